Background: an optimization exercise with open tools, aiming at a short achievable clock period and few clock cycles. Do not read the settings as production practice.
Where RTL was checked, it was by simulation tests only, not by an equivalence proof against the original.
Order is by start time. A run may have started before the one above it ended, and the first run may already hold edits.
Some runs may be left out. An edit can pass the tests and still lose a function that they never use.
No functional check of the RTL was part of run 3.

[design/flow/config.mk]
export PLATFORM = sky130hd
export DESIGN_NAME = roi_crop_mosaic_address_gen_core
export DESIGN_NICKNAME = roi_crop_mosaic_address_gen_core
export VERILOG_FILES = /design/flow/design.v
export SDC_FILE = /design/flow/constraint.sdc
export NUM_CORES = 4
export LEC_CHECK = 0
export CAP_MARGIN = 20
export CORE_MARGIN = 2
export CORE_UTILIZATION = 30
export SLEW_MARGIN = 20
[design/flow/run.sh]
#!/bin/bash
# synth_recipe.tcl (not shown) runs the flow's synth.tcl, then flattens the netlist and writes it again
# the make line also repeats each setting of config.mk as NAME=value (left out here)
make -C /OpenROAD-flow-scripts/flow DESIGN_CONFIG=/design/flow/config.mk WORK_HOME=/design/flow/orfs CLKGATE_MAP_FILE= SYNTH_SCRIPT=/design/flow/synth_recipe.tcl finish
[design/flow/design.v]
package rcmag_pkg;
    localparam int TILE_SIZE   = 32;
    localparam int HALF_TILE   = TILE_SIZE / 2;
    localparam int MAX_REGIONS = 200;
    localparam int MAX_TILES   = 64;
    localparam int DIM_W   = 13;
    localparam int SCALE_W = 5;
    localparam int TILES_W = 7;
    localparam int BOX_W   = 12;
    localparam int ADDR_W  = 27;
    localparam int SLOT_W  = 8;
    localparam int POS_W   = 6;
    localparam int LEN_W   = 6;
    localparam int TL_W    = 16;
    localparam int CX_W    = 17;
    localparam int MUL_W   = 13;
    localparam int MW_W    = 12;
    localparam int TY_W    = 11;
    localparam int IDX_W   = 3;
    localparam logic [IDX_W-1:0] REG_IMAGE_WIDTH  = 3'd0;
    localparam logic [IDX_W-1:0] REG_IMAGE_HEIGHT = 3'd1;
    localparam logic [IDX_W-1:0] REG_SCALE_X      = 3'd2;
    localparam logic [IDX_W-1:0] REG_SCALE_Y      = 3'd3;
    localparam logic [IDX_W-1:0] REG_MOSAIC_COLS  = 3'd4;
    localparam logic [IDX_W-1:0] REG_MOSAIC_ROWS  = 3'd5;
    localparam logic [1:0] KIND_TOP_LEFT = 2'd0;
    localparam logic [1:0] KIND_LUMA     = 2'd1;
    localparam logic [1:0] KIND_CHROMA   = 2'd2;
    localparam logic [1:0] KIND_CLEAR    = 2'd3;
    localparam logic ACTION_FRAME  = 1'b0;
    localparam logic ACTION_REGION = 1'b1;
    typedef struct packed {
        logic [DIM_W-1:0]   image_width;
        logic [DIM_W-1:0]   image_height;
        logic [SCALE_W-1:0] scale_x;
        logic [SCALE_W-1:0] scale_y;
        logic [TILES_W-1:0] mosaic_cols;
        logic [TILES_W-1:0] mosaic_rows;
    } cfg_t;
    typedef struct packed {
        logic             action;
        logic [BOX_W-1:0] box_left;
        logic [BOX_W-1:0] box_right;
        logic [BOX_W-1:0] box_top;
        logic [BOX_W-1:0] box_bottom;
    } item_t;
    typedef struct packed {
        logic [1:0]        kind;
        logic [SLOT_W-1:0] slot;
        logic [ADDR_W-1:0] src_addr;
        logic [ADDR_W-1:0] dst_addr;
        logic [LEN_W-1:0]  copy_len;
        logic [TL_W-1:0]   top_left_x;
        logic [TL_W-1:0]   top_left_y;
        logic              last;
    } result_t;
    typedef struct packed {
        logic [MUL_W-1:0]  a;
        logic [MUL_W-1:0]  b;
        logic [ADDR_W-1:0] c;
    } mac_req_t;
    typedef enum logic [3:0] {
        ST_IDLE,
        ST_CLEAR,
        ST_CX,
        ST_CY,
        ST_CLAMP,
        ST_TL,
        ST_LSRC,
        ST_WH,
        ST_CSRC,
        ST_MWMH,
        ST_CDST,
        ST_LDST,
        ST_ROW_L,
        ST_ROW_C
    } state_t;
endpackage
module rcmag_mac (
    input  rcmag_pkg::mac_req_t              req,
    output logic [rcmag_pkg::ADDR_W-1:0]     res
);
    logic [2*rcmag_pkg::MUL_W-1:0] prod;
    assign prod = req.a * req.b;
    assign res  = rcmag_pkg::ADDR_W'(prod) + req.c;
endmodule
module rcmag_ctrl (
    input  logic                              clk,
    input  logic                              rst_n,
    input  rcmag_pkg::cfg_t                   cfg,
    input  logic                              in_valid,
    output logic                              in_ready,
    input  rcmag_pkg::item_t                  in_item,
    output logic                              emit_valid,
    output rcmag_pkg::result_t                emit_data,
    input  logic                              emit_ready,
    output rcmag_pkg::mac_req_t               mac_req,
    input  logic [rcmag_pkg::ADDR_W-1:0]      mac_res
);
    rcmag_pkg::state_t state_reg, state_next;
    logic [rcmag_pkg::SLOT_W-1:0] slot_count_reg;
    logic [rcmag_pkg::POS_W-1:0]  slot_col_reg;
    logic [rcmag_pkg::POS_W-1:0]  slot_row_reg;
    logic [rcmag_pkg::BOX_W-1:0]  sx_reg, sy_reg;
    logic [rcmag_pkg::SLOT_W-1:0] cur_slot_reg;
    logic [rcmag_pkg::POS_W-1:0]  cur_col_reg, cur_row_reg;
    logic [rcmag_pkg::CX_W-1:0]   cx_reg, cy_reg;
    logic [rcmag_pkg::DIM_W-1:0]  x0_reg, y0_reg, y1_reg, h_reg;
    logic [rcmag_pkg::LEN_W-1:0]  len_reg;
    logic [rcmag_pkg::TL_W-1:0]   tlx_reg, tly_reg;
    logic                         active_reg;
    logic [rcmag_pkg::ADDR_W-1:0] lsrc_reg, csrc_reg, ldst_reg, cdst_reg, scratch_reg;
    logic [rcmag_pkg::TILES_W-1:0] cols_cl, rows_cl;
    logic [rcmag_pkg::MW_W-1:0]    mw, mh;
    logic [rcmag_pkg::TY_W-1:0]    tx, ty;
    logic                          in_fire, emit_fire, last_row, room;
    logic [rcmag_pkg::BOX_W:0]     sum_x, sum_y;
    logic [rcmag_pkg::DIM_W-1:0]   y0_half_up;
    logic [rcmag_pkg::TILES_W-1:0] col_inc;
    logic [rcmag_pkg::CX_W-1:0] x0_c, y0_c;
    logic [rcmag_pkg::CX_W:0]   x1_raw, y1_raw, x1_c, y1_c;
    logic                       nx, ny;
    always_comb
    begin
        if (cfg.mosaic_cols == '0)
            cols_cl = rcmag_pkg::TILES_W'(1);
        else if (cfg.mosaic_cols > rcmag_pkg::TILES_W'(rcmag_pkg::MAX_TILES))
            cols_cl = rcmag_pkg::TILES_W'(rcmag_pkg::MAX_TILES);
        else
            cols_cl = cfg.mosaic_cols;
        if (cfg.mosaic_rows == '0)
            rows_cl = rcmag_pkg::TILES_W'(1);
        else if (cfg.mosaic_rows > rcmag_pkg::TILES_W'(rcmag_pkg::MAX_TILES))
            rows_cl = rcmag_pkg::TILES_W'(rcmag_pkg::MAX_TILES);
        else
            rows_cl = cfg.mosaic_rows;
    end
    assign mw = rcmag_pkg::MW_W'(cols_cl * rcmag_pkg::TILE_SIZE);
    assign mh = rcmag_pkg::MW_W'(rows_cl * rcmag_pkg::TILE_SIZE);
    assign tx = rcmag_pkg::TY_W'(cur_col_reg * rcmag_pkg::TILE_SIZE);
    assign ty = rcmag_pkg::TY_W'(cur_row_reg * rcmag_pkg::TILE_SIZE);
    assign in_fire   = in_valid && in_ready;
    assign emit_fire = emit_valid && emit_ready;
    assign last_row  = ({1'b0, h_reg} + 1'b1) == {1'b0, y1_reg};
    assign room      = {19'd0, cur_slot_reg} < mac_res;
    assign sum_x     = {1'b0, in_item.box_left} + {1'b0, in_item.box_right};
    assign sum_y     = {1'b0, in_item.box_top} + {1'b0, in_item.box_bottom};
    assign y0_half_up = {1'b0, y0_reg[rcmag_pkg::DIM_W-1:1]} + {12'd0, y0_reg[0]};
    assign col_inc   = {1'b0, slot_col_reg} + 1'b1;
    always_comb
    begin
        x0_c   = (cx_reg >= rcmag_pkg::CX_W'(rcmag_pkg::HALF_TILE))
                 ? cx_reg - rcmag_pkg::CX_W'(rcmag_pkg::HALF_TILE) : '0;
        y0_c   = (cy_reg >= rcmag_pkg::CX_W'(rcmag_pkg::HALF_TILE))
                 ? cy_reg - rcmag_pkg::CX_W'(rcmag_pkg::HALF_TILE) : '0;
        x1_raw = {1'b0, cx_reg} + (rcmag_pkg::CX_W+1)'(rcmag_pkg::HALF_TILE);
        y1_raw = {1'b0, cy_reg} + (rcmag_pkg::CX_W+1)'(rcmag_pkg::HALF_TILE);
        x1_c   = (x1_raw > {5'd0, cfg.image_width}) ? {5'd0, cfg.image_width} : x1_raw;
        y1_c   = (y1_raw > {5'd0, cfg.image_height}) ? {5'd0, cfg.image_height} : y1_raw;
        nx     = x1_c > {1'b0, x0_c};
        ny     = y1_c > {1'b0, y0_c};
    end
    always_comb
    begin
        state_next = state_reg;
        unique case (state_reg)
            rcmag_pkg::ST_IDLE:
            begin
                if (in_fire)
                begin
                    if (in_item.action == rcmag_pkg::ACTION_FRAME)
                        state_next = rcmag_pkg::ST_CLEAR;
                    else if (slot_count_reg < rcmag_pkg::SLOT_W'(rcmag_pkg::MAX_REGIONS))
                        state_next = rcmag_pkg::ST_CX;
                end
            end
            rcmag_pkg::ST_CLEAR: if (emit_fire) state_next = rcmag_pkg::ST_IDLE;
            rcmag_pkg::ST_CX:    state_next = rcmag_pkg::ST_CY;
            rcmag_pkg::ST_CY:    state_next = rcmag_pkg::ST_CLAMP;
            rcmag_pkg::ST_CLAMP: state_next = rcmag_pkg::ST_TL;
            rcmag_pkg::ST_TL:
            begin
                if (emit_fire)
                    state_next = active_reg ? rcmag_pkg::ST_LSRC : rcmag_pkg::ST_IDLE;
            end
            rcmag_pkg::ST_LSRC:  state_next = rcmag_pkg::ST_WH;
            rcmag_pkg::ST_WH:    state_next = rcmag_pkg::ST_CSRC;
            rcmag_pkg::ST_CSRC:  state_next = rcmag_pkg::ST_MWMH;
            rcmag_pkg::ST_MWMH:  state_next = rcmag_pkg::ST_CDST;
            rcmag_pkg::ST_CDST:  state_next = rcmag_pkg::ST_LDST;
            rcmag_pkg::ST_LDST:  state_next = rcmag_pkg::ST_ROW_L;
            rcmag_pkg::ST_ROW_L:
            begin
                if (emit_fire)
                begin
                    if (!h_reg[0])
                        state_next = rcmag_pkg::ST_ROW_C;
                    else if (last_row)
                        state_next = rcmag_pkg::ST_IDLE;
                end
            end
            rcmag_pkg::ST_ROW_C:
            begin
                if (emit_fire)
                    state_next = last_row ? rcmag_pkg::ST_IDLE : rcmag_pkg::ST_ROW_L;
            end
            default: state_next = rcmag_pkg::ST_IDLE;
        endcase
    end
    always_comb
    begin
        in_ready   = 1'b0;
        emit_valid = 1'b0;
        emit_data  = '0;
        emit_data.slot = cur_slot_reg;
        mac_req    = '0;
        unique case (state_reg)
            rcmag_pkg::ST_IDLE: in_ready = 1'b1;
            rcmag_pkg::ST_CLEAR:
            begin
                mac_req.a          = {1'b0, mw};
                mac_req.b          = {1'b0, mh};
                emit_valid         = 1'b1;
                emit_data.kind     = rcmag_pkg::KIND_CLEAR;
                emit_data.slot     = '0;
                emit_data.dst_addr = mac_res;
                emit_data.last     = 1'b1;
            end
            rcmag_pkg::ST_CX:
            begin
                mac_req.a = {8'd0, cfg.scale_x};
                mac_req.b = {1'b0, sx_reg};
            end
            rcmag_pkg::ST_CY:
            begin
                mac_req.a = {8'd0, cfg.scale_y};
                mac_req.b = {1'b0, sy_reg};
            end
            rcmag_pkg::ST_CLAMP:
            begin
                mac_req.a = {6'd0, cols_cl};
                mac_req.b = {6'd0, rows_cl};
            end
            rcmag_pkg::ST_TL:
            begin
                emit_valid           = 1'b1;
                emit_data.kind       = rcmag_pkg::KIND_TOP_LEFT;
                emit_data.top_left_x = tlx_reg;
                emit_data.top_left_y = tly_reg;
                emit_data.last       = !active_reg;
            end
            rcmag_pkg::ST_LSRC:
            begin
                mac_req.a = y0_reg;
                mac_req.b = cfg.image_width;
                mac_req.c = {14'd0, x0_reg};
            end
            rcmag_pkg::ST_WH:
            begin
                mac_req.a = cfg.image_width;
                mac_req.b = cfg.image_height;
            end
            rcmag_pkg::ST_CSRC:
            begin
                mac_req.a = y0_half_up;
                mac_req.b = cfg.image_width;
                mac_req.c = scratch_reg + {14'd0, x0_reg};
            end
            rcmag_pkg::ST_MWMH:
            begin
                mac_req.a = {1'b0, mw};
                mac_req.b = {1'b0, mh};
            end
            rcmag_pkg::ST_CDST:
            begin
                mac_req.a = {3'd0, ty[rcmag_pkg::TY_W-1:1]};
                mac_req.b = {1'b0, mw};
                mac_req.c = scratch_reg + {16'd0, tx};
            end
            rcmag_pkg::ST_LDST:
            begin
                mac_req.a = {2'd0, ty};
                mac_req.b = {1'b0, mw};
                mac_req.c = {16'd0, tx};
            end
            rcmag_pkg::ST_ROW_L:
            begin
                emit_valid         = 1'b1;
                emit_data.kind     = rcmag_pkg::KIND_LUMA;
                emit_data.src_addr = lsrc_reg;
                emit_data.dst_addr = ldst_reg;
                emit_data.copy_len = len_reg;
                emit_data.last     = last_row && h_reg[0];
            end
            rcmag_pkg::ST_ROW_C:
            begin
                emit_valid         = 1'b1;
                emit_data.kind     = rcmag_pkg::KIND_CHROMA;
                emit_data.src_addr = csrc_reg;
                emit_data.dst_addr = cdst_reg;
                emit_data.copy_len = len_reg;
                emit_data.last     = last_row;
            end
            default: in_ready = 1'b0;
        endcase
    end
    always_ff @(posedge clk or negedge rst_n)
    begin
        if (!rst_n)
        begin
            state_reg      <= rcmag_pkg::ST_IDLE;
            slot_count_reg <= '0;
            slot_col_reg   <= '0;
            slot_row_reg   <= '0;
        end
        else
        begin
            state_reg <= state_next;
            if (in_fire)
            begin
                if (in_item.action == rcmag_pkg::ACTION_FRAME)
                begin
                    slot_count_reg <= '0;
                    slot_col_reg   <= '0;
                    slot_row_reg   <= '0;
                end
                else if (slot_count_reg < rcmag_pkg::SLOT_W'(rcmag_pkg::MAX_REGIONS))
                begin
                    slot_count_reg <= slot_count_reg + 1'b1;
                    if (col_inc >= cols_cl)
                    begin
                        slot_col_reg <= '0;
                        if (slot_row_reg != '1)
                            slot_row_reg <= slot_row_reg + 1'b1;
                    end
                    else
                        slot_col_reg <= col_inc[rcmag_pkg::POS_W-1:0];
                end
            end
        end
    end
    always_ff @(posedge clk)
    begin
        unique case (state_reg)
            rcmag_pkg::ST_IDLE:
            begin
                if (in_fire)
                begin
                    sx_reg       <= sum_x[rcmag_pkg::BOX_W:1];
                    sy_reg       <= sum_y[rcmag_pkg::BOX_W:1];
                    cur_slot_reg <= slot_count_reg;
                    cur_col_reg  <= slot_col_reg;
                    cur_row_reg  <= slot_row_reg;
                end
            end
            rcmag_pkg::ST_CX: cx_reg <= mac_res[rcmag_pkg::CX_W-1:0];
            rcmag_pkg::ST_CY: cy_reg <= mac_res[rcmag_pkg::CX_W-1:0];
            rcmag_pkg::ST_CLAMP:
            begin
                x0_reg     <= x0_c[rcmag_pkg::DIM_W-1:0];
                y0_reg     <= y0_c[rcmag_pkg::DIM_W-1:0];
                y1_reg     <= y1_c[rcmag_pkg::DIM_W-1:0];
                len_reg    <= rcmag_pkg::LEN_W'(x1_c - {1'b0, x0_c});
                tlx_reg    <= (x0_c > rcmag_pkg::CX_W'(16'hFFFF)) ? '1 : x0_c[rcmag_pkg::TL_W-1:0];
                tly_reg    <= (y0_c > rcmag_pkg::CX_W'(16'hFFFF)) ? '1 : y0_c[rcmag_pkg::TL_W-1:0];
                active_reg <= room && nx && ny;
            end
            rcmag_pkg::ST_LSRC: lsrc_reg    <= mac_res;
            rcmag_pkg::ST_WH:   scratch_reg <= mac_res;
            rcmag_pkg::ST_CSRC: csrc_reg    <= mac_res;
            rcmag_pkg::ST_MWMH: scratch_reg <= mac_res;
            rcmag_pkg::ST_CDST: cdst_reg    <= mac_res;
            rcmag_pkg::ST_LDST:
            begin
                ldst_reg <= mac_res;
                h_reg    <= y0_reg;
            end
            rcmag_pkg::ST_ROW_L:
            begin
                if (emit_fire)
                begin
                    lsrc_reg <= lsrc_reg + {14'd0, cfg.image_width};
                    ldst_reg <= ldst_reg + {15'd0, mw};
                    if (h_reg[0])
                        h_reg <= h_reg + 1'b1;
                end
            end
            rcmag_pkg::ST_ROW_C:
            begin
                if (emit_fire)
                begin
                    csrc_reg <= csrc_reg + {14'd0, cfg.image_width};
                    cdst_reg <= cdst_reg + {15'd0, mw};
                    h_reg    <= h_reg + 1'b1;
                end
            end
            default: h_reg <= h_reg;
        endcase
    end
endmodule
module roi_crop_mosaic_address_gen_core (
    input  logic         clk,
    input  logic         rst_n,
    input  logic         s_tvalid,
    output logic         s_tready,
    input  logic [47:0]  s_tdata,   
    input  logic         s_tuser,   
    output logic         m_tvalid,
    input  logic         m_tready,
    output logic [103:0] m_tdata,   
    output logic [1:0]   m_tuser,   
    output logic         m_tlast,
    input  logic         cfg_valid,
    output logic         cfg_ready,
    input  logic [2:0]   cfg_index,
    input  logic [12:0]  cfg_data
);
    rcmag_pkg::cfg_t     cfg_reg;
    rcmag_pkg::item_t    in_item;
    rcmag_pkg::result_t  emit_data;
    rcmag_pkg::result_t  out_data_reg;
    rcmag_pkg::mac_req_t mac_req;
    logic [rcmag_pkg::ADDR_W-1:0] mac_res;
    logic emit_valid, emit_ready, out_valid_reg;
    assign cfg_ready = 1'b1;
    always_ff @(posedge clk or negedge rst_n)
    begin
        if (!rst_n)
        begin
            cfg_reg.image_width  <= 13'd3840;
            cfg_reg.image_height <= 13'd2160;
            cfg_reg.scale_x      <= 5'd8;
            cfg_reg.scale_y      <= 5'd8;
            cfg_reg.mosaic_cols  <= 7'd20;
            cfg_reg.mosaic_rows  <= 7'd20;
        end
        else if (cfg_valid && cfg_ready)
        begin
            unique case (cfg_index)
                rcmag_pkg::REG_IMAGE_WIDTH:  cfg_reg.image_width  <= cfg_data;
                rcmag_pkg::REG_IMAGE_HEIGHT: cfg_reg.image_height <= cfg_data;
                rcmag_pkg::REG_SCALE_X:      cfg_reg.scale_x      <= cfg_data[4:0];
                rcmag_pkg::REG_SCALE_Y:      cfg_reg.scale_y      <= cfg_data[4:0];
                rcmag_pkg::REG_MOSAIC_COLS:  cfg_reg.mosaic_cols  <= cfg_data[6:0];
                rcmag_pkg::REG_MOSAIC_ROWS:  cfg_reg.mosaic_rows  <= cfg_data[6:0];
                default: cfg_reg <= cfg_reg;
            endcase
        end
    end
    assign in_item.action     = s_tuser;
    assign in_item.box_left   = s_tdata[11:0];
    assign in_item.box_right  = s_tdata[23:12];
    assign in_item.box_top    = s_tdata[35:24];
    assign in_item.box_bottom = s_tdata[47:36];
    rcmag_mac u_mac (
        .req (mac_req),
        .res (mac_res)
    );
    rcmag_ctrl u_ctrl (
        .clk        (clk),
        .rst_n      (rst_n),
        .cfg        (cfg_reg),
        .in_valid   (s_tvalid),
        .in_ready   (s_tready),
        .in_item    (in_item),
        .emit_valid (emit_valid),
        .emit_data  (emit_data),
        .emit_ready (emit_ready),
        .mac_req    (mac_req),
        .mac_res    (mac_res)
    );
    assign emit_ready = !out_valid_reg || m_tready;
    always_ff @(posedge clk or negedge rst_n)
    begin
        if (!rst_n)
            out_valid_reg <= 1'b0;
        else if (emit_ready)
            out_valid_reg <= emit_valid;
    end
    always_ff @(posedge clk)
    begin
        if (emit_valid && emit_ready)
            out_data_reg <= emit_data;
    end
    assign m_tvalid = out_valid_reg;
    assign m_tuser  = out_data_reg.kind;
    assign m_tlast  = out_data_reg.last;
    assign m_tdata  = {4'd0, out_data_reg.top_left_y, out_data_reg.top_left_x,
                       out_data_reg.copy_len, out_data_reg.dst_addr,
                       out_data_reg.src_addr, out_data_reg.slot};
endmodule
[design/flow/constraint.sdc]
create_clock -name core_clock -period 10.0 [get_ports {clk}]
set_input_delay 2.0000 -clock core_clock [delete_from_list [all_inputs] [get_ports {clk}]]
set_output_delay 2.0000 -clock core_clock [all_outputs]
set_load 0.01 [all_outputs]
==> results.cfg, run 1 <==
[cells_and_area]
nets = 3935
area_growth_syn_to_layout_pct = 16.2
multiInputGateArea_sq_um = 17900
seq_area_sq_um = 14100
fillers = 11100
largest_reg_flops = 103
stdcell_area_sq_um = 39100
finish.utilization_pct = 35.2
layout-drive-gt1-share_pct = 7.45

[die]
die_w_um = 339
die_area_sq_um = 115000
fp.dieH_um = 339
initial_utilization_pct = 30.3
io_pins = 180
row_count = 122
coreArea_sq_um = 111000

[critical_path]
arrival_ns = 9.45
cp_top_family = adder cells
crit_fanout = 20
path_class = reg2reg
max_stage_delay_ns = 0.81
crit_required_ns = 10.34
crit_path_frequent_cell = fa_1
critPathCaptureType = flop
path_buf_inv = 3
slowest_stage = dfrtp_1
crit_path_start_kind = flop

[route]
vias = 25700
antenna_left = 0
drt_iter0_drc = 2856
via_per_inst = 5.14
wire_per_inst_um = 21.3
dr.pass1.iters = 8
drc = 0
wl_mm = 106

[place]
gp_congestion = 0.969
place_hpwl_mm = 82.8
postPlaceCellArea_sq_um = 37400
portBuffers = 174

[logic_synthesis]
async_flop_share_pct = 15.6
netlist.area_leader.share_pct = 36.3
yosysUniqueCellTypes = 80
yosysWarnings = 2
synth_common_cells = 407 x edfxtp_1, 344 x inv_1, 337 x nand2_1, 252 x nor2_1, 249 x ha_1
synth_edf_count = 407
yosys-top-cells-area = edfxtp_1 36%, ha_1 9.3%, fa_1 9.1%
yosysTopAreaCell = edfxtp_1
ys_seq_elements = 482
synth_cells = 3272
synth_area_per_cell_sq_um = 10.3
yosys.cell_count.top_type = edfxtp_1
synth_ff_type = edfxtp_1
synth_area_sq_um = 33600
seq_area_frac_synth_pct = 42.0

[outcome]
status = timing/DRC/antenna clean

[global_route]
grt_max_degree = 93
grt_usage_pct = 18.1
grtUsageMet3_pct = 2.48
overflow = 0
grt_busiest_layer = met2
grtUsageMet1_pct = 24.6
antenna_found_initial = 3
grt_pass1_wl_mm = 159
grt_pass1_vias = 25000
grtUsageMet2_pct = 29.6

[cts]
postCtsSetupBuffers = 0
cts_resized = 0
path_clk_slew_ns = 0.07
cts_root_buf = clkbuf_16
clk-insertion-delay-late_ns = 0.66
ctsHoldBuffers = 0
cts.sinks = 482
numCtsBuffers = 50
cts_max_level = 2
cts_buffer_depth = 3
cts_tree = built

[timing]
rsz0062_at_grt = false
worst_slew_pin_slew_ns = 1.17
finalMaxSlewViolations = 0
finalSetupViolCount = 0
period_share_pct = 91.1
hold_slack_ns = 0.483
hold_viol = 0
fin_setup_tns_ns = 0
slew_headroom_pct = 21.7
fmax_mhz = 110
skew_ns = 0.0486
period_needed_ns = 9.11

[worst_hold_path]
min_path_type = reg2reg

[run]
maxCapViolations = 0
## logic make-up (layout without fill, tap and decap cells)
group | count (synthesis) | count (layout) | synth area share [%]
other | 2 | 14 | 0.0223
DFF | 482 | 482 | 42.0
AOI/OAI and AO/OA | 666 | 666 | 13.1
muxes | 64 | 64 | 2.09
buffers and inverters | 455 | 677 | 5.17
and+or+nand+nor | 990 | 990 | 13.8
adders and majority gates | 402 | 402 | 18.4
xor gates and xnor gates | 211 | 211 | 5.49
## path summary, 6_finish.rpt
check                                    start                      to  slack [ns]  depth (start not counted)
hold reg to reg              u_ctrl.tly_reg[1]         out_data_reg[2]        0.48                          1
max in group asynchronous                rst_n             cfg_reg[41]        7.69                          2
setup / recovery           u_ctrl.state_reg[2]       u_ctrl.active_reg        0.89                         25
min in group asynchronous                rst_n  u_ctrl.slot_row_reg[4]        1.27                          1
setup reg to reg           u_ctrl.state_reg[2]       u_ctrl.active_reg        0.89                         25
hold / removal               u_ctrl.tly_reg[1]         out_data_reg[2]        0.48                          1
## layout make-up
| type | instances | area share, % |
|---|---|---|
| multi-input cells | 2346 | 45.8 |
| flip-flops and latches | 482 | 36.1 |
| repair buffers | 238 | 5.68 |
| well taps | 1488 | 4.76 |
| clock buffers | 60 | 3.43 |
| inverters | 345 | 3.31 |
| clock inverters | 34 | 0.852 |
| diodes | 1 | 0.00640 |
## layout by cell type, fill, tap and decap left out, types with 65 or more instances in the layout
| cell type | instances |
|---|---|
| edfxtp_1 | 407 |
| nor2_1 | 250 |
| ha_1 | 249 |
| fa_1 | 153 |
| o21ai_0 | 190 |
| xor2_1 | 85 |
| clkdlybuf4s50_1 | 173 |
| xnor2_1 | 125 |
| inv_1 | 343 |
| nand2_1 | 337 |
| buf_4 | 65 |
| nand3_1 | 81 |
| a21oi_1 | 154 |
## metrics by stage
| step | worst slack, ns | std cells |
|---|---|---|
| floorplan | 0.230 | 3283 |
| global placement | 1.10 | 4899 |
| detailed placement | 1.02 | 4899 |
| CTS | 1.02 | 4993 |
| global route | 0.416 | 4993 |
| finish | 0.888 | 4994 |
## per-layer routing
metal | up-vias | share of wire [%] | wire (um)
met5 | - | 0 | 0
met3 | 156 | 7.2 | 7660
li1 | 11900 | - | -
met4 | 0 | 3.2 | 3360
met2 | 997 | 46 | 49200
met1 | 12600 | 43 | 46000
Testbench counts, summed over its fixed seeds: cycles 91,378.
Power of run 1 is not shown: the default activity estimate is doubtful for this run.
==> run 2: changes to the inputs <==
==> design/flow/design.v (replaced) <==
package rcmag_pkg;
    localparam int MAX_REGIONS = 200;
    localparam int ADDR_W      = 27;
    localparam logic [1:0] T_FRAME  = 2'd0;
    localparam logic [1:0] T_REGION = 2'd1;
    localparam logic [1:0] T_DROP   = 2'd2;
    localparam logic [1:0] KIND_TOP_LEFT = 2'd0;
    localparam logic [1:0] KIND_LUMA     = 2'd1;
    localparam logic [1:0] KIND_CHROMA   = 2'd2;
    localparam logic [1:0] KIND_CLEAR    = 2'd3;
endpackage
module rcmag_mac (
    input  logic [16:0] tab_a,
    input  logic [16:0] tab_b,
    output logic [20:0] res
);
    assign res = {4'd0, tab_a} + {tab_b, 4'd0};
endmodule
module rcmag_ctrl (
    input  logic          clk,
    input  logic          rst_n,
    input  logic [12:0]   cfg_w,
    input  logic [12:0]   cfg_h,
    input  logic [4:0]    cfg_scx,
    input  logic [4:0]    cfg_scy,
    input  logic [6:0]    cfg_cols,       
    input  logic [12:0]   cfg_nslots,     
    input  logic [16*17-1:0] cfg_mtab,    
    input  logic          i_v,
    input  logic          i_act,
    input  logic [47:0]   i_data,
    output logic          r_v,
    output logic          r_emit,         
    output logic          r_rows,         
    output logic [1:0]    r_kind,
    output logic          r_last,
    output logic [7:0]    r_slot,
    output logic [15:0]   r_tlx,
    output logic [15:0]   r_tly,
    output logic [26:0]   r_ls,
    output logic [26:0]   r_ld,
    output logic [26:0]   r_cs,
    output logic [26:0]   r_cd,
    output logic [5:0]    r_len,
    output logic [5:0]    r_nrows,
    output logic          r_y0odd
);
    logic [16:0] mtab [0:15];
    always_comb
        for (int k = 0; k < 16; k++)
            mtab[k] = cfg_mtab[k*17 +: 17];
    logic [7:0] cnt_reg;
    logic [5:0] col_reg, row_reg;
    logic [6:0] col_inc;
    logic       region_ok;
    assign col_inc   = {1'b0, col_reg} + 7'd1;
    assign region_ok = cnt_reg < 8'(rcmag_pkg::MAX_REGIONS);
    always_ff @(posedge clk or negedge rst_n)
    begin
        if (!rst_n)
        begin
            cnt_reg <= '0;
            col_reg <= '0;
            row_reg <= '0;
        end
        else if (i_v)
        begin
            if (!i_act)
            begin
                cnt_reg <= '0;
                col_reg <= '0;
                row_reg <= '0;
            end
            else if (region_ok)
            begin
                cnt_reg <= cnt_reg + 8'd1;
                if (col_inc >= cfg_cols)
                begin
                    col_reg <= '0;
                    if (row_reg != 6'd63)
                        row_reg <= row_reg + 6'd1;
                end
                else
                    col_reg <= col_inc[5:0];
            end
        end
    end
    logic        b_v;
    logic [1:0]  b_t;
    logic [7:0]  b_slot;
    logic [5:0]  b_col, b_row;
    logic [11:0] b_sx, b_sy;
    logic [12:0] sum_x, sum_y;
    assign sum_x = {1'b0, i_data[11:0]} + {1'b0, i_data[23:12]};
    assign sum_y = {1'b0, i_data[35:24]} + {1'b0, i_data[47:36]};
    always_ff @(posedge clk or negedge rst_n)
        if (!rst_n) b_v <= 1'b0;
        else        b_v <= i_v;
    always_ff @(posedge clk)
    begin
        b_t    <= !i_act ? rcmag_pkg::T_FRAME : (region_ok ? rcmag_pkg::T_REGION : rcmag_pkg::T_DROP);
        b_slot <= cnt_reg;
        b_col  <= col_reg;
        b_row  <= row_reg;
        b_sx   <= sum_x[12:1];
        b_sy   <= sum_y[12:1];
    end
    logic        c_v;
    logic [1:0]  c_t;
    logic [7:0]  c_slot;
    logic [5:0]  c_col;
    logic [12:0] c_rc;
    logic        c_room;
    logic [14:0] c_xlo, c_ylo;
    logic [13:0] c_xhi, c_yhi;
    always_ff @(posedge clk or negedge rst_n)
        if (!rst_n) c_v <= 1'b0;
        else        c_v <= b_v;
    always_ff @(posedge clk)
    begin
        c_t    <= b_t;
        c_slot <= b_slot;
        c_col  <= b_col;
        c_rc   <= 13'(b_row * cfg_cols);
        c_room <= {5'd0, b_slot} < cfg_nslots;
        c_xlo  <= 15'(b_sx * cfg_scx[2:0]);
        c_xhi  <= 14'(b_sx * cfg_scx[4:3]);
        c_ylo  <= 15'(b_sy * cfg_scy[2:0]);
        c_yhi  <= 14'(b_sy * cfg_scy[4:3]);
    end
    logic        d_v;
    logic [1:0]  d_t;
    logic [7:0]  d_slot;
    logic        d_room;
    logic [16:0] d_cx, d_cy;
    logic [26:0] d_ld, d_cd;
    always_ff @(posedge clk or negedge rst_n)
        if (!rst_n) d_v <= 1'b0;
        else        d_v <= c_v;
    always_ff @(posedge clk)
    begin
        d_t    <= c_t;
        d_slot <= c_slot;
        d_room <= c_room;
        d_cx   <= {2'd0, c_xlo} + {c_xhi, 3'd0};
        d_cy   <= {2'd0, c_ylo} + {c_yhi, 3'd0};
        d_ld   <= (c_t == rcmag_pkg::T_FRAME) ? {4'd0, cfg_nslots, 10'd0}
                                              : {4'd0, c_rc, 10'd0} + {16'd0, c_col, 5'd0};
        d_cd   <= {5'd0, c_rc, 9'd0} + {4'd0, cfg_nslots, 10'd0} + {16'd0, c_col, 5'd0};
    end
    logic        e_v;
    logic [1:0]  e_t;
    logic [7:0]  e_slot;
    logic        e_room;
    logic [16:0] e_x0, e_y0;
    logic [17:0] e_x1r, e_y1r;
    logic [15:0] e_tlx, e_tly;
    logic [26:0] e_ld, e_cd;
    logic [16:0] x0c, y0c;
    assign x0c = (d_cx >= 17'd16) ? d_cx - 17'd16 : 17'd0;
    assign y0c = (d_cy >= 17'd16) ? d_cy - 17'd16 : 17'd0;
    always_ff @(posedge clk or negedge rst_n)
        if (!rst_n) e_v <= 1'b0;
        else        e_v <= d_v;
    always_ff @(posedge clk)
    begin
        e_t    <= d_t;
        e_slot <= d_slot;
        e_room <= d_room;
        e_x0   <= x0c;
        e_y0   <= y0c;
        e_x1r  <= {1'b0, d_cx} + 18'd16;
        e_y1r  <= {1'b0, d_cy} + 18'd16;
        e_tlx  <= x0c[16] ? 16'hFFFF : x0c[15:0];
        e_tly  <= y0c[16] ? 16'hFFFF : y0c[15:0];
        e_ld   <= d_ld;
        e_cd   <= d_cd;
    end
    logic        f_v;
    logic [1:0]  f_t;
    logic [7:0]  f_slot;
    logic        f_active;
    logic [15:0] f_tlx, f_tly;
    logic [26:0] f_ld, f_cd;
    logic [12:0] f_x0, f_y0;
    logic [13:0] f_q;
    logic [5:0]  f_len, f_nrows;
    logic [17:0] x1c, y1c;
    logic        nx, ny;
    assign x1c = (e_x1r > {5'd0, cfg_w}) ? {5'd0, cfg_w} : e_x1r;
    assign y1c = (e_y1r > {5'd0, cfg_h}) ? {5'd0, cfg_h} : e_y1r;
    assign nx  = {4'd0, cfg_w} > e_x0;
    assign ny  = {4'd0, cfg_h} > e_y0;
    always_ff @(posedge clk or negedge rst_n)
        if (!rst_n) f_v <= 1'b0;
        else        f_v <= e_v;
    always_ff @(posedge clk)
    begin
        f_t      <= e_t;
        f_slot   <= e_slot;
        f_active <= e_room && nx && ny;
        f_tlx    <= e_tlx;
        f_tly    <= e_tly;
        f_ld     <= e_ld;
        f_cd     <= e_cd;
        f_x0     <= e_x0[12:0];
        f_y0     <= e_y0[12:0];
        f_q      <= {2'd0, e_y0[12:1]} + {1'b0, cfg_h} + {13'd0, e_y0[0]};
        f_len    <= x1c[5:0] - e_x0[5:0];
        f_nrows  <= y1c[5:0] - e_y0[5:0];
    end
    logic        g_v;
    logic [1:0]  g_t;
    logic [7:0]  g_slot;
    logic        g_active, g_y0odd;
    logic [15:0] g_tlx, g_tly;
    logic [26:0] g_ld, g_cd;
    logic [12:0] g_x0;
    logic [5:0]  g_len, g_nrows;
    logic [20:0] g_a1, g_a2, g_b1, g_b2;
    logic [20:0] a1, a2, b1, b2;
    rcmag_mac u_a1 (.tab_a(mtab[f_y0[3:0]]),  .tab_b(mtab[f_y0[7:4]]),          .res(a1));
    rcmag_mac u_a2 (.tab_a(mtab[f_y0[11:8]]), .tab_b(mtab[{3'd0, f_y0[12]}]),   .res(a2));
    rcmag_mac u_b1 (.tab_a(mtab[f_q[3:0]]),   .tab_b(mtab[f_q[7:4]]),           .res(b1));
    rcmag_mac u_b2 (.tab_a(mtab[f_q[11:8]]),  .tab_b(mtab[{2'd0, f_q[13:12]}]), .res(b2));
    always_ff @(posedge clk or negedge rst_n)
        if (!rst_n) g_v <= 1'b0;
        else        g_v <= f_v;
    always_ff @(posedge clk)
    begin
        g_t      <= f_t;
        g_slot   <= f_slot;
        g_active <= f_active;
        g_y0odd  <= f_y0[0];
        g_tlx    <= f_tlx;
        g_tly    <= f_tly;
        g_ld     <= f_ld;
        g_cd     <= f_cd;
        g_x0     <= f_x0;
        g_len    <= f_len;
        g_nrows  <= f_nrows;
        g_a1     <= a1;
        g_a2     <= a2;
        g_b1     <= b1;
        g_b2     <= b2;
    end
    logic        is_frame, is_region;
    assign is_frame  = g_t == rcmag_pkg::T_FRAME;
    assign is_region = g_t == rcmag_pkg::T_REGION;
    always_ff @(posedge clk or negedge rst_n)
        if (!rst_n) r_v <= 1'b0;
        else        r_v <= g_v;
    always_ff @(posedge clk)
    begin
        r_emit  <= is_frame || is_region;
        r_rows  <= is_region && g_active;
        r_kind  <= is_frame ? rcmag_pkg::KIND_CLEAR : rcmag_pkg::KIND_TOP_LEFT;
        r_last  <= is_frame || !g_active;
        r_slot  <= is_frame ? 8'd0 : g_slot;
        r_tlx   <= is_frame ? 16'd0 : g_tlx;
        r_tly   <= is_frame ? 16'd0 : g_tly;
        r_ls    <= 27'({6'd0, g_a1} + {g_a2, 8'd0} + {14'd0, g_x0});
        r_cs    <= 27'({6'd0, g_b1} + {g_b2, 8'd0} + {14'd0, g_x0});
        r_ld    <= g_ld;
        r_cd    <= g_cd;
        r_len   <= g_len;
        r_nrows <= g_nrows;
        r_y0odd <= g_y0odd;
    end
endmodule
module roi_crop_mosaic_address_gen_core (
    input  logic         clk,
    input  logic         rst_n,
    input  logic         s_tvalid,
    output logic         s_tready,
    input  logic [47:0]  s_tdata,   
    input  logic         s_tuser,   
    output logic         m_tvalid,
    input  logic         m_tready,
    output logic [103:0] m_tdata,   
    output logic [1:0]   m_tuser,   
    output logic         m_tlast,
    input  logic         cfg_valid,
    output logic         cfg_ready,
    input  logic [2:0]   cfg_index,
    input  logic [12:0]  cfg_data
);
    localparam int FIFO_N = 4;
    logic        cw_v;
    logic [2:0]  cw_idx;
    logic [12:0] cw_data;
    logic [12:0] cfg_w, cfg_h;
    logic [4:0]  cfg_scx, cfg_scy;
    logic [6:0]  cfg_cols, cfg_rows;
    logic [12:0] cfg_nslots;
    logic [11:0] cfg_mw;
    logic [16*17-1:0] cfg_mtab;
    assign cfg_ready = 1'b1;
    function automatic logic [6:0] clamp_tiles(input logic [6:0] v);
        if (v == 7'd0)
            clamp_tiles = 7'd1;
        else if (v > 7'd64)
            clamp_tiles = 7'd64;
        else
            clamp_tiles = v;
    endfunction
    always_ff @(posedge clk or negedge rst_n)
        if (!rst_n) cw_v <= 1'b0;
        else        cw_v <= cfg_valid;
    always_ff @(posedge clk)
    begin
        cw_idx  <= cfg_index;
        cw_data <= cfg_data;
    end
    always_ff @(posedge clk or negedge rst_n)
    begin
        if (!rst_n)
        begin
            cfg_w    <= 13'd3840;
            cfg_h    <= 13'd2160;
            cfg_scx  <= 5'd8;
            cfg_scy  <= 5'd8;
            cfg_cols <= 7'd20;
            cfg_rows <= 7'd20;
        end
        else if (cw_v)
        begin
            case (cw_idx)
                3'd0: cfg_w    <= cw_data;
                3'd1: cfg_h    <= cw_data;
                3'd2: cfg_scx  <= cw_data[4:0];
                3'd3: cfg_scy  <= cw_data[4:0];
                3'd4: cfg_cols <= clamp_tiles(cw_data[6:0]);
                3'd5: cfg_rows <= clamp_tiles(cw_data[6:0]);
                default: ;
            endcase
        end
    end
    always_ff @(posedge clk)
    begin
        cfg_nslots <= 13'(cfg_cols * cfg_rows);
        cfg_mw     <= {cfg_cols[6:0], 5'd0};
        for (int k = 0; k < 16; k++)
            cfg_mtab[k*17 +: 17] <= 17'(k * cfg_w);
    end
    logic        i_v, i_act;
    logic [47:0] i_data;
    logic [2:0]  occ;
    logic        pop;
    logic [2:0]  occ_np;
    logic        take;
    assign take   = s_tvalid && s_tready;
    assign occ_np = occ - {2'd0, pop};
    always_ff @(posedge clk or negedge rst_n)
    begin
        if (!rst_n)
        begin
            i_v      <= 1'b0;
            occ      <= '0;
            s_tready <= 1'b1;
        end
        else
        begin
            i_v      <= take;
            occ      <= take ? occ_np + 3'd1 : occ_np;
            s_tready <= take ? (occ_np < 3'(FIFO_N - 1)) : (occ_np < 3'(FIFO_N));
        end
    end
    always_ff @(posedge clk)
    begin
        if (s_tready)
        begin
            i_act  <= s_tuser;
            i_data <= s_tdata;
        end
    end
    logic        r_v, r_emit, r_rows, r_last, r_y0odd;
    logic [1:0]  r_kind;
    logic [7:0]  r_slot;
    logic [15:0] r_tlx, r_tly;
    logic [26:0] r_ls, r_ld, r_cs, r_cd;
    logic [5:0]  r_len, r_nrows;
    rcmag_ctrl u_ctrl (
        .clk        (clk),
        .rst_n      (rst_n),
        .cfg_w      (cfg_w),
        .cfg_h      (cfg_h),
        .cfg_scx    (cfg_scx),
        .cfg_scy    (cfg_scy),
        .cfg_cols   (cfg_cols),
        .cfg_nslots (cfg_nslots),
        .cfg_mtab   (cfg_mtab),
        .i_v        (i_v),
        .i_act      (i_act),
        .i_data     (i_data),
        .r_v        (r_v),
        .r_emit     (r_emit),
        .r_rows     (r_rows),
        .r_kind     (r_kind),
        .r_last     (r_last),
        .r_slot     (r_slot),
        .r_tlx      (r_tlx),
        .r_tly      (r_tly),
        .r_ls       (r_ls),
        .r_ld       (r_ld),
        .r_cs       (r_cs),
        .r_cd       (r_cd),
        .r_len      (r_len),
        .r_nrows    (r_nrows),
        .r_y0odd    (r_y0odd)
    );
    localparam int REC_W = 1 + 1 + 2 + 1 + 8 + 16 + 16 + 4*27 + 6 + 6 + 1;
    logic [REC_W-1:0] fifo_mem [0:FIFO_N-1];
    logic [1:0]       wp, rp;
    logic [2:0]       fcnt;
    logic [REC_W-1:0] head;
    logic             h_emit, h_rows, h_last, h_y0odd;
    logic [1:0]       h_kind;
    logic [7:0]       h_slot;
    logic [15:0]      h_tlx, h_tly;
    logic [26:0]      h_ls, h_ld, h_cs, h_cd;
    logic [5:0]       h_len, h_nrows;
    always_ff @(posedge clk)
        if (r_v)
            fifo_mem[wp] <= {r_emit, r_rows, r_kind, r_last, r_slot, r_tlx, r_tly,
                             r_ls, r_ld, r_cs, r_cd, r_len, r_nrows, r_y0odd};
    always_ff @(posedge clk or negedge rst_n)
    begin
        if (!rst_n)
        begin
            wp   <= '0;
            rp   <= '0;
            fcnt <= '0;
        end
        else
        begin
            if (r_v)
                wp <= wp + 2'd1;
            if (pop)
                rp <= rp + 2'd1;
            fcnt <= fcnt + {2'd0, r_v} - {2'd0, pop};
        end
    end
    assign head = fifo_mem[rp];
    assign {h_emit, h_rows, h_kind, h_last, h_slot, h_tlx, h_tly,
            h_ls, h_ld, h_cs, h_cd, h_len, h_nrows, h_y0odd} = head;
    logic        busy, ph_c, hodd, rem1;
    logic [5:0]  rem;
    logic [7:0]  e_slot;
    logic [5:0]  e_len;
    logic [26:0] lsrc, ldst, csrc, cdst;
    logic        adv, push, e_lastrow;
    logic        sk_v, o_v;
    logic [1:0]  e_kind;
    logic        e_last;
    logic [7:0]  e_oslot;
    logic [26:0] e_src, e_dst;
    logic [5:0]  e_olen;
    logic [15:0] e_tlx, e_tly;
    assign adv       = !sk_v;
    assign pop       = adv && !busy && (fcnt != 3'd0);
    assign push      = adv && (busy || ((fcnt != 3'd0) && h_emit));
    assign e_lastrow = rem1 && (ph_c || hodd);
    always_comb
    begin
        if (busy)
        begin
            e_kind  = ph_c ? rcmag_pkg::KIND_CHROMA : rcmag_pkg::KIND_LUMA;
            e_last  = e_lastrow;
            e_oslot = e_slot;
            e_src   = ph_c ? csrc : lsrc;
            e_dst   = ph_c ? cdst : ldst;
            e_olen  = e_len;
            e_tlx   = '0;
            e_tly   = '0;
        end
        else
        begin
            e_kind  = h_kind;
            e_last  = h_last;
            e_oslot = h_slot;
            e_src   = '0;
            e_dst   = (h_kind == rcmag_pkg::KIND_CLEAR) ? h_ld : '0;
            e_olen  = '0;
            e_tlx   = h_tlx;
            e_tly   = h_tly;
        end
    end
    always_ff @(posedge clk or negedge rst_n)
    begin
        if (!rst_n)
            busy <= 1'b0;
        else if (adv)
        begin
            if (busy)
                busy <= !e_lastrow;
            else if (fcnt != 3'd0)
                busy <= h_rows;
        end
    end
    always_ff @(posedge clk)
    begin
        if (adv)
        begin
            if (busy)
            begin
                if (ph_c)
                begin
                    csrc <= csrc + {14'd0, cfg_w};
                    cdst <= cdst + {15'd0, cfg_mw};
                    ph_c <= 1'b0;
                    hodd <= 1'b1;
                    rem  <= rem - 6'd1;
                    rem1 <= rem == 6'd2;
                end
                else
                begin
                    lsrc <= lsrc + {14'd0, cfg_w};
                    ldst <= ldst + {15'd0, cfg_mw};
                    if (!hodd)
                        ph_c <= 1'b1;
                    else
                    begin
                        hodd <= 1'b0;
                        rem  <= rem - 6'd1;
                        rem1 <= rem == 6'd2;
                    end
                end
            end
            else
            begin
                lsrc   <= h_ls;
                ldst   <= h_ld;
                csrc   <= h_cs;
                cdst   <= h_cd;
                e_slot <= h_slot;
                e_len  <= h_len;
                rem    <= h_nrows;
                rem1   <= h_nrows == 6'd1;
                hodd   <= h_y0odd;
                ph_c   <= 1'b0;
            end
        end
    end
    logic        o_load;
    logic [1:0]  o_kind, sk_kind;
    logic        o_last, sk_last;
    logic [7:0]  o_slot, sk_slot;
    logic [26:0] o_src, o_dst, sk_src, sk_dst;
    logic [5:0]  o_len, sk_len;
    logic [15:0] o_tlx, o_tly, sk_tlx, sk_tly;
    assign o_load = !o_v || m_tready;
    always_ff @(posedge clk or negedge rst_n)
    begin
        if (!rst_n)
        begin
            o_v  <= 1'b0;
            sk_v <= 1'b0;
        end
        else
        begin
            if (o_load)
                o_v <= sk_v || push;
            sk_v <= sk_v ? !o_load : (push && !o_load);
        end
    end
    always_ff @(posedge clk)
    begin
        if (!sk_v)
        begin
            sk_kind <= e_kind;
            sk_last <= e_last;
            sk_slot <= e_oslot;
            sk_src  <= e_src;
            sk_dst  <= e_dst;
            sk_len  <= e_olen;
            sk_tlx  <= e_tlx;
            sk_tly  <= e_tly;
        end
        if (o_load)
        begin
            o_kind <= sk_v ? sk_kind : e_kind;
            o_last <= sk_v ? sk_last : e_last;
            o_slot <= sk_v ? sk_slot : e_oslot;
            o_src  <= sk_v ? sk_src  : e_src;
            o_dst  <= sk_v ? sk_dst  : e_dst;
            o_len  <= sk_v ? sk_len  : e_olen;
            o_tlx  <= sk_v ? sk_tlx  : e_tlx;
            o_tly  <= sk_v ? sk_tly  : e_tly;
        end
    end
    assign m_tvalid = o_v;
    assign m_tuser  = o_kind;
    assign m_tlast  = o_last;
    assign m_tdata  = {4'd0, o_tly, o_tlx, o_len, o_dst, o_src, o_slot};
endmodule
==> run 2 against run 1 <==
  * Global-route usage fell by 0.14 points
  * Synthesized cell count is 140% higher
  * Wire length rose to 2.8 times the previous value
  * Synthesized area grew to 2.8 times the previous value
  * Worst setup slack improved by 4.7 ns
  * Core utilization decreased by 0.65 points
  * Sequential share of layout area up 11 points
  * Clock-buffer cell count rose by 229
  * Cell area rose to 2.8 times the previous value
  * Flip-flop and latch count up 1575
  * Fmax is 110% higher
  * Still clean
==> results.cfg, run 2 <==
[outcome]
status = timing/DRC/antenna clean

[critical_path]
crit_chain = nand2b_1 -> nor2_1 -> a221oi_1 -> and3_1 -> nand4_1 -> ha_1 -> fa_1 -> a211oi_1 -> o21ai_0 -> nand3_1 -> a31oi_1 -> nor2_1 -> nor3_1 -> xor2_1
arrival_ns = 5.22
crit_required_ns = 10.78
crit_path_start_kind = flop
slowest_stage = nor2_1
max_stage_delay_ns = 0.97
critPathCaptureType = flop
crit_fanout = 13
path_class = reg2reg
crit_path_frequent_cell = nor2_1

[timing]
slew_headroom_pct = 13.0
worst_slew_pin_slew_ns = 1.30
hold_viol = 0
fin_setup_tns_ns = 0
finalSetupViolCount = 0
fmax_mhz = 225
skew_ns = 0.0667
rsz0062_at_grt = false
period_share_pct = 44.4
finalMaxSlewViolations = 0
period_needed_ns = 4.44

[route]
via_per_inst = 5.26
antenna_left = 0
drt_iter0_drc = 6977
wire_per_inst_um = 23.5
vias = 65500
dr.pass1.iters = 14
drc = 0
wl_mm = 293

[cts]
path_clk_slew_ns = 0.06
cts_resized = 0
cts_root_buf = clkbuf_16
postCtsSetupBuffers = 0
cts_tree = built
cts_max_level = 4
numCtsBuffers = 211
cts_buffer_depth = 4
cts.sinks = 2057
clk-insertion-delay-late_ns = 0.88
ctsHoldBuffers = 0

[cells_and_area]
layout-drive-gt1-share_pct = 9.92
area_growth_syn_to_layout_pct = 14.6
layout_commonest_cell = dfxtp_1
layout_common_cells = 1,071 x dfxtp_1, 873 x edfxtp_1, 583 x nand2_1
final_cells = 12500
nets = 8908
largest_reg_flops = 600

[logic_synthesis]
synth_area_sq_um = 94200
synth_ff_type = dfxtp_1
synth_edf_count = 873
synth_cells = 7991
async_flop_share_pct = 4.52
ys_seq_elements = 2057
netlist.area_leader.share_pct = 27.8
yosysTopAreaCell = edfxtp_1
synth_area_per_cell_sq_um = 11.8
yosysUniqueCellTypes = 95
seq_area_frac_synth_pct = 53.5
yosys.cell_count.top_type = dfxtp_1
yosys-top-cells-area = edfxtp_1 28%, dfxtp_1 23%, ha_1 7.3%
yosysWarnings = 4
synth_common_cells = 1,091 x dfxtp_1, 873 x edfxtp_1, 583 x nand2_1, 548 x ha_1, 402 x inv_1

[die]
fp.dieH_um = 564
io_pins = 180
coreArea_sq_um = 312000
row_count = 205
die_area_sq_um = 318000
initial_utilization_pct = 30.2
die_w_um = 564

[global_route]
grt_max_degree = 123
grt_pass1_vias = 65300
antenna_found_initial = 26
overflow = 0
grt_pass1_wl_mm = 430
grt_usage_pct = 17.9

[place]
dp.cells = 12100
place_hpwl_mm = 199
portBuffers = 174
gp_congestion = 0.947

[worst_hold_path]
min_path_type = reg2reg

[run]
maxCapViolations = 0
run 2: cell families after synthesis:
kind of cell,share of synthesized area (%)
flops,53.5
simple gates,10.1
compound gates,13.1
buf+inv,3.26
fa+ha+maj,10.6
xor+xnor,3.72
mux,5.69
other cells,0.00797
run 2: area by class of cell:
class	count	area, sq um
inverters	404	1520
clock inverters	98	961
fillers	30400	204000
well taps	4140	5180
multi-input cells	5139	40900
diodes	13	32.5
flip-flops and latches	2057	50400
clock buffers	289	6020
repair buffers	319	2900
run 2: stage by stage:
stage / hold slack, ns / area (sq um) / util (%) / setup slack (ns)
global route: 0.302 / 108000 / 34.6 / 5.33
finish: 0.292 / 108000 / 34.6 / 5.56
detailed placement: 0.312 / 101000 / 32.3 / 5.55
CTS: 0.279 / 108000 / 34.6 / 5.58
global placement: 0.311 / 101000 / 32.3 / 5.52
floorplan: 0.310 / 94200 / - / 4.99
run 2: per-layer routing:
metal  part of all wire [%]  up-vias  track usage [%]
met1                     43    32200             23.9
li1                       -    29600                -
met5                  0.028        -                0
met2                     43     2875             27.2
met3                    8.7      782             4.82
met4                    4.8       12             7.69
run 2: final timing paths:
kind / start / endpoint / slack (ns) / cells past startpoint
max in group asynchronous: rst_n / cfg_h[2] / 7.52 / 2
setup reg to reg: u_ctrl.f_y0[0] / u_ctrl.g_a1[20] / 5.56 / 14
hold / removal: u_ctrl.e_ld[22] / u_ctrl.f_ld[22] / 0.29 / 0
min in group asynchronous: rst_n / u_ctrl.cnt_reg[6] / 1.17 / 1
setup / recovery: u_ctrl.f_y0[0] / u_ctrl.g_a1[20] / 5.56 / 14
hold reg to reg: u_ctrl.e_ld[22] / u_ctrl.f_ld[22] / 0.29 / 0
run 2: critical path: cells and delay by family, from the launching register on:
| kind | cells | cell delay (ns) |
|---|---|---|
| xor gates and xnor gates | 1 | 0.16 |
| DFF | 1 | 0.64 |
| AOI/OAI and AO/OA | 4 | 1.01 |
| and+or+nand+nor | 7 | 2.03 |
| adders and majority gates | 2 | 0.55 |
Testbench counts for the RTL of run 2, summed over its fixed seeds: cycles 75,828.
Power of run 2 is not shown: the default activity estimate is doubtful for this run.
==> run 3: changes to the inputs <==
--- a/design/flow/design.v
+++ b/design/flow/design.v
@@ -109,8 +109,7 @@
     logic [1:0]  c_t;
     logic [7:0]  c_slot;
     logic [5:0]  c_col;
-    logic [12:0] c_rc;
-    logic        c_room;
+    logic [9:0]  c_rclo, c_rchi;
     logic [14:0] c_xlo, c_ylo;
     logic [13:0] c_xhi, c_yhi;
     always_ff @(posedge clk or negedge rst_n)
@@ -121,8 +120,8 @@
         c_t    <= b_t;
         c_slot <= b_slot;
         c_col  <= b_col;
-        c_rc   <= 13'(b_row * cfg_cols);
-        c_room <= {5'd0, b_slot} < cfg_nslots;
+        c_rclo <= 10'(b_row[2:0] * cfg_cols);
+        c_rchi <= 10'(b_row[5:3] * cfg_cols);
         c_xlo  <= 15'(b_sx * cfg_scx[2:0]);
         c_xhi  <= 14'(b_sx * cfg_scx[4:3]);
         c_ylo  <= 15'(b_sy * cfg_scy[2:0]);
@@ -131,9 +130,10 @@
     logic        d_v;
     logic [1:0]  d_t;
     logic [7:0]  d_slot;
+    logic [5:0]  d_col;
     logic        d_room;
     logic [16:0] d_cx, d_cy;
-    logic [26:0] d_ld, d_cd;
+    logic [12:0] d_rc;
     always_ff @(posedge clk or negedge rst_n)
         if (!rst_n) d_v <= 1'b0;
         else        d_v <= c_v;
@@ -141,12 +141,11 @@
     begin
         d_t    <= c_t;
         d_slot <= c_slot;
-        d_room <= c_room;
+        d_col  <= c_col;
+        d_room <= {5'd0, c_slot} < cfg_nslots;
         d_cx   <= {2'd0, c_xlo} + {c_xhi, 3'd0};
         d_cy   <= {2'd0, c_ylo} + {c_yhi, 3'd0};
-        d_ld   <= (c_t == rcmag_pkg::T_FRAME) ? {4'd0, cfg_nslots, 10'd0}
-                                              : {4'd0, c_rc, 10'd0} + {16'd0, c_col, 5'd0};
-        d_cd   <= {5'd0, c_rc, 9'd0} + {4'd0, cfg_nslots, 10'd0} + {16'd0, c_col, 5'd0};
+        d_rc   <= {3'd0, c_rclo} + {c_rchi, 3'd0};
     end
     logic        e_v;
     logic [1:0]  e_t;
@@ -155,10 +154,11 @@
     logic [16:0] e_x0, e_y0;
     logic [17:0] e_x1r, e_y1r;
     logic [15:0] e_tlx, e_tly;
-    logic [26:0] e_ld, e_cd;
+    logic [23:0] e_ld;
+    logic [22:0] e_cda;
     logic [16:0] x0c, y0c;
-    assign x0c = (d_cx >= 17'd16) ? d_cx - 17'd16 : 17'd0;
-    assign y0c = (d_cy >= 17'd16) ? d_cy - 17'd16 : 17'd0;
+    assign x0c = (d_cx[16:4] != 13'd0) ? {d_cx[16:4] - 13'd1, d_cx[3:0]} : 17'd0;
+    assign y0c = (d_cy[16:4] != 13'd0) ? {d_cy[16:4] - 13'd1, d_cy[3:0]} : 17'd0;
     always_ff @(posedge clk or negedge rst_n)
         if (!rst_n) e_v <= 1'b0;
         else        e_v <= d_v;
@@ -173,8 +173,8 @@
         e_y1r  <= {1'b0, d_cy} + 18'd16;
         e_tlx  <= x0c[16] ? 16'hFFFF : x0c[15:0];
         e_tly  <= y0c[16] ? 16'hFFFF : y0c[15:0];
-        e_ld   <= d_ld;
-        e_cd   <= d_cd;
+        e_ld   <= {1'b0, d_rc, 10'd0} + {13'd0, d_col, 5'd0};
+        e_cda  <= {1'b0, d_rc, 9'd0} + {12'd0, d_col, 5'd0};
     end
     logic        f_v;
     logic [1:0]  f_t;
@@ -184,13 +184,8 @@
     logic [26:0] f_ld, f_cd;
     logic [12:0] f_x0, f_y0;
     logic [13:0] f_q;
-    logic [5:0]  f_len, f_nrows;
-    logic [17:0] x1c, y1c;
-    logic        nx, ny;
-    assign x1c = (e_x1r > {5'd0, cfg_w}) ? {5'd0, cfg_w} : e_x1r;
-    assign y1c = (e_y1r > {5'd0, cfg_h}) ? {5'd0, cfg_h} : e_y1r;
-    assign nx  = {4'd0, cfg_w} > e_x0;
-    assign ny  = {4'd0, cfg_h} > e_y0;
+    logic [17:0] f_x1r, f_y1r;
+    logic        f_x1gt, f_y1gt;
     always_ff @(posedge clk or negedge rst_n)
         if (!rst_n) f_v <= 1'b0;
         else        f_v <= e_v;
@@ -198,16 +193,18 @@
     begin
         f_t      <= e_t;
         f_slot   <= e_slot;
-        f_active <= e_room && nx && ny;
+        f_active <= e_room && ({4'd0, cfg_w} > e_x0) && ({4'd0, cfg_h} > e_y0);
         f_tlx    <= e_tlx;
         f_tly    <= e_tly;
-        f_ld     <= e_ld;
-        f_cd     <= e_cd;
+        f_ld     <= (e_t == rcmag_pkg::T_FRAME) ? {4'd0, cfg_nslots, 10'd0} : {3'd0, e_ld};
+        f_cd     <= {4'd0, e_cda} + {4'd0, cfg_nslots, 10'd0};
         f_x0     <= e_x0[12:0];
         f_y0     <= e_y0[12:0];
         f_q      <= {2'd0, e_y0[12:1]} + {1'b0, cfg_h} + {13'd0, e_y0[0]};
-        f_len    <= x1c[5:0] - e_x0[5:0];
-        f_nrows  <= y1c[5:0] - e_y0[5:0];
+        f_x1r    <= e_x1r;
+        f_y1r    <= e_y1r;
+        f_x1gt   <= e_x1r > {5'd0, cfg_w};
+        f_y1gt   <= e_y1r > {5'd0, cfg_h};
     end
     logic        g_v;
     logic [1:0]  g_t;
@@ -217,12 +214,10 @@
     logic [26:0] g_ld, g_cd;
     logic [12:0] g_x0;
     logic [5:0]  g_len, g_nrows;
-    logic [20:0] g_a1, g_a2, g_b1, g_b2;
-    logic [20:0] a1, a2, b1, b2;
-    rcmag_mac u_a1 (.tab_a(mtab[f_y0[3:0]]),  .tab_b(mtab[f_y0[7:4]]),          .res(a1));
-    rcmag_mac u_a2 (.tab_a(mtab[f_y0[11:8]]), .tab_b(mtab[{3'd0, f_y0[12]}]),   .res(a2));
-    rcmag_mac u_b1 (.tab_a(mtab[f_q[3:0]]),   .tab_b(mtab[f_q[7:4]]),           .res(b1));
-    rcmag_mac u_b2 (.tab_a(mtab[f_q[11:8]]),  .tab_b(mtab[{2'd0, f_q[13:12]}]), .res(b2));
+    logic [16:0] g_pa0, g_pa1, g_pa2, g_pa3, g_pb0, g_pb1, g_pb2, g_pb3;
+    logic [5:0]  x1c, y1c;
+    assign x1c = f_x1gt ? cfg_w[5:0] : f_x1r[5:0];
+    assign y1c = f_y1gt ? cfg_h[5:0] : f_y1r[5:0];
     always_ff @(posedge clk or negedge rst_n)
         if (!rst_n) g_v <= 1'b0;
         else        g_v <= f_v;
@@ -237,35 +232,74 @@
         g_ld     <= f_ld;
         g_cd     <= f_cd;
         g_x0     <= f_x0;
-        g_len    <= f_len;
-        g_nrows  <= f_nrows;
-        g_a1     <= a1;
-        g_a2     <= a2;
-        g_b1     <= b1;
-        g_b2     <= b2;
+        g_len    <= x1c - f_x0[5:0];
+        g_nrows  <= y1c - f_y0[5:0];
+        g_pa0    <= mtab[f_y0[3:0]];
+        g_pa1    <= mtab[f_y0[7:4]];
+        g_pa2    <= mtab[f_y0[11:8]];
+        g_pa3    <= f_y0[12] ? mtab[1] : 17'd0;
+        g_pb0    <= mtab[f_q[3:0]];
+        g_pb1    <= mtab[f_q[7:4]];
+        g_pb2    <= mtab[f_q[11:8]];
+        g_pb3    <= mtab[{2'd0, f_q[13:12]}];
+    end
+    logic        h_v;
+    logic [1:0]  h_t;
+    logic [7:0]  h_slot;
+    logic        h_active, h_y0odd;
+    logic [15:0] h_tlx, h_tly;
+    logic [26:0] h_ld, h_cd;
+    logic [12:0] h_x0;
+    logic [5:0]  h_len, h_nrows;
+    logic [20:0] h_a1, h_a2, h_b1, h_b2;
+    logic [20:0] a1, a2, b1, b2;
+    rcmag_mac u_a1 (.tab_a(g_pa0), .tab_b(g_pa1), .res(a1));
+    rcmag_mac u_a2 (.tab_a(g_pa2), .tab_b(g_pa3), .res(a2));
+    rcmag_mac u_b1 (.tab_a(g_pb0), .tab_b(g_pb1), .res(b1));
+    rcmag_mac u_b2 (.tab_a(g_pb2), .tab_b(g_pb3), .res(b2));
+    always_ff @(posedge clk or negedge rst_n)
+        if (!rst_n) h_v <= 1'b0;
+        else        h_v <= g_v;
+    always_ff @(posedge clk)
+    begin
+        h_t      <= g_t;
+        h_slot   <= g_slot;
+        h_active <= g_active;
+        h_y0odd  <= g_y0odd;
+        h_tlx    <= g_tlx;
+        h_tly    <= g_tly;
+        h_ld     <= g_ld;
+        h_cd     <= g_cd;
+        h_x0     <= g_x0;
+        h_len    <= g_len;
+        h_nrows  <= g_nrows;
+        h_a1     <= a1;
+        h_a2     <= a2;
+        h_b1     <= b1;
+        h_b2     <= b2;
     end
     logic        is_frame, is_region;
-    assign is_frame  = g_t == rcmag_pkg::T_FRAME;
-    assign is_region = g_t == rcmag_pkg::T_REGION;
+    assign is_frame  = h_t == rcmag_pkg::T_FRAME;
+    assign is_region = h_t == rcmag_pkg::T_REGION;
     always_ff @(posedge clk or negedge rst_n)
         if (!rst_n) r_v <= 1'b0;
-        else        r_v <= g_v;
+        else        r_v <= h_v;
     always_ff @(posedge clk)
     begin
         r_emit  <= is_frame || is_region;
-        r_rows  <= is_region && g_active;
+        r_rows  <= is_region && h_active;
         r_kind  <= is_frame ? rcmag_pkg::KIND_CLEAR : rcmag_pkg::KIND_TOP_LEFT;
-        r_last  <= is_frame || !g_active;
-        r_slot  <= is_frame ? 8'd0 : g_slot;
-        r_tlx   <= is_frame ? 16'd0 : g_tlx;
-        r_tly   <= is_frame ? 16'd0 : g_tly;
-        r_ls    <= 27'({6'd0, g_a1} + {g_a2, 8'd0} + {14'd0, g_x0});
-        r_cs    <= 27'({6'd0, g_b1} + {g_b2, 8'd0} + {14'd0, g_x0});
-        r_ld    <= g_ld;
-        r_cd    <= g_cd;
-        r_len   <= g_len;
-        r_nrows <= g_nrows;
-        r_y0odd <= g_y0odd;
+        r_last  <= is_frame || !h_active;
+        r_slot  <= is_frame ? 8'd0 : h_slot;
+        r_tlx   <= is_frame ? 16'd0 : h_tlx;
+        r_tly   <= is_frame ? 16'd0 : h_tly;
+        r_ls    <= 27'({6'd0, h_a1} + {h_a2, 8'd0} + {14'd0, h_x0});
+        r_cs    <= 27'({6'd0, h_b1} + {h_b2, 8'd0} + {14'd0, h_x0});
+        r_ld    <= h_ld;
+        r_cd    <= h_cd;
+        r_len   <= h_len;
+        r_nrows <= h_nrows;
+        r_y0odd <= h_y0odd;
     end
 endmodule
 module roi_crop_mosaic_address_gen_core (
@@ -286,14 +320,13 @@
     input  logic [12:0]  cfg_data
 );
     localparam int FIFO_N = 4;
-    logic        cw_v;
-    logic [2:0]  cw_idx;
-    logic [12:0] cw_data;
     logic [12:0] cfg_w, cfg_h;
     logic [4:0]  cfg_scx, cfg_scy;
     logic [6:0]  cfg_cols, cfg_rows;
     logic [12:0] cfg_nslots;
     logic [11:0] cfg_mw;
+    logic [9:0]  ns_lo, ns_hi;
+    logic [14:0] cfg_w3;
     logic [16*17-1:0] cfg_mtab;
     assign cfg_ready = 1'b1;
     function automatic logic [6:0] clamp_tiles(input logic [6:0] v);
@@ -304,14 +337,15 @@
         else
             clamp_tiles = v;
     endfunction
-    always_ff @(posedge clk or negedge rst_n)
-        if (!rst_n) cw_v <= 1'b0;
-        else        cw_v <= cfg_valid;
-    always_ff @(posedge clk)
-    begin
-        cw_idx  <= cfg_index;
-        cw_data <= cfg_data;
-    end
+    function automatic logic [16:0] w_times(input logic [1:0] j, input logic [12:0] w,
+                                            input logic [14:0] w3);
+        case (j)
+            2'd0: w_times = 17'd0;
+            2'd1: w_times = {4'd0, w};
+            2'd2: w_times = {3'd0, w, 1'b0};
+            default: w_times = {2'd0, w3};
+        endcase
+    endfunction
     always_ff @(posedge clk or negedge rst_n)
     begin
         if (!rst_n)
@@ -323,25 +357,29 @@
             cfg_cols <= 7'd20;
             cfg_rows <= 7'd20;
         end
-        else if (cw_v)
+        else if (cfg_valid)
         begin
-            case (cw_idx)
-                3'd0: cfg_w    <= cw_data;
-                3'd1: cfg_h    <= cw_data;
-                3'd2: cfg_scx  <= cw_data[4:0];
-                3'd3: cfg_scy  <= cw_data[4:0];
-                3'd4: cfg_cols <= clamp_tiles(cw_data[6:0]);
-                3'd5: cfg_rows <= clamp_tiles(cw_data[6:0]);
+            case (cfg_index)
+                3'd0: cfg_w    <= cfg_data;
+                3'd1: cfg_h    <= cfg_data;
+                3'd2: cfg_scx  <= cfg_data[4:0];
+                3'd3: cfg_scy  <= cfg_data[4:0];
+                3'd4: cfg_cols <= clamp_tiles(cfg_data[6:0]);
+                3'd5: cfg_rows <= clamp_tiles(cfg_data[6:0]);
                 default: ;
             endcase
         end
     end
+    assign cfg_mw = {cfg_cols[6:0], 5'd0};
     always_ff @(posedge clk)
     begin
-        cfg_nslots <= 13'(cfg_cols * cfg_rows);
-        cfg_mw     <= {cfg_cols[6:0], 5'd0};
+        ns_lo      <= 10'(cfg_cols * cfg_rows[2:0]);
+        ns_hi      <= 10'(cfg_cols * cfg_rows[6:3]);
+        cfg_nslots <= {3'd0, ns_lo} + {ns_hi, 3'd0};
+        cfg_w3     <= {2'd0, cfg_w} + {1'b0, cfg_w, 1'b0};
         for (int k = 0; k < 16; k++)
-            cfg_mtab[k*17 +: 17] <= 17'(k * cfg_w);
+            cfg_mtab[k*17 +: 17] <= (w_times(2'(k >> 2), cfg_w, cfg_w3) << 2)
+                                    + w_times(2'(k & 3), cfg_w, cfg_w3);
     end
     logic        i_v, i_act;
     logic [47:0] i_data;
==> design/flow/flow/run.sh (new file) <==
#!/bin/bash
# Standard layout, with timing repair aimed at a tighter target than the clock period so that
# the resizer keeps improving paths that already meet 10 ns. Constraints are unchanged.
set -euo pipefail
bash standard.sh SETUP_SLACK_MARGIN=7 finish > standard_flow.log 2>&1
==> design/flow/standard.sh (new file) <==
#!/bin/bash
# synth_recipe.tcl (not shown) runs the flow's synth.tcl, then flattens the netlist and writes it again
# the make line also repeats each setting of config.mk as NAME=value (left out here)
make -C /OpenROAD-flow-scripts/flow DESIGN_CONFIG=/design/flow/config.mk WORK_HOME=/design/flow/orfs CLKGATE_MAP_FILE= SYNTH_SCRIPT=/design/flow/synth_recipe.tcl "${@:-finish}"
removed: design/flow/run.sh
==> run 3 against run 2 <==
  * Fmax increased by 22%
  * Cell area rose by 4.1%
  * Register-to-register slack better by 1.3 ns
  * Synthesized cell count down 1.7%
  * Critical endpoint is now s_tready
  * Largest cell class unchanged
==> results.cfg, run 3 <==
[outcome]
status = timing/DRC/antenna clean

[timing]
hold_slack_ns = 0.235
period_needed_ns = 3.64
fmax_mhz = 275
fin_setup_tns_ns = 0
finalMaxSlewViolations = 0
rsz0062_at_grt = true
finalSetupViolCount = 0
period_share_pct = 36.4
slew_headroom_pct = 13.4
worst_slew_pin_slew_ns = 1.29
hold_viol = 0
skew_ns = 0.120

[cts]
clk-insertion-delay-late_ns = 0.91
cts_buffer_depth = 4
cts_root_buf = clkbuf_16
path_clk_slew_ns = 0.06
ctsHoldBuffers = 0
numCtsBuffers = 230
cts.sinks = 2298
cts_max_level = 4
cts_tree = built

[logic_synthesis]
yosys.cell_count.top_type = dfxtp_1
yosysTopAreaCell = dfxtp_1
yosys-top-cells-area = dfxtp_1 28%, edfxtp_1 27%, ha_1 7.0%
synth_cells = 7858
ys_seq_elements = 2298
seq_area_frac_synth_pct = 57.7
synth_common_cells = 1,336 x dfxtp_1, 869 x edfxtp_1, 558 x nand2_1, 533 x ha_1, 373 x inv_1
synth_area_per_cell_sq_um = 12.2
async_flop_share_pct = 4.05
netlist.area_leader.share_pct = 28.0
yosysWarnings = 3
synth_edf_count = 869
yosysUniqueCellTypes = 89
synth_ff_type = dfxtp_1
synth_area_sq_um = 95700

[die]
initial_utilization_pct = 30.1
coreArea_sq_um = 318000
row_count = 207
io_pins = 180
die_w_um = 569
fp.dieH_um = 569
die_area_sq_um = 323000

[critical_path]
crit_required_ns = 8.00
arrival_ns = 1.64
crit_fanout = 3
crit_path_start_kind = flop
cp_top_family = flip-flops
critPathCaptureType = primary output
max_stage_delay_ns = 0.68
path_class = reg2out
crit_chain = buf_6
path_buf_inv = 1
slowest_stage = dfstp_4

[worst_hold_path]
min_path_type = reg2reg

[global_route]
overflow = 0
grt_pass1_vias = 64000
grt_usage_pct = 17.1
antenna_found_initial = 42
grt_max_degree = 127
grt_pass1_wl_mm = 418

[route]
drt_iter0_drc = 6845
antenna_left = 0
vias = 64400
wl_mm = 287
dr.pass1.iters = 13
via_per_inst = 5.12
wire_per_inst_um = 22.8
drc = 0

[cells_and_area]
layout_commonest_cell = dfxtp_1
layout_common_cells = 1,313 x dfxtp_1, 869 x edfxtp_1, 551 x nand2_1
fillers = 30600
layout-drive-gt1-share_pct = 14.9
area_growth_syn_to_layout_pct = 17.4
nets = 8877
largest_reg_flops = 596

[place]
portBuffers = 174
place_hpwl_mm = 195
gp_congestion = 0.934

[run]
maxCapViolations = 0
run 3: routing by layer:
metal / vias up / share of wire (%) / global-route usage [%]
li1: 29400 / - / -
met1: 31400 / 44 / 23.2
met2: 2817 / 42 / 25.5
met3: 792 / 9.5 / 4.92
met4: 36 / 4.2 / 6.70
met5: - / 0.085 / 0
run 3: final timing paths:
| check | start | cells past startpoint | to | slack [ns] |
|---|---|---|---|---|
| max | s_tready | 1 | s_tready | 6.36 |
| max in group asynchronous | rst_n | 2 | fcnt[0] | 7.65 |
| min in group asynchronous | rst_n | 1 | cfg_cols[5] | 1.25 |
| min reg2reg | u_ctrl.h_ld[5] | 0 | u_ctrl.r_ld[5] | 0.24 |
| max reg2reg | cfg_w[0] | 12 | lsrc[22] | 6.91 |
| min | u_ctrl.h_ld[5] | 0 | u_ctrl.r_ld[5] | 0.24 |
run 3: cells by family (layout without fill, tap and decap cells):
kind of cell,count (synthesis),in the layout,synth area share (%)
flip-flops,2298,2298,57.7
multiplexers,275,275,4.90
XOR/XNOR,468,468,4.28
adder cells (fa/ha/maj),626,626,8.92
AND/OR/NAND/NOR,1819,1822,9.24
other,2,17,0.00785
buffers and inverters,703,1220,2.80
AO/OA/AOI/OAI,1667,1667,12.2
run 3: what timing repair did:
item | CTS | global route
setup endpoints to repair | 584 | 332
pin swaps | 27 | 97
gates resized for setup | 552 | 193
gates cloned | 4 | 1
setup buffers | 55 | 52
run 3: stage by stage:
stage / util (%) / setup WS [ns] / cells / cell area (sq um)
finish: 35.4 / 6.36 / 12600 / 112000
global route: 35.4 / 6.30 / 12600 / 112000
CTS: 35.0 / 6.26 / 12500 / 111000
detailed placement: 32.3 / 5.73 / 12000 / 103000
global placement: 32.3 / 5.72 / 12000 / 103000
floorplan: - / 6.82 / 7861 / 95700
run 3: layout make-up:
cell class              instances  area [sq um]  area share [%]
multi-input cells            4863         38900            34.6
clock buffers                 338          6890            6.13
repair buffers                415          3530            3.14
clock inverters                94          1030           0.920
diodes                         12          30.0          0.0267
inverters                     373          1420            1.26
flip-flops and latches       2298         55300            49.2
well taps                    4180          5230            4.66
Power of run 3 is not shown: the default activity estimate is doubtful for this run.
==> run 4: changes to the inputs <==
--- a/design/flow/design.v
+++ b/design/flow/design.v
@@ -150,12 +150,11 @@
     logic        e_v;
     logic [1:0]  e_t;
     logic [7:0]  e_slot;
+    logic [5:0]  e_col;
+    logic [12:0] e_rc;
     logic        e_room;
     logic [16:0] e_x0, e_y0;
     logic [17:0] e_x1r, e_y1r;
-    logic [15:0] e_tlx, e_tly;
-    logic [23:0] e_ld;
-    logic [22:0] e_cda;
     logic [16:0] x0c, y0c;
     assign x0c = (d_cx[16:4] != 13'd0) ? {d_cx[16:4] - 13'd1, d_cx[3:0]} : 17'd0;
     assign y0c = (d_cy[16:4] != 13'd0) ? {d_cy[16:4] - 13'd1, d_cy[3:0]} : 17'd0;
@@ -166,22 +165,21 @@
     begin
         e_t    <= d_t;
         e_slot <= d_slot;
+        e_col  <= d_col;
+        e_rc   <= d_rc;
         e_room <= d_room;
         e_x0   <= x0c;
         e_y0   <= y0c;
         e_x1r  <= {1'b0, d_cx} + 18'd16;
         e_y1r  <= {1'b0, d_cy} + 18'd16;
-        e_tlx  <= x0c[16] ? 16'hFFFF : x0c[15:0];
-        e_tly  <= y0c[16] ? 16'hFFFF : y0c[15:0];
-        e_ld   <= {1'b0, d_rc, 10'd0} + {13'd0, d_col, 5'd0};
-        e_cda  <= {1'b0, d_rc, 9'd0} + {12'd0, d_col, 5'd0};
     end
     logic        f_v;
     logic [1:0]  f_t;
     logic [7:0]  f_slot;
+    logic [5:0]  f_col;
+    logic [12:0] f_rc;
     logic        f_active;
-    logic [15:0] f_tlx, f_tly;
-    logic [26:0] f_ld, f_cd;
+    logic [3:0]  f_x0hi, f_y0hi;
     logic [12:0] f_x0, f_y0;
     logic [13:0] f_q;
     logic [17:0] f_x1r, f_y1r;
@@ -193,11 +191,11 @@
     begin
         f_t      <= e_t;
         f_slot   <= e_slot;
+        f_col    <= e_col;
+        f_rc     <= e_rc;
         f_active <= e_room && ({4'd0, cfg_w} > e_x0) && ({4'd0, cfg_h} > e_y0);
-        f_tlx    <= e_tlx;
-        f_tly    <= e_tly;
-        f_ld     <= (e_t == rcmag_pkg::T_FRAME) ? {4'd0, cfg_nslots, 10'd0} : {3'd0, e_ld};
-        f_cd     <= {4'd0, e_cda} + {4'd0, cfg_nslots, 10'd0};
+        f_x0hi   <= e_x0[16:13];
+        f_y0hi   <= e_y0[16:13];
         f_x0     <= e_x0[12:0];
         f_y0     <= e_y0[12:0];
         f_q      <= {2'd0, e_y0[12:1]} + {1'b0, cfg_h} + {13'd0, e_y0[0]};
@@ -210,9 +208,10 @@
     logic [1:0]  g_t;
     logic [7:0]  g_slot;
     logic        g_active, g_y0odd;
-    logic [15:0] g_tlx, g_tly;
-    logic [26:0] g_ld, g_cd;
-    logic [12:0] g_x0;
+    logic [3:0]  g_x0hi, g_y0hi;
+    logic [26:0] g_ld;
+    logic [22:0] g_cda;
+    logic [12:0] g_x0, g_y0;
     logic [5:0]  g_len, g_nrows;
     logic [16:0] g_pa0, g_pa1, g_pa2, g_pa3, g_pb0, g_pb1, g_pb2, g_pb3;
     logic [5:0]  x1c, y1c;
@@ -227,11 +226,13 @@
         g_slot   <= f_slot;
         g_active <= f_active;
         g_y0odd  <= f_y0[0];
-        g_tlx    <= f_tlx;
-        g_tly    <= f_tly;
-        g_ld     <= f_ld;
-        g_cd     <= f_cd;
+        g_x0hi   <= f_x0hi;
+        g_y0hi   <= f_y0hi;
+        g_ld     <= (f_t == rcmag_pkg::T_FRAME) ? {4'd0, cfg_nslots, 10'd0}
+                                                : {4'd0, f_rc, 10'd0} + {16'd0, f_col, 5'd0};
+        g_cda    <= {1'b0, f_rc, 9'd0} + {12'd0, f_col, 5'd0};
         g_x0     <= f_x0;
+        g_y0     <= f_y0;
         g_len    <= x1c - f_x0[5:0];
         g_nrows  <= y1c - f_y0[5:0];
         g_pa0    <= mtab[f_y0[3:0]];
@@ -247,9 +248,9 @@
     logic [1:0]  h_t;
     logic [7:0]  h_slot;
     logic        h_active, h_y0odd;
-    logic [15:0] h_tlx, h_tly;
+    logic [3:0]  h_x0hi, h_y0hi;
     logic [26:0] h_ld, h_cd;
-    logic [12:0] h_x0;
+    logic [12:0] h_x0, h_y0;
     logic [5:0]  h_len, h_nrows;
     logic [20:0] h_a1, h_a2, h_b1, h_b2;
     logic [20:0] a1, a2, b1, b2;
@@ -266,11 +267,12 @@
         h_slot   <= g_slot;
         h_active <= g_active;
         h_y0odd  <= g_y0odd;
-        h_tlx    <= g_tlx;
-        h_tly    <= g_tly;
+        h_x0hi   <= g_x0hi;
+        h_y0hi   <= g_y0hi;
         h_ld     <= g_ld;
-        h_cd     <= g_cd;
+        h_cd     <= {4'd0, g_cda} + {4'd0, cfg_nslots, 10'd0};
         h_x0     <= g_x0;
+        h_y0     <= g_y0;
         h_len    <= g_len;
         h_nrows  <= g_nrows;
         h_a1     <= a1;
@@ -291,8 +293,8 @@
         r_kind  <= is_frame ? rcmag_pkg::KIND_CLEAR : rcmag_pkg::KIND_TOP_LEFT;
         r_last  <= is_frame || !h_active;
         r_slot  <= is_frame ? 8'd0 : h_slot;
-        r_tlx   <= is_frame ? 16'd0 : h_tlx;
-        r_tly   <= is_frame ? 16'd0 : h_tly;
+        r_tlx   <= is_frame ? 16'd0 : (h_x0hi[3] ? 16'hFFFF : {h_x0hi[2:0], h_x0});
+        r_tly   <= is_frame ? 16'd0 : (h_y0hi[3] ? 16'hFFFF : {h_y0hi[2:0], h_y0});
         r_ls    <= 27'({6'd0, h_a1} + {h_a2, 8'd0} + {14'd0, h_x0});
         r_cs    <= 27'({6'd0, h_b1} + {h_b2, 8'd0} + {14'd0, h_x0});
         r_ld    <= h_ld;
@@ -319,7 +321,7 @@
     input  logic [2:0]   cfg_index,
     input  logic [12:0]  cfg_data
 );
-    localparam int FIFO_N = 4;
+    localparam int FIFO_N = 2;
     logic [12:0] cfg_w, cfg_h;
     logic [4:0]  cfg_scx, cfg_scy;
     logic [6:0]  cfg_cols, cfg_rows;
@@ -395,7 +397,7 @@
         begin
             i_v      <= 1'b0;
             occ      <= '0;
-            s_tready <= 1'b1;
+            s_tready <= 1'b0;
         end
         else
         begin
@@ -449,7 +451,7 @@
     );
     localparam int REC_W = 1 + 1 + 2 + 1 + 8 + 16 + 16 + 4*27 + 6 + 6 + 1;
     logic [REC_W-1:0] fifo_mem [0:FIFO_N-1];
-    logic [1:0]       wp, rp;
+    logic             wp, rp;
     logic [2:0]       fcnt;
     logic [REC_W-1:0] head;
     logic             h_emit, h_rows, h_last, h_y0odd;
@@ -473,9 +475,9 @@
         else
         begin
             if (r_v)
-                wp <= wp + 2'd1;
+                wp <= !wp;
             if (pop)
-                rp <= rp + 2'd1;
+                rp <= !rp;
             fcnt <= fcnt + {2'd0, r_v} - {2'd0, pop};
         end
     end
@@ -581,12 +583,12 @@
         end
     end
     logic        o_load;
-    logic [1:0]  o_kind, sk_kind;
-    logic        o_last, sk_last;
-    logic [7:0]  o_slot, sk_slot;
-    logic [26:0] o_src, o_dst, sk_src, sk_dst;
-    logic [5:0]  o_len, sk_len;
-    logic [15:0] o_tlx, o_tly, sk_tlx, sk_tly;
+    logic [1:0]  o_kind, oh_kind, sk_kind, n_kind;
+    logic        o_last, oh_last, sk_last, n_last;
+    logic [7:0]  o_slot, oh_slot, sk_slot, n_slot;
+    logic [26:0] o_src, o_dst, oh_src, oh_dst, sk_src, sk_dst, n_src, n_dst;
+    logic [5:0]  o_len, oh_len, sk_len, n_len;
+    logic [15:0] o_tlx, o_tly, oh_tlx, oh_tly, sk_tlx, sk_tly, n_tlx, n_tly;
     assign o_load = !o_v || m_tready;
     always_ff @(posedge clk or negedge rst_n)
     begin
@@ -602,6 +604,14 @@
             sk_v <= sk_v ? !o_load : (push && !o_load);
         end
     end
+    assign n_kind = sk_v ? sk_kind : e_kind;
+    assign n_last = sk_v ? sk_last : e_last;
+    assign n_slot = sk_v ? sk_slot : e_oslot;
+    assign n_src  = sk_v ? sk_src  : e_src;
+    assign n_dst  = sk_v ? sk_dst  : e_dst;
+    assign n_len  = sk_v ? sk_len  : e_olen;
+    assign n_tlx  = sk_v ? sk_tlx  : e_tlx;
+    assign n_tly  = sk_v ? sk_tly  : e_tly;
     always_ff @(posedge clk)
     begin
         if (!sk_v)
@@ -617,15 +627,23 @@
         end
         if (o_load)
         begin
-            o_kind <= sk_v ? sk_kind : e_kind;
-            o_last <= sk_v ? sk_last : e_last;
-            o_slot <= sk_v ? sk_slot : e_oslot;
-            o_src  <= sk_v ? sk_src  : e_src;
-            o_dst  <= sk_v ? sk_dst  : e_dst;
-            o_len  <= sk_v ? sk_len  : e_olen;
-            o_tlx  <= sk_v ? sk_tlx  : e_tlx;
-            o_tly  <= sk_v ? sk_tly  : e_tly;
-        end
+            oh_kind <= n_kind;
+            oh_last <= n_last;
+            oh_slot <= n_slot;
+            oh_src  <= n_src;
+            oh_dst  <= n_dst;
+            oh_len  <= n_len;
+            oh_tlx  <= n_tlx;
+            oh_tly  <= n_tly;
+        end
+        o_kind <= o_load ? n_kind : oh_kind;
+        o_last <= o_load ? n_last : oh_last;
+        o_slot <= o_load ? n_slot : oh_slot;
+        o_src  <= o_load ? n_src  : oh_src;
+        o_dst  <= o_load ? n_dst  : oh_dst;
+        o_len  <= o_load ? n_len  : oh_len;
+        o_tlx  <= o_load ? n_tlx  : oh_tlx;
+        o_tly  <= o_load ? n_tly  : oh_tly;
     end
     assign m_tvalid = o_v;
     assign m_tuser  = o_kind;
--- a/design/flow/config.mk
+++ b/design/flow/config.mk
@@ -7,5 +7,7 @@
 export LEC_CHECK = 0
 export CAP_MARGIN = 20
 export CORE_MARGIN = 2
-export CORE_UTILIZATION = 30
+export CORE_UTILIZATION = 40
+export CTS_CLUSTER_DIAMETER = 100
+export CTS_CLUSTER_SIZE = 30
 export SLEW_MARGIN = 20
==> run 4 against run 3 <==
  * Core utilization increased by 9.0 points
  * Global-route usage up 4.8 points
  * Die area decreased by 35%
  * First-iteration DRC count fell by 9.2%
  * Final cell count fell by 17%
  * Worst setup slack improved by 0.18 ns
  * Cell area fell by 18%
  * Worst hold slack improved by 0.072 ns
  * Critical endpoint unchanged
==> results.cfg, run 4 <==
[outcome]
status = timing/DRC/antenna clean

[logic_synthesis]
yosysWarnings = 3
synth_ff_type = dfxtp_1
yosys.cell_count.top_type = dfxtp_1
synth_area_sq_um = 83100
synth_area_per_cell_sq_um = 11.0
seq_area_frac_synth_pct = 52.9
async_flop_share_pct = 4.83
ys_seq_elements = 1884
synth_cells = 7583
netlist.area_leader.share_pct = 29.5
synth_edf_count = 571
synth_common_cells = 1,222 x dfxtp_1, 571 x edfxtp_1, 531 x ha_1, 523 x nand2_1, 418 x nor2_1
yosysTopAreaCell = dfxtp_1
yosys-top-cells-area = dfxtp_1 29%, edfxtp_1 21%, ha_1 8.0%
yosysUniqueCellTypes = 92

[critical_path]
crit_required_ns = 8.00
critPathCaptureType = primary output
max_stage_delay_ns = 0.45
slowest_stage = dfrtp_2
crit_path_start_kind = flop
path_class = reg2out
cp_top_family = flip-flops
path_buf_inv = 2
crit_chain = buf_12 -> buf_6
arrival_ns = 1.46
crit_fanout = 2

[cts]
path_clk_slew_ns = 0.11
numCtsBuffers = 79
clk-insertion-delay-late_ns = 0.77
cts_max_level = 3
cts_buffer_depth = 3
cts.sinks = 1884
cts_root_buf = clkbuf_16
cts_tree = built

[worst_hold_path]
min_path_type = reg2reg

[global_route]
grt_pass1_vias = 57600
grt_max_degree = 100
antenna_found_initial = 27
overflow = 0
grt_usage_pct = 21.9
grt_pass1_wl_mm = 357

[timing]
finalMaxSlewViolations = 0
skew_ns = 0.0441
rsz0062_at_grt = true
slew_headroom_pct = 17.1
period_share_pct = 34.6
finalSetupViolCount = 0
fin_setup_tns_ns = 0
period_needed_ns = 3.46
worst_slew_pin_slew_ns = 1.24
hold_viol = 0
fmax_mhz = 289

[route]
wl_mm = 239
wire_per_inst_um = 22.8
drc = 0
vias = 58900
antenna_left = 0
dr.pass1.iters = 9
drt_iter0_drc = 6212
via_per_inst = 5.61

[cells_and_area]
stdcell_area_sq_um = 91700
nets = 8407
largest_reg_flops = 298
layout-drive-gt1-share_pct = 9.26
layout_commonest_cell = dfxtp_1
layout_common_cells = 1,201 x dfxtp_1, 571 x edfxtp_1, 521 x nand2_1
area_growth_syn_to_layout_pct = 10.4
fillers = 19100

[die]
coreArea_sq_um = 207000
die_w_um = 460
io_pins = 180
die_area_sq_um = 211000
initial_utilization_pct = 40.2
row_count = 167
fp.dieH_um = 460

[place]
place_hpwl_mm = 173
portBuffers = 174
gp_congestion = 0.957
postPlaceCellArea_sq_um = 88100

[run]
maxCapViolations = 0
-- run 4: cell types whose count changed after synthesis, sizes merged, moves of 21 or more --
cell,previous run,this run
nand2b,105,73
o211ai,44,21
nor2,358,418
mux4,149,0
nand2,558,523
a22o,146,111
edfxtp,869,571
xnor2,314,335
a21oi,260,346
mux2i,68,138
a211oi,21,80
mux2,58,85
dfxtp,1336,1222
xor2,154,121
-- run 4: final timing paths --
path	depth (start not counted)	endpoint	start	slack (ns)
worst min register to register	0	u_ctrl.h_active	u_ctrl.g_active	0.31
worst max-delay path	2	s_tready	s_tready	6.54
worst max register to register	7	u_ctrl.g_pb2[13]	u_ctrl.f_q[10]	6.99
worst min-delay path	0	u_ctrl.h_active	u_ctrl.g_active	0.31
max in group asynchronous	2	cfg_w[1]	rst_n	7.47
min in group asynchronous	1	u_ctrl.row_reg[3]	rst_n	1.20
-- run 4: layout make-up --
cell class              count  area, sq um  share of cell area (%)
repair buffers            374         2990                    3.26
flip-flops and latches   1884        44000                    48.0
multi-input cells        4990        37300                    40.6
inverters                 384         1450                    1.58
clock inverters            25          410                   0.448
diodes                      6         15.0                  0.0164
clock buffers             117         2180                    2.38
well taps                2704         3380                    3.69
-- run 4: through the flow --
| step | hold slack, ns | std cells | utilization [%] | setup slack [ns] |
|---|---|---|---|---|
| floorplan | 0.310 | 7586 | - | 6.82 |
| global placement | 0.311 | 10300 | 42.6 | 5.85 |
| detailed placement | 0.312 | 10300 | 42.6 | 5.74 |
| CTS | 0.309 | 10400 | 44.0 | 6.47 |
| global route | 0.315 | 10500 | 44.4 | 6.46 |
| finish | 0.307 | 10500 | 44.4 | 6.54 |
-- run 4: what timing repair did --
item                                    in CTS  in global routing
endpoints found under the setup margin     462                242
resized for setup                          513                117
setup buffers                               44                 31
pin swaps                                   15                 45
hold buffers                                 0                  0
gates cloned                                 4                  0
-- run 4: logic make-up (layout without fill, tap and decap cells) --
logic type / count (synthesis) / in the layout / synth area share, %
XOR/XNOR: 456 / 456 / 4.81
AO/OA/AOI/OAI: 1814 / 1814 / 15.0
other: 2 / 11 / 0.00904
AND/OR/NAND/NOR: 1866 / 1868 / 11.0
buffers and inverters: 714 / 900 / 3.28
flip-flops: 1884 / 1884 / 52.9
adder cells (fa/ha/maj): 624 / 624 / 10.2
multiplexers: 223 / 223 / 2.82
-- run 4: worst reg2reg max path: stages (launching register included) --
cell and delay [ns]:
dfxtp_1 0.63, nand2b_1 0.33, nor3_2 0.06, buf_4 0.22, a22o_1 0.26, a221oi_1 0.51
o21ai_0 0.41, nand4b_1 0.42
-- run 4: per-layer routing --
| layer | vias up | wire length [um] | global-route usage (%) |
|---|---|---|---|
| met3 | 562 | 19000 | 4.31 |
| met5 | - | 151 | 0 |
| met4 | 24 | 8380 | 7.04 |
| met1 | 28200 | 110000 | 31.0 |
| li1 | 27600 | - | - |
| met2 | 2448 | 102000 | 33.5 |
Testbench counts for the RTL of run 4, summed over its fixed seeds: cycles 75,836.
Power of run 4 is not shown: the default activity estimate is doubtful for this run.
==> run 5: changes to the inputs <==
--- a/design/flow/design.v
+++ b/design/flow/design.v
@@ -408,11 +408,8 @@
     end
     always_ff @(posedge clk)
     begin
-        if (s_tready)
-        begin
-            i_act  <= s_tuser;
-            i_data <= s_tdata;
-        end
+        i_act  <= s_tuser;
+        i_data <= s_tdata;
     end
     logic        r_v, r_emit, r_rows, r_last, r_y0odd;
     logic [1:0]  r_kind;
@@ -625,7 +622,7 @@
             sk_tlx  <= e_tlx;
             sk_tly  <= e_tly;
         end
-        if (o_load)
+        if (o_load && (sk_v || push))
         begin
             oh_kind <= n_kind;
             oh_last <= n_last;
--- a/design/flow/config.mk
+++ b/design/flow/config.mk
@@ -7,7 +7,7 @@
 export LEC_CHECK = 0
 export CAP_MARGIN = 20
 export CORE_MARGIN = 2
-export CORE_UTILIZATION = 40
+export CORE_UTILIZATION = 50
 export CTS_CLUSTER_DIAMETER = 100
-export CTS_CLUSTER_SIZE = 30
+export CTS_CLUSTER_SIZE = 24
 export SLEW_MARGIN = 20
==> run 5 against run 4 <==
  * Still clean
  * Core utilization increased by 11 points
  * Non-clock buffer count decreased by 27
  * Worst hold slack improved by 0.0042 ns
  * Die area decreased by 17%
  * Synthesized area increased by 3.2%
  * Clock skew increased by 0.011 ns
  * Synthesized cell count increased by 2.6%
==> results.cfg, run 5 <==
[outcome]
status = timing/DRC/antenna clean

[die]
row_count = 151
io_pins = 180
die_w_um = 418
die_area_sq_um = 175000
initial_utilization_pct = 50.5
coreArea_sq_um = 170000
fp.dieH_um = 418

[logic_synthesis]
seq_area_frac_synth_pct = 53.0
synth_common_cells = 1,374 x dfxtp_1, 531 x ha_1, 522 x edfxtp_1, 500 x nand2_1, 449 x nor2_1
yosys.cell_count.top_type = dfxtp_1
synth_area_sq_um = 85700
yosysTopAreaCell = dfxtp_1
synth_simple_gate_area_share_pct = 10.5
synth_comb_area_leader = compound AO/OA/AOI/OAI gates
synth_edf_count = 522
netlist.area_leader.share_pct = 32.1
yosysUniqueCellTypes = 92
synth_cells = 7777
synthMuxAreaShare_pct = 3.93
synth_area_per_cell_sq_um = 11.0
async_flop_share_pct = 4.58
yosys-top-cells-area = dfxtp_1 32%, edfxtp_1 18%, ha_1 7.7%
yosysWarnings = 3
synth_xor_area_share_pct = 4.76
ys_seq_elements = 1987
synthAdderAreaFrac_pct = 9.92
synth_compound_area_share_pct = 14.5
synth_ff_type = dfxtp_1

[timing]
slew_headroom_pct = 23.6
period_needed_ns = 3.33
finalMaxSlewViolations = 0
hold_viol = 0
skew_ns = 0.0553
rsz0062_at_grt = true
fin_setup_tns_ns = 0
fmax_mhz = 300
worst_slew_pin_slew_ns = 1.15
finalSetupViolCount = 0
period_share_pct = 33.3

[cells_and_area]
largest_reg_flops = 298
final_cells = 10200
layout-drive-gt1-share_pct = 10.7
layout_common_cells = 1,295 x dfxtp_1, 523 x ha_1, 522 x edfxtp_1
stdcell_area_sq_um = 93900
area_growth_syn_to_layout_pct = 9.49
layout_commonest_cell = dfxtp_1
nets = 8574

[run]
maxCapViolations = 0

[worst_hold_path]
holdPathStages = 0
min_path_type = reg2reg

[global_route]
antenna_found_initial = 14
overflow = 0
grt_max_degree = 150
grt_pass1_wl_mm = 361
grt_usage_pct = 26.8
grt_pass1_vias = 59000

[critical_path]
crit_chain = buf_6
crit_required_ns = 8.00
path_class = reg2out
path_buf_inv = 1
critPathCaptureType = primary output
crit_path_start_kind = flop
max_stage_delay_ns = 0.46
arrival_ns = 1.33
cp.depth = 1
reg2regPathDepth = 15
slowest_stage = dfrtp_2
crit_fanout = 2
cp_top_family = flip-flops

[place]
portBuffers = 174
dp.cells = 9940
place_hpwl_mm = 173
postPlaceCellArea_sq_um = 90000
gp_congestion = 0.945

[cts]
path_clk_slew_ns = 0.10
cts_tree = built
cts.sinks = 1987
cts_root_buf = clkbuf_16
cts_max_level = 3
cts_buffer_depth = 3
numCtsBuffers = 95
clk-insertion-delay-late_ns = 0.76

[route]
vias = 59900
drc = 0
wire_per_inst_um = 23.6
dr.pass1.iters = 7
wl_mm = 240
via_per_inst = 5.89
drt_iter0_drc = 5751
antenna_left = 0
[run 5: cell count changes after synthesis, sizes merged, moves of 19 or more]
cell	previous run	this run
dfxtp	1222	1374
mux2	85	173
edfxtp	571	522
a21o	80	122
nor2	418	449
o21ai	380	350
nand2	523	500
a22oi	287	308
nand4	95	114
[run 5: worst reg2reg max path, cell delays in order, from the launching register on]
cell and delay, ns:
dfstp_4 0.68, buf_8 0.15, buf_4 0.12, buf_6 0.09
nand2_2 0.04, fa_1 0.43, inv_1 0.08, ha_2 0.19
inv_2 0.05, fa_2 0.40, inv_2 0.06, a21oi_2 0.04
o21bai_1 0.22, a21o_1 0.16, a21oi_2 0.05, xnor2_1 0.16
[run 5: what timing repair did]
| action | CTS | global route |
|---|---|---|
| setup endpoints to repair | 390 | 346 |
| setup buffers | 34 | 21 |
| pin swaps | 17 | 46 |
| hold buffers | 0 | 0 |
| gates resized for setup | 601 | 128 |
| cloned | 4 | 2 |
[run 5: cells by family (layout without fill, tap and decap cells)]
logic type,after synthesis,count (layout)
and+or+nand+nor,1852,1856
AOI/OAI and AO/OA,1797,1798
xor gates and xnor gates,466,466
other,2,7
adders and majority gates,624,624
muxes,315,315
buffers and inverters,734,896
DFF,1987,1987
[run 5: area by class of cell]
cell class	instances	area, sq um
flip-flops and latches	1987	45600
multi-input cells	5064	38100
diodes	2	5.00
inverters	385	1460
fillers	14500	76000
well taps	2218	2780
clock inverters	12	160
repair buffers	347	3070
clock buffers	152	2640
[run 5: routing by layer]
metal	part of all wire [%]	up-vias	GRT usage [%]
li1	-	28200	-
met3	7.8	470	5.84
met5	0.014	-	0
met1	45	29000	37.6
met2	44	2201	41.6
met4	3.1	6	7.99
[run 5: path summary, 6_finish.rpt]
path                                       start           endpoint  slack [ns]
worst max-delay path                    s_tready           s_tready        6.67
worst min-delay path            u_ctrl.g_x0hi[2]   u_ctrl.h_x0hi[2]        0.31
worst max register to register       cfg_cols[2]   u_ctrl.c_rchi[8]        7.01
worst min register to register  u_ctrl.g_x0hi[2]   u_ctrl.h_x0hi[2]        0.31
max in group asynchronous                  rst_n          cfg_w[12]        7.60
min in group asynchronous                  rst_n  u_ctrl.row_reg[0]        1.31
[run 5: metrics by stage]
stage / hold slack [ns] / worst slack (ns) / util (%)
2_1_floorplan: 0.310 / 5.88 / -
5_1_grt: 0.307 / 6.62 / 55.3
3_3_place_gp: 0.310 / 5.14 / 53.0
4_1_cts: 0.304 / 6.61 / 54.9
6_report: 0.311 / 6.67 / 55.3
3_5_place_dp: 0.312 / 5.13 / 53.0
Testbench counts for the RTL of run 5, summed over its fixed seeds: cycles 75,836.
Power of run 5 is not shown: the default activity estimate is doubtful for this run.
==> run 6: changes to the inputs <==
--- a/design/flow/design.v
+++ b/design/flow/design.v
@@ -25,7 +25,7 @@
     input  logic [4:0]    cfg_scy,
     input  logic [6:0]    cfg_cols,       
     input  logic [12:0]   cfg_nslots,     
-    input  logic [16*17-1:0] cfg_mtab,    
+    input  logic [14:0]   cfg_w3,         
     input  logic          i_v,
     input  logic          i_act,
     input  logic [47:0]   i_data,
@@ -45,10 +45,15 @@
     output logic [5:0]    r_nrows,
     output logic          r_y0odd
 );
-    logic [16:0] mtab [0:15];
-    always_comb
-        for (int k = 0; k < 16; k++)
-            mtab[k] = cfg_mtab[k*17 +: 17];
+    function automatic logic [14:0] wmul(input logic [1:0] d, input logic [12:0] w,
+                                         input logic [14:0] w3);
+        case (d)
+            2'd0: wmul = 15'd0;
+            2'd1: wmul = {2'd0, w};
+            2'd2: wmul = {1'b0, w, 1'b0};
+            default: wmul = w3;
+        endcase
+    endfunction
     logic [7:0] cnt_reg;
     logic [5:0] col_reg, row_reg;
     logic [6:0] col_inc;
@@ -213,10 +218,14 @@
     logic [22:0] g_cda;
     logic [12:0] g_x0, g_y0;
     logic [5:0]  g_len, g_nrows;
-    logic [16:0] g_pa0, g_pa1, g_pa2, g_pa3, g_pb0, g_pb1, g_pb2, g_pb3;
+    logic [16:0] g_sa [0:3];
+    logic [16:0] g_sb [0:3];
     logic [5:0]  x1c, y1c;
+    logic [15:0] ya, qa;
     assign x1c = f_x1gt ? cfg_w[5:0] : f_x1r[5:0];
     assign y1c = f_y1gt ? cfg_h[5:0] : f_y1r[5:0];
+    assign ya  = {3'd0, f_y0};
+    assign qa  = {2'd0, f_q};
     always_ff @(posedge clk or negedge rst_n)
         if (!rst_n) g_v <= 1'b0;
         else        g_v <= f_v;
@@ -235,14 +244,13 @@
         g_y0     <= f_y0;
         g_len    <= x1c - f_x0[5:0];
         g_nrows  <= y1c - f_y0[5:0];
-        g_pa0    <= mtab[f_y0[3:0]];
-        g_pa1    <= mtab[f_y0[7:4]];
-        g_pa2    <= mtab[f_y0[11:8]];
-        g_pa3    <= f_y0[12] ? mtab[1] : 17'd0;
-        g_pb0    <= mtab[f_q[3:0]];
-        g_pb1    <= mtab[f_q[7:4]];
-        g_pb2    <= mtab[f_q[11:8]];
-        g_pb3    <= mtab[{2'd0, f_q[13:12]}];
+        for (int j = 0; j < 4; j++)
+        begin
+            g_sa[j] <= {2'd0, wmul(ya[4*j +: 2], cfg_w, cfg_w3)}
+                       + {wmul(ya[4*j+2 +: 2], cfg_w, cfg_w3), 2'd0};
+            g_sb[j] <= {2'd0, wmul(qa[4*j +: 2], cfg_w, cfg_w3)}
+                       + {wmul(qa[4*j+2 +: 2], cfg_w, cfg_w3), 2'd0};
+        end
     end
     logic        h_v;
     logic [1:0]  h_t;
@@ -254,10 +262,10 @@
     logic [5:0]  h_len, h_nrows;
     logic [20:0] h_a1, h_a2, h_b1, h_b2;
     logic [20:0] a1, a2, b1, b2;
-    rcmag_mac u_a1 (.tab_a(g_pa0), .tab_b(g_pa1), .res(a1));
-    rcmag_mac u_a2 (.tab_a(g_pa2), .tab_b(g_pa3), .res(a2));
-    rcmag_mac u_b1 (.tab_a(g_pb0), .tab_b(g_pb1), .res(b1));
-    rcmag_mac u_b2 (.tab_a(g_pb2), .tab_b(g_pb3), .res(b2));
+    rcmag_mac u_a1 (.tab_a(g_sa[0]), .tab_b(g_sa[1]), .res(a1));
+    rcmag_mac u_a2 (.tab_a(g_sa[2]), .tab_b(g_sa[3]), .res(a2));
+    rcmag_mac u_b1 (.tab_a(g_sb[0]), .tab_b(g_sb[1]), .res(b1));
+    rcmag_mac u_b2 (.tab_a(g_sb[2]), .tab_b(g_sb[3]), .res(b2));
     always_ff @(posedge clk or negedge rst_n)
         if (!rst_n) h_v <= 1'b0;
         else        h_v <= g_v;
@@ -329,7 +337,6 @@
     logic [11:0] cfg_mw;
     logic [9:0]  ns_lo, ns_hi;
     logic [14:0] cfg_w3;
-    logic [16*17-1:0] cfg_mtab;
     assign cfg_ready = 1'b1;
     function automatic logic [6:0] clamp_tiles(input logic [6:0] v);
         if (v == 7'd0)
@@ -339,15 +346,6 @@
         else
             clamp_tiles = v;
     endfunction
-    function automatic logic [16:0] w_times(input logic [1:0] j, input logic [12:0] w,
-                                            input logic [14:0] w3);
-        case (j)
-            2'd0: w_times = 17'd0;
-            2'd1: w_times = {4'd0, w};
-            2'd2: w_times = {3'd0, w, 1'b0};
-            default: w_times = {2'd0, w3};
-        endcase
-    endfunction
     always_ff @(posedge clk or negedge rst_n)
     begin
         if (!rst_n)
@@ -379,9 +377,6 @@
         ns_hi      <= 10'(cfg_cols * cfg_rows[6:3]);
         cfg_nslots <= {3'd0, ns_lo} + {ns_hi, 3'd0};
         cfg_w3     <= {2'd0, cfg_w} + {1'b0, cfg_w, 1'b0};
-        for (int k = 0; k < 16; k++)
-            cfg_mtab[k*17 +: 17] <= (w_times(2'(k >> 2), cfg_w, cfg_w3) << 2)
-                                    + w_times(2'(k & 3), cfg_w, cfg_w3);
     end
     logic        i_v, i_act;
     logic [47:0] i_data;
@@ -389,7 +384,8 @@
     logic        pop;
     logic [2:0]  occ_np;
     logic        take;
-    assign take   = s_tvalid && s_tready;
+    logic rdy;
+    assign take   = s_tvalid && rdy;
     assign occ_np = occ - {2'd0, pop};
     always_ff @(posedge clk or negedge rst_n)
     begin
@@ -397,13 +393,15 @@
         begin
             i_v      <= 1'b0;
             occ      <= '0;
+            rdy      <= 1'b0;
             s_tready <= 1'b0;
         end
         else
         begin
             i_v      <= take;
             occ      <= take ? occ_np + 3'd1 : occ_np;
-            s_tready <= take ? (occ_np < 3'(FIFO_N - 1)) : (occ_np < 3'(FIFO_N));
+            rdy      <= take ? (occ_np < 3'(FIFO_N - 1)) : (occ_np < 3'(FIFO_N));
+            s_tready <= (s_tvalid && s_tready) ? (occ_np < 3'(FIFO_N - 1)) : (occ_np < 3'(FIFO_N));
         end
     end
     always_ff @(posedge clk)
@@ -426,7 +424,7 @@
         .cfg_scy    (cfg_scy),
         .cfg_cols   (cfg_cols),
         .cfg_nslots (cfg_nslots),
-        .cfg_mtab   (cfg_mtab),
+        .cfg_w3     (cfg_w3),
         .i_v        (i_v),
         .i_act      (i_act),
         .i_data     (i_data),
@@ -587,17 +585,21 @@
     logic [5:0]  o_len, oh_len, sk_len, n_len;
     logic [15:0] o_tlx, o_tly, oh_tlx, oh_tly, sk_tlx, sk_tly, n_tlx, n_tly;
     assign o_load = !o_v || m_tready;
+    logic o_vp;
     always_ff @(posedge clk or negedge rst_n)
     begin
         if (!rst_n)
         begin
             o_v  <= 1'b0;
+            o_vp <= 1'b0;
             sk_v <= 1'b0;
         end
         else
         begin
             if (o_load)
                 o_v <= sk_v || push;
+            if (!o_vp || m_tready)
+                o_vp <= sk_v || push;
             sk_v <= sk_v ? !o_load : (push && !o_load);
         end
     end
@@ -642,7 +644,7 @@
         o_tlx  <= o_load ? n_tlx  : oh_tlx;
         o_tly  <= o_load ? n_tly  : oh_tly;
     end
-    assign m_tvalid = o_v;
+    assign m_tvalid = o_vp;
     assign m_tuser  = o_kind;
     assign m_tlast  = o_last;
     assign m_tdata  = {4'd0, o_tly, o_tlx, o_len, o_dst, o_src, o_slot};
==> run 6 against run 5 <==
  * Still clean on timing, DRC and antenna
  * Die area is 7.6% lower
  * Critical path depth did not move
  * Via count shrank 15%
  * Register-to-register slack got worse by 0.19 ns
  * Critical path type unchanged
==> results.cfg, run 6 <==
[critical_path]
cp_top_family = flip-flops
r2r_start = cfg_w[1]
crit_chain = buf_2
crit_path_start_kind = flop
reg2regPathDepth = 17
slowest_stage = dfrtp_1
critPathCaptureType = primary output
crit_fanout = 2
r2r_slack_ns = 6.82
path_buf_inv = 1
max_stage_delay_ns = 0.39
arrival_ns = 1.26
path_class = reg2out
crit_required_ns = 8.00
r2r-end = u_ctrl.g_sa[2][14]

[die]
coreArea_sq_um = 157000
fp.dieH_um = 402
die_w_um = 402
row_count = 145
die_area_sq_um = 161000
initial_utilization_pct = 50.5
io_pins = 180

[timing]
layout_setup_ws_ns = 6.74
rsz0062_at_grt = true
fmax_mhz = 307
hold_viol = 0
slew_headroom_pct = 31.7
finalMaxSlewViolations = 0
hold_slack_ns = 0.314
period_share_pct = 32.6
period_needed_ns = 3.26
skew_ns = 0.0343
finalSetupViolCount = 0
fin_setup_tns_ns = 0
worst_slew_pin_slew_ns = 1.02

[cells_and_area]
layout_common_cells = 1,151 x dfxtp_1, 608 x nand2_1, 522 x edfxtp_1
area_growth_syn_to_layout_pct = 11.5
largest_reg_flops = 298
layout_commonest_cell = dfxtp_1
finish.utilization_pct = 56.3
nets = 8014
layout-drive-gt1-share_pct = 12.6

[logic_synthesis]
seq_area_frac_synth_pct = 54.3
synth_cells = 7124
synth_common_cells = 1,246 x dfxtp_1, 609 x nand2_1, 528 x ha_1, 522 x edfxtp_1, 472 x o21ai_0
async_flop_share_pct = 5.00
netlist.area_leader.share_pct = 31.5
yosysWarnings = 6
yosysUniqueCellTypes = 86
synth_area_sq_um = 79100
yosys.cell_count.top_type = dfxtp_1
ys_seq_elements = 1861
yosys-top-cells-area = dfxtp_1 32%, edfxtp_1 20%, ha_1 8.3%
synth_area_per_cell_sq_um = 11.1
synth_edf_count = 522
synth_ff_type = dfxtp_1
yosysTopAreaCell = dfxtp_1

[cts]
numCtsBuffers = 88
cts_root_buf = clkbuf_16
path_clk_slew_ns = 0.09
cts_buffer_depth = 3
cts_tree = built
ctsHoldBuffers = 0
cts.sinks = 1861
cts_max_level = 3
clk-insertion-delay-late_ns = 0.74

[global_route]
antenna_found_initial = 7
grt_pass1_wl_mm = 282
overflow = 0
grt_usage_pct = 22.0
grt_pass1_vias = 49600
grt_max_degree = 93

[outcome]
status = timing/DRC/antenna clean

[route]
dr.pass1.iters = 5
vias = 51000
wl_mm = 180
drt_iter0_drc = 3527
wire_per_inst_um = 19.1
drc = 0
via_per_inst = 5.39
antenna_left = 0

[place]
portBuffers = 174
place_hpwl_mm = 126
gp_congestion = 0.876
place_ws_ns = 5.06

[worst_hold_path]
holdPathStages = 0
min_path_type = reg2reg
hold_start = u_ctrl.g_x0[2]
hold_end = u_ctrl.h_x0[2]

[run]
maxCapViolations = 0
[run 6: changes by cell type in the layout (fill, tap and decap cells not counted), moves of 79 or more]
cell	previous run	this run
a22oi_1	307	0
dfxtp_1	1295	1151
a222oi_1	79	0
a221oi_1	106	15
o21ai_0	329	439
nand2_1	497	608
[run 6: final cells by class]
| type | instances | area (sq um) |
|---|---|---|
| clock buffers | 149 | 2470 |
| inverters | 337 | 1330 |
| repair buffers | 390 | 3660 |
| flip-flops and latches | 1861 | 43200 |
| well taps | 2058 | 2570 |
| fillers | 13300 | 68500 |
| clock inverters | 10 | 164 |
| diodes | 5 | 12.5 |
| multi-input cells | 4646 | 34900 |
[run 6: worst max path at each step]
stage | from | endpoint | slack, ns | cells after the start
final | o_vp | m_tvalid | 6.74 | 1
after global routing | o_vp | m_tvalid | 6.67 | 1
after CTS | o_vp | m_tvalid | 6.68 | 1
after detailed placement | m_tready | oh_tly[10] | 5.06 | 4
after global placement | m_tready | oh_tly[10] | 5.05 | 4
after floorplan | m_tready | oh_dst[0] | 5.87 | 3
[run 6: cell families after synthesis]
logic type               share of synthesized area (%)
AO/OA/AOI/OAI                                     12.0
XOR/XNOR                                          5.17
adder cells (fa/ha/maj)                           10.7
buffers and inverters                             3.03
flip-flops                                        54.3
multiplexers                                      4.53
other                                          0.00949
AND/OR/NAND/NOR                                   10.3
[run 6: stage by stage]
stage | instances | instance area, sq um
after global routing | 9453 | 88200
after detailed placement | 9129 | 82900
final | 9456 | 88200
after floorplan | 7127 | 79400
after CTS | 9389 | 86800
after global placement | 9129 | 82900
[run 6: metal layers]
metal	track usage, %	vias up	part of all wire [%]
met5	0	-	0
met4	6.26	0	2.4
met3	2.41	236	4.5
met2	34.1	1185	44
met1	32.6	24200	49
li1	-	25300	-
[run 6: what timing repair did]
action | 4_1_cts | 5_1_grt
gates resized for setup | 669 | 219
pin swaps | 44 | 108
hold endpoints to repair | 0 | 0
endpoints found under the setup margin | 469 | 388
setup buffers | 93 | 61
gates cloned | 8 | 1
Testbench counts for the RTL of run 6, summed over its fixed seeds: cycles 75,836.
Power of run 6 is not shown: the default activity estimate is doubtful for this run.
==> run 7: changes to the inputs <==
--- a/design/flow/config.mk
+++ b/design/flow/config.mk
@@ -7,7 +7,7 @@
 export LEC_CHECK = 0
 export CAP_MARGIN = 20
 export CORE_MARGIN = 2
-export CORE_UTILIZATION = 50
+export CORE_UTILIZATION = 60
 export CTS_CLUSTER_DIAMETER = 100
 export CTS_CLUSTER_SIZE = 24
 export SLEW_MARGIN = 20
==> run 7 against run 6 <==
  * Still clean on timing, DRC and antenna
  * Global-route usage up 4.3 points
  * Flip-flop and latch count unchanged
  * Clock-buffer cell count down 4
  * Wire length up 2.0%
  * Worst hold slack better by 0.0075 ns
  * Synthesized cell count unchanged
  * Worst setup slack worse by 0.021 ns
  * Via count up 1.4%
  * Final cell count down 3.3%
  * Non-clock buffer count up 2
  * Clock skew down 0.0085 ns
  * Largest cell class unchanged
==> results.cfg, run 7 <==
[logic_synthesis]
ys_seq_elements = 1861
synth_compound_area_share_pct = 12.0
seq_area_frac_synth_pct = 54.3
netlist.area_leader.share_pct = 31.5
synth_cells = 7124
synthMuxAreaShare_pct = 4.53
yosys-top-cells-area = dfxtp_1 32%, edfxtp_1 20%, ha_1 8.3%
synth_area_per_cell_sq_um = 11.1
synth_area_sq_um = 79100
synth_simple_gate_area_share_pct = 10.3
async_flop_share_pct = 5.00
synth_edf_count = 522
yosysWarnings = 6
synth_common_cells = 1,246 x dfxtp_1, 609 x nand2_1, 528 x ha_1, 522 x edfxtp_1, 472 x o21ai_0
yosys.cell_count.top_type = dfxtp_1
synth_comb_area_leader = compound AO/OA/AOI/OAI gates
synth_ff_type = dfxtp_1
synth_xor_area_share_pct = 5.17
yosysTopAreaCell = dfxtp_1
yosysUniqueCellTypes = 86
synthAdderAreaFrac_pct = 10.7

[die]
fp.dieH_um = 367
coreArea_sq_um = 131000
die_area_sq_um = 135000
io_pins = 180
die_w_um = 367
initial_utilization_pct = 60.3
row_count = 133

[route]
drt_iter0_drc = 4097
wire_per_inst_um = 20.1
vias = 51700
wl_mm = 184
antenna_left = 0
via_per_inst = 5.65
dr.pass1.iters = 6
drc = 0

[place]
place_ws_ns = 5.12
place_hpwl_mm = 128
gp_congestion = 0.903
portBuffers = 174

[cts]
cts_tree = built
cts_buffer_depth = 3
cts_root_buf = clkbuf_16
ctsHoldBuffers = 0
clk-insertion-delay-late_ns = 0.74
cts.sinks = 1861
path_clk_slew_ns = 0.10
numCtsBuffers = 87
cts_max_level = 3

[timing]
finalSetupViolCount = 0
fin_setup_tns_ns = 0
period_share_pct = 32.8
skew_ns = 0.0259
fmax_mhz = 305
rsz0062_at_grt = true
period_needed_ns = 3.28
finalMaxSlewViolations = 0
slew_headroom_pct = 22.2
hold_viol = 0
layout_setup_ws_ns = 6.72
worst_slew_pin_slew_ns = 1.17

[global_route]
overflow = 0
grt_max_degree = 150
grt_usage_pct = 26.3
antenna_found_initial = 10
grt_pass1_vias = 48900
grt_pass1_wl_mm = 279

[critical_path]
crit_chain = buf_2
cp-startpoint = s_tready
crit_fanout = 2
arrival_ns = 1.28
r2r-end = u_ctrl.g_sb[2][16]
slowest_stage = dfrtp_1
cp.depth = 1
crit_path_start_kind = flop
path_buf_inv = 1
critPathCaptureType = primary output
r2r_slack_ns = 6.91
r2r_start = cfg_w[1]
max_stage_delay_ns = 0.39
path_class = reg2out
cp_top_family = flip-flops
reg2regPathDepth = 15
crit_required_ns = 8.00
cp-endpoint = s_tready

[worst_hold_path]
min_path_type = reg2reg

[cells_and_area]
layout_commonest_cell = dfxtp_1
area_growth_syn_to_layout_pct = 11.1
layout_common_cells = 1,150 x dfxtp_1, 603 x nand2_1, 522 x edfxtp_1
largest_reg_flops = 298
nets = 8014
layout-drive-gt1-share_pct = 12.7

[outcome]
status = timing/DRC/antenna clean

[run]
maxCapViolations = 0
## run 7: area by class of cell
cell class | instances | area (sq um)
Fill cell | 10100 | 43300
Clock buffer | 145 | 2400
Sequential cell | 1861 | 43200
Timing Repair Buffer | 392 | 3750
Inverter | 337 | 1330
Tap cell | 1755 | 2200
Multi-Input combinational cell | 4645 | 34800
Clock inverter | 9 | 208
Antenna cell | 1 | 2.50
## run 7: layer usage
| metal | global-route usage [%] | wire [um] |
|---|---|---|
| met1 | 38.7 | 86200 |
| met5 | 0 | 23 |
| met2 | 41.5 | 81500 |
| met4 | 7.49 | 5290 |
| met3 | 2.75 | 10800 |
## run 7: logic make-up after synthesis
| kind of cell | after synthesis |
|---|---|
| xor gates and xnor gates | 467 |
| buffers and inverters | 625 |
| adders and majority gates | 620 |
| muxes | 337 |
| DFF | 1861 |
| and+or+nand+nor | 1718 |
| AOI/OAI and AO/OA | 1494 |
| other | 2 |
## run 7: per-stage QoR
step           utilization [%]  hold WS (ns)  cell area, sq um  instances
4_1_cts                   65.7         0.320             86200       9062
2_1_floorplan                -         0.310             79400       7127
3_3_place_gp              62.9         0.310             82500       8820
6_report                  67.0         0.322             87900       9145
3_5_place_dp              62.9         0.312             82500       8821
5_1_grt                   67.0         0.326             87900       9144
## run 7: worst min path at each step
stage                     startpoint          endpoint  depth (start not counted)
floorplan                   ns_lo[0]     cfg_nslots[0]                          0
global placement    u_ctrl.d_slot[3]  u_ctrl.e_slot[3]                          0
detailed placement  u_ctrl.b_slot[4]  u_ctrl.c_slot[4]                          0
CTS                 u_ctrl.e_slot[7]  u_ctrl.f_slot[7]                          0
global route          u_ctrl.g_y0[6]    u_ctrl.h_y0[6]                          0
finish              u_ctrl.b_slot[4]  u_ctrl.c_slot[4]                          0
## run 7: what timing repair did
| item | CTS | global route |
|---|---|---|
| setup endpoints to repair | 467 | 326 |
| hold endpoints to repair | 0 | 0 |
| setup buffers | 82 | 76 |
| cloned | 5 | 6 |
| resized for setup | 654 | 249 |
| pin swaps | 44 | 121 |
Power of run 7 is not shown: the default activity estimate is doubtful for this run.
==> run 8: changes to the inputs <==
==> design/flow/run.sh (new file) <==
#!/bin/bash
# synth_recipe.tcl (not shown) runs the flow's synth.tcl, then flattens the netlist and writes it again
# the make line also repeats each setting of config.mk as NAME=value (left out here)
make -C /OpenROAD-flow-scripts/flow DESIGN_CONFIG=/design/flow/config.mk WORK_HOME=/design/flow/orfs CLKGATE_MAP_FILE= SYNTH_SCRIPT=/design/flow/synth_recipe.tcl finish
--- a/design/flow/config.mk
+++ b/design/flow/config.mk
@@ -7,7 +7,8 @@
 export LEC_CHECK = 0
 export CAP_MARGIN = 20
 export CORE_MARGIN = 2
-export CORE_UTILIZATION = 60
+export CORE_UTILIZATION = 50
 export CTS_CLUSTER_DIAMETER = 100
 export CTS_CLUSTER_SIZE = 24
+export SETUP_SLACK_MARGIN = 5
 export SLEW_MARGIN = 20
removed: design/flow/flow/run.sh
removed: design/flow/standard.sh
==> run 8 against run 7 <==
  * Still clean on timing, DRC and antenna
  * Clock-buffer cell count rose by 2
  * Worst setup slack got worse by 0.66 ns
  * First-iteration DRC count fell by 14%
  * Register-to-register slack got worse by 0.84 ns
  * Global-route usage fell by 5.0 points
  * Die area rose by 20%
==> results.cfg, run 8 <==
[global_route]
overflow = 0
grt_pass1_vias = 48200
grt_usage_pct = 21.3
antenna_found_initial = 6
grt_pass1_wl_mm = 274
grt_max_degree = 144

[critical_path]
path_class = reg2reg
cp_top_family = simple AND/OR/NAND/NOR gates
slowest_stage = dfxtp_1
r2r_slack_ns = 6.07
arrival_ns = 4.59
max_stage_delay_ns = 0.86
crit_path_start_kind = flop
r2r_start = u_ctrl.f_y0[8]
critPathCaptureType = flop
crit_required_ns = 10.66
path_buf_inv = 0
reg2regPathDepth = 10
cp.depth = 10
crit_fanout = 29
r2r-end = u_ctrl.g_sa[2][15]
crit_chain = nor2b_1 -> a22o_1 -> ha_1 -> a211oi_2 -> nor2_2 -> o311a_1 -> or4_4 -> a41o_1 -> a21oi_2 -> xor2_1

[timing]
worst_slew_pin_slew_ns = 1.07
fin_setup_tns_ns = 0
rsz0062_at_grt = false
period_needed_ns = 3.93
hold_viol = 0
skew_ns = 0.0645
period_share_pct = 39.3
finalMaxSlewViolations = 0
slew_headroom_pct = 28.4
finalSetupViolCount = 0
fmax_mhz = 254

[logic_synthesis]
synth_cells = 7124
async_flop_share_pct = 5.00
synth_xor_area_share_pct = 5.17
synth_comb_area_leader = compound AO/OA/AOI/OAI gates
ys_seq_elements = 1861
synth_area_sq_um = 79100
synth_simple_gate_area_share_pct = 10.3
yosysUniqueCellTypes = 86
synth_compound_area_share_pct = 12.0
yosys.cell_count.top_type = dfxtp_1
synthAdderAreaFrac_pct = 10.7
seq_area_frac_synth_pct = 54.3
yosysWarnings = 6
synthMuxAreaShare_pct = 4.53
yosys-top-cells-area = dfxtp_1 32%, edfxtp_1 20%, ha_1 8.3%
synth_ff_type = dfxtp_1
synth_area_per_cell_sq_um = 11.1
yosysTopAreaCell = dfxtp_1
netlist.area_leader.share_pct = 31.5
synth_edf_count = 522
synth_common_cells = 1,246 x dfxtp_1, 609 x nand2_1, 528 x ha_1, 522 x edfxtp_1, 472 x o21ai_0

[worst_hold_path]
holdPathStages = 0
hold_end = u_ctrl.g_x0hi[0]
min_path_type = reg2reg
hold_start = u_ctrl.f_x0hi[0]

[cts]
ctsHoldBuffers = 0
cts.sinks = 1861
postCtsSetupBuffers = 0
clk-insertion-delay-late_ns = 0.77
cts_buffer_depth = 3
cts_tree = built
numCtsBuffers = 89
cts_max_level = 3
cts_root_buf = clkbuf_16
cts_resized = 0
path_clk_slew_ns = 0.09

[place]
gp_congestion = 0.867
portBuffers = 174
postPlaceCellArea_sq_um = 82800
place_hpwl_mm = 125

[die]
die_area_sq_um = 161000
initial_utilization_pct = 50.5
coreArea_sq_um = 157000
die_w_um = 402
fp.dieH_um = 402
io_pins = 180
row_count = 145

[outcome]
status = timing/DRC/antenna clean

[cells_and_area]
stdcell_area_sq_um = 85500
layout_commonest_cell = dfxtp_1
largest_reg_flops = 298
area_growth_syn_to_layout_pct = 8.10
nets = 7848
fillers = 13500
layout-drive-gt1-share_pct = 5.48
layout_common_cells = 1,246 x dfxtp_1, 609 x nand2_1, 528 x ha_1

[route]
drc = 0
dr.pass1.iters = 5
wl_mm = 174
vias = 50000
wire_per_inst_um = 18.8
antenna_left = 0
via_per_inst = 5.38
drt_iter0_drc = 3513

[run]
maxCapViolations = 0
==> run 8: metrics by stage <==
step,utilization [%],setup slack [ns],hold slack (ns),instances
after floorplan,-,5.25,0.310,7127
after global placement,52.8,5.00,0.310,9124
after detailed placement,52.8,5.57,0.312,9125
after CTS,54.6,6.10,0.281,9284
after global routing,54.6,5.74,0.281,9284
final,54.6,6.07,0.292,9286
==> run 8: layout make-up <==
cell class              instances  area (sq um)  share of cell area (%)
diodes                          2          5.00                 0.00585
clock buffers                 147          2470                    2.88
clock inverters                12           223                   0.260
inverters                     337          1260                    1.48
multi-input cells            4641         33900                    39.6
flip-flops and latches       1861         43000                    50.2
well taps                    2058          2570                    3.01
repair buffers                228          2170                    2.54
==> run 8: worst max path at each step <==
stage | from | to | slack (ns)
after floorplan | wp | fifo_mem[0][0] | 5.25
after detailed placement | m_tready | oh_tlx[6] | 5.57
after global placement | m_tready | oh_tlx[6] | 5.00
after CTS | u_ctrl.f_y0[8] | u_ctrl.g_sa[2][15] | 6.10
final | u_ctrl.f_y0[8] | u_ctrl.g_sa[2][15] | 6.07
after global routing | u_ctrl.f_y0[8] | u_ctrl.g_sa[2][15] | 5.74
==> run 8: per-layer routing <==
| metal | vias up | share of wire, % | GRT usage, % | routed length, um |
|---|---|---|---|---|
| met4 | 0 | 1.9 | 4.97 | 3370 |
| li1 | 25000 | - | - | - |
| met2 | 1033 | 43 | 33.1 | 75400 |
| met3 | 201 | 4.3 | 2.15 | 7480 |
| met1 | 23800 | 50 | 32.1 | 87900 |
| met5 | - | 0 | 0 | 0 |
==> run 8: cell families after synthesis <==
family | Yosys count
adders and majority gates | 620
xor gates and xnor gates | 467
AOI/OAI and AO/OA | 1494
other | 2
DFF | 1861
and+or+nand+nor | 1718
buffers and inverters | 625
muxes | 337
Power of run 8 is not shown: the default activity estimate is doubtful for this run.
==> run 9: changes to the inputs <==
==> design/flow/flow/run.sh (new file) <==
#!/bin/bash
# Standard layout, with timing repair aimed at a tighter target than the clock period so that
# the resizer keeps improving paths that already meet 10 ns. Constraints are unchanged.
set -euo pipefail
bash standard.sh SETUP_SLACK_MARGIN=7.3 finish > standard_flow.log 2>&1
==> design/flow/standard.sh (new file) <==
#!/bin/bash
# synth_recipe.tcl (not shown) runs the flow's synth.tcl, then flattens the netlist and writes it again
# the make line also repeats each setting of config.mk as NAME=value (left out here)
make -C /OpenROAD-flow-scripts/flow DESIGN_CONFIG=/design/flow/config.mk WORK_HOME=/design/flow/orfs CLKGATE_MAP_FILE= SYNTH_SCRIPT=/design/flow/synth_recipe.tcl "${@:-finish}"
--- a/design/flow/config.mk
+++ b/design/flow/config.mk
@@ -8,7 +8,6 @@
 export CAP_MARGIN = 20
 export CORE_MARGIN = 2
 export CORE_UTILIZATION = 50
-export CTS_CLUSTER_DIAMETER = 100
-export CTS_CLUSTER_SIZE = 24
-export SETUP_SLACK_MARGIN = 5
+export CTS_CLUSTER_DIAMETER = 120
+export CTS_CLUSTER_SIZE = 26
 export SLEW_MARGIN = 20
removed: design/flow/run.sh
==> run 9 against run 8 <==
  * First-iteration DRC count up 6.2%
  * Still clean on timing, DRC and antenna
  * Core utilization grew 3.7 points
  * Clock skew is 0.024 ns lower
  * Highest routed layer unchanged
  * Fmax is 20% higher
==> results.cfg, run 9 <==
[route]
via_per_inst = 5.41
drc = 0
vias = 51900
drt_iter0_drc = 3732
wire_per_inst_um = 19.6
wl_mm = 187
antenna_left = 0
dr.pass1.iters = 6

[timing]
slew_headroom_pct = 31.0
hold_viol = 0
finalMaxSlewViolations = 0
skew_ns = 0.0406
fin_setup_tns_ns = 0
period_needed_ns = 3.28
rsz0062_at_grt = true
finalSetupViolCount = 0
fmax_mhz = 305
worst_slew_pin_slew_ns = 1.03
period_share_pct = 32.8

[die]
die_area_sq_um = 161000
fp.dieH_um = 402
row_count = 145
die_w_um = 402
coreArea_sq_um = 157000
io_pins = 180
initial_utilization_pct = 50.5

[run]
maxCapViolations = 0

[cells_and_area]
largest_reg_flops = 298
seq_area_sq_um = 43200
layout_commonest_cell = dfxtp_1
layout-drive-gt1-share_pct = 17.5
multiInputGateArea_sq_um = 36500
fillers = 13100
stdcell_area_sq_um = 91300
layout_common_cells = 1,142 x dfxtp_1, 581 x nand2_1, 522 x edfxtp_1
nets = 8147
area_growth_syn_to_layout_pct = 15.3

[critical_path]
crit_fanout = 2
cp_top_family = flip-flops
slowest_stage = dfrtp_1
max_stage_delay_ns = 0.41
path_class = reg2out
path_buf_inv = 1
crit_path_start_kind = flop
critPathCaptureType = primary output
arrival_ns = 1.28
crit_required_ns = 8.00
crit_chain = buf_2

[place]
postPlaceCellArea_sq_um = 83100
portBuffers = 174
place_hpwl_mm = 125
gp_congestion = 0.880

[cts]
clk-insertion-delay-late_ns = 0.73
cts_buffer_depth = 3
cts_max_level = 3
cts_tree = built
cts_root_buf = clkbuf_16
ctsHoldBuffers = 0
numCtsBuffers = 82
cts.sinks = 1861
path_clk_slew_ns = 0.10

[logic_synthesis]
synth_edf_count = 522
synth_area_per_cell_sq_um = 11.1
ys_seq_elements = 1861
synth_common_cells = 1,246 x dfxtp_1, 609 x nand2_1, 528 x ha_1, 522 x edfxtp_1, 472 x o21ai_0
synth_cells = 7124
async_flop_share_pct = 5.00
synth_area_sq_um = 79100
yosysWarnings = 6
synth_ff_type = dfxtp_1
netlist.area_leader.share_pct = 31.5
yosys.cell_count.top_type = dfxtp_1
yosysUniqueCellTypes = 86
seq_area_frac_synth_pct = 54.3
yosys-top-cells-area = dfxtp_1 32%, edfxtp_1 20%, ha_1 8.3%
yosysTopAreaCell = dfxtp_1

[global_route]
overflow = 0
grt_pass1_vias = 50000
antenna_found_initial = 16
grt_pass1_wl_mm = 286
grt_usage_pct = 22.4
grt_max_degree = 144

[worst_hold_path]
min_path_type = reg2reg

[outcome]
status = timing/DRC/antenna clean
-- run 9: layout make-up --
type / count / share of cell area (%)
clock buffers: 139 / 2.52
well taps: 2058 / 2.82
flip-flops and latches: 1861 / 47.3
repair buffers: 527 / 5.62
diodes: 7 / 0.0192
multi-input cells: 4647 / 40.0
clock inverters: 10 / 0.219
inverters: 337 / 1.49
repair inverters: 1 / 0.00960
-- run 9: cell families after synthesis --
group	after synthesis	synth area share (%)
AO/OA/AOI/OAI	1494	12.0
XOR/XNOR	467	5.17
adder cells (fa/ha/maj)	620	10.7
buffers and inverters	625	3.03
flip-flops	1861	54.3
multiplexers	337	4.53
other	2	0.00949
AND/OR/NAND/NOR	1718	10.3
-- run 9: worst paths after layout --
path,startpoint,endpoint,slack (ns),cells past startpoint
setup / recovery,o_vp,m_tvalid,6.72,1
max in group asynchronous,rst_n,rp,7.69,2
setup reg to reg,cfg_w[0],csrc[16],7.01,13
min in group asynchronous,rst_n,cfg_scy[2],1.21,1
hold / removal,u_ctrl.d_room,u_ctrl.e_room,0.32,0
hold reg to reg,u_ctrl.d_room,u_ctrl.e_room,0.32,0
-- run 9: metal layers --
metal  global-route usage [%]  routed length [um]  up-vias
li1                         -                   -    25600
met4                     6.62                5370        0
met1                     32.9               89500    24700
met2                     34.6               81600     1359
met5                        0                   0        -
met3                     3.01               11000      272
-- run 9: worst reg2reg max path: stages (launching register included) --
cell,delay [ns]
dfrtp_2,0.44
buf_12,0.14
buf_12,0.14
buf_8,0.14
ha_4,0.17
fa_2,0.36
a211oi_2,0.28
o21a_1,0.19
o211ai_1,0.19
a41oi_4,0.23
buf_12,0.18
nor3b_4,0.06
xnor2_1,0.15
a21oi_1,0.08
-- run 9: what timing repair did --
action,in CTS,in global routing
cloned,13,3
pin swaps,171,234
resized for setup,935,342
setup buffers,214,86
setup endpoints to repair,612,357
-- run 9: through the flow --
stage | worst slack (ns) | utilization, % | hold slack, ns | instances
2_1_floorplan | 5.87 | - | 0.310 | 7127
3_3_place_gp | 5.10 | 53.0 | 0.310 | 9115
3_5_place_dp | 5.08 | 53.0 | 0.312 | 9115
4_1_cts | 6.67 | 56.8 | 0.315 | 9491
5_1_grt | 6.67 | 58.2 | 0.329 | 9582
6_report | 6.72 | 58.2 | 0.319 | 9587
Power of run 9 is not shown: the default activity estimate is doubtful for this run.
==> run 10: changes to the inputs <==
--- a/design/flow/design.v
+++ b/design/flow/design.v
@@ -291,26 +291,21 @@
     logic        is_frame, is_region;
     assign is_frame  = h_t == rcmag_pkg::T_FRAME;
     assign is_region = h_t == rcmag_pkg::T_REGION;
-    always_ff @(posedge clk or negedge rst_n)
-        if (!rst_n) r_v <= 1'b0;
-        else        r_v <= h_v;
-    always_ff @(posedge clk)
-    begin
-        r_emit  <= is_frame || is_region;
-        r_rows  <= is_region && h_active;
-        r_kind  <= is_frame ? rcmag_pkg::KIND_CLEAR : rcmag_pkg::KIND_TOP_LEFT;
-        r_last  <= is_frame || !h_active;
-        r_slot  <= is_frame ? 8'd0 : h_slot;
-        r_tlx   <= is_frame ? 16'd0 : (h_x0hi[3] ? 16'hFFFF : {h_x0hi[2:0], h_x0});
-        r_tly   <= is_frame ? 16'd0 : (h_y0hi[3] ? 16'hFFFF : {h_y0hi[2:0], h_y0});
-        r_ls    <= 27'({6'd0, h_a1} + {h_a2, 8'd0} + {14'd0, h_x0});
-        r_cs    <= 27'({6'd0, h_b1} + {h_b2, 8'd0} + {14'd0, h_x0});
-        r_ld    <= h_ld;
-        r_cd    <= h_cd;
-        r_len   <= h_len;
-        r_nrows <= h_nrows;
-        r_y0odd <= h_y0odd;
-    end
+    assign r_v     = h_v;
+    assign r_emit  = is_frame || is_region;
+    assign r_rows  = is_region && h_active;
+    assign r_kind  = is_frame ? rcmag_pkg::KIND_CLEAR : rcmag_pkg::KIND_TOP_LEFT;
+    assign r_last  = is_frame || !h_active;
+    assign r_slot  = is_frame ? 8'd0 : h_slot;
+    assign r_tlx   = is_frame ? 16'd0 : (h_x0hi[3] ? 16'hFFFF : {h_x0hi[2:0], h_x0});
+    assign r_tly   = is_frame ? 16'd0 : (h_y0hi[3] ? 16'hFFFF : {h_y0hi[2:0], h_y0});
+    assign r_ls    = 27'({6'd0, h_a1} + {h_a2, 8'd0} + {14'd0, h_x0});
+    assign r_cs    = 27'({6'd0, h_b1} + {h_b2, 8'd0} + {14'd0, h_x0});
+    assign r_ld    = h_ld;
+    assign r_cd    = h_cd;
+    assign r_len   = h_len;
+    assign r_nrows = h_nrows;
+    assign r_y0odd = h_y0odd;
 endmodule
 module roi_crop_mosaic_address_gen_core (
     input  logic         clk,
==> design/flow/flow/run.sh (replaced) <==
#!/bin/bash
# Standard layout, with timing repair aimed at a tighter target than the clock period so that
# the resizer keeps improving paths that already meet 10 ns. Constraints are unchanged.
set -euo pipefail
bash standard.sh SETUP_SLACK_MARGIN=7 finish > standard_flow.log 2>&1
--- a/design/flow/config.mk
+++ b/design/flow/config.mk
@@ -8,6 +8,6 @@
 export CAP_MARGIN = 20
 export CORE_MARGIN = 2
 export CORE_UTILIZATION = 50
-export CTS_CLUSTER_DIAMETER = 120
-export CTS_CLUSTER_SIZE = 26
+export CTS_CLUSTER_DIAMETER = 100
+export CTS_CLUSTER_SIZE = 24
 export SLEW_MARGIN = 20
==> run 10 against run 9 <==
  * Still clean
  * Worst hold slack got worse by 0.034 ns
  * Die area shrank 3.5%
  * Clock-buffer cell count decreased by 4
  * Wire length down 5.8%
  * Non-clock buffer count is 177 lower
  * Cell area decreased by 7.0%
  * Critical path type unchanged
  * Sequential share of layout area barely moved
==> results.cfg, run 10 <==
[outcome]
status = timing/DRC/antenna clean

[timing]
fin_setup_tns_ns = 0
layout_setup_ws_ns = 6.73
finalSetupViolCount = 0
finalMaxSlewViolations = 0
slew_headroom_pct = 31.6
period_needed_ns = 3.27
period_share_pct = 32.7
rsz0062_at_grt = true
fmax_mhz = 306
worst_slew_pin_slew_ns = 1.02
skew_ns = 0.0521
hold_slack_ns = 0.285
hold_viol = 0

[cells_and_area]
layout-drive-gt1-share_pct = 11.9
area_growth_syn_to_layout_pct = 11.2
seq_area_sq_um = 40200
layout_commonest_cell = dfxtp_1
largest_reg_flops = 298
multiInputGateArea_sq_um = 34800
finish.utilization_pct = 56.0
fillers = 13100
nets = 7870
layout_common_cells = 993 x dfxtp_1, 658 x nand2_1, 522 x edfxtp_1

[logic_synthesis]
yosysUniqueCellTypes = 94
async_flop_share_pct = 5.38
yosysWarnings = 6
synth_area_sq_um = 76400
synth_edf_count = 522
yosysTopAreaCell = dfxtp_1
seq_area_frac_synth_pct = 52.3
synth_area_per_cell_sq_um = 10.9
yosys.cell_count.top_type = dfxtp_1
netlist.area_leader.share_pct = 28.8
synth_common_cells = 1,097 x dfxtp_1, 662 x nand2_1, 528 x ha_1, 522 x edfxtp_1, 374 x nor2_1
synth_ff_type = dfxtp_1
ys_seq_elements = 1711
yosys-top-cells-area = dfxtp_1 29%, edfxtp_1 21%, ha_1 8.7%
synth_cells = 7029

[die]
row_count = 143
die_w_um = 395
initial_utilization_pct = 50.3
coreArea_sq_um = 152000
io_pins = 180
fp.dieH_um = 395
die_area_sq_um = 156000

[route]
drt_iter0_drc = 3528
antenna_left = 0
drc = 0
via_per_inst = 5.43
wl_mm = 177
vias = 50300
dr.pass1.iters = 6
wire_per_inst_um = 19.1

[cts]
cts_buffer_depth = 3
cts.sinks = 1711
cts_max_level = 3
path_clk_slew_ns = 0.10
ctsHoldBuffers = 0
numCtsBuffers = 83
cts_tree = built
cts_root_buf = clkbuf_16
clk-insertion-delay-late_ns = 0.74

[worst_hold_path]
holdPathStages = 0
min_path_type = reg2reg

[critical_path]
reg2regPathDepth = 11
crit_required_ns = 8.00
critPathCaptureType = primary output
max_stage_delay_ns = 0.42
r2r_slack_ns = 7.00
slowest_stage = dfrtp_1
path_buf_inv = 1
crit_chain = buf_6
path_class = reg2out
arrival_ns = 1.27
cp_top_family = flip-flops
cp.depth = 1
crit_path_start_kind = flop
crit_fanout = 2

[global_route]
grt_max_degree = 96
grt_pass1_vias = 48500
overflow = 0
grt_pass1_wl_mm = 277
antenna_found_initial = 11
grt_usage_pct = 22.3

[place]
place_ws_ns = 5.20
portBuffers = 174
place_hpwl_mm = 124
gp_congestion = 0.869

[run]
maxCapViolations = 0
==> run 10: cell count changes in the layout (fill, tap and decap cells not counted), sizes merged, moves of 18 or more <==
cell	change
buf	-177
dfxtp	-149
nand2	+53
nand2b	+38
a21o	-28
o21ai	-22
a21oi	+20
nand3	-18
nor2b	+18
==> run 10: logic make-up (layout without fill, tap and decap cells) <==
group	Yosys count	in the layout	synth area share [%]
xor+xnor	449	449	5.15
flops	1711	1711	52.3
simple gates	1815	1818	11.4
other cells	2	7	0.00983
compound gates	1441	1441	12.0
mux	350	350	4.86
fa+ha+maj	620	620	11.1
buf+inv	641	848	3.22
==> run 10: routing by layer <==
layer / vias up / wire [um] / global-route usage [%]
met2: 1195 / 76100 / 34.3
met1: 24000 / 87300 / 33.5
met4: 2 / 4390 / 5.98
met3: 214 / 8940 / 2.37
met5: - / 13 / 0
li1: 24900 / - / -
==> run 10: worst paths after layout <==
kind | from | end
max | s_tready | s_tready
max reg2reg | cfg_w[0] | lsrc[18]
min | u_ctrl.g_sb[0][1] | u_ctrl.h_b1[1]
min in group asynchronous | rst_n | cfg_scx[0]
max in group asynchronous | rst_n | sk_v
min reg2reg | u_ctrl.g_sb[0][1] | u_ctrl.h_b1[1]
==> run 10: final cells by class <==
type,count,share of cell area (%)
sequential,1711,47.3
multi-input combinational,4683,41.0
timing repair buffer,350,4.08
tap,2030,2.99
clock buffer,135,2.70
inverter,351,1.61
clock inverter,12,0.296
antenna,2,0.00590
==> run 10: timing repair <==
item,4_1_cts,5_1_grt
setup buffers,83,37
pin swaps,25,77
endpoints found under the hold margin,0,0
gates resized for setup,678,195
gates cloned,5,2
setup endpoints to repair,508,372
==> run 10: stage by stage <==
step | cell area, sq um | cells
6_report | 84900 | 9274
5_1_grt | 84900 | 9272
4_1_cts | 83800 | 9233
2_1_floorplan | 76500 | 7032
3_3_place_gp | 80000 | 8998
3_5_place_dp | 80000 | 8998
Testbench counts for the RTL of run 10, summed over its fixed seeds: cycles 75,828.
Power of run 10 is not shown: the default activity estimate is doubtful for this run.
==> run 11: changes to the inputs <==
--- a/design/flow/config.mk
+++ b/design/flow/config.mk
@@ -10,4 +10,5 @@
 export CORE_UTILIZATION = 50
 export CTS_CLUSTER_DIAMETER = 100
 export CTS_CLUSTER_SIZE = 24
+export PLACE_DENSITY = 0.8
 export SLEW_MARGIN = 20
==> run 11 against run 10 <==
  * Still clean
  * Die area unchanged
  * First-iteration DRC count increased by 27%
  * Worst hold slack improved by 0.022 ns
  * Global-route usage decreased by 0.56 points
  * Wire length increased by 0.60%
  * Register-to-register slack got worse by 0.10 ns
  * Critical path type unchanged
  * Critical endpoint is now m_tvalid
==> results.cfg, run 11 <==
[logic_synthesis]
seq_area_frac_synth_pct = 52.3
synth_cells = 7029
ys_seq_elements = 1711
yosysUniqueCellTypes = 94
synth_ff_type = dfxtp_1
yosys-top-cells-area = dfxtp_1 29%, edfxtp_1 21%, ha_1 8.7%
yosysWarnings = 6
synth_area_per_cell_sq_um = 10.9
synth_common_cells = 1,097 x dfxtp_1, 662 x nand2_1, 528 x ha_1, 522 x edfxtp_1, 374 x nor2_1
yosysTopAreaCell = dfxtp_1
synth_edf_count = 522
netlist.area_leader.share_pct = 28.8
synth_area_sq_um = 76400
async_flop_share_pct = 5.38
yosys.cell_count.top_type = dfxtp_1

[die]
row_count = 143
initial_utilization_pct = 50.3
fp.dieH_um = 395
io_pins = 180
die_w_um = 395
die_area_sq_um = 156000
coreArea_sq_um = 152000

[global_route]
grt_busiest_layer = met2
antenna_found_initial = 4
grt_pass1_wl_mm = 273
overflow = 0
grt_max_degree = 99
grtUsageMet1_pct = 29.6
grt_pass1_vias = 50300
grtUsageMet3_pct = 2.91
grtUsageMet2_pct = 35.8
grt_usage_pct = 21.8

[cells_and_area]
layout-drive-gt1-share_pct = 11.9
seq_area_sq_um = 40200
layout_common_cells = 984 x dfxtp_1, 659 x nand2_1, 522 x edfxtp_1
nets = 7866
multiInputGateArea_sq_um = 34900
finish.utilization_pct = 55.9
fillers = 12400
layout_commonest_cell = dfxtp_1
area_growth_syn_to_layout_pct = 11.1
largest_reg_flops = 298

[critical_path]
slowest_stage = dfrtp_1
path_buf_inv = 1
crit_required_ns = 8.00
path_class = reg2out
cp-startpoint = o_vp
cp_top_family = flip-flops
arrival_ns = 1.27
crit_fanout = 2
crit_path_start_kind = flop
r2r_start = cfg_cols[2]
max_stage_delay_ns = 0.41
crit_chain = buf_2
critPathCaptureType = primary output

[timing]
skew_ns = 0.0529
fin_setup_tns_ns = 0
period_needed_ns = 3.27
rsz0062_at_grt = true
period_share_pct = 32.7
slew_headroom_pct = 35.1
hold_viol = 0
worst_slew_pin_slew_ns = 0.974
finalSetupViolCount = 0
fmax_mhz = 306
hold_slack_ns = 0.307
finalMaxSlewViolations = 0
layout_setup_ws_ns = 6.73

[cts]
cts_tree = built
cts_max_level = 3
path_clk_slew_ns = 0.10
numCtsBuffers = 83
cts.sinks = 1711
cts_root_buf = clkbuf_16
clk-insertion-delay-late_ns = 0.74
cts_buffer_depth = 3

[worst_hold_path]
hold_start = u_ctrl.c_ylo[1]
min_path_type = reg2reg

[run]
maxCapViolations = 0

[route]
wl_mm = 178
drt_iter0_drc = 4486
wire_per_inst_um = 19.2
via_per_inst = 5.64
antenna_left = 0
vias = 52300
drc = 0
dr.pass1.iters = 7

[place]
place_ws_ns = 5.07
place_hpwl_mm = 123
portBuffers = 174
gp_congestion = 0.908

[outcome]
status = timing/DRC/antenna clean
==> run 11: cell counts after synthesis <==
No cell type changed its count.
==> run 11: cell type report <==
class                   count  share of cell area [%]
flip-flops and latches   1711                    47.4
multi-input cells        4684                    41.1
repair buffers            344                    3.86
well taps                2030                    2.99
clock buffers             136                    2.72
inverters                 351                    1.62
clock inverters            13                   0.261
repair inverters            1                 0.00885
diodes                      2                 0.00590
==> run 11: cell families (layout without fill, tap and decap cells) <==
kind of cell / Yosys count / after routing / synth area share (%)
flip-flops: 1711 / 1711 / 52.3
buffers and inverters: 641 / 845 / 3.22
other: 2 / 7 / 0.00983
adder cells (fa/ha/maj): 620 / 620 / 11.1
XOR/XNOR: 449 / 449 / 5.15
AND/OR/NAND/NOR: 1815 / 1819 / 11.4
multiplexers: 350 / 350 / 4.86
AO/OA/AOI/OAI: 1441 / 1441 / 12.0
==> run 11: metrics by stage <==
| step | area [sq um] | std cells |
|---|---|---|
| after global routing | 84800 | 9270 |
| final | 84800 | 9272 |
| after CTS | 83300 | 9194 |
| after global placement | 79900 | 8983 |
| after floorplan | 76500 | 7032 |
| after detailed placement | 79900 | 8985 |
==> run 11: timing repair <==
item,in CTS,in global routing
setup endpoints to repair,482,330
setup buffers,56,71
gates cloned,4,4
hold buffers,0,0
gates resized for setup,678,203
pin swaps,14,66
==> run 11: worst paths after layout <==
kind                                   to  slack [ns]  cells past startpoint
min in group asynchronous     cfg_cols[1]        1.15                      1
hold / removal             u_ctrl.d_cy[1]        0.31                      0
setup / recovery                 m_tvalid        6.73                      1
hold reg to reg            u_ctrl.d_cy[1]        0.31                      0
setup reg to reg                 ns_hi[8]        6.90                     11
max in group asynchronous       cfg_w[12]        7.68                      2
==> run 11: routing by layer <==
layer / wire length [um] / up-vias / part of all wire, %
li1: - / 24900 / -
met1: 77400 / 25100 / 44
met2: 81600 / 1930 / 46
met3: 12200 / 399 / 6.8
met4: 6540 / 2 / 3.7
met5: 11 / - / 0.0062
Power of run 11 is not shown: the default activity estimate is doubtful for this run.
==> run 12: changes to the inputs <==
--- a/design/flow/config.mk
+++ b/design/flow/config.mk
@@ -7,8 +7,8 @@
 export LEC_CHECK = 0
 export CAP_MARGIN = 20
 export CORE_MARGIN = 2
-export CORE_UTILIZATION = 50
+export CORE_UTILIZATION = 65
 export CTS_CLUSTER_DIAMETER = 100
 export CTS_CLUSTER_SIZE = 24
-export PLACE_DENSITY = 0.8
+export PLACE_DENSITY = 0.75
 export SLEW_MARGIN = 20
==> run 12 against run 11 <==
  * Still clean on timing, DRC and antenna
  * Clock skew down 0.022 ns
  * Global-route usage grew 6.9 points
  * Sequential share of layout area is 0.26 points higher
==> results.cfg, run 12 <==
[outcome]
status = timing/DRC/antenna clean

[critical_path]
cp_top_family = flip-flops
path_buf_inv = 1
path_class = reg2out
r2r_start = cfg_cols[2]
max_stage_delay_ns = 0.41
crit_required_ns = 8.00
crit_chain = buf_2
slowest_stage = dfrtp_1
arrival_ns = 1.27
crit_fanout = 2
cp-startpoint = o_vp
critPathCaptureType = primary output
crit_path_start_kind = flop

[route]
wl_mm = 176
drt_iter0_drc = 4601
antenna_left = 0
via_per_inst = 5.89
drc = 0
vias = 51700
wire_per_inst_um = 20.1
dr.pass1.iters = 6

[timing]
rsz0062_at_grt = true
slew_headroom_pct = 30.9
layout_setup_ws_ns = 6.73
skew_ns = 0.0307
hold_viol = 0
period_share_pct = 32.7
finalSetupViolCount = 0
fin_setup_tns_ns = 0
hold_slack_ns = 0.317
finalMaxSlewViolations = 0
period_needed_ns = 3.27
worst_slew_pin_slew_ns = 1.04
fmax_mhz = 306

[cts]
ctsHoldBuffers = 0
numCtsBuffers = 82
path_clk_slew_ns = 0.09
cts_tree = built
cts_max_level = 3
cts.sinks = 1711
cts_buffer_depth = 3
cts_root_buf = clkbuf_16
clk-insertion-delay-late_ns = 0.71

[die]
initial_utilization_pct = 65.6
row_count = 125
die_area_sq_um = 120000
io_pins = 180
coreArea_sq_um = 116000
die_w_um = 347
fp.dieH_um = 347

[global_route]
grtUsageMet3_pct = 3.74
grt_pass1_vias = 50200
grtUsageMet1_pct = 41.2
grtUsageMet2_pct = 45.8
overflow = 0
grt_usage_pct = 28.7
antenna_found_initial = 6
grt_max_degree = 103
grt_pass1_wl_mm = 275
grt_busiest_layer = met2

[place]
portBuffers = 174
place_hpwl_mm = 122
place_ws_ns = 5.31
gp_congestion = 0.918

[cells_and_area]
finish.utilization_pct = 72.4
multiInputGateArea_sq_um = 34900
fillers = 8239
layout_commonest_cell = dfxtp_1
largest_reg_flops = 298
seq_area_sq_um = 40200
layout_common_cells = 993 x dfxtp_1, 660 x nand2_1, 522 x edfxtp_1
layout-drive-gt1-share_pct = 12.0
area_growth_syn_to_layout_pct = 10.4
nets = 7872

[logic_synthesis]
synth_ff_type = dfxtp_1
seq_area_frac_synth_pct = 52.3
yosysTopAreaCell = dfxtp_1
netlist.area_leader.share_pct = 28.8
yosysUniqueCellTypes = 94
synth_area_per_cell_sq_um = 10.9
async_flop_share_pct = 5.38
synth_cells = 7029
ys_seq_elements = 1711
yosysWarnings = 6
yosys.cell_count.top_type = dfxtp_1
synth_edf_count = 522
yosys-top-cells-area = dfxtp_1 29%, edfxtp_1 21%, ha_1 8.7%
synth_common_cells = 1,097 x dfxtp_1, 662 x nand2_1, 528 x ha_1, 522 x edfxtp_1, 374 x nor2_1
synth_area_sq_um = 76400

[worst_hold_path]
min_path_type = reg2reg
hold_start = u_ctrl.g_x0hi[2]

[run]
maxCapViolations = 0
[run 12: cell counts after synthesis]
Identical to the previous run, type by type.
[run 12: final cells by class]
class                   count  share of cell area [%]
flip-flops and latches   1711                    47.7
multi-input cells        4683                    41.4
repair buffers            353                    4.12
clock buffers             136                    2.68
well taps                1524                    2.26
inverters                 351                    1.63
clock inverters            12                   0.270
diodes                      1                 0.00297
[run 12: worst paths after layout]
kind / slack [ns] / endpoint / cells past startpoint
worst max-delay path: 6.73 / m_tvalid / 1
worst min-delay path: 0.32 / u_ctrl.h_x0hi[2] / 0
worst max register to register: 6.98 / ns_hi[8] / 11
max in group asynchronous: 7.50 / cfg_w[12] / 2
min in group asynchronous: 1.32 / cfg_scy[4] / 1
worst min register to register: 0.32 / u_ctrl.h_x0hi[2] / 0
[run 12: layer usage]
layer | share of wire (%) | routed length [um]
met1 | 46 | 80400
met2 | 45 | 78700
met3 | 6.8 | 11900
met4 | 2.9 | 5070
met5 | 0 | 0
[run 12: metrics by stage]
stage / cells / cell area, sq um
2_1_floorplan: 7032 / 76500
3_3_place_gp: 8482 / 79300
3_5_place_dp: 8484 / 79400
4_1_cts: 8708 / 83000
5_1_grt: 8770 / 84300
6_report: 8771 / 84300
[run 12: cells by family after synthesis]
group	synth area share [%]
AO/OA/AOI/OAI	12.0
XOR/XNOR	5.15
adder cells (fa/ha/maj)	11.1
buffers and inverters	3.22
flip-flops	52.3
multiplexers	4.86
other	0.00983
AND/OR/NAND/NOR	11.4
[run 12: repair_timing]
action / in CTS / in global routing
pin swaps: 22 / 72
setup buffers: 71 / 56
gates cloned: 5 / 5
setup endpoints to repair: 487 / 388
gates resized for setup: 678 / 201
Power of run 12 is not shown: the default activity estimate is doubtful for this run.

==> re-timing with driven ports <==
In the flow no input, the clock included, has a driving cell. The finished layouts below were timed again as built, in two steps.
Step 1 assumes that a clkbuf_16 drives the clock port and a buf_2 every other input.
Step 2, shift: input delay + t, output delay - t, t = (earliest + latest rising clock arrival at the registers) / 2. This alone moves slack from input paths to output paths.
a / b / c = ideal / step 1 / step 2; a / b = the first two.
run | shift t [ns] | slack for setup (ns) | hold WS [ns] | slew at the worst register clock pin (ns) | pins driven straight from the clock port
run 1 | 0.688 | 0.888 / 0.888 / 0.888 | 0.483 / 0.483 / 0.483 | 0.08 / 0.08 | 1
run 2 | 0.939 | 5.562 / 5.562 / 5.562 | 0.292 / 0.292 / 0.292 | 0.08 / 0.08 | 1
run 3 | 0.946 | 6.361 / 6.270 / 6.238 | 0.235 / 0.235 / 0.235 | 0.07 / 0.07 | 1
run 4 | 0.830 | 6.537 / 6.456 / 6.195 | 0.307 / 0.307 / 0.307 | 0.12 / 0.12 | 1
run 5 | 0.821 | 6.668 / 6.578 / 6.272 | 0.311 / 0.311 / 0.311 | 0.11 / 0.11 | 1
run 6 | 0.801 | 6.742 / 6.660 / 6.240 | 0.314 / 0.314 / 0.314 | 0.11 / 0.11 | 1
run 7 | 0.810 | 6.722 / 6.639 / 6.280 | 0.322 / 0.322 / 0.322 | 0.11 / 0.11 | 1
run 8 | 0.812 | 6.065 / 6.065 / 5.609 | 0.292 / 0.292 / 0.292 | 0.11 / 0.11 | 1
run 9 | 0.798 | 6.717 / 6.637 / 6.580 | 0.319 / 0.319 / 0.319 | 0.12 / 0.12 | 1
run 10 | 0.794 | 6.730 / 6.646 / 6.418 | 0.285 / 0.285 / 0.285 | 0.10 / 0.10 | 1
run 11 | 0.792 | 6.735 / 6.656 / 6.263 | 0.307 / 0.307 / 0.307 | 0.10 / 0.10 | 1
run 12 | 0.778 | 6.729 / 6.649 / 6.375 | 0.317 / 0.317 / 0.317 | 0.10 / 0.10 | 1
After both steps setup and hold are still met in every run listed. For run 6, which loses most, drivers alone change the setup slack by -0.082 ns; drivers and shift together by -0.502 ns.
